What follows belongs to an exercise in optimizing a design on an open flow for small area; a production flow would make more cautious choices.
Where RTL was checked, it was by simulation tests only, not by an equivalence proof against the original.
Runs are listed by start time; runs that overlapped did not see each other's results, and the first one shown may already differ from the original design.
The series may have gaps, and a smaller design here may also do less where the tests do not look.
Function not checked in run 18: the RTL went through the layout flow alone.
Power is estimated from default activity; no workload was simulated.

==> flow/design.v <==
`timescale 1ns / 1ps
package bpcq_pkg;
   localparam int unsigned LEVEL_W  = 8;
   localparam int unsigned TIME_W   = 32;
   localparam int unsigned COUNT_W  = 16;
   localparam int unsigned CSR_IDX_W = 2;
   localparam int unsigned NUM_BUTTONS_DEF = 8;
   localparam int unsigned QUEUE_DEPTH_DEF = 16;
   localparam logic OP_SCAN = 1'b0;
   localparam logic OP_POP  = 1'b1;
   localparam logic [CSR_IDX_W-1:0] CSR_SHORT_TICKS   = 2'd0;
   localparam logic [CSR_IDX_W-1:0] CSR_LONG_TICKS    = 2'd1;
   localparam logic [CSR_IDX_W-1:0] CSR_BEEP_TICKS    = 2'd2;
   localparam logic [CSR_IDX_W-1:0] CSR_GATHER_WINDOW = 2'd3;
   localparam logic [COUNT_W-1:0] SHORT_TICKS_RST   = 16'd5;
   localparam logic [COUNT_W-1:0] LONG_TICKS_RST    = 16'd100;
   localparam logic [COUNT_W-1:0] BEEP_TICKS_RST    = 16'd10;
   localparam logic [COUNT_W-1:0] GATHER_WINDOW_RST = 16'd100;
   typedef struct packed {
      logic               op;
      logic [LEVEL_W-1:0] buttons_high;
      logic [TIME_W-1:0]  now_ms;
   } req_type;
   typedef struct packed {
      logic               beep_start;
      logic               beep_stop;
      logic               event_queued;
      logic               event_dropped;
      logic               pop_valid;
      logic [LEVEL_W-1:0] pop_mask;
      logic               pop_long;
   } rsp_type;
   typedef struct packed {
      logic [COUNT_W-1:0] short_ticks;
      logic [COUNT_W-1:0] long_ticks;
      logic [COUNT_W-1:0] beep_ticks;
      logic [COUNT_W-1:0] gather_window_ms;
   } cfg_type;
   typedef struct packed {
      logic               long_flag;
      logic [LEVEL_W-1:0] mask;
   } entry_type;
   typedef struct packed {
      logic      valid;
      entry_type entry;
   } push_type;
   typedef struct packed {
      logic empty;
      logic full;
   } qstat_type;
   typedef struct packed {
      logic beep_start;
      logic beep_stop;
      logic event_queued;
      logic event_dropped;
   } scan_flags_type;
endpackage
`timescale 1ns / 1ps
module bpcq_scan
#(
   parameter int unsigned NUM_BUTTONS = bpcq_pkg::NUM_BUTTONS_DEF
) (
   input  logic               clock,
   input  logic               reset,
   input  logic               scan_en,
   input  logic [bpcq_pkg::LEVEL_W-1:0] buttons_high,
   input  logic [bpcq_pkg::TIME_W-1:0]  now_ms,
   input  bpcq_pkg::cfg_type            cfg,
   input  bpcq_pkg::qstat_type          q_stat,
   output bpcq_pkg::push_type           push,
   output bpcq_pkg::scan_flags_type     flags
);
   localparam int unsigned LANES = (NUM_BUTTONS < bpcq_pkg::LEVEL_W) ? NUM_BUTTONS : bpcq_pkg::LEVEL_W;
   localparam logic [bpcq_pkg::COUNT_W-1:0] COUNT_MAX = '1;
   logic [bpcq_pkg::COUNT_W-1:0] hold_ff [LANES];
   logic [bpcq_pkg::COUNT_W-1:0] hold_in [LANES];
   logic [LANES-1:0]   lane_mask;
   logic [LANES-1:0]   lane_long;
   logic [LANES-1:0]   lane_rose;
   logic [bpcq_pkg::COUNT_W-1:0] beep_ff, beep_in, beep_dec;
   logic [bpcq_pkg::LEVEL_W-1:0] pend_mask_ff, pend_mask_in, mask_merged, new_mask;
   logic               pend_long_ff, pend_long_in, long_merged;
   logic [bpcq_pkg::TIME_W-1:0]  last_ff, last_in, last_merged, quiet_ms;
   logic               fire, start;
   for (genvar i = 0; i < LANES; i++) begin : g_lane
      always_comb begin
         lane_mask[i] = 1'b0;
         lane_long[i] = 1'b0;
         lane_rose[i] = 1'b0;
         hold_in[i]   = hold_ff[i];
         if (buttons_high[i]) begin
            lane_mask[i] = (hold_ff[i] >= cfg.short_ticks) ||
                           (hold_ff[i] >= cfg.long_ticks);
            lane_long[i] = (hold_ff[i] >= cfg.long_ticks);
            hold_in[i]   = '0;
         end else if (hold_ff[i] != COUNT_MAX) begin
            hold_in[i]   = hold_ff[i] + 1'b1;
            lane_rose[i] = ((hold_ff[i] + 1'b1) == cfg.short_ticks);
         end
      end
   end
   always_comb begin
      beep_dec = (beep_ff != '0) ? beep_ff - 1'b1 : '0;
      start    = (beep_dec == '0) && (|lane_rose);
      beep_in  = start ? cfg.beep_ticks : beep_dec;
   end
   always_comb begin
      new_mask     = bpcq_pkg::LEVEL_W'(lane_mask);
      mask_merged  = pend_mask_ff | new_mask;
      long_merged  = pend_long_ff | (|lane_long);
      last_merged  = (new_mask != '0) ? now_ms : last_ff;
      quiet_ms     = now_ms - last_merged;
      fire         = (mask_merged != '0) &&
                     (quiet_ms >= bpcq_pkg::TIME_W'(cfg.gather_window_ms));
      pend_mask_in = fire ? '0 : mask_merged;
      pend_long_in = fire ? 1'b0 : long_merged;
      last_in      = last_merged;
   end
   always_comb begin
      push.valid           = scan_en && fire && !q_stat.full;
      push.entry.mask      = mask_merged;
      push.entry.long_flag = long_merged;
      flags.beep_start     = start;
      flags.beep_stop      = (beep_ff == bpcq_pkg::COUNT_W'(1));
      flags.event_queued   = fire && !q_stat.full;
      flags.event_dropped  = fire && q_stat.full;
   end
   always_ff @(posedge clock) begin
      if (reset) begin
         for (int i = 0; i < LANES; i++) begin
            hold_ff[i] <= '0;
         end
         beep_ff      <= '0;
         pend_mask_ff <= '0;
         pend_long_ff <= 1'b0;
         last_ff      <= '0;
      end else if (scan_en) begin
         for (int i = 0; i < LANES; i++) begin
            hold_ff[i] <= hold_in[i];
         end
         beep_ff      <= beep_in;
         pend_mask_ff <= pend_mask_in;
         pend_long_ff <= pend_long_in;
         last_ff      <= last_in;
      end
   end
endmodule
`timescale 1ns / 1ps
module bpcq_queue
#(
   parameter int unsigned QUEUE_DEPTH = bpcq_pkg::QUEUE_DEPTH_DEF
) (
   input  logic      clock,
   input  logic      reset,
   input  bpcq_pkg::push_type  push,
   input  logic      pop_en,
   output bpcq_pkg::qstat_type q_stat,
   output bpcq_pkg::entry_type rd_entry
);
   localparam int unsigned PTR_W = (QUEUE_DEPTH > 1) ? $clog2(QUEUE_DEPTH) : 1;
   localparam logic [PTR_W-1:0] PTR_LAST = PTR_W'(QUEUE_DEPTH - 1);
   logic [bpcq_pkg::LEVEL_W:0] mem [0:QUEUE_DEPTH-1];
   bpcq_pkg::entry_type        rd_entry_ff;
   logic [PTR_W-1:0] head_ff, head_in, tail_ff, tail_in, head_next, tail_next;
   logic             pop_ok;
   always_comb begin
      head_next    = (head_ff == PTR_LAST) ? '0 : head_ff + 1'b1;
      tail_next    = (tail_ff == PTR_LAST) ? '0 : tail_ff + 1'b1;
      q_stat.empty = (head_ff == tail_ff);
      q_stat.full  = (head_next == tail_ff);
      pop_ok       = pop_en && !q_stat.empty;
      head_in      = push.valid ? head_next : head_ff;
      tail_in      = pop_ok ? tail_next : tail_ff;
   end
   always_ff @(posedge clock) begin
      if (reset) begin
         head_ff <= '0;
         tail_ff <= '0;
      end else begin
         head_ff <= head_in;
         tail_ff <= tail_in;
      end
   end
   always_ff @(posedge clock) begin
      if (push.valid) begin
         mem[head_ff] <= push.entry;
      end
      if (pop_en) begin
         rd_entry_ff <= mem[tail_ff];
      end
   end
   assign rd_entry = rd_entry_ff;
endmodule
`timescale 1ns / 1ps
module button_press_classifier_queue_unit
#(
   parameter int unsigned NUM_BUTTONS = bpcq_pkg::NUM_BUTTONS_DEF,
   parameter int unsigned QUEUE_DEPTH = bpcq_pkg::QUEUE_DEPTH_DEF
) (
   input  logic        clock,
   input  logic        reset,
   input  logic        req_valid,
   output logic        req_stall,
   input  logic [40:0] req_payload_bits,
   output logic        rsp_valid,
   input  logic        rsp_stall,
   output logic [13:0] rsp_payload_bits,
   input  logic        csr_valid,
   output logic        csr_ready,
   input  logic [1:0]  csr_index,
   input  logic [15:0] csr_wdata
);
   bpcq_pkg::req_type        req_payload;
   bpcq_pkg::rsp_type        rsp_payload;
   assign req_payload      = req_payload_bits;
   assign rsp_payload_bits = rsp_payload;
   bpcq_pkg::cfg_type        cfg_ff;
   bpcq_pkg::push_type       push;
   bpcq_pkg::qstat_type      q_stat;
   bpcq_pkg::scan_flags_type flags, flags_ff;
   bpcq_pkg::entry_type      rd_entry;
   logic           req_fire, scan_en, pop_en;
   logic           rsp_valid_ff, rsp_valid_in, pop_valid_ff;
   assign req_stall = rsp_valid_ff && rsp_stall;
   assign req_fire  = req_valid && !req_stall;
   assign scan_en   = req_fire && (req_payload.op == bpcq_pkg::OP_SCAN);
   assign pop_en    = req_fire && (req_payload.op == bpcq_pkg::OP_POP);
   assign csr_ready = 1'b1;
   always_ff @(posedge clock) begin
      if (reset) begin
         cfg_ff.short_ticks      <= bpcq_pkg::SHORT_TICKS_RST;
         cfg_ff.long_ticks       <= bpcq_pkg::LONG_TICKS_RST;
         cfg_ff.beep_ticks       <= bpcq_pkg::BEEP_TICKS_RST;
         cfg_ff.gather_window_ms <= bpcq_pkg::GATHER_WINDOW_RST;
      end else if (csr_valid && csr_ready) begin
         case (csr_index)
            bpcq_pkg::CSR_SHORT_TICKS:   cfg_ff.short_ticks      <= csr_wdata;
            bpcq_pkg::CSR_LONG_TICKS:    cfg_ff.long_ticks       <= csr_wdata;
            bpcq_pkg::CSR_BEEP_TICKS:    cfg_ff.beep_ticks       <= csr_wdata;
            bpcq_pkg::CSR_GATHER_WINDOW: cfg_ff.gather_window_ms <= csr_wdata;
            default:           cfg_ff                  <= cfg_ff;
         endcase
      end
   end
   bpcq_scan #(
      .NUM_BUTTONS (NUM_BUTTONS)
   ) u_scan (
      .clock        (clock),
      .reset        (reset),
      .scan_en      (scan_en),
      .buttons_high (req_payload.buttons_high),
      .now_ms       (req_payload.now_ms),
      .cfg          (cfg_ff),
      .q_stat       (q_stat),
      .push         (push),
      .flags        (flags)
   );
   bpcq_queue #(
      .QUEUE_DEPTH (QUEUE_DEPTH)
   ) u_queue (
      .clock    (clock),
      .reset    (reset),
      .push     (push),
      .pop_en   (pop_en),
      .q_stat   (q_stat),
      .rd_entry (rd_entry)
   );
   always_comb begin
      rsp_valid_in = rsp_valid_ff;
      if (req_fire) begin
         rsp_valid_in = 1'b1;
      end else if (rsp_valid_ff && !rsp_stall) begin
         rsp_valid_in = 1'b0;
      end
   end
   always_ff @(posedge clock) begin
      if (reset) begin
         rsp_valid_ff <= 1'b0;
      end else begin
         rsp_valid_ff <= rsp_valid_in;
      end
   end
   always_ff @(posedge clock) begin
      if (req_fire) begin
         flags_ff     <= scan_en ? flags : '0;
         pop_valid_ff <= pop_en && !q_stat.empty;
      end
   end
   always_comb begin
      rsp_payload.beep_start    = flags_ff.beep_start;
      rsp_payload.beep_stop     = flags_ff.beep_stop;
      rsp_payload.event_queued  = flags_ff.event_queued;
      rsp_payload.event_dropped = flags_ff.event_dropped;
      rsp_payload.pop_valid     = pop_valid_ff;
      rsp_payload.pop_mask      = pop_valid_ff ? rd_entry.mask : '0;
      rsp_payload.pop_long      = pop_valid_ff ? rd_entry.long_flag : 1'b0;
   end
   assign rsp_valid = rsp_valid_ff;
endmodule
==> flow/run.sh <==
#!/bin/bash
# synth_recipe.tcl (not shown) runs the flow's synth.tcl, then flattens the netlist and writes it again
# the make line also repeats each setting of config.mk as NAME=value (left out here)
make -C /OpenROAD-flow-scripts/flow DESIGN_CONFIG=/design/flow/config.mk WORK_HOME=/design/flow/orfs CLKGATE_MAP_FILE= SYNTH_SCRIPT=/design/flow/synth_recipe.tcl finish
==> flow/config.mk <==
export PLATFORM = sky130hd
export DESIGN_NAME = button_press_classifier_queue_unit
export DESIGN_NICKNAME = button_press_classifier_queue_unit
export VERILOG_FILES = /design/flow/design.v
export SDC_FILE = /design/flow/constraint.sdc
export NUM_CORES = 4
export LEC_CHECK = 0
export CAP_MARGIN = 20
export CORE_MARGIN = 2
export CORE_UTILIZATION = 40
export SLEW_MARGIN = 20
==> flow/constraint.sdc <==
create_clock -name core_clock -period 12.0 [get_ports {clock}]
set_input_delay 2.4000 -clock core_clock [delete_from_list [all_inputs] [get_ports {clock}]]
set_output_delay 2.4000 -clock core_clock [all_outputs]
set_load 0.01 [all_outputs]
==> impl_metrics.tcl, run 1 <==
set metrics [dict create \
    status "complete, no violations" \
    final_hold_viol_count 0 \
    nFillCells 6960 \
    io_buffers 79 \
    layout-area-overhead-vs-synth_pct 12.0 \
    finalSetupViolCount 0 \
    drt_first_pass_iters 6 \
    drtIter0Drc 2207 \
    postRouteAntennaNets 0 \
    dieHeight_um 274 \
    crit_buf_inv 1 \
    path_clk_slew_ps 60 \
    start_kind "primary input" \
    stdcell_area_sq_um 32600 \
    period_needed_ps 9660 \
    ys.flop_type "dfxtp_1" \
    cts_root_buf "clkbuf_16" \
    yosys_register_bits 416 \
    placed_cell_area_sq_um 30900 \
    synth_top_area_share_pct 17.8 \
    seq_area_frac_synth_pct 34.1 \
    setup_tns_ps 0 \
    io_pins 81 \
    track_usage_pct 23.9 \
    p_leak_nw 12.5 \
    ys_types 84 \
    cts_resized 0 \
    grt_pass1_wl_mm 139 \
    synthTopCellsByArea "dfxtp_1, edfxtp_1, ha_1" \
    maxSlewViolCount 0 \
    start_util_pct 40.6 \
    cts_hold_buf 0 \
    clock_latency_ps 630 \
    syn_inst 3277 \
    cts_tree "built" \
    synthArstFlopShare_pct 0 \
    rsz0062_at_grt "false" \
    antenna_found_initial 4 \
    cp.required_ps 12340 \
    p_per_area_nw_per_um2 111 \
    grt_pass1_vias 23100 \
    end_kind "register" \
    crit_type "in2reg" \
    place.gp.congestion 0.905 \
    cp_max_fo 16 \
    numCtsBuffers 47 \
    cp_top_family "simple AND/OR/NAND/NOR gates" \
    critPathArrivalTime_ps 10000 \
    grt-ovfl-total 0 \
    hold_path_class "reg2reg" \
    post_drt_wl_per_cell_um 21.3 \
    grt_max_degree 126 \
    finClkSkew_ps 25.4 \
    ys_top_cells_by_count "a21oi_1, ha_1, nand2_1" \
    relSlewSlack_pct 25.0 \
    synth_nets 3657 \
    max_slew.worst_pin.slew_ps 1120 \
    ir_worst_vdd_uv 87.9 \
    drc_errors 0 \
    htreeDepth 2 \
    syn_area_sq_um 29100 \
    critPathSlowestCell "nor4b_2" \
    cts_buffer_depth 3 \
    post_cts_buffers 0 \
    maxCapViolCount 0 \
    critical_path.max_stage_delay_ps 600 \
    fp.dieArea_sq_um 74900 \
    antenna_cells 0 \
    fin_nets 3675 \
    avgViaCountPerCell 5.88 \
    syn_avg_cell_area_sq_um 8.88 \
    synth_most_common_cell "a21oi_1" \
    num_rows 98 \
    wirelength_mm 91.1 \
    cts_sinks 416 \
    fin_crit_sh_pct 80.5 \
    clock.fmax_mhz 104 \
    dpl.hpwl_mm 62.3 \
    vias 25200 \
    synth_top_area_cell "dfxtp_1" \
    drive_above_1_share_pct 6.63 \
    synth_enable_flop_cells 158 \
    fp.dieW_um 274 \
    ys_warn_count 5 \
    core_sq_um 71700 \
]
## metal layers
metal	GRT usage (%)	wire length (um)
met1	33.3	41000
met2	37.2	40400
met3	4.11	6480
met4	8.18	3260
met5	0	0
## registers in the layout, indices dropped and copies added, names as in the netlist, 8 cells and up
register             count
u_scan.last_ff          32
u_scan.beep_ff          16
cfg_ff                  64
u_scan.pend_mask_ff      8
u_queue.mem            144
u_queue.rd_entry_ff      9
u_scan.hold_ff         128
## per-stage QoR
step / power, W / setup WS (ps) / hold WS, ps / util (%) / cells
after floorplan: 0.00192 / 2680 / 436 / - / 3277
after global placement: 0.00209 / 1800 / 443 / 43.0 / 4196
after detailed placement: 0.00210 / 1670 / 447 / 43.0 / 4196
after CTS: 0.00366 / 2300 / 455 / 45.4 / 4283
after global routing: 0.00378 / 1760 / 475 / 45.4 / 4283
final: 0.00363 / 2340 / 453 / 45.4 / 4283
## worst reg2reg max path, delay by kind of cell (launching register included)
family | cells | cell delay, ps
xor gates and xnor gates | 1 | 230
adders and majority gates | 3 | 1010
and+or+nand+nor | 11 | 3190
muxes | 1 | 330
DFF | 1 | 1060
AOI/OAI and AO/OA | 13 | 3380
## placed cells by master, fill, tap and decap left out, drive strengths merged, types with 54 or more instances in the layout
cell type and instances:
a21o 54, a21oi 328, clkbuf 69, clkdlybuf4s50 78
dfxtp 258, edfxtp 158, ha 315, inv 100
nand2 285, nand3 94, nand3b 63, nand4 54
nor2 277, nor3 67, o21ai 200, xnor2 138
xor2 84
## cells by family after synthesis
kind of cell / after synthesis / share of synthesized area (%)
AOI/OAI and AO/OA: 816 / 16.9
xor gates and xnor gates: 222 / 6.68
buffers and inverters: 256 / 3.36
muxes: 93 / 5.15
adders and majority gates: 316 / 13.6
DFF: 416 / 34.1
and+or+nand+nor: 1157 / 20.3
other: 1 / 0.0129
## worst paths after layout
kind / cells past startpoint / to / slack (ps) / start
setup / recovery: 29 / u_queue.mem[4][8] / 2340 / req_payload_bits[38]
setup reg to reg: 29 / u_queue.mem[4][8] / 2550 / cfg_ff[48]
hold / removal: 2 / cfg_ff[11] / 450 / cfg_ff[11]
hold reg to reg: 2 / cfg_ff[11] / 450 / cfg_ff[11]
## report_power, final
group / total, W / internal, W / switching [W] / leakage (nW)
registers: 0.00150 / 0.00148 / 0.0000211 / 3.59
clock network: 0.00156 / 0.000919 / 0.000637 / 0.830
logic: 0.000572 / 0.000219 / 0.000353 / 8.09
total: 0.00363 / 0.00262 / 0.00101 / 12.5
## layout make-up
cell class,count,area (sq um),share of cell area (%)
clock inverters,19,298,0.914
repair buffers,127,1150,3.55
multi-input cells,2605,18300,56.1
flip-flops and latches,416,9910,30.4
well taps,950,1190,3.65
inverters,98,368,1.13
clock buffers,68,1390,4.26
==> run 2, diff against run 1 <==
==> flow/design.v (replaced) <==
`timescale 1ns / 1ps
package bpcq_pkg;
   localparam logic [15:0] SHORT_TICKS_RST   = 16'd5;
   localparam logic [15:0] LONG_TICKS_RST    = 16'd100;
   localparam logic [15:0] BEEP_TICKS_RST    = 16'd10;
   localparam logic [15:0] GATHER_WINDOW_RST = 16'd100;
endpackage
`timescale 1ns / 1ps
module bpcq_scan (
   input  logic        clock,
   input  logic        reset,
   input  logic        scan_en,
   input  logic [7:0]  lvl,
   input  logic [31:0] now,
   input  logic [15:0] short_ticks,
   input  logic [15:0] long_ticks,
   input  logic [15:0] beep_ticks,
   input  logic [15:0] window,
   input  logic        full,
   output logic        push,
   output logic [8:0]  push_entry,
   output logic        beep_start,
   output logic        beep_stop,
   output logic        fire
);
   logic [15:0] beep;
   logic [7:0]  pmask;
   logic        plong;
   logic [31:0] last;
   logic [7:0] ge_s, ge_l, rose;
   for (genvar i = 0; i < 8; i++) begin : g_lane
      bpcq_lane u_lane (
         .clock       (clock),
         .reset       (reset),
         .scan_en     (scan_en),
         .lvl         (lvl[i]),
         .short_ticks (short_ticks),
         .long_ticks  (long_ticks),
         .ge_s        (ge_s[i]),
         .ge_l        (ge_l[i]),
         .rose        (rose[i])
      );
   end
   logic [7:0] mask, lng;
   assign mask = lvl & (ge_s | ge_l);
   assign lng  = lvl & ge_l;
   logic [16:0] bw;
   logic [15:0] dec;
   logic        beep_le1;
   assign bw[0] = 1'b1;
   for (genvar k = 0; k < 16; k++) begin : g_beep
      assign dec[k]  = beep[k] ^ bw[k];
      assign bw[k+1] = bw[k] & ~beep[k];
   end
   assign beep_le1   = (beep[15:1] == 15'd0);
   assign beep_stop  = beep_le1 && beep[0];
   assign beep_start = beep_le1 && (rose != 8'd0);
   always_ff @(posedge clock) begin
      if (reset) begin
         beep <= 16'd0;
      end else if (scan_en) begin
         if (beep_start)   beep <= beep_ticks;
         else if (!bw[16]) beep <= dec;
      end
   end
   logic [7:0]  mm;
   logic        lm, any_mask;
   logic [32:0] qc;
   logic [31:0] quiet;
   logic [16:0] wc;
   assign any_mask = (mask != 8'd0);
   assign mm       = pmask | mask;
   assign lm       = plong | (lng != 8'd0);
   assign qc[0]    = 1'b1;
   for (genvar k = 0; k < 32; k++) begin : g_quiet
      assign quiet[k] = now[k] ^ ~last[k] ^ qc[k];
      assign qc[k+1]  = (now[k] & ~last[k]) | (now[k] & qc[k]) | (~last[k] & qc[k]);
   end
   assign wc[0] = 1'b1;
   for (genvar k = 0; k < 16; k++) begin : g_win
      assign wc[k+1] = (quiet[k] & ~window[k]) | (quiet[k] & wc[k]) | (~window[k] & wc[k]);
   end
   assign fire = (mm != 8'd0) &&
                 (any_mask ? (window == 16'd0) : ((quiet[31:16] != 16'd0) || wc[16]));
   assign push       = scan_en && fire && !full;
   assign push_entry = {mm, lm};
   always_ff @(posedge clock) begin
      if (reset) begin
         pmask <= 8'd0;
         plong <= 1'b0;
      end else if (scan_en) begin
         pmask <= fire ? 8'd0 : mm;
         plong <= !fire && lm;
      end
   end
   always_ff @(posedge clock) begin
      if (scan_en && any_mask) begin
         last <= now;
      end
   end
endmodule
module bpcq_lane (
   input  logic        clock,
   input  logic        reset,
   input  logic        scan_en,
   input  logic        lvl,
   input  logic [15:0] short_ticks,
   input  logic [15:0] long_ticks,
   output logic        ge_s,
   output logic        ge_l,
   output logic        rose
);
   logic [15:0] hold, sum;
   logic [16:0] t, cs, cl;
   logic        clr;
   assign t[0] = scan_en && !lvl;
   for (genvar k = 0; k < 16; k++) begin : g_inc
      assign sum[k] = hold[k] ^ t[k];
      assign t[k+1] = hold[k] & t[k];
   end
   assign cs[0] = 1'b1;
   assign cl[0] = 1'b1;
   for (genvar k = 0; k < 16; k++) begin : g_cmp
      assign cs[k+1] = (hold[k] & ~short_ticks[k]) | (hold[k] & cs[k]) | (~short_ticks[k] & cs[k]);
      assign cl[k+1] = (hold[k] & ~long_ticks[k]) | (hold[k] & cl[k]) | (~long_ticks[k] & cl[k]);
   end
   assign ge_s = cs[16];
   assign ge_l = cl[16];
   assign rose = !lvl && !t[16] && (sum == short_ticks);
   assign clr = reset || (scan_en && lvl);
   always_ff @(posedge clock) begin
      hold <= clr ? 16'd0 : (sum | {16{t[16]}});
   end
endmodule
`timescale 1ns / 1ps
module bpcq_queue (
   input  logic       clock,
   input  logic       reset,
   input  logic       push,
   input  logic [8:0] push_entry,
   input  logic       pop,
   input  logic       rd_en,
   output logic       empty,
   output logic       full,
   output logic [8:0] rd_entry
);
   logic [8:0] slot [0:14];
   logic [3:0] count;
   assign empty = (count == 4'd0);
   assign full  = (count == 4'd15);
   always_ff @(posedge clock) begin
      if (reset) begin
         count <= 4'd0;
      end else if (push) begin
         count <= count + 4'd1;
      end else if (pop && !empty) begin
         count <= count - 4'd1;
      end
   end
   always_ff @(posedge clock) begin
      if (push) begin
         slot[0] <= push_entry;
         for (int k = 1; k < 15; k++) begin
            slot[k] <= slot[k-1];
         end
      end
   end
   always_comb begin
      rd_entry = 9'd0;
      for (int k = 0; k < 15; k++) begin
         rd_entry = rd_entry | ({9{rd_en && (count == 4'(k))}} & slot[k]);
      end
   end
endmodule
`timescale 1ns / 1ps
module button_press_classifier_queue_unit (
   input  logic        clock,
   input  logic        reset,
   input  logic        req_valid,
   output logic        req_stall,
   input  logic [40:0] req_payload_bits,
   output logic        rsp_valid,
   input  logic        rsp_stall,
   output logic [13:0] rsp_payload_bits,
   input  logic        csr_valid,
   output logic        csr_ready,
   input  logic [1:0]  csr_index,
   input  logic [15:0] csr_wdata
);
   logic        rsp_valid_ff;
   logic        req_fire, scan_en, pop_en;
   logic [15:0] short_ticks, long_ticks, beep_ticks, window;
   logic        push, fire, beep_start, beep_stop, empty, full;
   logic [8:0]  push_entry, rd_entry;
   logic [3:0]  flags_ff;
   logic        pop_valid_ff;
   assign req_stall = rsp_valid_ff && rsp_stall;
   assign req_fire  = req_valid && !req_stall;
   assign scan_en   = req_fire && !req_payload_bits[40];
   assign pop_en    = req_fire && req_payload_bits[40];
   assign csr_ready = 1'b1;
   always_ff @(posedge clock) begin
      if (reset) begin
         short_ticks <= bpcq_pkg::SHORT_TICKS_RST;
         long_ticks  <= bpcq_pkg::LONG_TICKS_RST;
         beep_ticks  <= bpcq_pkg::BEEP_TICKS_RST;
         window      <= bpcq_pkg::GATHER_WINDOW_RST;
      end else if (csr_valid) begin
         case (csr_index)
            2'd0: short_ticks <= csr_wdata;
            2'd1: long_ticks  <= csr_wdata;
            2'd2: beep_ticks  <= csr_wdata;
            default: window   <= csr_wdata;
         endcase
      end
   end
   bpcq_scan u_scan (
      .clock       (clock),
      .reset       (reset),
      .scan_en     (scan_en),
      .lvl         (req_payload_bits[39:32]),
      .now         (req_payload_bits[31:0]),
      .short_ticks (short_ticks),
      .long_ticks  (long_ticks),
      .beep_ticks  (beep_ticks),
      .window      (window),
      .full        (full),
      .push        (push),
      .push_entry  (push_entry),
      .beep_start  (beep_start),
      .beep_stop   (beep_stop),
      .fire        (fire)
   );
   bpcq_queue u_queue (
      .clock      (clock),
      .reset      (reset),
      .push       (push),
      .push_entry (push_entry),
      .pop        (pop_en),
      .rd_en      (pop_valid_ff),
      .empty      (empty),
      .full       (full),
      .rd_entry   (rd_entry)
   );
   always_ff @(posedge clock) begin
      rsp_valid_ff <= !reset && (req_valid || req_stall);
   end
   always_ff @(posedge clock) begin
      if (req_fire) begin
         flags_ff     <= scan_en ? {beep_start, beep_stop, fire && !full, fire && full} : 4'd0;
         pop_valid_ff <= pop_en && !empty;
      end
   end
   assign rsp_valid        = rsp_valid_ff;
   assign rsp_payload_bits = {flags_ff, pop_valid_ff, rd_entry};
endmodule
==> run 2 against run 1 <==
  * The layout now fails its checks (setup timing)
  * Via count down 29%
  * Clock-buffer cell count shrank 9
  * Register-to-register slack got worse by 1600 ps
  * Sequential share of layout area rose by 6.8 points
  * Worst setup slack lost 2900 ps
  * Sequential cell count is 22 lower
  * Non-clock buffer count grew 14
  * Critical path type unchanged
  * Critical path depth up 15
  * Final area fell by 21%
  * Clock skew shrank 13 ps
  * Synthesized area down 24%
  * Core utilization rose by 2.4 points
==> impl_metrics.tcl, run 2 <==
set metrics [dict create \
    grt_pass1_wl_mm 105 \
    dieHeight_um 238 \
    top_layer "met5" \
    fin_crit_sh_pct 105 \
    p_comb_share_pct 10.2 \
    p_per_area_nw_per_um2 123 \
    antenna_cells 0 \
    maxSlewViolCount 0 \
    drc_errors 0 \
    fp.dieArea_sq_um 56800 \
    antenna_found_initial 1 \
    numCtsBuffers 45 \
    cts_sinks 394 \
    p_sw_w 0.000792 \
    drtIter0Drc 1840 \
    top_register "u_queue.slot" \
    clkPwrFrac_pct 44.7 \
    internal_power_w 0.00238 \
    synthArstFlopShare_pct 0 \
    synth_top_area_share_pct 23.5 \
    path_clk_slew_ps 60 \
    yosys_register_bits 394 \
    drt_first_pass_iters 6 \
    cts_root_buf "clkbuf_16" \
    syn_avg_cell_area_sq_um 10.0 \
    nFillCells 5026 \
    critPathArrivalTime_ps 12950 \
    hold_path_class "reg2reg" \
    synth_nets 2444 \
    synth_top_area_cell "edfxtp_1" \
    vias 17800 \
    wl_met3_mm 5.72 \
    p_leak_nw 10.1 \
    ys_warn_count 5 \
    rsz0062_at_grt "true" \
    maxCapViolCount 0 \
    largestRegisters "u_queue.slot x135, u_scan.g_lane.u_lane.hold x128, u_scan.last x32" \
    ys_top_cells_by_count "dfxtp_1, nand2_1, edfxtp_1" \
    cp_max_fo 8 \
    ys_types 78 \
    period_needed_ps 12600 \
    crit_type "in2reg" \
    seqPwrFrac_pct 45.2 \
    wl_met1_mm 29.1 \
    clock_latency_ps 590 \
    seq_area_frac_synth_pct 43.7 \
    ir_worst_vdd_uv 105 \
    syn_inst 2193 \
    cts_hold_buf 0 \
    num_rows 85 \
    avgViaCountPerCell 5.93 \
    violatedChecks "setup timing" \
    grt-ovfl-total 0 \
    setup_tns_ps -85770 \
    end_kind "register" \
    synthTopCellsByArea "edfxtp_1, dfxtp_1, ha_1" \
    drive_above_1_share_pct 10.2 \
    wirelength_mm 68.8 \
    ys.flop_type "dfxtp_1" \
    synth_enable_flop_cells 172 \
    place.gp.congestion 0.925 \
    start_kind "primary input" \
    start_util_pct 40.7 \
    clock.fmax_mhz 79.3 \
    core_sq_um 54000 \
    finalSetupViolCount 150 \
    final_common_cell "dfxtp_1" \
    cts_tree "built" \
    fp.dieW_um 238 \
    status "complete, but fails checks" \
    crit_buf_inv 6 \
    track_usage_pct 24.0 \
    relSlewSlack_pct 22.2 \
    cp.required_ps 12350 \
    synth_most_common_cell "dfxtp_1" \
    htreeDepth 2 \
    max_slew.worst_pin.slew_ps 1160 \
    switching_share_pct 25.0 \
    final_hold_viol_count 0 \
    critPathSlowestCell "or3_4" \
    crit_path_frequent_cell "fa_2" \
    grt_pass1_vias 17700 \
    cp_top_family "adder cells" \
    io_buffers 79 \
    critical_path.max_stage_delay_ps 410 \
    fin_nets 2519 \
    cts_buffer_depth 3 \
    io_pins 81 \
    stdcell_area_sq_um 25800 \
    post_drt_wl_per_cell_um 22.9 \
    syn_area_sq_um 22000 \
    layout-area-overhead-vs-synth_pct 17.6 \
    mostFrequentLayoutCells "dfxtp_1, nand2_1, edfxtp_1, ha_1, inv_1" \
    largest_reg_flops 135 \
    postRouteAntennaNets 0 \
    finClkSkew_ps 12.7 \
    placed_cell_area_sq_um 23600 \
    wl_met2_mm 31.4 \
    dpl.hpwl_mm 45.6 \
    fin_ws_ps -605 \
    grt_max_degree 75 \
]
## run 2: through the flow
stage,hold WS [ps],utilization [%],power (W),instances,setup slack [ps]
6_report,448,47.8,0.00318,3000,-605
5_1_grt,460,47.8,0.00329,3000,-948
4_1_cts,450,47.3,0.00319,2987,-607
3_5_place_dp,435,43.7,0.00178,2888,-2480
3_3_place_gp,430,43.7,0.00177,2887,-2310
2_1_floorplan,425,-,0.00166,2193,-1690
## run 2: power by group through the flow
stage / Sequential, W / Clock (W) / Combinational (W)
2_1_floorplan: 0.00145 / 0 / 0.000205
5_1_grt: 0.00144 / 0.00150 / 0.000353
3_5_place_dp: 0.00146 / 0 / 0.000314
6_report: 0.00143 / 0.00142 / 0.000323
4_1_cts: 0.00143 / 0.00144 / 0.000318
3_3_place_gp: 0.00146 / 0 / 0.000308
## run 2: repair_timing
| action | 4_1_cts | 5_1_grt |
|---|---|---|
| endpoints found under the setup margin | 150 | 150 |
| pin swaps | 43 | 1 |
| resized for setup | 37 | 7 |
| setup buffers | 6 | 0 |
| cloned | 10 | 11 |
## run 2: layout make-up
class / count / area [sq um] / share of cell area [%]
Clock inverter: 24 / 258 / 0.998
Inverter: 158 / 608 / 2.35
Tap cell: 696 / 871 / 3.37
Multi-Input combinational cell: 1528 / 11500 / 44.5
Timing Repair Buffer: 141 / 1740 / 6.74
Sequential cell: 394 / 9610 / 37.2
Clock buffer: 59 / 1250 / 4.84
## run 2: logic make-up (layout without fill, tap and decap cells)
logic type      Yosys count  count (layout)  synth area share (%)
flops                   394             394                  43.7
mux                       3               3                 0.154
xor+xnor                130             130                  5.18
fa+ha+maj               234             234                  13.8
other cells               1               1                0.0171
simple gates            591             591                  13.6
buf+inv                 271             382                  4.93
compound gates          569             569                  18.5
## run 2: final timing paths
kind | start | end | slack [ps] | depth (start not counted)
min | u_queue.slot[9][2] | u_queue.slot[10][2] | 450 | 0
max | req_payload_bits[0] | u_queue.slot[4][1] | -600 | 44
min reg2reg | u_queue.slot[9][2] | u_queue.slot[10][2] | 450 | 0
max reg2reg | u_scan.last[0] | u_queue.slot[4][1] | 940 | 42
## run 2: worst register-to-register path, delay by kind of cell (launching register included)
kind | cells | cell delay (ps)
compound gates | 2 | 350
fa+ha+maj | 31 | 8460
buf+inv | 4 | 430
flops | 1 | 380
mux | 1 | 290
simple gates | 4 | 910
## run 2: routing by layer
layer / global-route usage, % / vias up
li1: - / 8175
met1: 31.5 / 8656
met2: 38.9 / 776
met3: 4.51 / 181
met4: 10.0 / 2
met5: 0 / -
==> run 3, diff against run 2 <==
--- a/flow/design.v
+++ b/flow/design.v
@@ -65,23 +65,26 @@
    end
    logic [7:0]  mm;
    logic        lm, any_mask;
-   logic [32:0] qc;
-   logic [31:0] quiet;
-   logic [16:0] wc;
+   logic [16:0] qc, wc;
+   logic [15:0] quiet, eq_hi;
+   logic        z0, z1, hi_nz;
    assign any_mask = (mask != 8'd0);
    assign mm       = pmask | mask;
    assign lm       = plong | (lng != 8'd0);
    assign qc[0]    = 1'b1;
-   for (genvar k = 0; k < 32; k++) begin : g_quiet
+   assign wc[0]    = 1'b1;
+   for (genvar k = 0; k < 16; k++) begin : g_quiet
       assign quiet[k] = now[k] ^ ~last[k] ^ qc[k];
       assign qc[k+1]  = (now[k] & ~last[k]) | (now[k] & qc[k]) | (~last[k] & qc[k]);
-   end
-   assign wc[0] = 1'b1;
-   for (genvar k = 0; k < 16; k++) begin : g_win
-      assign wc[k+1] = (quiet[k] & ~window[k]) | (quiet[k] & wc[k]) | (~window[k] & wc[k]);
-   end
-   assign fire = (mm != 8'd0) &&
-                 (any_mask ? (window == 16'd0) : ((quiet[31:16] != 16'd0) || wc[16]));
+      assign wc[k+1]  = (quiet[k] & ~window[k]) | (quiet[k] & wc[k]) | (~window[k] & wc[k]);
+   end
+   assign eq_hi = ~(now[31:16] ^ last[31:16]);
+   assign z0    = (eq_hi == 16'hFFFF);
+   assign z1    = !eq_hi[0] &&
+                  ((eq_hi[15:1] ^ (now[30:16] | ~last[30:16])) == 15'd0);
+   assign hi_nz = qc[16] ? !z0 : !z1;
+   assign fire  = (mm != 8'd0) &&
+                  (any_mask ? (window == 16'd0) : (hi_nz || wc[16]));
    assign push       = scan_en && fire && !full;
    assign push_entry = {mm, lm};
    always_ff @(posedge clock) begin
==> run 3 against run 2 <==
  * Now clean on timing, DRC and antenna
  * Global-route usage rose by 0.25 points
  * Via count rose by 0.16%
  * Worst setup slack improved by 1700 ps
  * Largest power group is now the clock network
  * Highest routed layer unchanged
==> impl_metrics.tcl, run 3 <==
set metrics [dict create \
    status "complete, no violations" \
    drtIter0Drc 1626 \
    max_slew.worst_pin.slew_ps 1110 \
    cts_hold_buf 0 \
    syn_inst 2205 \
    htreeDepth 2 \
    p_per_area_nw_per_um2 127 \
    cts_tree "built" \
    ys_types 80 \
    io_buffers 79 \
    rsz0062_at_grt "false" \
    critical_path.max_stage_delay_ps 490 \
    ys_top_cells_by_count "dfxtp_1, nand2_1, edfxtp_1, ha_1, inv_1" \
    core_sq_um 54000 \
    ys_warn_count 5 \
    syn_area_sq_um 22000 \
    avgViaCountPerCell 5.97 \
    clkPwrFrac_pct 45.3 \
    seqPwrFrac_pct 45.1 \
    synth_most_common_cell "dfxtp_1" \
    path_clk_slew_ps 60 \
    cp.required_ps 12230 \
    placed_cell_area_sq_um 23500 \
    vias 17800 \
    drt_first_pass_iters 9 \
    ys.flop_type "dfxtp_1" \
    finalSetupViolCount 0 \
    grt_pass1_vias 17700 \
    mostFrequentLayoutCells "dfxtp_1, nand2_1, ha_1, edfxtp_1, inv_1" \
    end_kind "register" \
    finClkSkew_ps 21.9 \
    num_rows 85 \
    antenna_found_initial 1 \
    crit_path_frequent_cell "fa_1" \
    cts_sinks 394 \
    cp_top_family "adder cells" \
    place.gp.congestion 0.937 \
    crit_buf_inv 4 \
    largestRegisters "u_queue.slot x135, u_scan.g_lane.u_lane.hold x128, u_scan.last x32" \
    fp.dieW_um 238 \
    p_leak_nw 9.83 \
    crit_type "in2reg" \
    fin_nets 2503 \
    period_needed_ps 10940 \
    cts_root_buf "clkbuf_16" \
    synthArstFlopShare_pct 0 \
    ir_worst_vdd_uv 131 \
    maxCapViolCount 0 \
    grt_pass1_wl_mm 105 \
    track_usage_pct 24.3 \
    p_sw_w 0.000783 \
    dieHeight_um 238 \
    io_pins 81 \
    critPathArrivalTime_ps 11170 \
    drc_errors 0 \
    largest_reg_flops 135 \
    setup_tns_ps 0 \
    hold_path_class "reg2reg" \
    maxSlewViolCount 0 \
    synthTopCellsByArea "edfxtp_1, dfxtp_1, ha_1" \
    postRouteAntennaNets 0 \
    numCtsBuffers 46 \
    post_drt_wl_per_cell_um 23.5 \
    dpl.hpwl_mm 47.3 \
    fin_crit_sh_pct 91.2 \
    layout-area-overhead-vs-synth_pct 13.9 \
    cp_max_fo 85 \
    clock.fmax_mhz 91.4 \
    start_util_pct 40.7 \
    yosys_register_bits 394 \
    seq_area_frac_synth_pct 43.7 \
    internal_power_w 0.00239 \
    drive_above_1_share_pct 7.17 \
    final_hold_viol_count 0 \
    wirelength_mm 70.2 \
    fp.dieArea_sq_um 56800 \
    start_kind "primary input" \
    clock_latency_ps 600 \
    nFillCells 5098 \
    top_register "u_queue.slot" \
    antenna_cells 0 \
    switching_share_pct 24.7 \
    stdcell_area_sq_um 25000 \
    critPathSlowestCell "clkdlybuf4s50_1" \
    seq_area_sq_um 9610 \
    final_common_cell "dfxtp_1" \
    synth_top_area_cell "edfxtp_1" \
    syn_avg_cell_area_sq_um 9.97 \
    grt-ovfl-total 0 \
    p_comb_share_pct 9.5 \
    post_cts_buffers 0 \
    multiInputGateArea_sq_um 11400 \
    relSlewSlack_pct 25.9 \
    cts_buffer_depth 3 \
    cts_resized 0 \
    synth_nets 2456 \
    synth_top_area_share_pct 23.5 \
    synth_enable_flop_cells 172 \
    grt_max_degree 90 \
    final_util_pct 46.3 \
]
==> run 3: power groups by stage <==
| stage | clock [W] | sequential [W] | combinational, W |
|---|---|---|---|
| finish | 0.00144 | 0.00143 | 0.000303 |
| global route | 0.00151 | 0.00143 | 0.000330 |
| CTS | 0.00146 | 0.00143 | 0.000299 |
| detailed placement | 0 | 0.00146 | 0.000298 |
| global placement | 0 | 0.00146 | 0.000293 |
| floorplan | 0 | 0.00145 | 0.000195 |
==> run 3: kinds of logic (layout without fill, tap and decap cells) <==
| logic type | Yosys count | in the layout | synth area share (%) |
|---|---|---|---|
| buffers and inverters | 257 | 340 | 4.58 |
| and+or+nand+nor | 609 | 609 | 13.9 |
| adders and majority gates | 235 | 235 | 13.4 |
| xor gates and xnor gates | 144 | 144 | 5.74 |
| muxes | 4 | 4 | 0.199 |
| DFF | 394 | 394 | 43.7 |
| other | 1 | 1 | 0.0171 |
| AOI/OAI and AO/OA | 561 | 561 | 18.5 |
==> run 3: area by class of cell <==
type                            count  share of cell area, %
Clock inverter                     18                  0.915
Sequential cell                   394                   38.4
Clock buffer                       66                   5.22
Timing Repair Buffer              107                   4.09
Inverter                          149                   2.24
Tap cell                          696                   3.48
Multi-Input combinational cell   1554                   45.7
==> run 3: worst paths after layout <==
path / cells past startpoint / slack, ps / startpoint / end
worst max-delay path: 26 / 1060 / req_payload_bits[0] / u_queue.slot[14][8]
worst min-delay path: 0 / 450 / u_queue.slot[2][3] / u_queue.slot[3][3]
worst max register to register: 24 / 3020 / u_scan.last[0] / u_queue.slot[14][8]
worst min register to register: 0 / 450 / u_queue.slot[2][3] / u_queue.slot[3][3]
==> run 3: per-stage QoR <==
| stage | hold slack, ps | cells | power [W] | setup slack (ps) |
|---|---|---|---|---|
| final | 448 | 2984 | 0.00317 | 1060 |
| after global routing | 460 | 2984 | 0.00328 | 537 |
| after CTS | 448 | 2983 | 0.00319 | 968 |
| after detailed placement | 436 | 2899 | 0.00176 | 350 |
| after global placement | 429 | 2899 | 0.00175 | 532 |
| after floorplan | 425 | 2205 | 0.00164 | 19.3 |
==> run 3: layer usage <==
| metal | up-vias | routed length, um | GRT usage [%] |
|---|---|---|---|
| met1 | 8614 | 28800 | 30.5 |
| li1 | 8183 | - | - |
| met2 | 800 | 31600 | 39.2 |
| met4 | 2 | 3810 | 13.0 |
| met5 | - | 11 | 0 |
| met3 | 220 | 6010 | 5.26 |
==> run 3: worst reg2reg max path: stages, from the launching register on <==
cell and delay (ps):
edfxtp_1 380, ha_1 210, fa_1 420, fa_1 430, fa_1 420, fa_1 420, fa_1 420, fa_1 430
fa_1 420, fa_1 430, fa_1 420, fa_1 420, fa_1 430, fa_1 420, fa_1 430, fa_1 430
fa_1 480, nand2_1 110, nand3_1 110, a211oi_1 220, o21ai_0 120, buf_4 170, mux2i_1 190, and3_4 250
buf_12 370
==> run 4, diff against run 3 <==
--- a/flow/config.mk
+++ b/flow/config.mk
@@ -8,4 +8,5 @@
 export CAP_MARGIN = 20
 export CORE_MARGIN = 2
 export CORE_UTILIZATION = 40
+export CTS_BUF_LIST = sky130_fd_sc_hd__clkbuf_4
 export SLEW_MARGIN = 20
==> run 4 against run 3 <==
  * Still clean
  * Clock skew grew 57 ps
  * Critical path depth rose by 2
  * Final area is 0.65% lower
  * Non-clock buffer count shrank 1
  * Combinational power hardly changed
  * Clock power shrank 15%
  * First-iteration DRC count rose by 4.5%
  * Core utilization is 0.30 points lower
  * Critical endpoint is now u_queue.count[0]
  * Largest power group is now registers
==> impl_metrics.tcl, run 4 <==
set metrics [dict create \
    status "complete, no violations" \
    cts_resized 0 \
    end_kind "register" \
    fp.dieArea_sq_um 56800 \
    synth_top_area_share_pct 23.5 \
    vias 18300 \
    mostFrequentLayoutCells "dfxtp_1, nand2_1, ha_1, edfxtp_1, clkbuf_4" \
    grt_pass1_vias 18200 \
    critPathArrivalTime_ps 11440 \
    rsz0062_at_grt "false" \
    hold_path_startpoint "u_queue.slot[12][0]" \
    relSlewSlack_pct 23.6 \
    wirelength_mm 70.5 \
    setup_tns_ps 0 \
    cts_root_buf "clkbuf_4" \
    dpl.hpwl_mm 47.3 \
    post_cts_buffers 0 \
    ys_top_cells_by_count "dfxtp_1, nand2_1, edfxtp_1, ha_1, inv_1" \
    syn_inst 2205 \
    whs_ps 413 \
    hold_path_class "reg2reg" \
    max_slew.worst_pin.slew_ps 1140 \
    reg2reg_setup_slack_ps 2970 \
    syn_area_sq_um 22000 \
    fp.dieW_um 238 \
    finalSetupViolCount 0 \
    min_to "u_queue.slot[13][0]" \
    fin_ws_ps 1300 \
    grt-ovfl-total 0 \
    core_sq_um 54000 \
    layout-area-overhead-vs-synth_pct 13.2 \
    dp_slack_ps 350 \
    start_kind "primary input" \
    grt_max_degree 90 \
    dieHeight_um 238 \
    worst-r2r-cell-count 26 \
    synthTopCellsByArea "edfxtp_1, dfxtp_1, ha_1" \
    cts_sinks 394 \
    ys.flop_type "dfxtp_1" \
    cts_hold_buf 0 \
    avgViaCountPerCell 5.93 \
    largest_reg_flops 135 \
    numCtsBuffers 106 \
    place.gp.congestion 0.937 \
    p_leak_nw 9.90 \
    final_common_cell "dfxtp_1" \
    grt_pass1_wl_mm 106 \
    seq_area_frac_synth_pct 43.7 \
    clock_latency_ps 890 \
    maxSlewViolCount 0 \
    drt_first_pass_iters 6 \
    ys_types 80 \
    whs_path_depth 0 \
    start_util_pct 40.7 \
    fin_nets 2562 \
    top_register "u_queue.slot" \
    drtIter0Drc 1699 \
    synthArstFlopShare_pct 0 \
    clock.fmax_mhz 93.5 \
    final_util_pct 46.0 \
    synth_top_area_cell "edfxtp_1" \
    postRouteAntennaNets 0 \
    fin_crit_sh_pct 89.2 \
    p_per_area_nw_per_um2 119 \
    htreeDepth 3 \
    syn_avg_cell_area_sq_um 9.97 \
    yosys_register_bits 394 \
    synth_most_common_cell "dfxtp_1" \
    final_hold_viol_count 0 \
    synth_nets 2456 \
    crit_type "in2reg" \
    track_usage_pct 24.5 \
    r2r-start "u_scan.last[0]" \
    post_drt_wl_per_cell_um 22.8 \
    worstReg2RegEnd "u_queue.count[0]" \
    period_needed_ps 10700 \
    maxCapViolCount 0 \
    num_rows 85 \
    cp.required_ps 12740 \
    drc_errors 0 \
    ys_warn_count 5 \
    cp_max_fo 6 \
    finClkSkew_ps 79.3 \
    ir_worst_vdd_uv 59.4 \
    antenna_found_initial 2 \
    p_total_w 0.00296 \
    io_buffers 79 \
    path_clk_slew_ps 70 \
    synth_enable_flop_cells 172 \
    largestRegisters "u_queue.slot x135, u_scan.g_lane.u_lane.hold x128, u_scan.last x32" \
    drive_above_1_share_pct 11.4 \
    cts_tree "built" \
    cts_buffer_depth 3 \
    io_pins 81 \
]
==> run 4: cell counts after synthesis <==
No cell type changed its count.
==> run 4: how the worst max path moves through the flow <==
stage / startpoint / endpoint
4_1_cts: req_payload_bits[0] / u_queue.count[0]
2_1_floorplan: req_payload_bits[0] / u_queue.slot[0][0]
3_5_place_dp: req_payload_bits[0] / u_queue.count[0]
5_1_grt: req_payload_bits[0] / u_scan.pmask[5]
6_report: req_payload_bits[0] / u_queue.count[0]
3_3_place_gp: req_payload_bits[0] / u_queue.slot[10][6]
==> run 4: worst max-delay path, cell delays in order <==
cell and delay, ps:
clkdlybuf4s50_1 480, inv_1 50, ha_1 210, fa_1 420, fa_1 430, fa_1 420
fa_1 420, fa_1 420, fa_1 430, fa_1 420, fa_1 430, fa_1 420
fa_1 420, fa_1 430, fa_1 420, fa_1 430, fa_1 430, fa_1 420
nor4b_1 320, nand3_1 110, nor3_1 170, o221ai_1 150, o21ai_0 180, buf_4 170
mux2i_1 90, buf_4 180, a31oi_1 200, mux2_2 350
==> run 4: stage by stage <==
step / cell area [sq um] / cells
final: 24900 / 3088
after CTS: 24800 / 3087
after detailed placement: 23500 / 2899
after global routing: 24900 / 3088
after floorplan: 22000 / 2205
after global placement: 23500 / 2899
==> run 4: cells by family (layout without fill, tap and decap cells) <==
| kind of cell | count (synthesis) | count (layout) | share of synthesized area [%] |
|---|---|---|---|
| other cells | 1 | 2 | 0.0171 |
| compound gates | 561 | 561 | 18.5 |
| mux | 4 | 4 | 0.199 |
| buf+inv | 257 | 443 | 4.58 |
| xor+xnor | 144 | 144 | 5.74 |
| flops | 394 | 394 | 43.7 |
| fa+ha+maj | 235 | 235 | 13.4 |
| simple gates | 609 | 609 | 13.9 |
==> run 4: where the power goes <==
| part | switching (W) | leakage [nW] | total [W] | internal [W] |
|---|---|---|---|---|
| sequential | 0.0000213 | 3.35 | 0.00143 | 0.00141 |
| clock | 0.000581 | 0.834 | 0.00122 | 0.000643 |
| combinational | 0.000174 | 5.72 | 0.000303 | 0.000130 |
| total | 0.000776 | 9.90 | 0.00296 | 0.00218 |
==> run 4: final cells by class <==
type,instances,area (sq um)
Fill cell,5171,29200
Sequential cell,394,9610
Clock buffer,171,1280
Inverter,149,562
Clock inverter,17,91.3
Antenna cell,1,2.50
Multi-Input combinational cell,1554,11400
Tap cell,696,871
Timing Repair Buffer,106,1020
==> run 4: layer usage <==
metal | up-vias | global-route usage (%) | wire length, um
met4 | 2 | 13.2 | 3510
li1 | 8364 | - | -
met3 | 242 | 5.96 | 6060
met1 | 8819 | 30.3 | 28600
met2 | 895 | 39.4 | 32300
met5 | - | 0 | 11
==> run 5, diff against run 4 <==
--- a/flow/config.mk
+++ b/flow/config.mk
@@ -8,5 +8,7 @@
 export CAP_MARGIN = 20
 export CORE_MARGIN = 2
 export CORE_UTILIZATION = 40
-export CTS_BUF_LIST = sky130_fd_sc_hd__clkbuf_4
+export CTS_BUF_LIST = sky130_fd_sc_hd__clkbuf_8
+export CTS_CLUSTER_DIAMETER = 60
+export CTS_CLUSTER_SIZE = 16
 export SLEW_MARGIN = 20
==> run 5 against run 4 <==
  * Maximum frequency is 2.1% lower
  * Global-route usage fell by 0.37 points
  * Synthesized area is the same
  * Critical endpoint unchanged
  * Highest routed layer unchanged
==> impl_metrics.tcl, run 5 <==
set metrics [dict create \
    max_slew.worst_pin.slew_ps 1170 \
    clock.fmax_mhz 91.5 \
    fin_ws_ps 1080 \
    cts_resized 0 \
    final_hold_viol_count 0 \
    ir_worst_vdd_uv 66.0 \
    grt-ovfl-total 0 \
    drive_above_1_share_pct 6.95 \
    seq_area_frac_synth_pct 43.7 \
    finalSetupViolCount 0 \
    vias 17700 \
    relSlewSlack_pct 22.0 \
    layout-area-overhead-vs-synth_pct 10.8 \
    yosys_register_bits 394 \
    cp_max_fo 6 \
    synthTopCellsByArea "edfxtp_1, dfxtp_1, ha_1" \
    grt_max_degree 90 \
    multiInputGateArea_sq_um 11400 \
    rsz0062_at_grt "false" \
    synth_most_common_cell "dfxtp_1" \
    hold_path_class "reg2reg" \
    status "complete, no violations" \
    internal_power_w 0.00194 \
    synth_top_area_cell "edfxtp_1" \
    fp.dieW_um 238 \
    syn_inst 2205 \
    numCtsBuffers 40 \
    ys_types 80 \
    track_usage_pct 24.1 \
    finClkSkew_ps 51.5 \
    place.gp.congestion 0.937 \
    critPathSlowestCell "clkdlybuf4s50_1" \
    p_leak_nw 9.53 \
    cts_tree "built" \
    synth_enable_flop_cells 172 \
    wirelength_mm 69.7 \
    syn_avg_cell_area_sq_um 9.97 \
    dp_slack_ps 350 \
    setup_tns_ps 0 \
    fin_crit_sh_pct 91.0 \
    synthArstFlopShare_pct 0 \
    switching_share_pct 27.5 \
    ys.flop_type "dfxtp_1" \
    core_sq_um 54000 \
    p_sw_w 0.000737 \
    num_rows 85 \
    largestRegisters "u_queue.slot x135, u_scan.g_lane.u_lane.hold x128, u_scan.last x32" \
    maxSlewViolCount 0 \
    htreeDepth 2 \
    cts_hold_buf 0 \
    seq_area_sq_um 9610 \
    path_clk_slew_ps 110 \
    cts_buffer_depth 3 \
    clock_latency_ps 650 \
    final_common_cell "dfxtp_1" \
    p_comb_share_pct 11.3 \
    cp.required_ps 12520 \
    grt_pass1_vias 17500 \
    fin_nets 2496 \
    antenna_found_initial 2 \
    synth_top_area_share_pct 23.5 \
    crit_buf_inv 4 \
    drtIter0Drc 1644 \
    cts_sinks 394 \
    period_needed_ps 10920 \
    synth_nets 2456 \
    critPathArrivalTime_ps 11440 \
    drt_first_pass_iters 6 \
    avgViaCountPerCell 5.97 \
    crit_type "in2reg" \
    post_cts_buffers 0 \
    nFillCells 5184 \
    grt_pass1_wl_mm 104 \
    mostFrequentLayoutCells "dfxtp_1, nand2_1, ha_1, edfxtp_1, inv_1" \
    crit_path_frequent_cell "fa_1" \
    start_kind "primary input" \
    start_util_pct 40.7 \
    cp_top_family "adder cells" \
    seqPwrFrac_pct 53.4 \
    p_per_area_nw_per_um2 110 \
    maxCapViolCount 0 \
    ys_top_cells_by_count "dfxtp_1, nand2_1, edfxtp_1, ha_1, inv_1" \
    ys_warn_count 5 \
    clkPwrFrac_pct 35.2 \
    postRouteAntennaNets 0 \
    fp.dieArea_sq_um 56800 \
    io_buffers 79 \
    drc_errors 0 \
    end_kind "register" \
    syn_area_sq_um 22000 \
    post_drt_wl_per_cell_um 23.5 \
    cts_root_buf "clkbuf_8" \
    top_register "u_queue.slot" \
    dpl.hpwl_mm 47.3 \
    critical_path.max_stage_delay_ps 490 \
    io_pins 81 \
    dieHeight_um 238 \
    largest_reg_flops 135 \
]
==> run 5: per-layer routing <==
metal,vias to the layer above,GRT usage (%),part of all wire (%)
met1,8553,30.3,41
met5,-,0,0.016
met3,216,5.17,8.1
met4,2,12.5,5.4
met2,795,39.0,45
li1,8163,-,-
==> run 5: layout make-up <==
class                      count  area share, %
antenna                        1         0.0103
multi-input combinational   1554           47.0
timing repair buffer         106           4.17
clock inverter                29           1.09
sequential                   394           39.5
clock buffer                  43           2.43
inverter                     149           2.31
tap                          696           3.58
==> run 5: worst register-to-register path, delay by kind of cell (launching register included) <==
family | cells | cell delay, ps
AOI/OAI and AO/OA | 3 | 520
adders and majority gates | 16 | 6570
buffers and inverters | 2 | 340
DFF | 1 | 390
muxes | 2 | 440
and+or+nand+nor | 3 | 610
==> run 5: stage by stage <==
step | hold slack (ps) | utilization, % | instance area, sq um | power [W] | instances
after floorplan | 425 | - | 22000 | 0.00164 | 2205
after global placement | 429 | 43.4 | 23500 | 0.00175 | 2899
after detailed placement | 436 | 43.4 | 23500 | 0.00176 | 2899
after CTS | 448 | 45.0 | 24300 | 0.00270 | 2971
after global routing | 449 | 45.1 | 24400 | 0.00278 | 2972
final | 455 | 45.1 | 24400 | 0.00267 | 2972
==> run 5: final timing paths <==
check                              to                start  cells after the start  slack (ps)
setup / recovery     u_queue.count[0]  req_payload_bits[0]                     28        1080
hold / removal    u_queue.slot[12][0]  u_queue.slot[11][0]                      0         450
setup reg to reg     u_queue.count[0]       u_scan.last[0]                     26        2970
hold reg to reg   u_queue.slot[12][0]  u_queue.slot[11][0]                      0         450
==> run 5: cells by family (layout without fill, tap and decap cells) <==
group	count (synthesis)	in the layout	share of synthesized area (%)
mux	4	4	0.199
flops	394	394	43.7
other cells	1	2	0.0171
buf+inv	257	327	4.58
simple gates	609	609	13.9
compound gates	561	561	18.5
fa+ha+maj	235	235	13.4
xor+xnor	144	144	5.74
==> run 5: power groups by stage <==
stage | Clock [W] | Sequential, W | Combinational, W
floorplan | 0 | 0.00145 | 0.000195
global placement | 0 | 0.00146 | 0.000293
detailed placement | 0 | 0.00146 | 0.000298
CTS | 0.000972 | 0.00143 | 0.000299
global route | 0.00102 | 0.00143 | 0.000330
finish | 0.000943 | 0.00143 | 0.000303
==> run 6, diff against run 5 <==
==> flow/flow/run.sh (new file) <==
#!/bin/bash
# Layout flow: the standard ORFS flow with three changes.
#  1. Synthesis is the standard flow's own script, except that Yosys's abc step runs
#     flow/abc_area.script (area-oriented mapping) instead of ORFS's
#     abc_speed.script. Registers are mapped before abc, so they come out
#     the same as in the standard synthesis.
#  2. Ports are buffered with buf_1 instead of the default buffer cell.
#  3. Clock tree synthesis runs without dummy loads.
# Each tool writes its log under orfs/logs (ORFS's per-step logs); make's
# own output goes to make.log.
set -euo pipefail
W=$PWD

# Synthesis script: synth_recipe.tcl with ORFS's synth.tcl swapped for a copy
# whose abc arguments name our script.
sed "s#source \$::env(SCRIPTS_DIR)/synth.tcl#source $W/my_synth.tcl#" synth_recipe.tcl > my_synth_recipe.tcl
grep -q "my_synth.tcl" my_synth_recipe.tcl
awk -v s="$W/flow/abc_area.script" '
  { print }
  /^source \$::env\(SCRIPTS_DIR\)\/synth_preamble.tcl/ {
    print "set abc_args [lreplace $abc_args 1 1 " s "]"
  }' "$FLOW_HOME/scripts/synth.tcl" > my_synth.tcl
grep -q "abc_area.script" my_synth.tcl

# The standard flow's make command line (from standard.sh), with our synthesis script.
ARGS=$(sed -n 's/^make \(.*\) "\${@:-finish}"$/\1/p' standard.sh)
[ -n "$ARGS" ]
ARGS=$(echo "$ARGS" | sed "s#SYNTH_SCRIPT=[^ ]*#SYNTH_SCRIPT=$W/my_synth_recipe.tcl#")
CTS="-sink_clustering_enable -repair_clock_nets -dont_use_dummy_load"
CTS="$CTS $(cat flow/cts_args.txt 2>/dev/null || true)"

eval make $ARGS \
  "BUFFER_PORTS_ARGS='-buffer_cell sky130_fd_sc_hd__buf_1'" \
  "CTS_ARGS='$CTS'" \
  finish > make.log 2>&1

# Final DEF, as standard.sh writes it.
R=$(echo "$ARGS" | sed -n 's#.*WORK_HOME=\([^ ]*\).*#\1#p')/results/sky130hd/button_press_classifier_queue_unit/base
: # left out here: write the final layout as DEF
==> flow/flow/abc_area.script (new file) <==
&get -n
&st
&dch
&nf -a -R 1000
&st
&dch
&nf -a -R 1000
&st
&dch
&nf -a -R 1000
&put
==> flow/flow/cts_args.txt (new file) <==
-buf_list sky130_fd_sc_hd__clkbuf_8
==> flow/standard.sh (new file) <==
#!/bin/bash
# synth_recipe.tcl (not shown) runs the flow's synth.tcl, then flattens the netlist and writes it again
# the make line also repeats each setting of config.mk as NAME=value (left out here)
make -C /OpenROAD-flow-scripts/flow DESIGN_CONFIG=/design/flow/config.mk WORK_HOME=/design/flow/orfs CLKGATE_MAP_FILE= SYNTH_SCRIPT=/design/flow/synth_recipe.tcl "${@:-finish}"
--- a/flow/config.mk
+++ b/flow/config.mk
@@ -8,7 +8,4 @@
 export CAP_MARGIN = 20
 export CORE_MARGIN = 2
 export CORE_UTILIZATION = 40
-export CTS_BUF_LIST = sky130_fd_sc_hd__clkbuf_8
-export CTS_CLUSTER_DIAMETER = 60
-export CTS_CLUSTER_SIZE = 16
 export SLEW_MARGIN = 20
removed: flow/run.sh
==> run 6 against run 5 <==
  * Sequential cell count unchanged
  * Critical path depth increased by 4
  * Synthesized area decreased by 8.5%
  * Register-to-register slack got worse by 410 ps
  * Still clean
  * Sequential share of layout area increased by 3.1 points
  * Worst hold slack got worse by 17 ps
  * Worst setup slack got worse by 110 ps
  * Die area decreased by 8.4%
  * Largest cell class unchanged
==> impl_metrics.tcl, run 6 <==
set metrics [dict create \
    fp.dieArea_sq_um 52100 \
    met3_usage_pct 6.81 \
    start_kind "primary input" \
    synthArstFlopShare_pct 0 \
    instances_no_fill 2732 \
    largest_reg_flops 135 \
    final_common_cell "clkinv_1" \
    met1_usage_pct 32.4 \
    start_util_pct 40.3 \
    worstReg2RegEnd "u_queue.count[3]" \
    ys_top_cells_by_count "clkinv_1, dfxtp_1, a221oi_1" \
    dieHeight_um 228 \
    grt_busiest_layer "met2" \
    ir_worst_vdd_uv 72.6 \
    crit_type "in2reg" \
    syn_area_sq_um 20100 \
    finalSetupViolCount 0 \
    synth_most_common_cell "clkinv_1" \
    cts_resized 0 \
    fin_crit_sh_pct 91.9 \
    clock_latency_ps 660 \
    drc_errors 0 \
    synth_top_area_share_pct 25.7 \
    synth_nets 2126 \
    crit_path_frequent_cell "fa_1" \
    path_clk_slew_ps 60 \
    vias 17200 \
    synth_enable_flop_cells 172 \
    avgViaCountPerCell 6.28 \
    critPathArrivalTime_ps 11610 \
    rsz0062_at_grt "false" \
    reg2reg_setup_slack_ps 2560 \
    finClkSkew_ps 66.9 \
    antenna_found_initial 3 \
    worst-r2r-cell-count 30 \
    final_hold_viol_count 0 \
    io_pins 81 \
    nFillCells 4807 \
    largestRegisters "u_queue.slot x135, u_scan.g_lane.u_lane.hold x128, u_scan.last x32" \
    cp_max_fo 29 \
    drt_first_pass_iters 9 \
    core_sq_um 49900 \
    ys_types 49 \
    fin_nets 2312 \
    stdcell_area_sq_um 22600 \
    post_cts_buffers 0 \
    grt_pass1_vias 16900 \
    critPathSlowestCell "fa_1" \
    grt_pass1_wl_mm 99.5 \
    multiInputGateArea_sq_um 9670 \
    post_drt_wl_per_cell_um 23.8 \
    relSlewSlack_pct 28.7 \
    cts_buffer_depth 3 \
    wirelength_mm 65.0 \
    ys_warn_count 5 \
    final_util_pct 45.3 \
    drive_above_1_share_pct 5.88 \
    yosys_register_bits 394 \
    maxSlewViolCount 0 \
    io_buffers 79 \
    whs_path_depth 0 \
    end_kind "register" \
    cp.required_ps 12580 \
    whs_ps 438 \
    syn_avg_cell_area_sq_um 10.7 \
    num_rows 82 \
    ys.flop_type "dfxtp_1" \
    synth_top_area_cell "edfxtp_1" \
    setup_tns_ps 0 \
    track_usage_pct 24.8 \
    fp.dieW_um 228 \
    clock.fmax_mhz 90.7 \
    mostFrequentLayoutCells "clkinv_1, dfxtp_1, a221oi_1, ha_1, edfxtp_1" \
    period_needed_ps 11030 \
    htreeDepth 3 \
    placedCellCount 2658 \
    grt-ovfl-total 0 \
    status "complete, no violations" \
    drtIter0Drc 2138 \
    critical_path.max_stage_delay_ps 440 \
    syn_inst 1875 \
    seq_area_frac_synth_pct 47.8 \
    layout-area-overhead-vs-synth_pct 12.3 \
    top_register "u_queue.slot" \
    place.gp.congestion 0.922 \
    maxCapViolCount 0 \
    p_per_area_nw_per_um2 124 \
    cts_hold_buf 0 \
    min_to "u_queue.slot[9][4]" \
    synthTopCellsByArea "edfxtp_1, dfxtp_1, ha_1" \
    cts_tree "built" \
    seq_area_sq_um 9610 \
    hold_path_startpoint "u_queue.slot[8][4]" \
    cts_sinks 394 \
    grt_max_degree 68 \
    hold_path_class "reg2reg" \
    p_leak_nw 8.28 \
    met2_usage_pct 37.5 \
    dpl.hpwl_mm 42.4 \
    numCtsBuffers 73 \
    cts_root_buf "clkbuf_8" \
    r2r-start "u_scan.last[0]" \
    max_slew.worst_pin.slew_ps 1070 \
    placed_cell_area_sq_um 21500 \
    postRouteAntennaNets 0 \
]
[run 6: changes by cell type after synthesis, sizes merged, moves of 48 or more]
cell    change
a21oi      -54
a221oi    +180
clkbuf     -62
clkinv    +218
inv       -140
maj3       -48
nand2     -143
nand2b     -61
nor2       +55
xnor2      -49
[run 6: logic make-up (layout without fill, tap and decap cells)]
family / after synthesis / after routing / synth area share, %
DFF: 394 / 394 / 47.8
buffers and inverters: 229 / 413 / 4.31
other: 1 / 2 / 0.0187
AOI/OAI and AO/OA: 657 / 657 / 25.3
and+or+nand+nor: 359 / 359 / 8.27
xor gates and xnor gates: 48 / 48 / 2.09
adders and majority gates: 187 / 187 / 12.2
[run 6: through the flow]
step	worst slack, ps	total power [W]
6_report	969	0.00279
5_1_grt	330	0.00290
4_1_cts	922	0.00281
3_5_place_dp	254	0.00176
3_3_place_gp	255	0.00175
2_1_floorplan	294	0.00163
[run 6: worst max path at each step]
| stage | start | to | slack [ps] | cells past startpoint |
|---|---|---|---|---|
| 2_1_floorplan | req_payload_bits[0] | u_queue.count[3] | 290 | 31 |
| 5_1_grt | req_payload_bits[0] | u_queue.count[3] | 330 | 32 |
| 3_5_place_dp | req_payload_bits[0] | u_queue.count[3] | 250 | 32 |
| 3_3_place_gp | req_payload_bits[0] | u_queue.count[3] | 250 | 32 |
| 6_report | req_payload_bits[0] | u_queue.count[3] | 970 | 32 |
| 4_1_cts | req_payload_bits[0] | u_queue.count[3] | 920 | 32 |
[run 6: area by class of cell]
cell class | count | share of cell area (%)
tap | 672 | 3.73
inverter | 227 | 3.80
sequential | 394 | 42.6
timing repair buffer | 113 | 2.57
multi-input combinational | 1252 | 42.9
antenna | 1 | 0.0111
clock buffer | 73 | 4.45
[run 6: critical path: cells and delay by family]
| family | cells | cell delay, ps |
|---|---|---|
| compound gates | 6 | 760 |
| fa+ha+maj | 16 | 6590 |
| buf+inv | 3 | 450 |
| simple gates | 7 | 1400 |
[run 6: where the power goes]
part           internal (W)  switching, W  total [W]
combinational     0.0000996      0.000188   0.000288
clock              0.000534      0.000518    0.00105
sequential          0.00142     0.0000332    0.00145
total               0.00205      0.000739    0.00279
[run 6: layer usage]
layer	part of all wire, %	wire (um)	up-vias
li1	-	-	7805
met1	42	27000	8227
met2	43	28100	899
met3	10	6670	218
met4	5.0	3250	2
met5	0.028	18	-
==> run 7, diff against run 6 <==
==> flow/flow/cts_args.txt (replaced) <==
-buf_list sky130_fd_sc_hd__clkbuf_8 -sink_clustering_size 16 -sink_clustering_max_diameter 60
==> run 7 against run 6 <==
  * Still clean
  * Final area decreased by 2.1%
  * Worst setup slack got worse by 61 ps
  * Synthesized cell count unchanged
  * Core utilization is 0.97 points lower
  * Sequential share of layout area is 0.93 points higher
  * Global-route usage down 0.37 points
  * Non-clock buffer count did not move
  * Synthesized area unchanged
  * Critical endpoint is now u_queue.slot[3][4]
==> impl_metrics.tcl, run 7 <==
set metrics [dict create \
    endpoint "u_queue.slot[3][4]" \
    syn_avg_cell_area_sq_um 10.7 \
    synthTopCellsByArea "edfxtp_1, dfxtp_1, ha_1" \
    io_pins 81 \
    relSlewSlack_pct 30.1 \
    htreeDepth 2 \
    cts_root_buf "clkbuf_8" \
    fin_nets 2277 \
    clock_latency_ps 650 \
    reg2reg_setup_slack_ps 2470 \
    seq_area_frac_synth_pct 47.8 \
    max_slew.worst_pin.slew_ps 1040 \
    layout-area-overhead-vs-synth_pct 9.89 \
    largest_reg_flops 135 \
    drtIter0Drc 2001 \
    synth_top_area_share_pct 25.7 \
    multiInputGateArea_sq_um 9680 \
    worstReg2RegEnd "u_queue.slot[3][4]" \
    maxSlewViolCount 0 \
    crit_path_frequent_cell "fa_1" \
    wirelength_mm 64.3 \
    clock.fmax_mhz 90.2 \
    post_drt_wl_per_cell_um 23.8 \
    final_util_pct 44.3 \
    dpl.hpwl_mm 42.4 \
    drc_errors 0 \
    cp_max_fo 67 \
    largestRegisters "u_queue.slot x135, u_scan.g_lane.u_lane.hold x128, u_scan.last x32" \
    p_leak_nw 8.03 \
    final_common_cell "clkinv_1" \
    grt-ovfl-total 0 \
    ir_worst_vdd_uv 83.9 \
    fp.dieArea_sq_um 52100 \
    post_cts_buffers 0 \
    drt_first_pass_iters 6 \
    rsz0062_at_grt "false" \
    syn_area_sq_um 20100 \
    synth_nets 2126 \
    numCtsBuffers 38 \
    antenna_found_initial 2 \
    cts_sinks 394 \
    antenna_cells 0 \
    final_hold_viol_count 0 \
    grt_pass1_wl_mm 98.5 \
    status "complete, no violations" \
    period_needed_ps 11090 \
    maxCapViolCount 0 \
    hold_path_class "reg2reg" \
    drive_above_1_share_pct 4.30 \
    critical_path.max_stage_delay_ps 440 \
    synth_most_common_cell "clkinv_1" \
    met1_usage_pct 32.3 \
    cts_hold_buf 0 \
    io_buffers 79 \
    startpoint "req_payload_bits[0]" \
    cts_resized 0 \
    top_register "u_queue.slot" \
    ys_types 49 \
    r2r-start "u_scan.last[0]" \
    hold_path_startpoint "u_queue.slot[8][1]" \
    yosys_register_bits 394 \
    grt_pass1_vias 16700 \
    syn_inst 1875 \
    grt_max_degree 68 \
    mostFrequentLayoutCells "clkinv_1, dfxtp_1, a221oi_1, ha_1, edfxtp_1" \
    postRouteAntennaNets 0 \
    avgViaCountPerCell 6.28 \
    path_clk_slew_ps 100 \
    seq_area_sq_um 9610 \
    num_rows 82 \
    critPathArrivalTime_ps 11400 \
    core_sq_um 49900 \
    ys_warn_count 5 \
    synth_enable_flop_cells 172 \
    cp.required_ps 12310 \
    fin_crit_sh_pct 92.4 \
    cts_tree "built" \
    finClkSkew_ps 102 \
    ys.flop_type "dfxtp_1" \
    start_util_pct 40.3 \
    cts_buffer_depth 3 \
    p_per_area_nw_per_um2 112 \
    crit_type "in2reg" \
    dieHeight_um 228 \
    place.gp.congestion 0.922 \
    ys_top_cells_by_count "clkinv_1, dfxtp_1, a221oi_1" \
    setup_tns_ps 0 \
    end_kind "register" \
    worst-r2r-cell-count 27 \
    critPathSlowestCell "fa_1" \
    synthArstFlopShare_pct 0 \
    met2_usage_pct 37.7 \
    met3_usage_pct 5.81 \
    grt_busiest_layer "met2" \
    nFillCells 4851 \
    vias 16900 \
    track_usage_pct 24.5 \
    fp.dieW_um 228 \
    synth_top_area_cell "edfxtp_1" \
    finalSetupViolCount 0 \
    start_kind "primary input" \
]
## run 7: cell counts after synthesis
No cell type changed its count.
## run 7: worst min path at each step
stage,to,slack [ps],depth (start not counted)
after floorplan,beep_ticks[1],420,2
after global placement,u_queue.slot[5][4],430,0
after detailed placement,u_queue.slot[12][2],440,0
after CTS,u_queue.slot[9][1],380,0
after global routing,u_queue.slot[9][1],400,0
final,u_queue.slot[9][1],390,0
## run 7: cell families (layout without fill, tap and decap cells)
logic type | after synthesis | after routing | synth area share, %
other | 1 | 1 | 0.0187
AND/OR/NAND/NOR | 359 | 359 | 8.27
flip-flops | 394 | 394 | 47.8
adder cells (fa/ha/maj) | 187 | 187 | 12.2
XOR/XNOR | 48 | 48 | 2.09
buffers and inverters | 229 | 378 | 4.31
AO/OA/AOI/OAI | 657 | 657 | 25.3
## run 7: final cells by class
type	count	area share [%]
flip-flops and latches	394	43.5
multi-input cells	1252	43.8
clock buffers	38	2.37
well taps	672	3.81
repair buffers	113	2.63
inverters	227	3.88
## run 7: critical path, delay by kind of cell
kind,cells,cell delay [ps]
buffers and inverters,4,750
and+or+nand+nor,6,1240
AOI/OAI and AO/OA,3,370
adders and majority gates,16,6610
## run 7: report_power, final
group          internal [W]  switching [W]
combinational     0.0000995       0.000188
clock              0.000284       0.000452
sequential          0.00141      0.0000330
## run 7: per-stage QoR
step	setup WS (ps)	power [W]	hold WS, ps	instances	cell area (sq um)
global placement	255	0.00175	429	2657	21500
global route	343	0.00257	399	2696	22100
finish	908	0.00247	388	2696	22100
CTS	874	0.00249	383	2696	22100
floorplan	294	0.00163	416	1875	20100
detailed placement	254	0.00176	435	2658	21500
## run 7: per-layer routing
| layer | up-vias | part of all wire, % |
|---|---|---|
| met5 | - | 0.022 |
| met4 | 2 | 5.1 |
| met3 | 221 | 9.4 |
| met2 | 848 | 43 |
| met1 | 8120 | 42 |
| li1 | 7728 | - |
==> run 8, diff against run 7 <==
==> flow/flow/cts_args.txt (replaced) <==
-buf_list sky130_fd_sc_hd__clkbuf_4 -sink_clustering_size 10 -sink_clustering_max_diameter 50
==> run 8 against run 7 <==
  * Wire length is 0.72% higher
  * Sequential power hardly changed
  * Core utilization is 0.22 points lower
  * Non-clock buffer count stayed put
  * Critical path depth is 3 higher
  * Sequential cell count stayed put
==> impl_metrics.tcl, run 8 <==
set metrics [dict create \
    clock_latency_ps 840 \
    relSlewSlack_pct 26.8 \
    clock.fmax_mhz 91.7 \
    wl_met3_mm 6.46 \
    top_layer "met5" \
    cts_resized 0 \
    placed_cell_area_sq_um 21500 \
    place.gp.congestion 0.922 \
    start_kind "primary input" \
    top_register "u_queue.slot" \
    wl_met2_mm 28.2 \
    ys_types 49 \
    drive_above_1_share_pct 5.05 \
    ys_warn_count 5 \
    synthTopCellsByArea "edfxtp_1, dfxtp_1, ha_1" \
    final_hold_viol_count 0 \
    finalSetupViolCount 0 \
    seq_area_sq_um 9610 \
    largestRegisters "u_queue.slot x135, u_scan.g_lane.u_lane.hold x128, u_scan.last x32" \
    wl_met1_mm 27.2 \
    ys.flop_type "dfxtp_1" \
    ir_worst_vdd_uv 60.8 \
    r2r-start "u_scan.last[0]" \
    synth_top_area_cell "edfxtp_1" \
    period_needed_ps 10910 \
    htreeDepth 2 \
    avgViaCountPerCell 6.29 \
    synth_most_common_cell "clkinv_1" \
    grt_pass1_vias 16600 \
    ys_top_cells_by_count "clkinv_1, dfxtp_1, a221oi_1" \
    mostFrequentLayoutCells "clkinv_1, dfxtp_1, a221oi_1, ha_1, edfxtp_1" \
    finClkSkew_ps 88.0 \
    syn_area_sq_um 20100 \
    nFillCells 4883 \
    final_common_cell "clkinv_1" \
    num_rows 82 \
    min_to "u_queue.slot[14][7]" \
    fin_nets 2293 \
    reg2reg_setup_slack_ps 2460 \
    cts_hold_buf 0 \
    whs_path_depth 0 \
    worst-r2r-cell-count 30 \
    fin_crit_sh_pct 90.9 \
    syn_inst 1875 \
    numCtsBuffers 54 \
    cp.required_ps 12730 \
    maxCapViolCount 0 \
    p_total_w 0.00239 \
    largest_reg_flops 135 \
    post_drt_wl_per_cell_um 23.8 \
    placedCellCount 2658 \
    drt_first_pass_iters 8 \
    crit_type "in2reg" \
    p_per_area_nw_per_um2 109 \
    status "complete, no violations" \
    critPathSlowestCell "fa_1" \
    cts_root_buf "clkbuf_4" \
    wirelength_mm 64.7 \
    critical_path.max_stage_delay_ps 440 \
    vias 17100 \
    grt-ovfl-total 0 \
    drc_errors 0 \
    grt_max_degree 68 \
    postRouteAntennaNets 0 \
    max_slew.worst_pin.slew_ps 1090 \
    fp.dieArea_sq_um 52100 \
    end_kind "register" \
    rsz0062_at_grt "false" \
    multiInputGateArea_sq_um 9680 \
    instances_no_fill 2716 \
    setup_tns_ps 0 \
    cts_tree "built" \
    drtIter0Drc 2025 \
    startpoint "req_payload_bits[0]" \
    start_util_pct 40.3 \
    synthArstFlopShare_pct 0 \
    synth_top_area_share_pct 25.7 \
    dpl.hpwl_mm 42.4 \
    stdcell_area_sq_um 22000 \
    syn_avg_cell_area_sq_um 10.7 \
    io_buffers 79 \
    seq_area_frac_synth_pct 47.8 \
    layout-area-overhead-vs-synth_pct 9.36 \
    antenna_found_initial 5 \
    maxSlewViolCount 0 \
    final_util_pct 44.1 \
    core_sq_um 49900 \
    cts_buffer_depth 3 \
    p_leak_nw 8.01 \
    hold_path_class "reg2reg" \
    synth_enable_flop_cells 172 \
    worstReg2RegEnd "u_queue.count[3]" \
    fp.dieW_um 228 \
    dieHeight_um 228 \
    io_pins 81 \
    path_clk_slew_ps 100 \
    synth_nets 2126 \
    yosys_register_bits 394 \
    critPathArrivalTime_ps 11640 \
    track_usage_pct 24.5 \
    grt_pass1_wl_mm 99.0 \
    cp_max_fo 29 \
    post_cts_buffers 0 \
    crit_path_frequent_cell "fa_1" \
    hold_path_startpoint "u_queue.slot[13][7]" \
    cts_sinks 394 \
]
run 8: worst max path at each step:
stage	slack (ps)	to	cells past startpoint
2_1_floorplan	290	u_queue.count[3]	31
3_3_place_gp	250	u_queue.count[3]	32
3_5_place_dp	250	u_queue.count[3]	32
4_1_cts	1110	u_queue.count[3]	32
5_1_grt	530	u_queue.count[3]	32
6_report	1090	u_queue.count[3]	32
run 8: cells by family after synthesis:
group                      share of synthesized area, %
AOI/OAI and AO/OA                                  25.3
buffers and inverters                              4.31
adders and majority gates                          12.2
other                                            0.0187
and+or+nand+nor                                    8.27
xor gates and xnor gates                           2.09
DFF                                                47.8
run 8: area by class of cell:
class / count / share of cell area, %
Timing Repair Buffer: 113 / 2.64
Inverter: 227 / 3.90
Tap cell: 672 / 3.83
Antenna cell: 4 / 0.0455
Multi-Input combinational cell: 1252 / 44.0
Clock buffer: 54 / 1.84
Sequential cell: 394 / 43.7
run 8: critical path: cells and delay by family:
kind,cells,cell delay [ps]
adder cells (fa/ha/maj),16,6610
AND/OR/NAND/NOR,7,1410
AO/OA/AOI/OAI,6,770
buffers and inverters,3,460
run 8: per-stage QoR:
step                      setup slack, ps  hold WS, ps
after detailed placement              254          435
after floorplan                       294          416
after global placement                255          429
final                                1090          421
after global routing                  531          436
after CTS                            1110          426
run 8: power by group:
part	switching, W	internal, W	leakage, nW
clock network	0.000446	0.000205	0.248
logic	0.000189	0.0000996	4.41
registers	0.0000333	0.00141	3.35
run 8: layer usage:
layer  vias to the layer above  global-route usage, %
li1                       7793                      -
met5                         -                      0
met3                       188                   6.06
met1                      8248                   32.8
met2                       862                   37.7
met4                         2                   10.7
==> run 9, diff against run 8 <==
--- a/flow/design.v
+++ b/flow/design.v
@@ -23,7 +23,6 @@
    output logic        beep_stop,
    output logic        fire
 );
-   logic [15:0] beep;
    logic [7:0]  pmask;
    logic        plong;
    logic [31:0] last;
@@ -44,23 +43,23 @@
    logic [7:0] mask, lng;
    assign mask = lvl & (ge_s | ge_l);
    assign lng  = lvl & ge_l;
-   logic [16:0] bw;
-   logic [15:0] dec;
+   logic [15:0] beep_n, dec_n;
+   logic [16:0] bc;
    logic        beep_le1;
-   assign bw[0] = 1'b1;
+   assign bc[0] = 1'b1;
    for (genvar k = 0; k < 16; k++) begin : g_beep
-      assign dec[k]  = beep[k] ^ bw[k];
-      assign bw[k+1] = bw[k] & ~beep[k];
-   end
-   assign beep_le1   = (beep[15:1] == 15'd0);
-   assign beep_stop  = beep_le1 && beep[0];
+      assign dec_n[k] = beep_n[k] ^ bc[k];
+      assign bc[k+1]  = bc[k] & beep_n[k];
+   end
+   assign beep_le1   = (beep_n[15:1] == 15'h7FFF);
+   assign beep_stop  = beep_le1 && !beep_n[0];
    assign beep_start = beep_le1 && (rose != 8'd0);
    always_ff @(posedge clock) begin
       if (reset) begin
-         beep <= 16'd0;
+         beep_n <= 16'hFFFF;
       end else if (scan_en) begin
-         if (beep_start)   beep <= beep_ticks;
-         else if (!bw[16]) beep <= dec;
+         if (beep_start)   beep_n <= ~beep_ticks;
+         else if (!bc[16]) beep_n <= dec_n;
       end
    end
    logic [7:0]  mm;
@@ -168,11 +167,16 @@
          end
       end
    end
+   logic [14:0] sel;
+   logic [3:0]  lo, hi;
    always_comb begin
+      for (int k = 0; k < 4; k++) begin
+         lo[k] = rd_en && (count[1:0] == 2'(k));
+         hi[k] = (count[3:2] == 2'(k));
+      end
+      for (int k = 0; k < 15; k++) sel[k] = lo[k%4] & hi[k/4];
       rd_entry = 9'd0;
-      for (int k = 0; k < 15; k++) begin
-         rd_entry = rd_entry | ({9{rd_en && (count == 4'(k))}} & slot[k]);
-      end
+      for (int k = 0; k < 15; k++) rd_entry = rd_entry | ({9{sel[k]}} & slot[k]);
    end
 endmodule
 `timescale 1ns / 1ps
@@ -193,6 +197,10 @@
    logic        rsp_valid_ff;
    logic        req_fire, scan_en, pop_en;
    logic [15:0] short_ticks, long_ticks, beep_ticks, window;
+   logic [15:0] short_n, long_n, beep_n;
+   assign short_ticks = ~short_n;
+   assign long_ticks  = ~long_n;
+   assign beep_ticks  = ~beep_n;
    logic        push, fire, beep_start, beep_stop, empty, full;
    logic [8:0]  push_entry, rd_entry;
    logic [3:0]  flags_ff;
@@ -204,15 +212,15 @@
    assign csr_ready = 1'b1;
    always_ff @(posedge clock) begin
       if (reset) begin
-         short_ticks <= bpcq_pkg::SHORT_TICKS_RST;
-         long_ticks  <= bpcq_pkg::LONG_TICKS_RST;
-         beep_ticks  <= bpcq_pkg::BEEP_TICKS_RST;
+         short_n     <= ~bpcq_pkg::SHORT_TICKS_RST;
+         long_n      <= ~bpcq_pkg::LONG_TICKS_RST;
+         beep_n      <= ~bpcq_pkg::BEEP_TICKS_RST;
          window      <= bpcq_pkg::GATHER_WINDOW_RST;
       end else if (csr_valid) begin
          case (csr_index)
-            2'd0: short_ticks <= csr_wdata;
-            2'd1: long_ticks  <= csr_wdata;
-            2'd2: beep_ticks  <= csr_wdata;
+            2'd0: short_n     <= ~csr_wdata;
+            2'd1: long_n      <= ~csr_wdata;
+            2'd2: beep_n      <= ~csr_wdata;
             default: window   <= csr_wdata;
          endcase
       end
==> flow/flow/run.sh (replaced) <==
#!/bin/bash
# Layout flow: the standard ORFS flow with these changes.
#  1. Synthesis is the standard flow's own script, except that Yosys's abc step maps the
#     design with each of the area-oriented flow/abc_*.script files and keeps
#     the smallest result (flow/multi_abc.tcl). Registers are mapped before
#     abc, so they come out the same as in the standard synthesis.
#  2. Ports are buffered with buf_1 instead of the default buffer cell.
#  3. Clock tree synthesis runs without dummy loads, with the buffer and
#     clustering options in flow/cts_args.txt.
# Each ORFS step writes its own log under orfs/logs; make's output goes to
# make.log and the DEF export's to write_def.log.
set -euo pipefail
W=$PWD

# Synthesis script: synth_recipe.tcl with ORFS's synth.tcl swapped for a copy
# whose abc call is replaced by my_multi_abc.
sed "s#source \$::env(SCRIPTS_DIR)/synth.tcl#source $W/my_synth.tcl#" synth_recipe.tcl > my_synth_recipe.tcl
grep -q "my_synth.tcl" my_synth_recipe.tcl
awk -v m="$W/flow/multi_abc.tcl" '
  /^  log_cmd abc \{\*\}\$abc_args$/ { print "  my_multi_abc $abc_args $lib_args"; n++; next }
  { print }
  /^source \$::env\(SCRIPTS_DIR\)\/synth_preamble.tcl/ { print "source " m }
  END { if (n != 1) exit 1 }' "$FLOW_HOME/scripts/synth.tcl" > my_synth.tcl
grep -q "multi_abc.tcl" my_synth.tcl
export FLOW_ABC_SCRIPTS="$(ls $W/flow/abc_*.script | tr '\n' ' ')"

# The standard flow's make command line (from standard.sh), with our synthesis script.
ARGS=$(sed -n 's/^make \(.*\) "\${@:-finish}"$/\1/p' standard.sh)
[ -n "$ARGS" ]
ARGS=$(echo "$ARGS" | sed "s#SYNTH_SCRIPT=[^ ]*#SYNTH_SCRIPT=$W/my_synth_recipe.tcl#")
CTS="-sink_clustering_enable -repair_clock_nets -dont_use_dummy_load"
CTS="$CTS $(cat flow/cts_args.txt)"

eval make $ARGS \
  "BUFFER_PORTS_ARGS='-buffer_cell sky130_fd_sc_hd__buf_1'" \
  "CTS_ARGS='$CTS'" \
  finish > make.log 2>&1

# Final DEF, as standard.sh writes it.
R=$(echo "$ARGS" | sed -n 's#.*WORK_HOME=\([^ ]*\).*#\1#p')/results/sky130hd/button_press_classifier_queue_unit/base
: # left out here: write the final layout as DEF
==> flow/flow/abc_b8.script (new file) <==
&get -n
&st
&dch
&nf -a -R 1000
&st
&dch
&nf -a -R 1000
&put
==> flow/flow/abc_c2.script (new file) <==
&get -n
&st
&dch
&nf -a -R 1000
&st
&dch
&nf -a -R 1000
&st
&dch
&nf -a -R 1000
&put
==> flow/flow/abc_c5.script (new file) <==
&get -n
&st
&syn2
&dch
&nf -a -R 1000
&st
&syn2
&dch
&nf -a -R 1000
&put
==> flow/flow/abc_c8.script (new file) <==
&get -n
&st
&dch
&nf -a -p -R 1000
&st
&dch
&nf -a -p -R 1000
&put
==> flow/flow/abc_d1.script (new file) <==
&get -n
&st
&dch -f
&nf -a -R 1000
&st
&dch -f
&nf -a -R 1000
&put
==> flow/flow/abc_d2.script (new file) <==
&get -n
&st
&dc2
&nf -a -R 1000
&st
&dch
&nf -a -R 1000
&put
==> flow/flow/abc_d6.script (new file) <==
&get -n
&st
&dch
&nf -a -R 1000 -E 50
&st
&dch
&nf -a -R 1000 -E 50
&put
==> flow/flow/abc_d7.script (new file) <==
strash
ifraig
dch
map -a
strash
dch
map -a
==> flow/flow/multi_abc.tcl (new file) <==
# Technology mapping with several ABC scripts: each script in
# FLOW_ABC_SCRIPTS maps the same design, and the smallest result (by the
# liberty cell area that stat reports) is kept. Registers are mapped before
# this step, so every try has the same registers.
proc my_multi_abc { abc_args lib_args } {
  design -save my_pre_abc
  set best_area ""
  set best_script ""
  foreach s $::env(FLOW_ABC_SCRIPTS) {
    design -load my_pre_abc
    abc {*}[lreplace $abc_args 1 1 $s]
    tee -q -o $::env(OBJECTS_DIR)/abc_try_area.txt stat {*}$lib_args
    set f [open $::env(OBJECTS_DIR)/abc_try_area.txt r]
    set txt [read $f]
    close $f
    if { ![regexp {Chip area for [^:]*:\s*([0-9.]+)} $txt -> area] } {
      error "no area for abc script $s"
    }
    puts "my_multi_abc: $s area $area"
    if { $best_area eq "" || $area < $best_area } {
      set best_area $area
      set best_script $s
      design -save my_best_abc
    }
  }
  puts "my_multi_abc: kept $best_script area $best_area"
  design -load my_best_abc
}
removed: flow/flow/abc_area.script
==> run 9 against run 8 <==
  * Critical path depth is 3 higher
  * Sequential cell count unchanged
  * Register-to-register slack improved by 80 ps
  * Highest routed layer unchanged
  * Clock-buffer cell count fell by 2
  * Synthesized area is 2.7% lower
  * First-iteration DRC count decreased by 14%
  * Global-route usage fell by 1.7 points
  * Power shrank 1.3%
  * Cell count decreased by 5.0%
  * Final area fell by 2.5%
==> impl_metrics.tcl, run 9 <==
set metrics [dict create \
    dieHeight_um 225 \
    maxSlewViolCount 0 \
    period_needed_ps 10890 \
    finClkSkew_ps 124 \
    fp.dieArea_sq_um 50700 \
    synth_enable_flop_cells 172 \
    drive_above_1_share_pct 5.73 \
    max_slew.worst_pin.slew_ps 1170 \
    r2r-start "u_scan.last[0]" \
    ys_top_cells_by_count "dfxtp_1, edfxtp_1, ha_1" \
    io_buffers 79 \
    cts_root_buf "clkbuf_4" \
    reg2reg_setup_slack_ps 2540 \
    maxCapViolCount 0 \
    io_pins 81 \
    syn_avg_cell_area_sq_um 11.0 \
    fin_crit_sh_pct 90.8 \
    grt-ovfl-total 0 \
    antenna_found_initial 5 \
    synth_nets 2034 \
    layout-area-overhead-vs-synth_pct 9.52 \
    crit_type "in2reg" \
    syn_inst 1785 \
    stdcell_area_sq_um 21400 \
    final_common_cell "dfxtp_1" \
    numCtsBuffers 52 \
    avgViaCountPerCell 6.35 \
    track_usage_pct 22.8 \
    rsz0062_at_grt "false" \
    largestRegisters "u_queue.slot x135, u_scan.g_lane.u_lane.hold x128, u_scan.last x32" \
    worstReg2RegEnd "u_queue.count[3]" \
    cts_resized 0 \
    dpl.hpwl_mm 37.9 \
    synthTopCellsByArea "edfxtp_1, dfxtp_1, ha_1" \
    critPathSlowestCell "fa_1" \
    synth_top_area_share_pct 26.4 \
    clock_latency_ps 860 \
    mostFrequentLayoutCells "dfxtp_1, edfxtp_1, ha_1, a21oi_1" \
    ys_types 50 \
    clkPwrFrac_pct 27.5 \
    final_hold_viol_count 0 \
    path_clk_slew_ps 110 \
    fin_nets 2204 \
    cts_buffer_depth 3 \
    placedCellCount 2521 \
    start_kind "primary input" \
    seqPwrFrac_pct 61.5 \
    drt_first_pass_iters 8 \
    finalSetupViolCount 0 \
    synth_top_area_cell "edfxtp_1" \
    start_util_pct 40.2 \
    ys_warn_count 5 \
    cp_max_fo 10 \
    grt_pass1_wl_mm 89.6 \
    p_comb_share_pct 11.0 \
    p_sw_w 0.000646 \
    seq_area_frac_synth_pct 49.1 \
    p_total_w 0.00235 \
    instances_no_fill 2580 \
    largest_reg_flops 135 \
    crit_path_frequent_cell "fa_1" \
    yosys_register_bits 394 \
    critPathArrivalTime_ps 11630 \
    place.gp.congestion 0.855 \
    min_to "u_queue.slot[2][8]" \
    num_rows 81 \
    end_kind "register" \
    grt_pass1_vias 16000 \
    worst-r2r-cell-count 33 \
    htreeDepth 2 \
    nFillCells 4671 \
    switching_share_pct 27.4 \
    post_drt_wl_per_cell_um 22.6 \
    synthArstFlopShare_pct 0 \
    ir_worst_vdd_uv 68.1 \
    postRouteAntennaNets 0 \
    top_register "u_queue.slot" \
    cp.required_ps 12740 \
    p_per_area_nw_per_um2 110 \
    cts_tree "built" \
    placed_cell_area_sq_um 21000 \
    core_sq_um 48600 \
    drc_errors 0 \
    internal_power_w 0.00171 \
    syn_area_sq_um 19600 \
    post_cts_buffers 0 \
    cts_sinks 394 \
    hold_path_class "reg2reg" \
    cts_hold_buf 0 \
    relSlewSlack_pct 21.8 \
    synth_most_common_cell "dfxtp_1" \
    whs_path_depth 0 \
    wirelength_mm 58.3 \
    whs_ps 435 \
    fp.dieW_um 225 \
    ys.flop_type "dfxtp_1" \
    vias 16400 \
    drtIter0Drc 1744 \
    critical_path.max_stage_delay_ps 430 \
    setup_tns_ps 0 \
    p_leak_nw 7.85 \
    status "complete, no violations" \
    clock.fmax_mhz 91.8 \
    grt_max_degree 136 \
    hold_path_startpoint "u_queue.slot[1][8]" \
]
-- run 9: cell count changes after synthesis, moves of 50 or more --
cell	change
clkinv_1	-169
a221oi_1	-135
a21oi_1	+111
o21ai_0	+94
nor2_1	-65
a22oi_1	+50
-- run 9: logic make-up after synthesis --
| family | count (synthesis) | share of synthesized area [%] |
|---|---|---|
| AO/OA/AOI/OAI | 797 | 27.6 |
| XOR/XNOR | 38 | 1.70 |
| adder cells (fa/ha/maj) | 185 | 12.4 |
| buffers and inverters | 60 | 1.19 |
| flip-flops | 394 | 49.1 |
| multiplexers | 16 | 0.819 |
| other | 1 | 0.0192 |
| AND/OR/NAND/NOR | 294 | 7.15 |
-- run 9: how the worst max path moves through the flow --
stage                     slack (ps)                to                 from  depth (start not counted)
after floorplan                   20  u_queue.count[3]  req_payload_bits[0]                         34
after detailed placement         150  u_queue.count[3]  req_payload_bits[0]                         35
final                           1110  u_queue.count[3]  req_payload_bits[0]                         35
after global placement           260  u_queue.count[3]  req_payload_bits[0]                         35
after CTS                       1060  u_queue.count[3]  req_payload_bits[0]                         35
after global routing             620  u_queue.count[3]  req_payload_bits[0]                         35
-- run 9: power groups by stage --
stage          registers [W]  clock network, W  logic, W
6_report             0.00145          0.000648  0.000258
5_1_grt              0.00145          0.000718  0.000287
4_1_cts              0.00145          0.000675  0.000257
3_5_place_dp         0.00148                 0  0.000257
3_3_place_gp         0.00148                 0  0.000250
2_1_floorplan        0.00148                 0  0.000144
-- run 9: cell type report --
type / instances / area, sq um / area share (%)
antenna: 5 / 12.5 / 0.0584
clock buffer: 52 / 390 / 1.82
inverter: 58 / 223 / 1.04
multi-input combinational: 1331 / 9790 / 45.7
sequential: 394 / 9610 / 44.9
tap: 622 / 778 / 3.63
timing repair buffer: 118 / 613 / 2.86
-- run 9: critical path: cells and delay by family --
family / cells / cell delay [ps]
buffers and inverters: 3 / 250
adder cells (fa/ha/maj): 17 / 6660
AO/OA/AOI/OAI: 8 / 1210
AND/OR/NAND/NOR: 7 / 1110
-- run 9: through the flow --
stage / util [%] / worst slack [ps]
3_5_place_dp: 43.1 / 149
3_3_place_gp: 43.1 / 261
5_1_grt: 44.0 / 617
4_1_cts: 43.9 / 1060
6_report: 44.0 / 1110
2_1_floorplan: - / 21.7
-- run 9: layer usage --
metal	GRT usage (%)	wire, um	vias to the layer above	part of all wire, %
met5	0	24	-	0.041
met4	10.8	2640	4	4.5
met3	4.72	4640	157	8.0
met2	36.4	26600	690	46
met1	29.7	24500	7924	42
li1	-	-	7608	-
==> run 10, diff against run 9 <==
==> flow/flow/cts_args.txt (replaced) <==
-buf_list sky130_fd_sc_hd__clkbuf_4 -sink_clustering_size 8 -sink_clustering_max_diameter 40
--- a/flow/config.mk
+++ b/flow/config.mk
@@ -5,7 +5,7 @@
 export SDC_FILE = /design/flow/constraint.sdc
 export NUM_CORES = 4
 export LEC_CHECK = 0
-export CAP_MARGIN = 20
+export CAP_MARGIN = 0
 export CORE_MARGIN = 2
 export CORE_UTILIZATION = 40
-export SLEW_MARGIN = 20
+export SLEW_MARGIN = 0
==> run 10 against run 9 <==
  * Via count up 0.45%
  * Critical endpoint unchanged
  * Worst setup slack worse by 67 ps
  * Core utilization up 0.24 points
  * Synthesized area unchanged
  * Clock power up 16%
  * Non-clock buffer count down 2
  * Critical path depth unchanged
  * Clock-buffer cell count up 22
  * First-iteration DRC count up 1.8%
  * Clock skew down 13 ps
  * Final area up 0.54%
==> impl_metrics.tcl, run 10 <==
set metrics [dict create \
    yosys_register_bits 394 \
    ys_top_cells_by_count "dfxtp_1, edfxtp_1, ha_1" \
    worst-r2r-cell-count 33 \
    start_kind "primary input" \
    critical_path.max_stage_delay_ps 430 \
    reg2reg_setup_slack_ps 2490 \
    largestRegisters "u_queue.slot x135, u_scan.g_lane.u_lane.hold x128, u_scan.last x32" \
    final_hold_viol_count 0 \
    antenna_found_initial 5 \
    setup_tns_ps 0 \
    startpoint "req_payload_bits[0]" \
    met1_usage_pct 29.9 \
    drive_above_1_share_pct 6.44 \
    synthTopCellsByArea "edfxtp_1, dfxtp_1, ha_1" \
    maxSlewViolCount 0 \
    grt_busiest_layer "met2" \
    synth_top_area_cell "edfxtp_1" \
    track_usage_pct 23.1 \
    placedCellCount 2521 \
    dpl.hpwl_mm 37.9 \
    cp_max_fo 10 \
    io_pins 81 \
    status "complete, no violations" \
    place.gp.congestion 0.855 \
    syn_area_sq_um 19600 \
    dieHeight_um 225 \
    drtIter0Drc 1775 \
    numCtsBuffers 74 \
    fin_crit_sh_pct 91.3 \
    p_leak_nw 7.94 \
    post_cts_buffers 0 \
    finClkSkew_ps 111 \
    path_clk_slew_ps 90 \
    p_per_area_nw_per_um2 114 \
    clock_latency_ps 820 \
    ys_types 50 \
    crit_path_frequent_cell "fa_1" \
    instances_no_fill 2597 \
    critPathArrivalTime_ps 11660 \
    grt_pass1_wl_mm 90.5 \
    internal_power_w 0.00179 \
    drc_errors 0 \
    cts_sinks 394 \
    nFillCells 4686 \
    max_slew.worst_pin.slew_ps 1220 \
    finalSetupViolCount 0 \
    avgViaCountPerCell 6.34 \
    met2_usage_pct 36.7 \
    synth_top_area_share_pct 26.4 \
    worstReg2RegEnd "u_queue.count[3]" \
    p_total_w 0.00246 \
    grt_pass1_vias 16300 \
    post_drt_wl_per_cell_um 22.5 \
    critPathSlowestCell "fa_1" \
    switching_share_pct 27.1 \
    cts_resized 0 \
    synth_enable_flop_cells 172 \
    syn_avg_cell_area_sq_um 11.0 \
    vias 16500 \
    rsz0062_at_grt "false" \
    core_sq_um 48600 \
    fp.dieW_um 225 \
    start_util_pct 40.2 \
    endpoint "u_queue.count[3]" \
    cp.required_ps 12700 \
    met3_usage_pct 4.43 \
    hold_path_class "reg2reg" \
    whs_path_depth 0 \
    synth_most_common_cell "dfxtp_1" \
    io_buffers 79 \
    fin_nets 2224 \
    ys.flop_type "dfxtp_1" \
    synthArstFlopShare_pct 0 \
    cts_hold_buf 0 \
    top_register "u_queue.slot" \
    drt_first_pass_iters 6 \
    final_common_cell "dfxtp_1" \
    wirelength_mm 58.5 \
    r2r-start "u_scan.last[0]" \
    seq_area_frac_synth_pct 49.1 \
    maxCapViolCount 0 \
    seqPwrFrac_pct 58.9 \
    layout-area-overhead-vs-synth_pct 10.1 \
    htreeDepth 3 \
    period_needed_ps 10960 \
    crit_type "in2reg" \
    p_comb_share_pct 10.5 \
    ir_worst_vdd_uv 73.1 \
    p_sw_w 0.000667 \
    relSlewSlack_pct 18.6 \
    cts_root_buf "clkbuf_4" \
    postRouteAntennaNets 0 \
    cts_buffer_depth 3 \
    num_rows 81 \
    synth_nets 2034 \
    end_kind "register" \
    syn_inst 1785 \
    clock.fmax_mhz 91.2 \
    fp.dieArea_sq_um 50700 \
    grt-ovfl-total 0 \
    ys_warn_count 5 \
    cts_tree "built" \
    clkPwrFrac_pct 30.6 \
    largest_reg_flops 135 \
    mostFrequentLayoutCells "dfxtp_1, edfxtp_1, ha_1, a21oi_1" \
    grt_max_degree 136 \
]
run 10: cell counts after synthesis:
No cell type changed its count.
run 10: how the worst min path moves through the flow:
stage	slack, ps	end	from
final	390	u_queue.slot[9][8]	u_queue.slot[8][8]
after global routing	400	u_queue.slot[2][8]	u_queue.slot[1][8]
after CTS	400	u_queue.slot[9][8]	u_queue.slot[8][8]
after detailed placement	430	u_queue.slot[2][4]	u_queue.slot[1][4]
after global placement	430	u_queue.slot[2][8]	u_queue.slot[1][8]
after floorplan	430	u_queue.slot[12][0]	u_queue.slot[11][0]
run 10: cells by family after synthesis:
kind of cell | after synthesis | share of synthesized area (%)
AOI/OAI and AO/OA | 797 | 27.6
xor gates and xnor gates | 38 | 1.70
adders and majority gates | 185 | 12.4
buffers and inverters | 60 | 1.19
DFF | 394 | 49.1
muxes | 16 | 0.819
other | 1 | 0.0192
and+or+nand+nor | 294 | 7.15
run 10: per-stage QoR:
stage | instance area (sq um) | util, % | hold slack [ps] | setup slack [ps]
floorplan | 19600 | - | 425 | 21.7
global placement | 21000 | 43.1 | 430 | 261
detailed placement | 21000 | 43.1 | 433 | 152
CTS | 21500 | 44.3 | 399 | 1050
global route | 21500 | 44.3 | 401 | 592
finish | 21500 | 44.3 | 393 | 1040
run 10: final cells by class:
class / count / area, sq um / area share [%]
clock buffers: 74 / 556 / 2.58
flip-flops and latches: 394 / 9610 / 44.6
repair buffers: 116 / 591 / 2.74
diodes: 2 / 5.00 / 0.0232
multi-input cells: 1331 / 9780 / 45.4
well taps: 622 / 778 / 3.61
inverters: 58 / 223 / 1.03
run 10: power by group through the flow:
stage | Sequential [W] | Clock (W) | Combinational (W)
6_report | 0.00145 | 0.000753 | 0.000258
5_1_grt | 0.00145 | 0.000832 | 0.000287
4_1_cts | 0.00145 | 0.000785 | 0.000258
3_3_place_gp | 0.00148 | 0 | 0.000250
2_1_floorplan | 0.00148 | 0 | 0.000144
3_5_place_dp | 0.00148 | 0 | 0.000257
run 10: worst max-delay path, delay by kind of cell:
family | cells | cell delay [ps]
AO/OA/AOI/OAI | 8 | 1230
adder cells (fa/ha/maj) | 17 | 6680
AND/OR/NAND/NOR | 7 | 1120
buffers and inverters | 3 | 250
run 10: metal layers:
metal / routed length, um / part of all wire (%) / vias to the layer above
met2: 26700 / 46 / 709
met4: 2570 / 4.4 / 6
met5: 35 / 0.060 / -
li1: - / - / 7646
met3: 4640 / 7.9 / 152
met1: 24600 / 42 / 7944
==> run 11, diff against run 10 <==
==> flow/flow/cts_args.txt (replaced) <==
-buf_list {sky130_fd_sc_hd__clkbuf_4 sky130_fd_sc_hd__clkbuf_8} -sink_clustering_size 12 -sink_clustering_max_diameter 50
==> run 11 against run 10 <==
  * Still clean
  * Worst setup slack got worse by 160 ps
  * Core utilization rose by 0.18 points
  * Final area rose by 0.41%
  * Register-to-register slack barely moved
  * Via count fell by 0.75%
  * Global-route usage fell by 0.21 points
  * Sequential cell count did not move
  * Non-clock buffer count did not move
  * Clock skew fell by 27 ps
  * Synthesized area did not move
  * Wire length fell by 0.32%
  * Clock-buffer cell count fell by 27
==> impl_metrics.tcl, run 11 <==
set metrics [dict create \
    status "complete, no violations" \
    antenna_found_initial 3 \
    internal_power_w 0.00186 \
    placedCellCount 2521 \
    numCtsBuffers 47 \
    cts_sinks 394 \
    drt_first_pass_iters 6 \
    max_slew.worst_pin.slew_ps 1240 \
    ys.flop_type "dfxtp_1" \
    ys_top_cells_by_count "dfxtp_1, edfxtp_1, ha_1" \
    clkPwrFrac_pct 32.3 \
    syn_inst 1785 \
    track_usage_pct 22.9 \
    dpl.hpwl_mm 37.9 \
    synthTopCellsByArea "edfxtp_1, dfxtp_1, ha_1" \
    layout-area-overhead-vs-synth_pct 10.6 \
    endpoint "u_queue.count[3]" \
    largestRegisters "u_queue.slot x135, u_scan.g_lane.u_lane.hold x128, u_scan.last x32" \
    critPathArrivalTime_ps 11650 \
    start_kind "primary input" \
    post_cts_buffers 0 \
    maxCapViolCount 0 \
    end_kind "register" \
    synth_top_area_share_pct 26.4 \
    crit_path_frequent_cell "fa_1" \
    worst-r2r-cell-count 33 \
    hold_path_class "reg2reg" \
    setup_tns_ps 0 \
    dieHeight_um 225 \
    stdcell_area_sq_um 21600 \
    io_pins 81 \
    ys_warn_count 5 \
    clock_latency_ps 670 \
    top_register "u_queue.slot" \
    p_comb_share_pct 10.3 \
    synth_top_area_cell "edfxtp_1" \
    relSlewSlack_pct 17.3 \
    critical_path.max_stage_delay_ps 430 \
    cts_hold_buf 0 \
    whs_ps 437 \
    p_per_area_nw_per_um2 117 \
    cts_buffer_depth 3 \
    core_sq_um 48600 \
    fp.dieArea_sq_um 50700 \
    instances_no_fill 2569 \
    path_clk_slew_ps 80 \
    rsz0062_at_grt "false" \
    cts_root_buf "clkbuf_8" \
    grt_max_degree 136 \
    place.gp.congestion 0.855 \
    syn_avg_cell_area_sq_um 11.0 \
    htreeDepth 2 \
    start_util_pct 40.2 \
    drc_errors 0 \
    grt-ovfl-total 0 \
    p_total_w 0.00252 \
    post_drt_wl_per_cell_um 22.7 \
    crit_type "in2reg" \
    cts_tree "built" \
    yosys_register_bits 394 \
    worstReg2RegEnd "u_queue.count[3]" \
    synthArstFlopShare_pct 0 \
    ys_types 50 \
    num_rows 81 \
    synth_most_common_cell "dfxtp_1" \
    drtIter0Drc 1495 \
    mostFrequentLayoutCells "dfxtp_1, edfxtp_1, ha_1, a21oi_1" \
    ir_worst_vdd_uv 87.5 \
    cts_resized 0 \
    synth_nets 2034 \
    vias 16300 \
    fin_crit_sh_pct 92.7 \
    r2r-start "u_scan.last[0]" \
    grt_pass1_vias 16100 \
    seqPwrFrac_pct 57.5 \
    grt_pass1_wl_mm 90.0 \
    wirelength_mm 58.3 \
    critPathSlowestCell "fa_1" \
    final_hold_viol_count 0 \
    finClkSkew_ps 84.2 \
    switching_share_pct 26.3 \
    fin_nets 2197 \
    finalSetupViolCount 0 \
    cp.required_ps 12540 \
    io_buffers 79 \
    reg2reg_setup_slack_ps 2480 \
    startpoint "req_payload_bits[0]" \
    placed_cell_area_sq_um 21000 \
    drive_above_1_share_pct 5.14 \
    period_needed_ps 11120 \
    p_sw_w 0.000662 \
    clock.fmax_mhz 89.9 \
    final_common_cell "dfxtp_1" \
    largest_reg_flops 135 \
    cp_max_fo 10 \
    synth_enable_flop_cells 172 \
    avgViaCountPerCell 6.36 \
    maxSlewViolCount 0 \
    p_leak_nw 7.93 \
    syn_area_sq_um 19600 \
    fp.dieW_um 225 \
    seq_area_frac_synth_pct 49.1 \
    postRouteAntennaNets 0 \
]
-- run 11: layout make-up --
cell class | instances | area, sq um
fill | 4634 | 27000
multi-input combinational | 1331 | 9780
sequential | 394 | 9610
tap | 622 | 778
clock buffer | 47 | 647
timing repair buffer | 116 | 591
inverter | 58 | 223
antenna | 1 | 2.50
-- run 11: critical path, delay by kind of cell --
| family | cells | cell delay [ps] |
|---|---|---|
| buffers and inverters | 3 | 250 |
| and+or+nand+nor | 7 | 1120 |
| AOI/OAI and AO/OA | 8 | 1220 |
| adders and majority gates | 17 | 6670 |
-- run 11: metal layers --
metal | wire (um) | global-route usage [%] | vias to the layer above | part of all wire [%]
met5 | 28 | 0 | - | 0.048
met4 | 2470 | 10.6 | 4 | 4.2
met3 | 4360 | 4.54 | 159 | 7.5
met2 | 26700 | 36.6 | 659 | 46
met1 | 24700 | 29.8 | 7933 | 42
li1 | - | - | 7578 | -
-- run 11: how the worst min path moves through the flow --
stage,from,endpoint,slack (ps),cells past startpoint
6_report,u_queue.slot[10][5],u_queue.slot[11][5],440,0
5_1_grt,u_queue.slot[6][5],u_queue.slot[7][5],450,0
4_1_cts,u_queue.slot[13][2],u_queue.slot[14][2],440,0
3_5_place_dp,u_queue.slot[1][4],u_queue.slot[2][4],430,0
3_3_place_gp,u_queue.slot[1][8],u_queue.slot[2][8],430,0
2_1_floorplan,u_queue.slot[11][0],u_queue.slot[12][0],430,0
-- run 11: power by group through the flow --
stage | Combinational, W | Sequential, W | Clock (W)
global placement | 0.000250 | 0.00148 | 0
floorplan | 0.000144 | 0.00148 | 0
CTS | 0.000258 | 0.00145 | 0.000841
global route | 0.000287 | 0.00145 | 0.000884
finish | 0.000258 | 0.00145 | 0.000813
detailed placement | 0.000257 | 0.00148 | 0
-- run 11: logic make-up (layout without fill, tap and decap cells) --
group	Yosys count	after routing	share of synthesized area [%]
flip-flops	394	394	49.1
adder cells (fa/ha/maj)	185	185	12.4
buffers and inverters	60	221	1.19
AO/OA/AOI/OAI	797	797	27.6
other	1	2	0.0192
XOR/XNOR	38	38	1.70
AND/OR/NAND/NOR	294	294	7.15
multiplexers	16	16	0.819
-- run 11: metrics by stage --
| stage | worst slack [ps] | utilization, % |
|---|---|---|
| 2_1_floorplan | 21.7 | - |
| 3_3_place_gp | 261 | 43.1 |
| 3_5_place_dp | 152 | 43.1 |
| 4_1_cts | 836 | 44.5 |
| 5_1_grt | 410 | 44.5 |
| 6_report | 882 | 44.5 |
==> run 12, diff against run 11 <==
==> flow/flow/cts_args.txt (replaced) <==
-buf_list sky130_fd_sc_hd__clkbuf_4 -sink_clustering_size 10 -sink_clustering_max_diameter 35
==> run 12 against run 11 <==
  * Highest routed layer unchanged
  * Via count grew 1.0%
  * Synthesized cell count unchanged
  * Combinational power about the same
  * Sequential cell count did not move
  * Critical path type unchanged
  * Synthesized area did not move
  * Largest cell class unchanged
  * Power is 0.29% lower
  * Die area unchanged
==> impl_metrics.tcl, run 12 <==
set metrics [dict create \
    status "complete, no violations" \
    synth_top_area_share_pct 26.4 \
    antenna_found_initial 4 \
    cts_root_buf "clkbuf_4" \
    multiInputGateArea_sq_um 9780 \
    hold_path_startpoint "u_queue.slot[8][8]" \
    critical_path.max_stage_delay_ps 430 \
    core_sq_um 48600 \
    grt-ovfl-total 0 \
    ys.flop_type "dfxtp_1" \
    instances_no_fill 2610 \
    fp.dieArea_sq_um 50700 \
    min_to "u_queue.slot[9][8]" \
    hold_path_class "reg2reg" \
    dieHeight_um 225 \
    cts_hold_buf 0 \
    worstReg2RegEnd "u_queue.count[3]" \
    finalSetupViolCount 0 \
    seq_area_sq_um 9610 \
    fin_nets 2236 \
    p_per_area_nw_per_um2 116 \
    top_register "u_queue.slot" \
    drive_above_1_share_pct 7.00 \
    max_slew.worst_pin.slew_ps 1250 \
    grt_max_degree 136 \
    maxCapViolCount 0 \
    layout-area-overhead-vs-synth_pct 10.6 \
    clock.fmax_mhz 91.6 \
    synth_nets 2034 \
    cts_resized 0 \
    relSlewSlack_pct 16.5 \
    wirelength_mm 58.7 \
    r2r-start "u_scan.last[0]" \
    fp.dieW_um 225 \
    syn_avg_cell_area_sq_um 11.0 \
    grt_pass1_vias 16400 \
    setup_tns_ps 0 \
    syn_area_sq_um 19600 \
    whs_path_depth 0 \
    worst-r2r-cell-count 33 \
    path_clk_slew_ps 90 \
    start_util_pct 40.2 \
    drc_errors 0 \
    vias 16500 \
    final_common_cell "dfxtp_1" \
    nFillCells 4667 \
    synth_most_common_cell "dfxtp_1" \
    finClkSkew_ps 125 \
    crit_type "in2reg" \
    syn_inst 1785 \
    crit_path_frequent_cell "fa_1" \
    whs_ps 407 \
    placedCellCount 2521 \
    place.gp.congestion 0.855 \
    cts_sinks 394 \
    drtIter0Drc 1624 \
    ys_top_cells_by_count "dfxtp_1, edfxtp_1, ha_1" \
    synthTopCellsByArea "edfxtp_1, dfxtp_1, ha_1" \
    placed_cell_area_sq_um 21000 \
    io_buffers 79 \
    synthArstFlopShare_pct 0 \
    numCtsBuffers 86 \
    cts_tree "built" \
    track_usage_pct 23.1 \
    ys_warn_count 5 \
    drt_first_pass_iters 5 \
    period_needed_ps 10910 \
    start_kind "primary input" \
    ys_types 50 \
    final_hold_viol_count 0 \
    dpl.hpwl_mm 37.9 \
    seq_area_frac_synth_pct 49.1 \
    io_pins 81 \
    maxSlewViolCount 0 \
    reg2reg_setup_slack_ps 2500 \
    cts_buffer_depth 3 \
    postRouteAntennaNets 0 \
    rsz0062_at_grt "false" \
    fin_crit_sh_pct 91.0 \
    yosys_register_bits 394 \
    clock_latency_ps 850 \
    critPathSlowestCell "fa_1" \
    mostFrequentLayoutCells "dfxtp_1, edfxtp_1, ha_1, a21oi_1" \
    post_drt_wl_per_cell_um 22.5 \
    htreeDepth 3 \
    largestRegisters "u_queue.slot x135, u_scan.g_lane.u_lane.hold x128, u_scan.last x32" \
    stdcell_area_sq_um 21600 \
    post_cts_buffers 0 \
    cp.required_ps 12720 \
    avgViaCountPerCell 6.32 \
    end_kind "register" \
    p_leak_nw 7.99 \
    grt_pass1_wl_mm 90.7 \
    num_rows 81 \
    synth_top_area_cell "edfxtp_1" \
    critPathArrivalTime_ps 11630 \
    p_total_w 0.00251 \
    synth_enable_flop_cells 172 \
    largest_reg_flops 135 \
    cp_max_fo 10 \
    ir_worst_vdd_uv 70.0 \
]
-- run 12: worst max-delay path by stage --
stage / start / endpoint / cells past startpoint
finish: req_payload_bits[0] / u_queue.count[3] / 35
global route: req_payload_bits[0] / u_queue.count[3] / 35
CTS: req_payload_bits[0] / u_queue.count[3] / 35
detailed placement: req_payload_bits[0] / u_queue.count[3] / 35
global placement: req_payload_bits[0] / u_queue.count[3] / 35
floorplan: req_payload_bits[0] / u_queue.count[3] / 34
-- run 12: logic make-up after synthesis --
family,Yosys count,synth area share [%]
multiplexers,16,0.819
XOR/XNOR,38,1.70
AND/OR/NAND/NOR,294,7.15
buffers and inverters,60,1.19
other,1,0.0192
flip-flops,394,49.1
adder cells (fa/ha/maj),185,12.4
AO/OA/AOI/OAI,797,27.6
-- run 12: area by class of cell --
cell class	instances	share of cell area [%]
multi-input cells	1331	45.2
clock buffers	86	2.98
repair buffers	116	2.73
well taps	622	3.60
inverters	58	1.03
flip-flops and latches	394	44.4
diodes	3	0.0347
-- run 12: per-layer routing --
| layer | GRT usage [%] | wire length [um] | up-vias | part of all wire [%] |
|---|---|---|---|---|
| met3 | 4.49 | 4460 | 162 | 7.6 |
| met2 | 36.5 | 26700 | 687 | 45 |
| met5 | 0 | 25 | - | 0.043 |
| met1 | 29.7 | 24900 | 7962 | 42 |
| met4 | 12.9 | 2640 | 4 | 4.5 |
| li1 | - | - | 7687 | - |
-- run 12: critical path, delay by kind of cell --
kind	cells	cell delay (ps)
adder cells (fa/ha/maj)	17	6670
buffers and inverters	3	250
AND/OR/NAND/NOR	7	1110
AO/OA/AOI/OAI	8	1200
-- run 12: through the flow --
stage	worst slack, ps	util [%]
floorplan	21.7	-
global placement	261	43.1
detailed placement	152	43.1
CTS	1040	44.5
global route	589	44.5
finish	1090	44.5
-- run 12: power by group --
group          internal, W  switching, W  leakage (nW)  total [W]
logic            0.0000970      0.000161          4.24   0.000258
registers          0.00141     0.0000346          3.36    0.00145
clock network     0.000325      0.000481         0.396   0.000806
total              0.00184      0.000676          7.99    0.00251
==> run 13, diff against run 12 <==
==> flow/flow/cts_args.txt (replaced) <==
-buf_list sky130_fd_sc_hd__clkbuf_4 -sink_clustering_size 10 -sink_clustering_max_diameter 50
--- a/flow/config.mk
+++ b/flow/config.mk
@@ -7,5 +7,6 @@
 export LEC_CHECK = 0
 export CAP_MARGIN = 0
 export CORE_MARGIN = 2
-export CORE_UTILIZATION = 40
+export CORE_UTILIZATION = 60
+export PLACE_DENSITY = 0.75
 export SLEW_MARGIN = 0
==> run 13 against run 12 <==
  * Still clean on timing, DRC and antenna
  * Worst setup slack better by 8.1 ps
  * Power is 7.4% lower
  * Via count is 0.18% lower
  * Clock-buffer cell count is 36 lower
==> impl_metrics.tcl, run 13 <==
set metrics [dict create \
    status "complete, no violations" \
    clock.fmax_mhz 91.7 \
    cts_sinks 394 \
    syn_inst 1785 \
    syn_avg_cell_area_sq_um 11.0 \
    finClkSkew_ps 67.6 \
    wirelength_mm 54.0 \
    cts_buffer_depth 3 \
    syn_area_sq_um 19600 \
    whs_ps 434 \
    final_hold_viol_count 0 \
    maxSlewViolCount 0 \
    antenna_found_initial 2 \
    nFillCells 2613 \
    io_buffers 79 \
    yosys_register_bits 394 \
    ys_warn_count 5 \
    fin_ws_ps 1090 \
    synth_most_common_cell "dfxtp_1" \
    cp.required_ps 12680 \
    path_clk_slew_ps 100 \
    grt_max_degree 136 \
    seqPwrFrac_pct 62.4 \
    end_kind "register" \
    vias 16500 \
    cts_resized 0 \
    crit_type "in2reg" \
    cts_tree "built" \
    dpl.hpwl_mm 35.1 \
    grt-ovfl-total 0 \
    relSlewSlack_pct 13.1 \
    core_sq_um 32300 \
    synth_top_area_share_pct 26.4 \
    p_leak_nw 7.79 \
    cts_hold_buf 0 \
    crit_path_frequent_cell "fa_1" \
    max_slew.worst_pin.slew_ps 1300 \
    instances_no_fill 2386 \
    synth_enable_flop_cells 172 \
    post_cts_buffers 0 \
    numCtsBuffers 50 \
    htreeDepth 2 \
    avgViaCountPerCell 6.90 \
    fin_nets 2193 \
    ir_worst_vdd_uv 88.5 \
    maxCapViolCount 0 \
    drc_errors 0 \
    num_rows 66 \
    place.gp.congestion 0.900 \
    hold_path_class "reg2reg" \
    setup_tns_ps 0 \
    switching_share_pct 26.9 \
    p_sw_w 0.000627 \
    grt_pass1_vias 15600 \
    finalSetupViolCount 0 \
    fp.dieW_um 185 \
    p_per_area_nw_per_um2 110 \
    final_common_cell "dfxtp_1" \
    p_total_w 0.00233 \
    synthTopCellsByArea "edfxtp_1, dfxtp_1, ha_1" \
    drive_above_1_share_pct 4.79 \
    mostFrequentLayoutCells "dfxtp_1, edfxtp_1, ha_1, a21oi_1" \
    io_pins 81 \
    internal_power_w 0.00170 \
    critPathArrivalTime_ps 11590 \
    cp_top_family "adder cells" \
    track_usage_pct 31.6 \
    synth_top_area_cell "edfxtp_1" \
    clock_latency_ps 800 \
    p_comb_share_pct 10.7 \
    synth_nets 2034 \
    dieHeight_um 185 \
    cts_root_buf "clkbuf_4" \
    fin_crit_sh_pct 90.9 \
    seq_area_frac_synth_pct 49.1 \
    postRouteAntennaNets 0 \
    critical_path.max_stage_delay_ps 440 \
    cp_max_fo 10 \
    period_needed_ps 10910 \
    rsz0062_at_grt "false" \
    clkPwrFrac_pct 26.9 \
    crit_buf_inv 3 \
    ys_types 50 \
    largestRegisters "u_queue.slot x135, u_scan.g_lane.u_lane.hold x128, u_scan.last x32" \
    grt_pass1_wl_mm 83.3 \
    placedCellCount 2334 \
    synthArstFlopShare_pct 0 \
    ys.flop_type "dfxtp_1" \
    start_kind "primary input" \
    layout-area-overhead-vs-synth_pct 7.74 \
    drt_first_pass_iters 8 \
    dp_slack_ps 240 \
    critPathSlowestCell "fa_1" \
    start_util_pct 60.6 \
    largest_reg_flops 135 \
    post_drt_wl_per_cell_um 22.6 \
    top_register "u_queue.slot" \
    ys_top_cells_by_count "dfxtp_1, edfxtp_1, ha_1" \
    fp.dieArea_sq_um 34100 \
    drtIter0Drc 1950 \
]
## run 13: cell count changes in the layout (fill, tap and decap cells not counted), sizes merged
cell / previous run / this run
buf: 115 / 108
diode: 3 / 2
clkbuf: 87 / 51
## run 13: area by class of cell
class / instances / area, sq um / area share, %
multi-input cells: 1331 / 9770 / 46.4
flip-flops and latches: 394 / 9610 / 45.6
well taps: 442 / 553 / 2.62
repair buffers: 109 / 538 / 2.55
clock buffers: 50 / 375 / 1.78
inverters: 58 / 223 / 1.06
diodes: 2 / 5.00 / 0.0237
## run 13: power by group through the flow
stage | clock (W) | sequential [W] | combinational, W
2_1_floorplan | 0 | 0.00148 | 0.000144
3_3_place_gp | 0 | 0.00148 | 0.000236
3_5_place_dp | 0 | 0.00148 | 0.000244
4_1_cts | 0.000641 | 0.00145 | 0.000245
5_1_grt | 0.000688 | 0.00145 | 0.000273
6_report | 0.000626 | 0.00145 | 0.000248
## run 13: cell families after synthesis
group | count (synthesis) | synth area share [%]
xor gates and xnor gates | 38 | 1.70
buffers and inverters | 60 | 1.19
AOI/OAI and AO/OA | 797 | 27.6
adders and majority gates | 185 | 12.4
other | 1 | 0.0192
and+or+nand+nor | 294 | 7.15
DFF | 394 | 49.1
muxes | 16 | 0.819
## run 13: per-stage QoR
| step | utilization, % | area [sq um] |
|---|---|---|
| final | 65.3 | 21100 |
| after global routing | 65.3 | 21100 |
| after CTS | 65.3 | 21100 |
| after detailed placement | 64.1 | 20700 |
| after global placement | 64.1 | 20700 |
| after floorplan | - | 19600 |
## run 13: worst reg2reg max path, delay by kind of cell, from the launching register on
kind                       cells  cell delay, ps
DFF                            1             380
AOI/OAI and AO/OA              8            1060
buffers and inverters          1              70
adders and majority gates     17            6670
and+or+nand+nor                7            1210
## run 13: layer usage
metal	vias up	GRT usage (%)	share of wire (%)
li1	7593	-	-
met1	7851	44.3	41
met2	878	48.2	45
met3	151	6.44	11
met4	0	12.3	3.3
met5	-	0	0
## run 13: path summary, 6_finish.rpt
kind	from	endpoint	slack (ps)	cells past startpoint
max	req_payload_bits[0]	u_queue.count[3]	1090	35
min	u_queue.slot[6][2]	u_queue.slot[7][2]	430	0
max reg2reg	u_scan.last[0]	u_queue.count[3]	2510	33
min reg2reg	u_queue.slot[6][2]	u_queue.slot[7][2]	430	0
==> run 14, diff against run 13 <==
--- a/flow/config.mk
+++ b/flow/config.mk
@@ -7,6 +7,6 @@
 export LEC_CHECK = 0
 export CAP_MARGIN = 0
 export CORE_MARGIN = 2
-export CORE_UTILIZATION = 60
-export PLACE_DENSITY = 0.75
+export CORE_UTILIZATION = 40
+export GPL_TIMING_DRIVEN = 0
 export SLEW_MARGIN = 0
==> run 14 against run 13 <==
  * The layout now fails its checks (capacitance limit, slew limit)
  * Largest cell class unchanged
  * Critical path type unchanged
  * Cell count increased by 6.7%
  * Clock power about the same
  * Largest power group unchanged
  * Power hardly changed
==> impl_metrics.tcl, run 14 <==
set metrics [dict create \
    max_slew.worst_pin.slew_ps 1510 \
    ys_top_cells_by_count "dfxtp_1, edfxtp_1, ha_1" \
    crit_path_frequent_cell "fa_1" \
    crit_type "in2reg" \
    final_hold_viol_count 0 \
    critPathArrivalTime_ps 12060 \
    ys_warn_count 5 \
    setup_tns_ps 0 \
    wirelength_mm 57.8 \
    wl_met2_mm 25.8 \
    syn_area_sq_um 19600 \
    fp.dieW_um 225 \
    top_register "u_queue.slot" \
    postRouteAntennaNets 0 \
    ir_worst_vdd_uv 67.6 \
    final_common_cell "dfxtp_1" \
    start_kind "primary input" \
    clock_latency_ps 840 \
    drive_above_1_share_pct 4.63 \
    relSlewSlack_pct -0.976 \
    mostFrequentLayoutCells "dfxtp_1, edfxtp_1, ha_1, a21oi_1" \
    drtIter0Drc 1704 \
    rsz0062_at_grt "false" \
    io_pins 81 \
    dieHeight_um 225 \
    largestRegisters "u_queue.slot x135, u_scan.g_lane.u_lane.hold x128, u_scan.last x32" \
    antenna_found_initial 4 \
    htreeDepth 2 \
    p_per_area_nw_per_um2 109 \
    cts_root_buf "clkbuf_4" \
    synthArstFlopShare_pct 0 \
    track_usage_pct 22.4 \
    crit_buf_inv 3 \
    largest_reg_flops 135 \
    finClkSkew_ps 130 \
    critPathSlowestCell "fa_1" \
    grt_pass1_wl_mm 88.0 \
    p_leak_nw 7.72 \
    cts_buffer_depth 3 \
    maxSlewViolCount 25 \
    synthTopCellsByArea "edfxtp_1, dfxtp_1, ha_1" \
    placedCellCount 2493 \
    reg2reg_setup_slack_ps 2050 \
    synth_nets 2034 \
    grt_max_degree 62 \
    vias 16300 \
    fin_nets 2172 \
    period_needed_ps 11430 \
    finalSetupViolCount 0 \
    syn_inst 1785 \
    cp.required_ps 12640 \
    end_kind "register" \
    grt-ovfl-total 0 \
    status "complete, but fails checks" \
    wl_met1_mm 24.6 \
    instances_no_fill 2545 \
    synth_most_common_cell "dfxtp_1" \
    seq_area_frac_synth_pct 49.1 \
    cp_top_family "adder cells" \
    core_sq_um 48600 \
    top_layer "met5" \
    synth_top_area_cell "edfxtp_1" \
    fp.dieArea_sq_um 50700 \
    grt_pass1_vias 15600 \
    clock.fmax_mhz 87.5 \
    syn_avg_cell_area_sq_um 11.0 \
    synth_top_area_share_pct 26.4 \
    num_rows 81 \
    cp_max_fo 11 \
    stdcell_area_sq_um 21200 \
    drc_errors 0 \
    synth_enable_flop_cells 172 \
    drt_first_pass_iters 7 \
    critical_path.max_stage_delay_ps 440 \
    io_buffers 79 \
    violatedChecks "capacitance limit, slew limit" \
    numCtsBuffers 48 \
    start_util_pct 40.2 \
    nFillCells 4662 \
    hold_path_class "reg2reg" \
    placed_cell_area_sq_um 20900 \
    whs_ps 383 \
    layout-area-overhead-vs-synth_pct 8.63 \
    post_drt_wl_per_cell_um 22.7 \
    cts_tree "built" \
    dpl.hpwl_mm 36.3 \
    fin_crit_sh_pct 95.2 \
    cts_sinks 394 \
    path_clk_slew_ps 110 \
    maxCapViolCount 1 \
    avgViaCountPerCell 6.39 \
    place.gp.congestion 0.840 \
    ys.flop_type "dfxtp_1" \
    yosys_register_bits 394 \
    ys_types 50 \
    wl_met3_mm 5.07 \
]
[run 14: cell type report]
class / count / area, sq um / area share, %
diodes: 2 / 5.00 / 0.0236
clock buffers: 48 / 360 / 1.70
well taps: 622 / 778 / 3.66
inverters: 58 / 223 / 1.05
plain buffers: 2 / 15.0 / 0.0707
repair buffers: 87 / 450 / 2.12
multi-input cells: 1332 / 9790 / 46.1
flip-flops and latches: 394 / 9630 / 45.3
[run 14: timing repair]
item,CTS,global route
setup buffers,0,1
gates resized for setup,0,0
setup endpoints to repair,0,1
hold buffers,0,0
[run 14: worst paths after layout]
path,cells after the start,end,start
min reg2reg,0,u_queue.slot[2][4],u_queue.slot[1][4]
max,35,u_queue.count[3],req_payload_bits[0]
max reg2reg,33,u_queue.count[3],u_scan.last[0]
min,0,u_queue.slot[2][4],u_queue.slot[1][4]
[run 14: routing by layer]
metal  GRT usage (%)  vias to the layer above
li1                -                     7532
met1            30.0                     7821
met2            35.3                      764
met3            4.67                      141
met4            9.44                        4
met5               0                        -
[run 14: worst register-to-register path, delay by kind of cell, from the launching register on]
kind	cells	cell delay (ps)
flip-flops	1	380
AO/OA/AOI/OAI	8	1210
buffers and inverters	1	60
AND/OR/NAND/NOR	7	1510
adder cells (fa/ha/maj)	17	6700
[run 14: cell families after synthesis]
kind of cell             count (synthesis)  share of synthesized area (%)
AND/OR/NAND/NOR                        294                           7.15
flip-flops                             394                           49.1
other                                    1                         0.0192
AO/OA/AOI/OAI                          797                           27.6
buffers and inverters                   60                           1.19
multiplexers                            16                          0.819
adder cells (fa/ha/maj)                185                           12.4
XOR/XNOR                                38                           1.70
[run 14: per-stage QoR]
step	setup slack, ps	total power (W)	util [%]
after floorplan	21.7	0.00162	-
after global placement	-1540	0.00172	42.5
after detailed placement	-418	0.00173	42.9
after CTS	392	0.00235	43.6
after global routing	97.4	0.00243	43.7
final	574	0.00233	43.7
[run 14: where the power goes]
part,internal (W),switching (W),leakage [nW]
combinational,0.0000923,0.000118,4.15
clock,0.000183,0.000442,0.221
sequential,0.00141,0.0000765,3.35
==> run 15, diff against run 14 <==
--- a/flow/config.mk
+++ b/flow/config.mk
@@ -8,5 +8,4 @@
 export CAP_MARGIN = 0
 export CORE_MARGIN = 2
 export CORE_UTILIZATION = 40
-export GPL_TIMING_DRIVEN = 0
 export SLEW_MARGIN = 0
==> run 15 against run 14 <==
  * Combinational power rose by 23%
  * Cell count grew 1.1%
  * The run now finishes clean
  * First-iteration DRC count is 6.3% lower
  * Critical path type unchanged
  * Core utilization is 0.24 points higher
  * Worst setup slack improved by 500 ps
  * Critical path depth stayed put
==> impl_metrics.tcl, run 15 <==
set metrics [dict create \
    clock.fmax_mhz 91.5 \
    fin_crit_sh_pct 91.0 \
    final_hold_viol_count 0 \
    critical_path.max_stage_delay_ps 430 \
    nFillCells 4687 \
    syn_avg_cell_area_sq_um 11.0 \
    vias 16300 \
    avgViaCountPerCell 6.35 \
    antenna_found_initial 4 \
    synthArstFlopShare_pct 0 \
    hold_path_startpoint "u_queue.slot[1][8]" \
    grt_pass1_wl_mm 89.9 \
    ir_worst_vdd_uv 78.4 \
    min_to "u_queue.slot[2][8]" \
    yosys_register_bits 394 \
    fp.dieArea_sq_um 50700 \
    maxCapViolCount 0 \
    syn_area_sq_um 19600 \
    crit_type "in2reg" \
    mostFrequentLayoutCells "dfxtp_1, edfxtp_1, ha_1, a21oi_1" \
    cp_max_fo 10 \
    synth_nets 2034 \
    core_sq_um 48600 \
    layout-area-overhead-vs-synth_pct 9.22 \
    setup_tns_ps 0 \
    cts_sinks 394 \
    max_slew.worst_pin.slew_ps 1250 \
    switching_share_pct 27.5 \
    num_rows 81 \
    path_clk_slew_ps 110 \
    whs_path_depth 0 \
    synthTopCellsByArea "edfxtp_1, dfxtp_1, ha_1" \
    largest_reg_flops 135 \
    cts_resized 0 \
    synth_top_area_cell "edfxtp_1" \
    dieHeight_um 225 \
    crit_buf_inv 3 \
    postRouteAntennaNets 0 \
    dp_slack_ps 152 \
    htreeDepth 2 \
    start_kind "primary input" \
    cts_tree "built" \
    p_per_area_nw_per_um2 110 \
    clock_latency_ps 860 \
    worst-r2r-cell-count 33 \
    finalSetupViolCount 0 \
    cp.required_ps 12730 \
    wirelength_mm 58.2 \
    hold_path_class "reg2reg" \
    maxSlewViolCount 0 \
    clkPwrFrac_pct 27.4 \
    worstReg2RegEnd "u_queue.count[3]" \
    top_register "u_queue.slot" \
    fin_nets 2201 \
    p_comb_share_pct 11.0 \
    placed_cell_area_sq_um 21000 \
    rsz0062_at_grt "false" \
    finClkSkew_ps 162 \
    p_leak_nw 7.83 \
    critPathSlowestCell "fa_1" \
    r2r-start "u_scan.last[0]" \
    status "complete, no violations" \
    dpl.hpwl_mm 37.9 \
    synth_top_area_share_pct 26.4 \
    seq_area_frac_synth_pct 49.1 \
    drt_first_pass_iters 7 \
    track_usage_pct 22.8 \
    grt_pass1_vias 16200 \
    cts_root_buf "clkbuf_4" \
    p_sw_w 0.000646 \
    critPathArrivalTime_ps 11650 \
    io_pins 81 \
    cp_top_family "adder cells" \
    start_util_pct 40.2 \
    post_cts_buffers 0 \
    crit_path_frequent_cell "fa_1" \
    ys_warn_count 5 \
    cts_buffer_depth 3 \
    ys_types 50 \
    synth_enable_flop_cells 172 \
    fp.dieW_um 225 \
    internal_power_w 0.00170 \
    final_util_pct 43.9 \
    grt-ovfl-total 0 \
    drive_above_1_share_pct 5.33 \
    io_buffers 79 \
    final_common_cell "dfxtp_1" \
    seqPwrFrac_pct 61.6 \
    synth_most_common_cell "dfxtp_1" \
    drtIter0Drc 1596 \
    numCtsBuffers 51 \
    ys.flop_type "dfxtp_1" \
    stdcell_area_sq_um 21400 \
    fin_ws_ps 1080 \
    cts_hold_buf 0 \
    syn_inst 1785 \
    reg2reg_setup_slack_ps 2440 \
    ys_top_cells_by_count "dfxtp_1, edfxtp_1, ha_1" \
    grt_max_degree 136 \
    place.gp.congestion 0.855 \
    drc_errors 0 \
    end_kind "register" \
    period_needed_ps 10920 \
    whs_ps 426 \
    post_drt_wl_per_cell_um 22.6 \
    relSlewSlack_pct 16.4 \
    largestRegisters "u_queue.slot x135, u_scan.g_lane.u_lane.hold x128, u_scan.last x32" \
]
-- run 15: changes by cell type in the layout (fill, tap and decap cells not counted), sizes merged --
cell,delta
clkbuf,+4
and2,-1
buf,+26
diode,-1
-- run 15: worst max-delay path by stage --
stage                              from                to  slack [ps]  cells after the start
CTS                 req_payload_bits[0]  u_queue.count[3]        1040                     35
floorplan           req_payload_bits[0]  u_queue.count[3]          20                     34
global placement    req_payload_bits[0]  u_queue.count[3]         260                     35
finish              req_payload_bits[0]  u_queue.count[3]        1080                     35
detailed placement  req_payload_bits[0]  u_queue.count[3]         150                     35
global route        req_payload_bits[0]  u_queue.count[3]         620                     35
-- run 15: layer usage --
metal  vias to the layer above  track usage (%)  routed length, um
li1                       7609                -                  -
met1                      7895             29.6              24400
met2                       666             36.6              26700
met3                       158             4.55               4480
met4                         6             10.7               2500
met5                         -                0                 39
-- run 15: logic make-up after synthesis --
family | count (synthesis) | synth area share, %
mux | 16 | 0.819
flops | 394 | 49.1
simple gates | 294 | 7.15
fa+ha+maj | 185 | 12.4
xor+xnor | 38 | 1.70
compound gates | 797 | 27.6
buf+inv | 60 | 1.19
other cells | 1 | 0.0192
-- run 15: cell type report --
type | instances | area, sq um | area share (%)
multi-input cells | 1331 | 9780 | 45.8
diodes | 1 | 2.50 | 0.0117
well taps | 622 | 778 | 3.64
inverters | 58 | 223 | 1.04
flip-flops and latches | 394 | 9610 | 45.0
repair buffers | 116 | 591 | 2.76
clock buffers | 51 | 383 | 1.79
-- run 15: through the flow --
step / cells / total power (W)
after floorplan: 1785 / 0.00162
after global placement: 2521 / 0.00173
after detailed placement: 2521 / 0.00173
after CTS: 2572 / 0.00237
after global routing: 2573 / 0.00244
final: 2573 / 0.00235
-- run 15: power by group through the flow --
stage / Clock (W) / Combinational [W] / Sequential [W]
finish: 0.000644 / 0.000258 / 0.00145
global placement: 0 / 0.000250 / 0.00148
CTS: 0.000665 / 0.000257 / 0.00145
detailed placement: 0 / 0.000257 / 0.00148
global route: 0.000706 / 0.000287 / 0.00145
floorplan: 0 / 0.000144 / 0.00148
==> run 16, diff against run 15 <==
--- a/flow/flow/run.sh
+++ b/flow/flow/run.sh
@@ -4,6 +4,8 @@
 #     design with each of the area-oriented flow/abc_*.script files and keeps
 #     the smallest result (flow/multi_abc.tcl). Registers are mapped before
 #     abc, so they come out the same as in the standard synthesis.
+#     Yosys's full-adder extraction is skipped (ADDER_MAP_FILE empty), so
+#     abc maps the adders and compares along with the rest of the logic.
 #  2. Ports are buffered with buf_1 instead of the default buffer cell.
 #  3. Clock tree synthesis runs without dummy loads, with the buffer and
 #     clustering options in flow/cts_args.txt.
@@ -32,6 +34,7 @@
 CTS="$CTS $(cat flow/cts_args.txt)"
 
 eval make $ARGS \
+  "ADDER_MAP_FILE=" \
   "BUFFER_PORTS_ARGS='-buffer_cell sky130_fd_sc_hd__buf_1'" \
   "CTS_ARGS='$CTS'" \
   finish > make.log 2>&1
==> run 16 against run 15 <==
  * Worst setup slack better by 790 ps
  * Synthesized cell count grew 7.8%
  * Via count is 1.2% higher
  * Sequential power is essentially flat
  * Still clean on timing, DRC and antenna
  * First-iteration DRC count decreased by 0.31%
  * Clock-buffer cell count unchanged
  * Sequential share of layout area increased by 0.41 points
  * Register-to-register slack better by 790 ps
==> impl_metrics.tcl, run 16 <==
set metrics [dict create \
    antenna_found_initial 2 \
    ys_warn_count 5 \
    grt-ovfl-total 0 \
    dieHeight_um 224 \
    drive_above_1_share_pct 4.46 \
    top_register "u_queue.slot" \
    worstReg2RegEnd "u_queue.slot[6][5]" \
    status "complete, no violations" \
    setup_tns_ps 0 \
    fin_nets 2152 \
    cts_tree "built" \
    crit_buf_inv 4 \
    syn_avg_cell_area_sq_um 10.1 \
    fin_crit_sh_pct 84.4 \
    drt_first_pass_iters 6 \
    htreeDepth 2 \
    drtIter0Drc 1591 \
    vias 16500 \
    place.gp.congestion 0.830 \
    crit_type "in2reg" \
    critical_path.max_stage_delay_ps 820 \
    fp.dieW_um 224 \
    clock.fmax_mhz 98.7 \
    synth_enable_flop_cells 172 \
    largest_reg_flops 135 \
    grt_pass1_vias 15700 \
    core_sq_um 47800 \
    mostFrequentLayoutCells "a21oi_1, dfxtp_1, edfxtp_1, xnor2_1, o21ai_0" \
    track_usage_pct 21.6 \
    end_kind "register" \
    ys_top_cells_by_count "a21oi_1, dfxtp_1, edfxtp_1" \
    reg2reg_setup_slack_ps 3230 \
    cts_sinks 394 \
    start_util_pct 40.6 \
    crit_path_frequent_cell "maj3_1" \
    max_slew.worst_pin.slew_ps 1150 \
    cp.required_ps 12420 \
    final_hold_viol_count 0 \
    post_cts_buffers 0 \
    r2r-start "u_scan.last[1]" \
    grt_pass1_wl_mm 86.0 \
    num_rows 80 \
    p_leak_nw 6.58 \
    relSlewSlack_pct 21.6 \
    io_pins 81 \
    endpoint "u_queue.slot[6][5]" \
    cp_max_fo 80 \
    seq_area_frac_synth_pct 49.4 \
    start_kind "primary input" \
    numCtsBuffers 51 \
    finalSetupViolCount 0 \
    final_util_pct 44.2 \
    hold_path_class "reg2reg" \
    yosys_register_bits 394 \
    maxCapViolCount 0 \
    synth_top_area_share_pct 26.6 \
    p_total_w 0.00233 \
    maxSlewViolCount 0 \
    worst-r2r-cell-count 23 \
    synth_most_common_cell "a21oi_1" \
    avgViaCountPerCell 6.11 \
    ys.flop_type "dfxtp_1" \
    cts_root_buf "clkbuf_4" \
    path_clk_slew_ps 110 \
    dpl.hpwl_mm 36.9 \
    synthArstFlopShare_pct 0 \
    clock_latency_ps 820 \
    finClkSkew_ps 113 \
    post_drt_wl_per_cell_um 20.4 \
    whs_ps 424 \
    cts_buffer_depth 3 \
    rsz0062_at_grt "false" \
    synthTopCellsByArea "edfxtp_1, dfxtp_1, xnor2_1" \
    ys_types 54 \
    synth_nets 1989 \
    period_needed_ps 10130 \
    critPathSlowestCell "and2_4" \
    placed_cell_area_sq_um 20800 \
    syn_area_sq_um 19400 \
    drc_errors 0 \
    layout-area-overhead-vs-synth_pct 8.85 \
    ir_worst_vdd_uv 76.8 \
    cp_top_family "adder cells" \
    io_buffers 79 \
    grt_max_degree 91 \
    largestRegisters "u_queue.slot x135, u_scan.g_lane.u_lane.hold x128, u_scan.last x32" \
    postRouteAntennaNets 0 \
    startpoint "req_payload_bits[0]" \
    p_per_area_nw_per_um2 110 \
    wirelength_mm 55.3 \
    syn_inst 1925 \
    stdcell_area_sq_um 21200 \
    final_common_cell "a21oi_1" \
    cts_resized 0 \
    synth_top_area_cell "edfxtp_1" \
    cts_hold_buf 0 \
    fp.dieArea_sq_um 50400 \
    critPathArrivalTime_ps 10550 \
    cp_num_cells 25 \
]
==> run 16: area by class of cell <==
type,count,area (sq um)
fillers,4715,26700
well taps,615,769
inverters,37,139
clock buffers,51,383
multi-input cells,1492,9710
diodes,2,5.00
repair buffers,112,548
flip-flops and latches,394,9610
==> run 16: power breakdown <==
| part | internal, W | switching [W] | leakage (nW) |
|---|---|---|---|
| Clock | 0.000194 | 0.000446 | 0.235 |
| Sequential | 0.00141 | 0.0000355 | 3.32 |
| Combinational | 0.0000939 | 0.000153 | 3.02 |
==> run 16: cells by family after synthesis <==
group / count (synthesis) / synth area share, %
other cells: 1 / 0.0193
fa+ha+maj: 24 / 1.24
buf+inv: 39 / 0.792
simple gates: 450 / 11.7
xor+xnor: 248 / 11.2
mux: 18 / 0.933
compound gates: 751 / 24.7
flops: 394 / 49.4
==> run 16: metal layers <==
layer	track usage (%)	up-vias	part of all wire, %
li1	-	7869	-
met1	28.7	7972	44
met2	35.5	558	46
met3	3.41	123	6.6
met4	8.29	2	3.4
met5	0	-	0.024
==> run 16: how the worst min path moves through the flow <==
stage / endpoint / start / cells past startpoint / slack, ps
floorplan: beep_n[15] / beep_n[15] / 2 / 420
global placement: u_queue.slot[11][1] / u_queue.slot[10][1] / 0 / 430
detailed placement: u_queue.slot[3][1] / u_queue.slot[2][1] / 0 / 430
CTS: u_queue.slot[12][0] / u_queue.slot[11][0] / 0 / 410
global route: u_queue.slot[11][3] / u_queue.slot[10][3] / 0 / 420
finish: u_queue.slot[12][0] / u_queue.slot[11][0] / 0 / 420
==> run 16: through the flow <==
stage	worst slack (ps)	cells
floorplan	287	1925
finish	1870	2703
global placement	1210	2650
global route	1460	2703
CTS	1890	2701
detailed placement	1030	2650
==> run 17, diff against run 16 <==
--- a/flow/config.mk
+++ b/flow/config.mk
@@ -7,5 +7,6 @@
 export LEC_CHECK = 0
 export CAP_MARGIN = 0
 export CORE_MARGIN = 2
-export CORE_UTILIZATION = 40
+export CORE_UTILIZATION = 55
+export PLACE_DENSITY = 0.7
 export SLEW_MARGIN = 0
==> run 17 against run 16 <==
  * Still clean
  * Die area is 27% lower
  * Wire length fell by 3.7%
  * Sequential power about the same
  * Global-route usage is 7.0 points higher
  * Maximum frequency is 3.0% higher
  * Worst setup slack gained 300 ps
  * Final area is 0.98% lower
  * Critical path depth is the same
  * Power shrank 1.1%
  * Register-to-register slack better by 330 ps
  * Largest cell class unchanged
==> impl_metrics.tcl, run 17 <==
set metrics [dict create \
    status "complete, no violations" \
    cts_sinks 394 \
    mostFrequentLayoutCells "a21oi_1, dfxtp_1, edfxtp_1, xnor2_1, o21ai_0" \
    syn_inst 1925 \
    io_pins 81 \
    place.gp.congestion 0.902 \
    top_register "u_queue.slot" \
    fin_crit_sh_pct 82.0 \
    grt_max_degree 94 \
    crit_path_frequent_cell "maj3_1" \
    period_needed_ps 9840 \
    wl_met1_mm 23.1 \
    crit_type "in2reg" \
    final_common_cell "a21oi_1" \
    fp.dieArea_sq_um 36900 \
    fin_nets 2150 \
    core_sq_um 34700 \
    instances_no_fill 2543 \
    start_util_pct 56.0 \
    cts_tree "built" \
    critPathSlowestCell "and2_4" \
    p_sw_w 0.000614 \
    cts_resized 0 \
    grt_pass1_wl_mm 83.1 \
    nFillCells 3024 \
    cts_buffer_depth 3 \
    htreeDepth 2 \
    start_kind "primary input" \
    p_per_area_nw_per_um2 110 \
    switching_share_pct 26.6 \
    seq_area_sq_um 9610 \
    ys_types 54 \
    drc_errors 0 \
    numCtsBuffers 49 \
    synth_most_common_cell "a21oi_1" \
    multiInputGateArea_sq_um 9700 \
    post_drt_wl_per_cell_um 20.9 \
    critPathArrivalTime_ps 10240 \
    cp_max_fo 93 \
    vias 16700 \
    top_layer "met4" \
    critical_path.max_stage_delay_ps 550 \
    fp.dieW_um 192 \
    maxSlewViolCount 0 \
    cts_hold_buf 0 \
    internal_power_w 0.00169 \
    dieHeight_um 192 \
    hold_path_class "reg2reg" \
    clock.fmax_mhz 102 \
    synth_enable_flop_cells 172 \
    wl_met2_mm 23.4 \
    path_clk_slew_ps 100 \
    seqPwrFrac_pct 62.7 \
    largest_reg_flops 135 \
    grt-ovfl-total 0 \
    io_buffers 79 \
    p_leak_nw 6.57 \
    synth_top_area_share_pct 26.6 \
    post_cts_buffers 0 \
    ir_worst_vdd_uv 97.7 \
    finClkSkew_ps 86.0 \
    synth_nets 1989 \
    track_usage_pct 28.6 \
    cts_root_buf "clkbuf_4" \
    max_slew.worst_pin.slew_ps 1260 \
    dp_slack_ps 1360 \
    p_comb_share_pct 10.7 \
    synthArstFlopShare_pct 0 \
    maxCapViolCount 0 \
    seq_area_frac_synth_pct 49.4 \
    yosys_register_bits 394 \
    avgViaCountPerCell 6.58 \
    synth_top_area_cell "edfxtp_1" \
    largestRegisters "u_queue.slot x135, u_scan.g_lane.u_lane.hold x128, u_scan.last x32" \
    ys_top_cells_by_count "a21oi_1, dfxtp_1, edfxtp_1" \
    end_kind "register" \
    syn_area_sq_um 19400 \
    fin_ws_ps 2160 \
    drt_first_pass_iters 8 \
    cp.required_ps 12400 \
    finalSetupViolCount 0 \
    clkPwrFrac_pct 26.6 \
    rsz0062_at_grt "false" \
    antenna_found_initial 4 \
    layout-area-overhead-vs-synth_pct 7.79 \
    final_hold_viol_count 0 \
    wirelength_mm 53.2 \
    postRouteAntennaNets 0 \
    crit_buf_inv 4 \
    setup_tns_ps 0 \
    placedCellCount 2490 \
    cp_top_family "adder cells" \
    wl_met3_mm 5.22 \
    ys_warn_count 5 \
    drive_above_1_share_pct 4.27 \
    relSlewSlack_pct 16.2 \
    grt_pass1_vias 15600 \
    num_rows 68 \
    synthTopCellsByArea "edfxtp_1, dfxtp_1, xnor2_1" \
    dpl.hpwl_mm 35.4 \
    drtIter0Drc 2080 \
    ys.flop_type "dfxtp_1" \
    syn_avg_cell_area_sq_um 10.1 \
    clock_latency_ps 750 \
]
[run 17: logic make-up after synthesis]
logic type | Yosys count | synth area share [%]
AND/OR/NAND/NOR | 450 | 11.7
adder cells (fa/ha/maj) | 24 | 1.24
buffers and inverters | 39 | 0.792
flip-flops | 394 | 49.4
multiplexers | 18 | 0.933
AO/OA/AOI/OAI | 751 | 24.7
other | 1 | 0.0193
XOR/XNOR | 248 | 11.2
[run 17: worst register-to-register path, stage by stage (launching register included)]
cell and delay, ps:
edfxtp_1 410, clkinv_1 80, maj3_1 390, maj3_1 410, maj3_1 410, maj3_1 400
maj3_1 400, maj3_1 400, maj3_1 400, maj3_1 410, maj3_1 410, maj3_1 410
maj3_1 410, maj3_1 400, maj3_1 400, maj3_1 400, o21ai_0 230, nand2_1 90
o2111ai_1 80, a21oi_1 80, nor3_1 180, buf_4 220, and2_4 550, buf_12 460
[run 17: path summary, 6_finish.rpt]
path / from / endpoint / slack (ps) / cells after the start
worst max-delay path: req_payload_bits[0] / u_queue.slot[13][5] / 2160 / 25
worst min-delay path: u_queue.slot[13][0] / u_queue.slot[14][0] / 450 / 0
worst min register to register: u_queue.slot[13][0] / u_queue.slot[14][0] / 450 / 0
worst max register to register: u_scan.last[1] / u_queue.slot[13][5] / 3560 / 23
[run 17: power groups by stage]
stage / Sequential [W] / Combinational [W] / Clock, W
CTS: 0.00145 / 0.000245 / 0.000631
global placement: 0.00148 / 0.000237 / 0
floorplan: 0.00148 / 0.000146 / 0
global route: 0.00145 / 0.000273 / 0.000681
finish: 0.00145 / 0.000248 / 0.000614
detailed placement: 0.00148 / 0.000244 / 0
[run 17: through the flow]
step	cell area [sq um]	hold WS, ps	power (W)	utilization [%]
after floorplan	19400	425	0.00163	-
after CTS	20900	455	0.00232	60.3
after global placement	20600	426	0.00171	59.3
after detailed placement	20600	434	0.00172	59.3
final	21000	453	0.00231	60.4
after global routing	21000	461	0.00240	60.4
[run 17: cell type report]
class                      instances  share of cell area [%]
timing repair buffer             112                    2.67
antenna                            4                  0.0478
tap                              455                    2.72
multi-input combinational       1492                    46.3
clock buffer                      49                    1.76
inverter                          37                   0.663
sequential                       394                    45.9
[run 17: layer usage]
metal  track usage (%)  vias up
met5                 0        -
met4              9.69        0
met3              6.61      105
met1              40.3     8062
li1                  -     7864
met2              43.3      704
==> run 18, diff against run 17 <==
--- a/flow/design.v
+++ b/flow/design.v
@@ -123,8 +123,8 @@
    assign cs[0] = 1'b1;
    assign cl[0] = 1'b1;
    for (genvar k = 0; k < 16; k++) begin : g_cmp
-      assign cs[k+1] = (hold[k] & ~short_ticks[k]) | (hold[k] & cs[k]) | (~short_ticks[k] & cs[k]);
-      assign cl[k+1] = (hold[k] & ~long_ticks[k]) | (hold[k] & cl[k]) | (~long_ticks[k] & cl[k]);
+      assign cs[k+1] = (sum[k] & ~short_ticks[k]) | (sum[k] & cs[k]) | (~short_ticks[k] & cs[k]);
+      assign cl[k+1] = (sum[k] & ~long_ticks[k]) | (sum[k] & cl[k]) | (~long_ticks[k] & cl[k]);
    end
    assign ge_s = cs[16];
    assign ge_l = cl[16];
--- a/flow/config.mk
+++ b/flow/config.mk
@@ -7,6 +7,5 @@
 export LEC_CHECK = 0
 export CAP_MARGIN = 0
 export CORE_MARGIN = 2
-export CORE_UTILIZATION = 55
-export PLACE_DENSITY = 0.7
+export CORE_UTILIZATION = 40
 export SLEW_MARGIN = 0
==> run 18 against run 17 <==
  * Via count is 2.7% lower
  * Register-to-register slack worse by 110 ps
  * Die area is 34% higher
  * Synthesized area is 2.0% lower
  * Core utilization is 16 points lower
  * Worst setup slack worse by 110 ps
  * Non-clock buffer count is 18 lower
  * Sequential cell count stayed put
  * Critical endpoint is now u_queue.slot[4][0]
  * Highest routed layer unchanged
==> impl_metrics.tcl, run 18 <==
set metrics [dict create \
    crit_buf_inv 4 \
    cts_sinks 394 \
    maxCapViolCount 0 \
    r2r-start "u_scan.last[1]" \
    num_rows 79 \
    vias 16300 \
    fin_nets 2172 \
    post_cts_buffers 0 \
    maxSlewViolCount 0 \
    fp.dieArea_sq_um 49400 \
    ir_worst_vdd_uv 69.9 \
    max_slew.worst_pin.slew_ps 1220 \
    crit_type "in2reg" \
    top_layer "met4" \
    endpoint "u_queue.slot[4][0]" \
    numCtsBuffers 49 \
    nFillCells 4570 \
    multiInputGateArea_sq_um 8930 \
    p_leak_nw 6.52 \
    synthTopCellsByArea "edfxtp_1, dfxtp_1, a21oi_1" \
    io_pins 81 \
    drt_first_pass_iters 7 \
    wirelength_mm 52.9 \
    grt_pass1_wl_mm 82.6 \
    ys_types 60 \
    cp_num_cells 24 \
    final_hold_viol_count 0 \
    htreeDepth 2 \
    synth_top_area_cell "edfxtp_1" \
    rsz0062_at_grt "false" \
    ys_warn_count 5 \
    wl_met1_mm 23.8 \
    ys.flop_type "dfxtp_1" \
    cts_root_buf "clkbuf_4" \
    drive_above_1_share_pct 3.42 \
    synth_nets 2029 \
    end_kind "register" \
    worstReg2RegEnd "u_queue.slot[4][0]" \
    finalSetupViolCount 0 \
    path_clk_slew_ps 110 \
    layout-area-overhead-vs-synth_pct 8.25 \
    cts_resized 0 \
    mostFrequentLayoutCells "a21oi_1, dfxtp_1, edfxtp_1, nor2_1, clkinv_1" \
    syn_avg_cell_area_sq_um 9.70 \
    critPathSlowestCell "and2_4" \
    startpoint "req_payload_bits[0]" \
    period_needed_ps 9950 \
    postRouteAntennaNets 0 \
    final_common_cell "a21oi_1" \
    hold_path_class "reg2reg" \
    wl_met2_mm 23.3 \
    relSlewSlack_pct 18.6 \
    synth_enable_flop_cells 172 \
    dpl.hpwl_mm 34.6 \
    synthArstFlopShare_pct 0 \
    syn_inst 1965 \
    critPathArrivalTime_ps 10360 \
    grt_pass1_vias 15000 \
    start_kind "primary input" \
    synth_top_area_share_pct 27.1 \
    crit_path_frequent_cell "maj3_1" \
    clock_latency_ps 860 \
    start_util_pct 40.8 \
    track_usage_pct 21.0 \
    post_drt_wl_per_cell_um 19.5 \
    fp.dieW_um 222 \
    seq_area_sq_um 9610 \
    antenna_found_initial 2 \
    critical_path.max_stage_delay_ps 480 \
    status "complete, no violations" \
    dieHeight_um 222 \
    cp_max_fo 36 \
    fin_crit_sh_pct 82.9 \
    wl_met3_mm 3.71 \
    worst-r2r-cell-count 22 \
    cts_buffer_depth 3 \
    clock.fmax_mhz 100 \
    largest_reg_flops 135 \
    cp.required_ps 12410 \
    final_util_pct 44.1 \
    cts_hold_buf 0 \
    ys_top_cells_by_count "a21oi_1, dfxtp_1, edfxtp_1" \
    cts_tree "built" \
    largestRegisters "u_queue.slot x135, u_scan.g_lane.u_lane.hold x128, u_scan.last x32" \
    syn_area_sq_um 19100 \
    place.gp.congestion 0.854 \
    seq_area_frac_synth_pct 50.4 \
    setup_tns_ps 0 \
    yosys_register_bits 394 \
    avgViaCountPerCell 6.00 \
    grt_max_degree 88 \
    synth_most_common_cell "a21oi_1" \
    p_per_area_nw_per_um2 113 \
    finClkSkew_ps 129 \
    top_register "u_queue.slot" \
    reg2reg_setup_slack_ps 3450 \
    io_buffers 79 \
    grt-ovfl-total 0 \
    cp_top_family "adder cells" \
    core_sq_um 46800 \
    drtIter0Drc 1818 \
    crit_chain "buf_1 -> clkinv_1 -> nand2_1 -> maj3_1 -> maj3_1 -> maj3_1 -> maj3_1 -> maj3_1 -> maj3_1 -> maj3_1 -> maj3_1 -> maj3_1 -> maj3_1 -> maj3_1 -> maj3_1 -> maj3_1 -> maj3_1 -> maj3_1 -> mux2i_1 -> o31ai_1 -> a221oi_2 -> buf_4 -> and2_4 -> buf_4" \
    drc_errors 0 \
]
-- run 18: through the flow --
stage / cells / instance area, sq um / setup WS, ps / total power (W) / hold WS [ps]
2_1_floorplan: 1965 / 19100 / 166 / 0.00164 / 424
3_3_place_gp: 2664 / 20300 / 1360 / 0.00173 / 427
3_5_place_dp: 2664 / 20300 / 1240 / 0.00174 / 432
4_1_cts: 2713 / 20600 / 2090 / 0.00236 / 349
5_1_grt: 2715 / 20600 / 1740 / 0.00244 / 345
6_report: 2715 / 20600 / 2050 / 0.00233 / 340
-- run 18: worst register-to-register path, stage by stage (launching register included) --
cell	delay [ps]
edfxtp_1	390
clkinv_1	70
maj3_1	380
maj3_1	400
maj3_1	410
maj3_1	400
maj3_1	410
maj3_1	400
maj3_1	410
maj3_1	400
maj3_1	400
maj3_1	400
maj3_1	400
maj3_1	400
maj3_1	400
maj3_1	410
maj3_1	380
mux2i_1	180
o31ai_1	150
a221oi_2	300
buf_4	240
and2_4	480
buf_4	400
-- run 18: layer usage --
metal	vias up	GRT usage (%)
met4	0	8.70
met1	7745	29.1
met3	143	3.19
li1	7806	-
met2	588	32.7
met5	-	0
-- run 18: how the worst min path moves through the flow --
stage                       startpoint            endpoint  slack, ps  cells after the start
finish              u_queue.slot[4][0]  u_queue.slot[5][0]        340                      0
detailed placement  u_queue.slot[7][7]  u_queue.slot[8][7]        430                      0
global route        u_queue.slot[4][0]  u_queue.slot[5][0]        340                      0
floorplan                   beep_n[15]          beep_n[15]        420                      2
global placement    u_queue.slot[2][6]  u_queue.slot[3][6]        430                      0
CTS                 u_queue.slot[7][0]  u_queue.slot[8][0]        350                      0
-- run 18: cell type report --
type | count | share of cell area (%)
diodes | 2 | 0.0243
clock buffers | 49 | 1.78
inverters | 142 | 2.58
multi-input cells | 1427 | 43.3
flip-flops and latches | 394 | 46.6
well taps | 607 | 3.68
repair buffers | 94 | 2.06
-- run 18: logic make-up (layout without fill, tap and decap cells) --
group / after synthesis / after routing / share of synthesized area, %
other: 1 / 3 / 0.0197
buffers and inverters: 144 / 285 / 2.88
AOI/OAI and AO/OA: 726 / 726 / 24.6
adders and majority gates: 22 / 22 / 1.16
and+or+nand+nor: 537 / 537 / 14.4
xor gates and xnor gates: 138 / 138 / 6.34
muxes: 3 / 3 / 0.158
DFF: 394 / 394 / 50.4
-- run 18: power breakdown --
part | total [W] | internal, W | switching [W]
sequential | 0.00148 | 0.00142 | 0.0000613
clock | 0.000626 | 0.000187 | 0.000439
combinational | 0.000232 | 0.0000918 | 0.000140
==> run 19, diff against run 18 <==
--- a/flow/design.v
+++ b/flow/design.v
@@ -26,20 +26,25 @@
    logic [7:0]  pmask;
    logic        plong;
    logic [31:0] last;
-   logic [7:0] ge_s, ge_l, rose;
+   logic [15:0] short_m1;
+   logic        short_nz;
+   assign short_m1 = short_ticks - 16'd1;
+   assign short_nz = (short_ticks != 16'd0);
+   logic [7:0] ge_s, ge_l, rose, gt_m1;
    for (genvar i = 0; i < 8; i++) begin : g_lane
       bpcq_lane u_lane (
          .clock       (clock),
          .reset       (reset),
          .scan_en     (scan_en),
          .lvl         (lvl[i]),
-         .short_ticks (short_ticks),
+         .short_m1    (short_m1),
          .long_ticks  (long_ticks),
-         .ge_s        (ge_s[i]),
+         .gt_m1       (gt_m1[i]),
          .ge_l        (ge_l[i]),
          .rose        (rose[i])
       );
    end
+   assign ge_s = gt_m1 | {8{!short_nz}};
    logic [7:0] mask, lng;
    assign mask = lvl & (ge_s | ge_l);
    assign lng  = lvl & ge_l;
@@ -53,7 +58,7 @@
    end
    assign beep_le1   = (beep_n[15:1] == 15'h7FFF);
    assign beep_stop  = beep_le1 && !beep_n[0];
-   assign beep_start = beep_le1 && (rose != 8'd0);
+   assign beep_start = beep_le1 && short_nz && (rose != 8'd0);
    always_ff @(posedge clock) begin
       if (reset) begin
          beep_n <= 16'hFFFF;
@@ -106,9 +111,9 @@
    input  logic        reset,
    input  logic        scan_en,
    input  logic        lvl,
-   input  logic [15:0] short_ticks,
+   input  logic [15:0] short_m1,
    input  logic [15:0] long_ticks,
-   output logic        ge_s,
+   output logic        gt_m1,
    output logic        ge_l,
    output logic        rose
 );
@@ -120,15 +125,15 @@
       assign sum[k] = hold[k] ^ t[k];
       assign t[k+1] = hold[k] & t[k];
    end
-   assign cs[0] = 1'b1;
+   assign cs[0] = 1'b0;
    assign cl[0] = 1'b1;
    for (genvar k = 0; k < 16; k++) begin : g_cmp
-      assign cs[k+1] = (sum[k] & ~short_ticks[k]) | (sum[k] & cs[k]) | (~short_ticks[k] & cs[k]);
-      assign cl[k+1] = (sum[k] & ~long_ticks[k]) | (sum[k] & cl[k]) | (~long_ticks[k] & cl[k]);
-   end
-   assign ge_s = cs[16];
+      assign cs[k+1] = (hold[k] & ~short_m1[k]) | (hold[k] & cs[k]) | (~short_m1[k] & cs[k]);
+      assign cl[k+1] = (hold[k] & ~long_ticks[k]) | (hold[k] & cl[k]) | (~long_ticks[k] & cl[k]);
+   end
+   assign gt_m1 = cs[16];
    assign ge_l = cl[16];
-   assign rose = !lvl && !t[16] && (sum == short_ticks);
+   assign rose = !lvl && (hold == short_m1);
    assign clr = reset || (scan_en && lvl);
    always_ff @(posedge clock) begin
       hold <= clr ? 16'd0 : (sum | {16{t[16]}});
==> run 19 against run 18 <==
  * Clock skew rose by 38 ps
  * Global-route usage up 0.47 points
  * First-iteration DRC count decreased by 9.6%
  * Sequential cell count unchanged
  * Cell count is 0.48% higher
  * Worst setup slack better by 180 ps
  * Die area fell by 0.99%
  * Clock-buffer cell count increased by 2
  * Final area fell by 0.13%
  * Combinational power rose by 22%
  * Power rose by 1.3%
  * Wire length grew 1.8%
==> impl_metrics.tcl, run 19 <==
set metrics [dict create \
    status "complete, no violations" \
    yosys_register_bits 394 \
    drt_first_pass_iters 7 \
    cts_root_buf "clkbuf_4" \
    synth_most_common_cell "a21oi_1" \
    rsz0062_at_grt "false" \
    instances_no_fill 2728 \
    met2_usage_pct 34.0 \
    syn_avg_cell_area_sq_um 9.65 \
    synth_compound_area_share_pct 25.0 \
    post_cts_buffers 0 \
    crit_type "in2reg" \
    largest_reg_flops 135 \
    avgViaCountPerCell 6.08 \
    dieHeight_um 221 \
    ys_types 55 \
    final_common_cell "a21oi_1" \
    antenna_found_initial 3 \
    placedCellCount 2674 \
    relSlewSlack_pct 20.3 \
    htreeDepth 2 \
    p_sw_w 0.000651 \
    grt_max_degree 83 \
    synth_top_area_cell "edfxtp_1" \
    cts_buffer_depth 3 \
    postRouteAntennaNets 0 \
    fin_nets 2184 \
    vias 16600 \
    finClkSkew_ps 167 \
    final_util_pct 44.3 \
    reg2reg_setup_slack_ps 3610 \
    end_kind "register" \
    worst-r2r-cell-count 23 \
    synthArstFlopShare_pct 0 \
    muxShareOfSynthArea_pct 0.159 \
    finalSetupViolCount 0 \
    final_hold_viol_count 0 \
    place.gp.congestion 0.850 \
    maxCapViolCount 0 \
    start_util_pct 40.5 \
    dpl.hpwl_mm 35.5 \
    ys_top_cells_by_count "a21oi_1, dfxtp_1, nor2_1" \
    track_usage_pct 21.4 \
    ys.flop_type "dfxtp_1" \
    grt-ovfl-total 0 \
    yosys.area_share.simple_pct 14.8 \
    p_per_area_nw_per_um2 115 \
    drive_above_1_share_pct 4.44 \
    synthTopCellsByArea "edfxtp_1, dfxtp_1, a21oi_1" \
    synth_enable_flop_cells 172 \
    synth_top_area_share_pct 27.4 \
    hold_path_startpoint "u_queue.slot[4][8]" \
    path_clk_slew_ps 110 \
    fin_crit_sh_pct 81.4 \
    syn_area_sq_um 18900 \
    whs_path_depth 0 \
    syn_inst 1955 \
    post_drt_wl_per_cell_um 19.7 \
    drc_errors 0 \
    fp.dieArea_sq_um 48900 \
    clock_latency_ps 860 \
    clock.fmax_mhz 102 \
    grt_busiest_layer "met2" \
    cts_tree "built" \
    seq_area_frac_synth_pct 50.9 \
    cp_max_fo 53 \
    p_total_w 0.00236 \
    seqPwrFrac_pct 61.3 \
    numCtsBuffers 51 \
    met1_usage_pct 29.2 \
    mostFrequentLayoutCells "a21oi_1, dfxtp_1, nor2_1, edfxtp_1, nand2_1" \
    synth_nets 2019 \
    synth_xor_area_share_pct 6.73 \
    synth_comb_area_leader "compound AO/OA/AOI/OAI gates" \
    synthAdderAreaFrac_pct 0.902 \
    cts_resized 0 \
    wirelength_mm 53.8 \
    largestRegisters "u_queue.slot x135, u_scan.g_lane.u_lane.hold x128, u_scan.last x32" \
    critPathArrivalTime_ps 10180 \
    cts_sinks 394 \
    p_leak_nw 6.65 \
    cts_hold_buf 0 \
    dp_slack_ps 1420 \
    grt_pass1_wl_mm 84.0 \
    setup_tns_ps 0 \
    num_rows 79 \
    p_comb_share_pct 11.9 \
    start_kind "primary input" \
    top_register "u_queue.slot" \
    drtIter0Drc 1644 \
    min_to "u_queue.slot[5][8]" \
    internal_power_w 0.00171 \
    worstReg2RegEnd "u_queue.slot[2][8]" \
    switching_share_pct 27.5 \
    met3_usage_pct 4.24 \
    cp.required_ps 12410 \
    max_slew.worst_pin.slew_ps 1190 \
    maxSlewViolCount 0 \
    fin_ws_ps 2230 \
    io_pins 81 \
    period_needed_ps 9770 \
    r2r-start "u_scan.last[0]" \
    fp.dieW_um 221 \
    layout-area-overhead-vs-synth_pct 9.20 \
    clkPwrFrac_pct 26.8 \
    ir_worst_vdd_uv 66.4 \
    core_sq_um 46600 \
    grt_pass1_vias 15300 \
    hold_path_class "reg2reg" \
    io_buffers 79 \
    ys_warn_count 5 \
]
-- run 19: changes by cell type in the layout (fill, tap and decap cells not counted), sizes merged, moves of 12 or more --
cell / before / now
xor2: 48 / 36
a211oi: 30 / 13
xnor2: 90 / 109
nor3: 27 / 53
nor2b: 86 / 15
and3: 8 / 22
buf: 93 / 113
nor2: 148 / 196
clkinv: 142 / 70
nand2: 92 / 125
o21ai: 94 / 110
a21o: 14 / 35
-- run 19: worst max-delay path: stages --
cell      delay (ps)
buf_1             90
clkinv_1          80
nand2_1          110
maj3_1           220
maj3_1           210
a21oi_1          120
maj3_1           400
maj3_1           410
maj3_1           400
maj3_1           400
maj3_1           420
maj3_1           410
maj3_1           410
maj3_1           400
maj3_1           400
maj3_1           400
maj3_1           400
maj3_1           380
a21oi_1          150
nor4_1            70
a21oi_1          280
o21ai_0          180
nor2_1           560
and2_4           300
buf_4            540
-- run 19: cells by family (layout without fill, tap and decap cells) --
family                     count (synthesis)  in the layout
other                                      1              4
and+or+nand+nor                          588            588
AOI/OAI and AO/OA                        735            735
xor gates and xnor gates                 145            145
buffers and inverters                     72            235
muxes                                      3              3
DFF                                      394            394
adders and majority gates                 17             17
-- run 19: metrics by stage --
stage	hold slack, ps	cell area (sq um)
finish	388	20600
CTS	392	20600
global placement	428	20200
floorplan	421	18900
detailed placement	433	20200
global route	407	20600
-- run 19: final cells by class --
cell class | instances | area (sq um)
clock buffers | 51 | 383
well taps | 607 | 759
diodes | 3 | 7.51
inverters | 70 | 263
fillers | 4503 | 26000
flip-flops and latches | 394 | 9610
repair buffers | 114 | 576
multi-input cells | 1489 | 9010
-- run 19: how the worst max path moves through the flow --
stage	end	from	cells after the start	slack (ps)
3_3_place_gp	u_queue.count[3]	req_payload_bits[0]	29	1620
3_5_place_dp	u_queue.count[3]	req_payload_bits[0]	29	1420
2_1_floorplan	u_queue.count[3]	req_payload_bits[0]	28	800
4_1_cts	u_queue.slot[2][8]	req_payload_bits[0]	25	2300
5_1_grt	u_queue.count[3]	req_payload_bits[0]	29	1720
6_report	u_queue.slot[2][8]	req_payload_bits[0]	25	2230
-- run 19: power groups by stage --
stage | Sequential [W] | Clock, W | Combinational, W
3_5_place_dp | 0.00148 | 0 | 0.000280
6_report | 0.00145 | 0.000633 | 0.000282
5_1_grt | 0.00145 | 0.000710 | 0.000311
4_1_cts | 0.00145 | 0.000660 | 0.000280
2_1_floorplan | 0.00147 | 0 | 0.000175
3_3_place_gp | 0.00148 | 0 | 0.000274
-- run 19: layer usage --
metal / vias up / routed length, um
met5: - / 13
met4: 2 / 1770
met3: 126 / 4290
met2: 600 / 24000
met1: 7968 / 23800
li1: 7879 / -
==> run 20, diff against run 19 <==
==> flow/flow/abc_e2.script (new file) <==
&get -n
&st
&dch -x
&nf -a -R 1000
&st
&dch -x
&nf -a -R 1000
&put
==> flow/flow/cts_args.txt (replaced) <==
-buf_list sky130_fd_sc_hd__clkbuf_4 -sink_clustering_size 10 -sink_clustering_max_diameter 40
==> run 20 against run 19 <==
  * Critical path type unchanged
  * Largest cell class unchanged
  * Register-to-register slack got worse by 430 ps
  * Power increased by 3.9%
  * Still clean on timing, DRC and antenna
  * Clock power increased by 15%
  * Synthesized area about the same
  * Synthesized cell count decreased by 1.1%
==> impl_metrics.tcl, run 20 <==
set metrics [dict create \
    p_per_area_nw_per_um2 118 \
    placed_cell_area_sq_um 20200 \
    period_needed_ps 10220 \
    clock_latency_ps 840 \
    nFillCells 4475 \
    stdcell_area_sq_um 20800 \
    r2r-start "u_scan.last[0]" \
    p_total_w 0.00246 \
    synth_top_area_cell "edfxtp_1" \
    place.gp.congestion 0.861 \
    grt-ovfl-total 0 \
    p_leak_nw 6.71 \
    drc_errors 0 \
    wirelength_mm 54.5 \
    startpoint "req_payload_bits[0]" \
    largestRegisters "u_queue.slot x135, u_scan.g_lane.u_lane.hold x128, u_scan.last x32" \
    core_sq_um 46600 \
    drive_above_1_share_pct 5.48 \
    syn_avg_cell_area_sq_um 9.75 \
    ys_top_cells_by_count "a21oi_1, dfxtp_1, nor2_1" \
    syn_inst 1933 \
    antenna_found_initial 3 \
    crit_type "in2reg" \
    reg2reg_setup_slack_ps 3180 \
    clock.fmax_mhz 97.9 \
    vias 16600 \
    max_slew.worst_pin.slew_ps 1160 \
    multiInputGateArea_sq_um 9000 \
    cts_buffer_depth 3 \
    end_kind "register" \
    synthTopCellsByArea "edfxtp_1, dfxtp_1, a21oi_1" \
    top_register "u_queue.slot" \
    cts_sinks 394 \
    io_pins 81 \
    postRouteAntennaNets 0 \
    critical_path.max_stage_delay_ps 580 \
    ir_worst_vdd_uv 64.6 \
    cts_resized 0 \
    dpl.hpwl_mm 35.7 \
    cts_tree "built" \
    layout-area-overhead-vs-synth_pct 10.1 \
    final_common_cell "a21oi_1" \
    fin_nets 2184 \
    largest_reg_flops 135 \
    status "complete, no violations" \
    avgViaCountPerCell 6.09 \
    cp.required_ps 12750 \
    hold_path_class "reg2reg" \
    relSlewSlack_pct 22.4 \
    whs_ps 422 \
    ys.flop_type "dfxtp_1" \
    syn_area_sq_um 18900 \
    start_util_pct 40.5 \
    synth_top_area_share_pct 27.4 \
    num_rows 79 \
    mostFrequentLayoutCells "a21oi_1, dfxtp_1, nor2_1, edfxtp_1, nand2_1" \
    finClkSkew_ps 121 \
    finalSetupViolCount 0 \
    final_hold_viol_count 0 \
    cp_max_fo 91 \
    worstReg2RegEnd "u_queue.count[3]" \
    fp.dieArea_sq_um 48900 \
    rsz0062_at_grt "false" \
    synth_nets 1997 \
    crit_path_frequent_cell "maj3_1" \
    ys_types 59 \
    drtIter0Drc 1720 \
    synth_enable_flop_cells 172 \
    critPathSlowestCell "and2_4" \
    drt_first_pass_iters 7 \
    track_usage_pct 21.5 \
    numCtsBuffers 69 \
    seq_area_frac_synth_pct 51.0 \
    maxCapViolCount 0 \
    post_drt_wl_per_cell_um 20.0 \
    setup_tns_ps 0 \
    ys_warn_count 5 \
    dieHeight_um 221 \
    worst-r2r-cell-count 28 \
    grt_pass1_vias 15400 \
    post_cts_buffers 0 \
    cts_hold_buf 0 \
    grt_max_degree 92 \
    cts_root_buf "clkbuf_4" \
    critPathArrivalTime_ps 10970 \
    fp.dieW_um 221 \
    grt_pass1_wl_mm 84.1 \
    endpoint "u_queue.count[3]" \
    synth_most_common_cell "a21oi_1" \
    synthArstFlopShare_pct 0 \
    yosys_register_bits 394 \
    maxSlewViolCount 0 \
    fin_crit_sh_pct 85.1 \
    io_buffers 79 \
    hold_path_startpoint "u_queue.slot[4][1]" \
    seq_area_sq_um 9610 \
    htreeDepth 3 \
    path_clk_slew_ps 110 \
    start_kind "primary input" \
]
## run 20: changes by cell type after synthesis, moves of 10 or more
cell and change:
nor2_1 -20, xnor2_1 +16, a21oi_1 -15, nand3_1 +10, nand4_1 -10, nor3_1 -10
xor2_1 -10
## run 20: how the worst min path moves through the flow
stage / end / cells after the start / slack [ps]
2_1_floorplan: u_scan.plong / 2 / 420
3_3_place_gp: u_queue.slot[3][5] / 0 / 430
3_5_place_dp: u_queue.slot[5][1] / 0 / 440
4_1_cts: u_queue.slot[3][8] / 0 / 410
5_1_grt: u_queue.slot[3][8] / 0 / 390
6_report: u_queue.slot[5][1] / 0 / 420
## run 20: logic make-up after synthesis
| kind of cell | synth area share [%] |
|---|---|
| AO/OA/AOI/OAI | 25.2 |
| XOR/XNOR | 7.01 |
| adder cells (fa/ha/maj) | 1.22 |
| buffers and inverters | 1.45 |
| flip-flops | 51.0 |
| multiplexers | 0.106 |
| other | 0.0199 |
| AND/OR/NAND/NOR | 14.0 |
## run 20: layout make-up
cell class,instances,share of cell area [%]
clock buffers,69,2.50
diodes,2,0.0241
repair buffers,118,2.92
flip-flops and latches,394,46.3
multi-input cells,1468,43.4
well taps,607,3.66
inverters,69,1.25
## run 20: where the power goes
part / internal [W] / switching, W
clock: 0.000263 / 0.000465
sequential: 0.00142 / 0.0000330
combinational: 0.000103 / 0.000176
total: 0.00178 / 0.000674
## run 20: through the flow
stage          cells  setup slack (ps)  util [%]
6_report        2727              1780      44.6
5_1_grt         2727              1370      44.6
4_1_cts         2725              1820      44.6
3_5_place_dp    2656               931      43.5
3_3_place_gp    2656              1100      43.5
2_1_floorplan   1933               366         -
## run 20: critical path: cells and delay by family
kind | cells | cell delay, ps
buf+inv | 4 | 770
compound gates | 8 | 1220
simple gates | 4 | 950
fa+ha+maj | 14 | 5600
## run 20: layer usage
layer | part of all wire, % | global-route usage, %
met4 | 3.1 | 8.44
met2 | 44 | 32.7
met1 | 45 | 30.0
met5 | 0.044 | 0
met3 | 8.0 | 4.45
==> run 21, diff against run 20 <==
==> flow/flow/cts_args.txt (replaced) <==
-buf_list sky130_fd_sc_hd__clkbuf_4 -sink_clustering_size 9 -sink_clustering_max_diameter 45
==> run 21 against run 20 <==
  * Synthesized cell count stayed put
  * Clock power shrank 7.4%
  * Register-to-register slack got worse by 20 ps
  * Still clean
  * Combinational power about the same
  * Clock-buffer cell count fell by 10
  * Clock skew is 41 ps higher
  * Largest cell class unchanged
  * Global-route usage down 0.18 points
==> impl_metrics.tcl, run 21 <==
set metrics [dict create \
    status "complete, no violations" \
    wirelength_mm 54.5 \
    cts_root_buf "clkbuf_4" \
    fp.dieW_um 221 \
    cp_max_fo 91 \
    hold_path_class "reg2reg" \
    syn_area_sq_um 18900 \
    stdcell_area_sq_um 20700 \
    numCtsBuffers 59 \
    clkPwrFrac_pct 28.1 \
    post_drt_wl_per_cell_um 20.1 \
    internal_power_w 0.00174 \
    critPathArrivalTime_ps 11010 \
    placed_cell_area_sq_um 20200 \
    place.gp.congestion 0.861 \
    crit_buf_inv 4 \
    critPathSlowestCell "and2_4" \
    synthTopCellsByArea "edfxtp_1, dfxtp_1, a21oi_1" \
    cts_hold_buf 0 \
    cts_resized 0 \
    fp.dieArea_sq_um 48900 \
    num_rows 79 \
    postRouteAntennaNets 0 \
    p_leak_nw 6.67 \
    io_pins 81 \
    whs_ps 427 \
    start_util_pct 40.5 \
    layout-area-overhead-vs-synth_pct 9.70 \
    path_clk_slew_ps 100 \
    synth_enable_flop_cells 172 \
    p_comb_share_pct 11.6 \
    largest_reg_flops 135 \
    dp_slack_ps 931 \
    drive_above_1_share_pct 5.03 \
    fin_ws_ps 1800 \
    drt_first_pass_iters 6 \
    core_sq_um 46600 \
    finalSetupViolCount 0 \
    post_cts_buffers 0 \
    grt_max_degree 92 \
    htreeDepth 2 \
    cp.required_ps 12810 \
    grt_pass1_wl_mm 83.9 \
    maxCapViolCount 0 \
    clock.fmax_mhz 98.1 \
    grt-ovfl-total 0 \
    startpoint "req_payload_bits[0]" \
    io_buffers 79 \
    synth_top_area_share_pct 27.4 \
    ys_top_cells_by_count "a21oi_1, dfxtp_1, nor2_1" \
    start_kind "primary input" \
    max_slew.worst_pin.slew_ps 1200 \
    synth_top_area_cell "edfxtp_1" \
    synthArstFlopShare_pct 0 \
    yosys_register_bits 394 \
    top_register "u_queue.slot" \
    crit_path_frequent_cell "maj3_1" \
    period_needed_ps 10200 \
    synth_nets 1997 \
    clock_latency_ps 880 \
    grt_pass1_vias 15300 \
    ys_warn_count 5 \
    ys_types 59 \
    seqPwrFrac_pct 60.3 \
    p_per_area_nw_per_um2 116 \
    r2r-start "u_scan.last[0]" \
    fin_nets 2174 \
    syn_avg_cell_area_sq_um 9.75 \
    finClkSkew_ps 162 \
    cp_top_family "adder cells" \
    maxSlewViolCount 0 \
    syn_inst 1933 \
    dpl.hpwl_mm 35.7 \
    crit_type "in2reg" \
    dieHeight_um 221 \
    seq_area_frac_synth_pct 51.0 \
    vias 16500 \
    final_hold_viol_count 0 \
    ys.flop_type "dfxtp_1" \
    antenna_found_initial 3 \
    final_util_pct 44.4 \
    p_sw_w 0.000662 \
    cts_tree "built" \
    final_common_cell "a21oi_1" \
    switching_share_pct 27.5 \
    cts_sinks 394 \
    end_kind "register" \
    drc_errors 0 \
    ir_worst_vdd_uv 70.2 \
    avgViaCountPerCell 6.06 \
    relSlewSlack_pct 19.8 \
    critical_path.max_stage_delay_ps 580 \
    synth_most_common_cell "a21oi_1" \
    track_usage_pct 21.3 \
    drtIter0Drc 1712 \
    largestRegisters "u_queue.slot x135, u_scan.g_lane.u_lane.hold x128, u_scan.last x32" \
    setup_tns_ps 0 \
    rsz0062_at_grt "false" \
    mostFrequentLayoutCells "a21oi_1, dfxtp_1, nor2_1, edfxtp_1, nand2_1" \
    hold_path_startpoint "u_queue.slot[0][7]" \
    cts_buffer_depth 3 \
    fin_crit_sh_pct 85.0 \
]
[run 21: cell count changes in the layout (fill, tap and decap cells not counted)]
cell / change
clkbuf_4: -10
diode_2: +1
[run 21: final cells by class]
type                       instances  area [sq um]
fill                            4471         25900
sequential                       394          9610
multi-input combinational       1468          9000
tap                              607           759
timing repair buffer             118           606
clock buffer                      59           443
inverter                          69           259
antenna                            3          7.51
[run 21: per-layer routing]
metal  up-vias  part of all wire (%)  global-route usage [%]
li1       7856                     -                       -
met1      7913                    46                    30.2
met2       595                    44                    32.1
met3       112                   7.7                    4.29
met4         2                   3.2                    8.03
met5         -                 0.026                       0
[run 21: logic make-up after synthesis]
logic type	synth area share, %
AND/OR/NAND/NOR	14.0
flip-flops	51.0
XOR/XNOR	7.01
multiplexers	0.106
AO/OA/AOI/OAI	25.2
buffers and inverters	1.45
adder cells (fa/ha/maj)	1.22
other	0.0199
[run 21: power groups by stage]
stage	clock network (W)	registers, W	logic [W]
global placement	0	0.00148	0.000271
CTS	0.000706	0.00145	0.000277
finish	0.000675	0.00145	0.000279
global route	0.000754	0.00145	0.000306
detailed placement	0	0.00148	0.000276
floorplan	0	0.00147	0.000171
[run 21: through the flow]
| stage | total power, W | cells |
|---|---|---|
| after global routing | 0.00251 | 2718 |
| final | 0.00240 | 2718 |
| after CTS | 0.00243 | 2715 |
| after floorplan | 0.00164 | 1933 |
| after detailed placement | 0.00175 | 2656 |
| after global placement | 0.00175 | 2656 |
[run 21: final timing paths]
check,endpoint,slack [ps],cells past startpoint
worst max-delay path,u_queue.count[3],1800,30
worst min-delay path,u_queue.slot[1][7],430,0
worst max register to register,u_queue.count[3],3160,28
worst min register to register,u_queue.slot[1][7],430,0
==> run 22, diff against run 21 <==
==> flow/run.sh (new file) <==
#!/bin/bash
# synth_recipe.tcl (not shown) runs the flow's synth.tcl, then flattens the netlist and writes it again
# the make line also repeats each setting of config.mk as NAME=value (left out here)
make -C /OpenROAD-flow-scripts/flow DESIGN_CONFIG=/design/flow/config.mk WORK_HOME=/design/flow/orfs CLKGATE_MAP_FILE= SYNTH_SCRIPT=/design/flow/synth_recipe.tcl finish
--- a/flow/config.mk
+++ b/flow/config.mk
@@ -5,7 +5,10 @@
 export SDC_FILE = /design/flow/constraint.sdc
 export NUM_CORES = 4
 export LEC_CHECK = 0
-export CAP_MARGIN = 0
+export CAP_MARGIN = 20
 export CORE_MARGIN = 2
 export CORE_UTILIZATION = 40
-export SLEW_MARGIN = 0
+export CTS_BUF_LIST = sky130_fd_sc_hd__clkbuf_8
+export CTS_CLUSTER_DIAMETER = 60
+export CTS_CLUSTER_SIZE = 16
+export SLEW_MARGIN = 20
removed: flow/flow/run.sh
removed: flow/flow/abc_b8.script
removed: flow/flow/abc_c2.script
removed: flow/flow/abc_c5.script
removed: flow/flow/abc_c8.script
removed: flow/flow/abc_d1.script
removed: flow/flow/abc_d2.script
removed: flow/flow/abc_d6.script
removed: flow/flow/abc_d7.script
removed: flow/flow/abc_e2.script
removed: flow/flow/cts_args.txt
removed: flow/flow/multi_abc.tcl
removed: flow/standard.sh
==> run 22 against run 21 <==
  * Still clean
  * Highest routed layer is now met4
  * Clock-buffer cell count is 16 lower
  * Global-route usage is 0.79 points higher
  * Sequential share of layout area is 7.5 points lower
  * Synthesized cell count is 9.6% higher
  * Die area is 17% higher
  * Core utilization is 0.57 points higher
  * Clock skew is 100 ps lower
  * Cell count is 7.2% higher
==> impl_metrics.tcl, run 22 <==
set metrics [dict create \
    instances_no_fill 2913 \
    cts_buffer_depth 3 \
    cp_top_family "adder cells" \
    final_hold_viol_count 0 \
    avgViaCountPerCell 6.13 \
    seq_area_frac_synth_pct 43.4 \
    cts_hold_buf 0 \
    clock_latency_ps 660 \
    ys_top_cells_by_count "ha_1, dfxtp_1, edfxtp_1" \
    ir_worst_vdd_uv 70.3 \
    synth_top_area_cell "edfxtp_1" \
    cts_root_buf "clkbuf_8" \
    rsz0062_at_grt "false" \
    hold_path_class "reg2reg" \
    clock.fmax_mhz 88.0 \
    io_pins 81 \
    whs_ps 457 \
    io_buffers 79 \
    start_kind "primary input" \
    grt-ovfl-total 0 \
    cts_resized 0 \
    start_util_pct 40.3 \
    synthArstFlopShare_pct 0 \
    top_register "u_queue.slot" \
    cp.required_ps 12550 \
    placedCellCount 2837 \
    cts_sinks 394 \
    drc_errors 0 \
    synth_top_area_share_pct 23.4 \
    largest_reg_flops 135 \
    path_clk_slew_ps 100 \
    synth_nets 2472 \
    final_common_cell "ha_1" \
    crit_buf_inv 3 \
    worst-r2r-cell-count 33 \
    yosys_register_bits 394 \
    post_drt_wl_per_cell_um 22.0 \
    fp.dieW_um 239 \
    cp_num_cells 35 \
    finClkSkew_ps 60.0 \
    wirelength_mm 64.0 \
    critPathArrivalTime_ps 11910 \
    finalSetupViolCount 0 \
    fin_crit_sh_pct 94.7 \
    numCtsBuffers 40 \
    whs_path_depth 0 \
    end_kind "register" \
    track_usage_pct 22.1 \
    critPathSlowestCell "clkdlybuf4s50_1" \
    crit_path_frequent_cell "fa_1" \
    setup_tns_ps 0 \
    place.gp.congestion 0.912 \
    p_leak_nw 10.1 \
    synthTopCellsByArea "edfxtp_1, dfxtp_1, ha_1" \
    crit_type "in2reg" \
    num_rows 86 \
    grt_pass1_wl_mm 97.4 \
    layout-area-overhead-vs-synth_pct 11.6 \
    dieHeight_um 239 \
    status "complete, no violations" \
    syn_inst 2118 \
    postRouteAntennaNets 0 \
    fin_nets 2530 \
    p_total_w 0.00280 \
    drt_first_pass_iters 8 \
    synth_most_common_cell "ha_1" \
    cts_tree "built" \
    max_slew.worst_pin.slew_ps 1190 \
    syn_avg_cell_area_sq_um 10.4 \
    fp.dieArea_sq_um 57200 \
    reg2reg_setup_slack_ps 2520 \
    antenna_found_initial 1 \
    ys.flop_type "dfxtp_1" \
    relSlewSlack_pct 20.3 \
    largestRegisters "u_queue.slot x135, u_scan.g_lane.u_lane.hold x128, u_scan.last x32" \
    ys_types 84 \
    mostFrequentLayoutCells "ha_1, dfxtp_1, edfxtp_1, nand2_1, nor2_1" \
    grt_pass1_vias 17100 \
    maxCapViolCount 0 \
    core_sq_um 54900 \
    post_cts_buffers 0 \
    critical_path.max_stage_delay_ps 470 \
    synth_enable_flop_cells 172 \
    maxSlewViolCount 0 \
    htreeDepth 2 \
    dpl.hpwl_mm 44.1 \
    drive_above_1_share_pct 7.74 \
    ys_warn_count 5 \
    grt_max_degree 79 \
    p_per_area_nw_per_um2 113 \
    placed_cell_area_sq_um 23800 \
    drtIter0Drc 1657 \
    cp_max_fo 3 \
    vias 17900 \
    syn_area_sq_um 22100 \
    stdcell_area_sq_um 24700 \
    period_needed_ps 11360 \
]
==> run 22: cell types whose count changed after synthesis, sizes merged, moves of 31 or more <==
cell / change
ha: +274
a21oi: -162
o21a: +131
xnor2: -116
clkbuf: +84
o211ai: +69
clkinv: -68
o21ai: -61
inv: +56
o22ai: -44
nand4: +37
a21o: -33
nand3: -31
==> run 22: worst paths after layout <==
kind | from | endpoint
max | req_payload_bits[0] | u_queue.count[3]
min | u_queue.slot[9][7] | u_queue.slot[10][7]
max reg2reg | u_scan.last[0] | u_queue.count[3]
min reg2reg | u_queue.slot[9][7] | u_queue.slot[10][7]
==> run 22: logic make-up (layout without fill, tap and decap cells) <==
logic type	after synthesis	count (layout)	share of synthesized area, %
AND/OR/NAND/NOR	594	594	13.6
other	1	2	0.0170
adder cells (fa/ha/maj)	306	306	17.7
multiplexers	19	19	0.860
flip-flops	394	394	43.4
XOR/XNOR	34	34	1.48
AO/OA/AOI/OAI	605	605	20.0
buffers and inverters	165	255	2.96
==> run 22: cell type report <==
type / count / area (sq um)
repair buffers: 124 / 1140
well taps: 704 / 881
fillers: 5182 / 30200
flip-flops and latches: 394 / 9610
diodes: 1 / 2.50
clock inverters: 31 / 292
inverters: 57 / 216
clock buffers: 43 / 592
multi-input cells: 1559 / 12000
==> run 22: through the flow <==
stage | util, % | setup WS [ps]
6_report | 45.0 | 635
5_1_grt | 45.0 | 270
4_1_cts | 44.9 | 616
3_5_place_dp | 43.3 | -84.1
3_3_place_gp | 43.3 | 23.5
2_1_floorplan | - | 29.1
==> run 22: report_power, final <==
part / total (W) / switching, W / internal [W]
Sequential: 0.00145 / 0.0000352 / 0.00141
Combinational: 0.000391 / 0.000228 / 0.000162
Clock: 0.000961 / 0.000540 / 0.000421
==> run 22: layer usage <==
metal | global-route usage [%] | share of wire, %
met1 | 30.0 | 45
met4 | 9.96 | 4.5
met5 | 0 | 0
met3 | 3.41 | 6.6
met2 | 34.8 | 44

static timing again, ports no longer ideal:
No port has a modelled driver above. Below, the same layouts with a new extraction and two added sets of constraints.
Step 1 sets driving cells, clkbuf_16 on the clock port and buf_2 on the other inputs (assumed; they add their load-dependent delay and slew).
Step 2, shift: input delay + t, output delay - t, t = (earliest + latest rising clock arrival at the registers) / 2. This alone moves slack from input paths to output paths.
Three values: ideal, step 1, step 2; two values: the first two.
| run | t, ns | setup WS [ns] | hold slack, ns | latest minus earliest clock arrival (ns) |
|---|---|---|---|---|
| run 1 | 0.675 | 2.340 / 2.362 / 1.687 | 0.453 / 0.453 / 0.453 | 0.025 / 0.025 |
| run 2 | 0.639 | -0.605 / -0.600 / -1.239 | 0.448 / 0.448 / 0.448 | 0.014 / 0.014 |
| run 3 | 0.646 | 1.061 / 1.096 / 0.450 | 0.448 / 0.448 / 0.448 | 0.022 / 0.022 |
| run 4 | 0.904 | 1.301 / 1.330 / 0.426 | 0.413 / 0.413 / 0.413 | 0.084 / 0.083 |
| run 5 | 0.685 | 1.077 / 1.113 / 0.428 | 0.455 / 0.455 / 0.455 | 0.053 / 0.052 |
| run 6 | 0.682 | 0.969 / 1.004 / 0.321 | 0.438 / 0.438 / 0.438 | 0.067 / 0.067 |
| run 7 | 0.650 | 0.908 / 0.940 / 0.290 | 0.388 / 0.388 / 0.388 | 0.103 / 0.102 |
| run 8 | 0.851 | 1.090 / 1.125 / 0.274 | 0.421 / 0.421 / 0.421 | 0.088 / 0.088 |
| run 9 | 0.851 | 1.108 / 1.141 / 0.291 | 0.435 / 0.435 / 0.435 | 0.124 / 0.123 |
| run 10 | 0.824 | 1.041 / 1.073 / 0.250 | 0.393 / 0.393 / 0.393 | 0.112 / 0.111 |
| run 11 | 0.677 | 0.882 / 0.913 / 0.236 | 0.437 / 0.437 / 0.437 | 0.084 / 0.084 |
| run 12 | 0.847 | 1.086 / 1.118 / 0.271 | 0.407 / 0.407 / 0.407 | 0.125 / 0.125 |
| run 13 | 0.811 | 1.094 / 1.117 / 0.306 | 0.434 / 0.434 / 0.434 | 0.067 / 0.067 |
| run 14 | 0.830 | 0.574 / 0.601 / -0.229 | 0.383 / 0.383 / 0.383 | 0.129 / 0.129 |
| run 15 | 0.837 | 1.077 / 1.108 / 0.271 | 0.426 / 0.426 / 0.426 | 0.162 / 0.162 |
| run 16 | 0.815 | 1.869 / 1.899 / 1.085 | 0.424 / 0.424 / 0.424 | 0.113 / 0.113 |
| run 17 | 0.762 | 2.164 / 2.194 / 1.432 | 0.453 / 0.453 / 0.453 | 0.086 / 0.086 |
| run 18 | 0.848 | 2.050 / 2.084 / 1.236 | 0.340 / 0.340 / 0.340 | 0.129 / 0.130 |
| run 19 | 0.829 | 2.233 / 2.263 / 1.434 | 0.388 / 0.388 / 0.388 | 0.167 / 0.168 |
| run 20 | 0.841 | 1.783 / 1.821 / 0.981 | 0.422 / 0.422 / 0.422 | 0.121 / 0.121 |
| run 21 | 0.853 | 1.803 / 1.835 / 0.983 | 0.427 / 0.427 / 0.427 | 0.162 / 0.163 |
| run 22 | 0.682 | 0.635 / 0.665 / -0.017 | 0.457 / 0.457 / 0.457 | 0.068 / 0.068 |
The setup slack of run 4, which loses most, moves by +0.029 ns with the drivers and by -0.875 ns with both steps.
